Context: an optimization exercise on an open-source flow, tuned for small area. The choices shown serve that exercise and are no tape-out recipe. In this exercise RTL edits were held to simulation tests only and were not proved equivalent to the original. The runs stand in the order in which they began. Some may have run side by side, so a run need not build on the results above it, and the first need not be the original design. Some runs may be left out. An edit can pass the tests and still lose a function that they never use. Power is estimated from default activity; no workload was simulated.

$ cat flow/config.mk
export PLATFORM = sky130hd
export DESIGN_NAME = xgpon_bridge_top
export DESIGN_NICKNAME = xgpon_bridge_top
export VERILOG_FILES = /design/flow/design.v
export SDC_FILE = /design/flow/constraint.sdc
export NUM_CORES = 4
export LEC_CHECK = 0
export CAP_MARGIN = 20
export CORE_MARGIN = 2
export CORE_UTILIZATION = 40
export SLEW_MARGIN = 20
$ cat flow/constraint.sdc
create_clock -name core_clock -period 4.0 [get_ports {axis_clk}]
set_input_delay 0.8000 -clock core_clock [delete_from_list [all_inputs] [get_ports {axis_clk}]]
set_output_delay 0.8000 -clock core_clock [all_outputs]
set_load 0.01 [all_outputs]
$ cat flow/design.v
package xgpon_bridge_pkg;
    typedef logic [31:0] pon_word_t;      
    typedef logic [7:0]  pre_len_t;       
    typedef logic [1:0]  cfg_addr_t;      
    typedef logic [15:0] frame_cnt_t;     
    localparam cfg_addr_t CFG_ADDR_PRE_LEN   = 2'd0;   
    localparam cfg_addr_t CFG_ADDR_PRE_PAT   = 2'd1;   
    localparam cfg_addr_t CFG_ADDR_TRAIL_PAT = 2'd2;   
    localparam pre_len_t  DEFAULT_PRE_LEN   = 8'd8;
    localparam pon_word_t DEFAULT_PRE_PAT   = 32'h0556_0556;
    localparam pon_word_t DEFAULT_TRAIL_PAT = 32'h3C5A_A5C3;
    typedef enum logic [1:0] {
        FR_IDLE,         
        FR_PREAMBLE,     
        FR_PAYLOAD,      
        FR_TRAILER       
    } framer_state_t;
    typedef enum logic {
        DF_HUNT,         
        DF_PAYLOAD       
    } deframer_state_t;
endpackage
`timescale 1ns/1ps
module burst_config_regs #(
    parameter int MAX_PRE_LEN = 16
) (
    input  logic                          axis_clk,
    input  logic                          rst_n,
    input  logic                          cfg_wr,
    input  xgpon_bridge_pkg::cfg_addr_t   cfg_addr,
    input  xgpon_bridge_pkg::pon_word_t   cfg_wdata,
    output xgpon_bridge_pkg::pre_len_t    pre_len,
    output xgpon_bridge_pkg::pon_word_t   pre_pat,
    output xgpon_bridge_pkg::pon_word_t   trail_pat
);
    xgpon_bridge_pkg::pre_len_t len_clamped;    
    always_comb begin
        if (cfg_wdata > xgpon_bridge_pkg::pon_word_t'(MAX_PRE_LEN)) begin
            len_clamped = xgpon_bridge_pkg::pre_len_t'(MAX_PRE_LEN);
        end else if (cfg_wdata == '0) begin
            len_clamped = 8'd1;                  
        end else begin
            len_clamped = xgpon_bridge_pkg::pre_len_t'(cfg_wdata);
        end
    end
    always_ff @(posedge axis_clk or negedge rst_n) begin
        if (!rst_n) begin
            pre_len   <= xgpon_bridge_pkg::DEFAULT_PRE_LEN;
            pre_pat   <= xgpon_bridge_pkg::DEFAULT_PRE_PAT;
            trail_pat <= xgpon_bridge_pkg::DEFAULT_TRAIL_PAT;
        end else if (cfg_wr) begin
            case (cfg_addr)
                xgpon_bridge_pkg::CFG_ADDR_PRE_LEN:   pre_len   <= len_clamped;
                xgpon_bridge_pkg::CFG_ADDR_PRE_PAT:   pre_pat   <= cfg_wdata;
                xgpon_bridge_pkg::CFG_ADDR_TRAIL_PAT: trail_pat <= cfg_wdata;
                default: ;                       
            endcase
        end
    end
endmodule
`timescale 1ns/1ps
module burst_framer #(
    parameter int MAX_PRE_LEN = 16
) (
    input  logic                          axis_clk,
    input  logic                          rst_n,
    input  xgpon_bridge_pkg::pon_word_t   eth_rx_data,
    input  logic                          eth_rx_valid,
    input  logic                          eth_rx_last,
    input  xgpon_bridge_pkg::pre_len_t    pre_len,
    input  xgpon_bridge_pkg::pon_word_t   pre_pat,
    input  xgpon_bridge_pkg::pon_word_t   trail_pat,
    output xgpon_bridge_pkg::pon_word_t   pon_tx_data,
    output logic                          pon_tx_valid
);
    localparam int DEPTH = MAX_PRE_LEN + 2;    
    localparam int PTR_W = $clog2(DEPTH);
    localparam int LEN_W = 16;                 
    xgpon_bridge_pkg::pon_word_t     buf_mem [DEPTH];
    xgpon_bridge_pkg::framer_state_t state;
    xgpon_bridge_pkg::pre_len_t      pre_cnt;      
    logic [PTR_W-1:0]                wr_ptr;
    logic [PTR_W-1:0]                rd_ptr;
    logic [LEN_W-1:0]                in_cnt;       
    logic [LEN_W-1:0]                out_cnt;      
    logic [LEN_W-1:0]                frame_len;
    logic                            len_known;    
    logic                            frame_start;
    logic                            last_rd;
    function automatic logic [PTR_W-1:0] ptr_inc(input logic [PTR_W-1:0] p);
        ptr_inc = (p == PTR_W'(DEPTH - 1)) ? '0 : p + 1'b1;
    endfunction
    assign frame_start = (state == xgpon_bridge_pkg::FR_IDLE) && eth_rx_valid;
    assign last_rd     = len_known && (out_cnt == frame_len - 1'b1);
    always_ff @(posedge axis_clk) begin
        if (eth_rx_valid) begin
            buf_mem[wr_ptr] <= eth_rx_data;
        end
    end
    always_ff @(posedge axis_clk or negedge rst_n) begin
        if (!rst_n) begin
            wr_ptr    <= '0;
            in_cnt    <= '0;
            frame_len <= '0;
            len_known <= 1'b0;
        end else if (eth_rx_valid) begin
            wr_ptr <= ptr_inc(wr_ptr);
            if (eth_rx_last) begin
                frame_len <= in_cnt + 1'b1;      
                in_cnt    <= '0;
                len_known <= 1'b1;
            end else begin
                in_cnt <= in_cnt + 1'b1;
                if (frame_start) begin
                    len_known <= 1'b0;           
                end
            end
        end
    end
    always_ff @(posedge axis_clk or negedge rst_n) begin
        if (!rst_n) begin
            state        <= xgpon_bridge_pkg::FR_IDLE;
            pon_tx_data  <= '0;
            pon_tx_valid <= 1'b0;
            pre_cnt      <= '0;
            rd_ptr       <= '0;
            out_cnt      <= '0;
        end else begin
            case (state)
                xgpon_bridge_pkg::FR_IDLE: begin
                    pon_tx_valid <= frame_start;
                    pon_tx_data  <= pre_pat;           
                    if (frame_start) begin
                        pre_cnt <= pre_len - 1'b1;
                        rd_ptr  <= wr_ptr;             
                        out_cnt <= '0;
                        state   <= (pre_len == 8'd1) ? xgpon_bridge_pkg::FR_PAYLOAD
                                                     : xgpon_bridge_pkg::FR_PREAMBLE;
                    end
                end
                xgpon_bridge_pkg::FR_PREAMBLE: begin
                    pon_tx_data <= pre_pat;
                    pre_cnt     <= pre_cnt - 1'b1;
                    if (pre_cnt == 8'd1) begin
                        state <= xgpon_bridge_pkg::FR_PAYLOAD;
                    end
                end
                xgpon_bridge_pkg::FR_PAYLOAD: begin
                    pon_tx_data <= buf_mem[rd_ptr];
                    rd_ptr      <= ptr_inc(rd_ptr);
                    out_cnt     <= out_cnt + 1'b1;
                    if (last_rd) begin
                        state <= xgpon_bridge_pkg::FR_TRAILER;
                    end
                end
                xgpon_bridge_pkg::FR_TRAILER: begin
                    pon_tx_data <= trail_pat;          
                    state       <= xgpon_bridge_pkg::FR_IDLE;
                end
                default: state <= xgpon_bridge_pkg::FR_IDLE;
            endcase
        end
    end
endmodule
`timescale 1ns/1ps
module burst_deframer #(
    parameter int SYNC_THRESHOLD = 5
) (
    input  logic                          axis_clk,
    input  logic                          rst_n,
    input  xgpon_bridge_pkg::pon_word_t   pon_rx_data,
    input  logic                          pon_rx_valid,
    input  xgpon_bridge_pkg::pon_word_t   pre_pat,
    input  xgpon_bridge_pkg::pon_word_t   trail_pat,
    output xgpon_bridge_pkg::pon_word_t   eth_tx_data,
    output logic                          eth_tx_valid,
    output logic                          eth_tx_last,
    output logic                          burst_error,
    output xgpon_bridge_pkg::frame_cnt_t  frame_count
);
    localparam int               CNT_W    = $clog2(SYNC_THRESHOLD + 1);
    localparam logic [CNT_W-1:0] SYNC_MAX = CNT_W'(SYNC_THRESHOLD);
    xgpon_bridge_pkg::deframer_state_t state;
    xgpon_bridge_pkg::pon_word_t       hold_word;    
    logic [CNT_W-1:0]                  sync_cnt;     
    logic                              is_pre;
    logic                              is_trail;
    logic                              synced;
    assign is_pre   = pon_rx_valid && (pon_rx_data == pre_pat);
    assign is_trail = (pon_rx_data == trail_pat);
    assign synced   = (sync_cnt == SYNC_MAX);
    always_ff @(posedge axis_clk) begin
        if (pon_rx_valid) begin
            hold_word <= pon_rx_data;
        end
    end
    always_ff @(posedge axis_clk) begin
        if (state == xgpon_bridge_pkg::DF_PAYLOAD && pon_rx_valid) begin
            eth_tx_data <= hold_word;
        end
    end
    always_ff @(posedge axis_clk or negedge rst_n) begin
        if (!rst_n) begin
            state        <= xgpon_bridge_pkg::DF_HUNT;
            sync_cnt     <= '0;
            eth_tx_valid <= 1'b0;
            eth_tx_last  <= 1'b0;
            burst_error  <= 1'b0;
            frame_count  <= '0;
        end else begin
            eth_tx_valid <= 1'b0;    
            eth_tx_last  <= 1'b0;
            burst_error  <= 1'b0;
            case (state)
                xgpon_bridge_pkg::DF_HUNT: begin
                    if (is_pre) begin
                        if (!synced) begin
                            sync_cnt <= sync_cnt + 1'b1;    
                        end
                    end else begin
                        sync_cnt <= '0;                     
                        if (synced && pon_rx_valid && !is_trail) begin
                            state <= xgpon_bridge_pkg::DF_PAYLOAD;
                        end
                    end
                end
                xgpon_bridge_pkg::DF_PAYLOAD: begin
                    if (!pon_rx_valid) begin
                        burst_error <= 1'b1;                
                        state       <= xgpon_bridge_pkg::DF_HUNT;
                    end else begin
                        eth_tx_valid <= 1'b1;
                        if (is_trail) begin
                            eth_tx_last <= 1'b1;            
                            frame_count <= frame_count + 1'b1;
                            state       <= xgpon_bridge_pkg::DF_HUNT;
                        end
                    end
                end
                default: state <= xgpon_bridge_pkg::DF_HUNT;
            endcase
        end
    end
endmodule
`timescale 1ns/1ps
module xgpon_bridge_top #(
    parameter int MAX_PRE_LEN    = 16,   
    parameter int SYNC_THRESHOLD = 5     
) (
    input  logic                          axis_clk,
    input  logic                          rst_n,
    input  logic                          cfg_wr,
    input  xgpon_bridge_pkg::cfg_addr_t   cfg_addr,
    input  xgpon_bridge_pkg::pon_word_t   cfg_wdata,
    input  xgpon_bridge_pkg::pon_word_t   eth_rx_data,
    input  logic                          eth_rx_valid,
    input  logic                          eth_rx_last,
    output xgpon_bridge_pkg::pon_word_t   pon_tx_data,
    output logic                          pon_tx_valid,
    input  xgpon_bridge_pkg::pon_word_t   pon_rx_data,
    input  logic                          pon_rx_valid,
    output xgpon_bridge_pkg::pon_word_t   eth_tx_data,
    output logic                          eth_tx_valid,
    output logic                          eth_tx_last,
    output logic                          burst_error,
    output xgpon_bridge_pkg::frame_cnt_t  frame_count
);
    xgpon_bridge_pkg::pre_len_t  pre_len;      
    xgpon_bridge_pkg::pon_word_t pre_pat;      
    xgpon_bridge_pkg::pon_word_t trail_pat;    
    burst_config_regs #(
        .MAX_PRE_LEN (MAX_PRE_LEN)
    ) burst_config_regs_inst (
        .axis_clk  (axis_clk),
        .rst_n     (rst_n),
        .cfg_wr    (cfg_wr),
        .cfg_addr  (cfg_addr),
        .cfg_wdata (cfg_wdata),
        .pre_len   (pre_len),
        .pre_pat   (pre_pat),
        .trail_pat (trail_pat)
    );
    burst_framer #(
        .MAX_PRE_LEN (MAX_PRE_LEN)
    ) burst_framer_inst (
        .axis_clk     (axis_clk),
        .rst_n        (rst_n),
        .eth_rx_data  (eth_rx_data),
        .eth_rx_valid (eth_rx_valid),
        .eth_rx_last  (eth_rx_last),
        .pre_len      (pre_len),
        .pre_pat      (pre_pat),
        .trail_pat    (trail_pat),
        .pon_tx_data  (pon_tx_data),
        .pon_tx_valid (pon_tx_valid)
    );
    burst_deframer #(
        .SYNC_THRESHOLD (SYNC_THRESHOLD)
    ) burst_deframer_inst (
        .axis_clk     (axis_clk),
        .rst_n        (rst_n),
        .pon_rx_data  (pon_rx_data),
        .pon_rx_valid (pon_rx_valid),
        .pre_pat      (pre_pat),
        .trail_pat    (trail_pat),
        .eth_tx_data  (eth_tx_data),
        .eth_tx_valid (eth_tx_valid),
        .eth_tx_last  (eth_tx_last),
        .burst_error  (burst_error),
        .frame_count  (frame_count)
    );
endmodule
$ cat flow/run.sh
#!/bin/bash
# synth_recipe.tcl (not shown) runs the flow's synth.tcl, then flattens the netlist and writes it again
# the make line also repeats each setting of config.mk as NAME=value (left out here)
make -C /OpenROAD-flow-scripts/flow DESIGN_CONFIG=/design/flow/config.mk WORK_HOME=/design/flow/orfs CLKGATE_MAP_FILE= SYNTH_SCRIPT=/design/flow/synth_recipe.tcl finish
==> summary.txt, run 1 <==
status complete, no violations; CP max FO 24; antenna-violating nets left 0; Critical path destination burst_framer_inst.pon_tx_data[28]; WP data required 4460 ps; Power Dens Cells 580 nW/um2; CTS clk-pin slew, worst paths 60 ps; post-route non-filler standard cell count 3,508; # port buffers 187; Worst-Margin Slew 968 ps; H-tree depth 3; Clock Sinks 837; final hold vios 0; die area 87,300 um2; Cells after Synth 2,061; sequential element share of the synthesized area 71.2%; DP Wirelength 52,600 um; vias 18.9k; Avg Inst Size Synth 16.5 um2; WL/cell 23.1 um; cts repair resizes 0; reg-to-reg critical path endpoint burst_framer_inst.pon_tx_data[28]; Initial Utilization 40.5%; first-pass GRT wire length 122,000 um; Clock Latency Late Sink 620 ps; slowest CP cell dfrtp_4; critical path, cell by cell buf_4 > mux4_2 > nor2b_1 > a211oi_1 > a31oi_1 > o21ai_0 > o21ai_0; Avg Vias per Cell 5.38; initial antenna violation count 5; CTS Buf Count 85; # placed instances 3,355; Clock Root Buffer clkbuf_16; row count 106; nets 2,432; DRC 0; largest net degree at the start of global routing 98; synth unique cells 60; vias in the first global route 19.4k; Post-Syn Area 34,000 um2; Most common cell on crit path o21ai_0; drt pass-1 iters 5; flop-to-flop setup slack 900 ps; setup tns final 0 ps; Post-Syn Nets 2,185; r2r startpoint burst_framer_inst.rd_ptr[0]; Slew Viols, Final 0; Rel. slew slack 35.5%; RSZ-0062 raised after global routing no; Fmax 322 MHz; # Post-CTS Setup Buffers 0; Clock Path Buffers 3; CP max stage delay 780 ps; Crit Path Class flop to flop; final period demand of the worst path 3100 ps; startpoint types flop; DP Worst Slack 471 ps; Synth Register Bits 837; worst hold slack 223 ps; Main synth FF type edfxtp_1; GR Overflow Total 0; share of layout cells above drive strength 1 19.1%; post-layout worst setup margin 898 ps; num ports 188; DIE WIDTH 296 um; CTS tree built; Synth warnings 3; Fin Clk Skew 18.3 ps; GRT Total Usage 18.7%; Setup crit end kind flop; Setup crit start burst_framer_inst.rd_ptr[0]; Critical Path AT 3560 ps; max_cap viols 0; endpoints failing setup 0; FFs w/ async S/R, synth 23.5%; HP Class input pin to asynchronous set/reset pin; Area Growth Syn to Fin 19.1%; r2r worst-path depth 7; leakage 14.1 nW; Post-synth EDFFs 640; number of hold buffers added after CTS 0; Worst VDD drop 0.000390 V; Die H 296 um; Iter 0 DRT Violations 1,485; final worst path period share 77.6%; core box area 84,000 um2; GPL Wtd Cong 0.840; drt total wl 81,200 um
-- critical path, delay by kind of cell, from the launching register on --
family	cells	cell delay (ps)
buffers and inverters	1	380
muxes	1	520
AOI/OAI and AO/OA	4	1080
and+or+nand+nor	1	140
DFF	1	780
-- per-stage QoR --
step           util [%]  instance area [um2]  total power, mW
2_1_floorplan         -                34000             13.7
3_3_place_gp       45.0                37800             16.0
3_5_place_dp       45.0                37800             16.1
4_1_cts            48.2                40500             23.8
5_1_grt            48.2                40500             24.5
6_report           48.2                40500             23.5
-- sequential cells by signal, indices dropped and copies added (netlist names) --
signal                            flops
burst_framer_inst.buf_mem           576
burst_deframer_inst.hold_word        32
burst_deframer_inst.sync_cnt          3
burst_config_regs_inst.pre_len        8
burst_deframer_inst.eth_tx_valid      1
burst_deframer_inst.burst_error       1
burst_deframer_inst.state             1
burst_framer_inst.pon_tx_data        32
burst_deframer_inst.eth_tx_last       1
burst_framer_inst.state               2
burst_framer_inst.frame_len          16
burst_deframer_inst.frame_count      16
burst_framer_inst.out_cnt            16
burst_config_regs_inst.pre_pat       32
burst_config_regs_inst.trail_pat     32
burst_framer_inst.len_known           1
burst_framer_inst.wr_ptr              5
burst_deframer_inst.eth_tx_data      32
burst_framer_inst.pon_tx_valid        1
burst_framer_inst.in_cnt             16
burst_framer_inst.rd_ptr              5
burst_framer_inst.pre_cnt             8
-- cell usage in the layout, fill, tap and decap left out, types with 18 or more instances in the layout --
cell type,instances
clkbuf_1,19
dfrtp_1,163
nand3_1,27
nor2_1,61
clkbuf_16,88
mux2_2,64
nor4_1,22
and3_1,22
a211oi_1,36
o21ai_0,110
xnor2_1,63
nand4_1,18
xor2_1,62
inv_1,23
mux2i_1,39
edfxtp_1,640
a22oi_1,32
a21oi_1,34
mux4_2,128
ha_1,20
a31oi_1,39
nor2b_1,39
nand2_1,148
dfstp_2,29
clkdlybuf4s50_1,186
buf_4,62
-- Yosys cell counts (all sizes together), types with 9 or more instances --
cell | number | area, um2
a211oi | 36 | 270
a21oi | 35 | 179
a22o | 15 | 131
a22oi | 32 | 240
a31oi | 39 | 244
and2 | 10 | 62.6
and3 | 22 | 138
buf | 21 | 95.1
clkbuf | 83 | 312
dfrtp | 168 | 4200
dfstp | 29 | 762
edfxtp | 640 | 19200
ha | 20 | 250
inv | 23 | 86.3
mux2 | 65 | 736
mux2i | 39 | 390
mux4 | 128 | 2880
nand2 | 148 | 556
nand2b | 14 | 87.6
nand3 | 27 | 135
nand4 | 18 | 113
nor2 | 76 | 285
nor2b | 39 | 244
nor3 | 15 | 75.1
nor4 | 23 | 150
o21ai | 113 | 566
or3 | 9 | 56.3
xnor2 | 63 | 552
xor2 | 62 | 543
-- report_power, final --
part | internal, mW | switching, mW
combinational | 2.16 | 2.61
sequential | 10.3 | 0.815
clock | 4.44 | 3.20
-- cell type report --
cell class | count | area, um2
Fill cell | 7039 | 43500
Sequential cell | 837 | 24200
Multi-Input combinational cell | 1096 | 9440
Timing Repair Buffer | 264 | 2640
Clock buffer | 112 | 2340
Tap cell | 1134 | 1420
Clock inverter | 38 | 332
Inverter | 24 | 90.1
Antenna cell | 3 | 7.51
-- logic make-up (layout without fill, tap and decap cells) --
family,after synthesis,count (layout),share of synthesized area (%)
xor gates and xnor gates,125,125,3.22
AOI/OAI and AO/OA,294,294,5.41
other,0,3,0
adders and majority gates,20,20,0.736
and+or+nand+nor,425,425,6.22
muxes,232,232,11.8
buffers and inverters,128,438,1.46
DFF,837,837,71.2
-- worst min path at each step --
stage / start / endpoint / slack [ps] / depth (start not counted)
2_1_floorplan: burst_deframer_inst.hold_word[0] / burst_deframer_inst.eth_tx_data[0] / 400 / 0
3_3_place_gp: burst_deframer_inst.hold_word[1] / burst_deframer_inst.eth_tx_data[1] / 400 / 0
3_5_place_dp: burst_deframer_inst.hold_word[19] / burst_deframer_inst.eth_tx_data[19] / 410 / 0
4_1_cts: rst_n / burst_framer_inst.pre_cnt[5] / 260 / 1
5_1_grt: rst_n / burst_framer_inst.pre_cnt[5] / 290 / 1
6_report: rst_n / burst_framer_inst.pre_cnt[5] / 220 / 1
-- routing by layer --
layer | GRT usage, % | up-vias | part of all wire (%)
met5 | 0 | - | 0.044
met2 | 31.3 | 539 | 49
met1 | 25.1 | 9729 | 43
met3 | 3.14 | 106 | 6.0
met4 | 5.65 | 6 | 2.3
li1 | - | 8484 | -
==> inputs of run 2 (changes only) <==
==> flow/design.v (replaced) <==
package xgpon_bridge_pkg;
    typedef logic [31:0] pon_word_t;      
    typedef logic [7:0]  pre_len_t;       
    typedef logic [1:0]  cfg_addr_t;      
    typedef logic [15:0] frame_cnt_t;     
    localparam cfg_addr_t CFG_ADDR_PRE_LEN   = 2'd0;   
    localparam cfg_addr_t CFG_ADDR_PRE_PAT   = 2'd1;   
    localparam cfg_addr_t CFG_ADDR_TRAIL_PAT = 2'd2;   
    localparam pre_len_t  DEFAULT_PRE_LEN   = 8'd8;
    localparam pon_word_t DEFAULT_PRE_PAT   = 32'h0556_0556;
    localparam pon_word_t DEFAULT_TRAIL_PAT = 32'h3C5A_A5C3;
    typedef enum logic [1:0] {
        FR_IDLE,         
        FR_PREAMBLE,     
        FR_PAYLOAD,      
        FR_TRAILER       
    } framer_state_t;
    typedef enum logic {
        DF_HUNT,         
        DF_PAYLOAD       
    } deframer_state_t;
endpackage
`timescale 1ns/1ps
module burst_config_regs #(
    parameter int MAX_PRE_LEN = 16
) (
    input  logic                          axis_clk,
    input  logic                          rst_n,
    input  logic                          cfg_wr,
    input  xgpon_bridge_pkg::cfg_addr_t   cfg_addr,
    input  xgpon_bridge_pkg::pon_word_t   cfg_wdata,
    output logic [3:0]                    pre_lm1,      
    output xgpon_bridge_pkg::pon_word_t   pre_pat,
    output xgpon_bridge_pkg::pon_word_t   trail_pat
);
    logic [3:0] len_clamped;    
    always_comb begin
        if (cfg_wdata > 32'd16) begin
            len_clamped = 4'd15;
        end else if (cfg_wdata == '0) begin
            len_clamped = 4'd0;                  
        end else begin
            len_clamped = cfg_wdata[3:0] - 4'd1;
        end
    end
    always_ff @(posedge axis_clk or negedge rst_n) begin
        if (!rst_n) begin
            pre_lm1   <= 4'd7;                   
            pre_pat   <= xgpon_bridge_pkg::DEFAULT_PRE_PAT;
            trail_pat <= xgpon_bridge_pkg::DEFAULT_TRAIL_PAT;
        end else if (cfg_wr) begin
            case (cfg_addr)
                xgpon_bridge_pkg::CFG_ADDR_PRE_LEN:   pre_lm1   <= len_clamped;
                xgpon_bridge_pkg::CFG_ADDR_PRE_PAT:   pre_pat   <= cfg_wdata;
                xgpon_bridge_pkg::CFG_ADDR_TRAIL_PAT: trail_pat <= cfg_wdata;
                default: ;                       
            endcase
        end
    end
endmodule
`timescale 1ns/1ps
module burst_framer (
    input  logic                          axis_clk,
    input  logic                          rst_n,
    input  xgpon_bridge_pkg::pon_word_t   eth_rx_data,
    input  logic                          eth_rx_valid,
    input  logic                          eth_rx_last,
    input  logic [3:0]                    pre_lm1,      
    input  xgpon_bridge_pkg::pon_word_t   pre_pat,
    input  xgpon_bridge_pkg::pon_word_t   trail_pat,
    output xgpon_bridge_pkg::pon_word_t   pon_tx_data,
    output logic                          pon_tx_valid
);
    typedef xgpon_bridge_pkg::pon_word_t word_t;
    word_t d0;
    word_t s8 [8];
    word_t s4 [4];
    word_t s2 [2];
    word_t s1;
    word_t a8, a4, a2, a1;
    assign a8 = pre_lm1[3] ? s8[7] : d0;
    assign a4 = pre_lm1[2] ? s4[3] : a8;
    assign a2 = pre_lm1[1] ? s2[1] : a4;
    assign a1 = pre_lm1[0] ? s1    : a2;
    always_ff @(posedge axis_clk) begin
        d0    <= eth_rx_data;
        s8[0] <= d0;
        for (int i = 1; i < 8; i++) s8[i] <= s8[i-1];
        s4[0] <= a8;
        for (int i = 1; i < 4; i++) s4[i] <= s4[i-1];
        s2[0] <= a4;
        s2[1] <= s2[0];
        s1    <= a2;
    end
    localparam logic [1:0] O_NONE = 2'd0, O_PRE = 2'd1, O_PAY = 2'd2, O_TRL = 2'd3;
    logic [1:0] cur, nxt;
    logic [3:0] pre_cnt;    
    logic [4:0] end_cnt;    
    always_comb begin
        case (cur)
            O_PRE:   nxt = (pre_cnt == 4'd0) ? O_PAY : O_PRE;
            O_PAY:   nxt = (end_cnt[4] & end_cnt[0]) ? O_TRL : O_PAY;
            default: nxt = eth_rx_valid ? O_PRE : O_NONE;
        endcase
    end
    always_ff @(posedge axis_clk or negedge rst_n) begin
        if (!rst_n) begin
            cur <= O_NONE;
        end else begin
            cur <= nxt;
        end
    end
    always_ff @(posedge axis_clk) begin
        if (cur == O_PRE) pre_cnt <= pre_cnt - 4'd1;
        else              pre_cnt <= pre_lm1;
        if (eth_rx_valid)   end_cnt <= eth_rx_last ? {1'b0, pre_lm1} : 5'd16;
        else if (!end_cnt[4]) end_cnt <= end_cnt - 5'd1;
        case (nxt)
            O_PAY:   pon_tx_data <= a1;
            O_TRL:   pon_tx_data <= trail_pat;
            default: pon_tx_data <= pre_pat;
        endcase
    end
    assign pon_tx_valid = (cur != O_NONE);
endmodule
`timescale 1ns/1ps
module burst_deframer (
    input  logic                          axis_clk,
    input  logic                          rst_n,
    input  xgpon_bridge_pkg::pon_word_t   pon_rx_data,
    input  logic                          pon_rx_valid,
    input  xgpon_bridge_pkg::pon_word_t   pre_pat,
    input  xgpon_bridge_pkg::pon_word_t   trail_pat,
    output xgpon_bridge_pkg::pon_word_t   eth_tx_data,
    output logic                          eth_tx_valid,
    output logic                          eth_tx_last,
    output logic                          burst_error,
    output xgpon_bridge_pkg::frame_cnt_t  frame_count
);
    localparam logic [2:0] SYNC_MAX = 3'd5;
    localparam logic [2:0] PAYLOAD  = 3'd7;
    xgpon_bridge_pkg::pon_word_t hold_word;    
    logic [2:0]                  run;
    logic                        is_pre;
    logic                        is_trail;
    assign is_pre   = pon_rx_valid && (pon_rx_data == pre_pat);
    assign is_trail = (pon_rx_data == trail_pat);
    always_ff @(posedge axis_clk) begin
        hold_word   <= pon_rx_data;
        eth_tx_data <= hold_word;
    end
    always_ff @(posedge axis_clk or negedge rst_n) begin
        if (!rst_n) begin
            run          <= '0;
            eth_tx_valid <= 1'b0;
            eth_tx_last  <= 1'b0;
            burst_error  <= 1'b0;
            frame_count  <= '0;
        end else begin
            eth_tx_valid <= 1'b0;    
            eth_tx_last  <= 1'b0;
            burst_error  <= 1'b0;
            if (run == PAYLOAD) begin
                if (!pon_rx_valid) begin
                    burst_error <= 1'b1;                
                    run         <= '0;
                end else begin
                    eth_tx_valid <= 1'b1;
                    if (is_trail) begin
                        eth_tx_last <= 1'b1;            
                        frame_count <= frame_count + 1'b1;
                        run         <= '0;
                    end
                end
            end else if (is_pre) begin
                if (run != SYNC_MAX) run <= run + 3'd1;
            end else if (run == SYNC_MAX && pon_rx_valid && !is_trail) begin
                run <= PAYLOAD;                         
            end else begin
                run <= '0;
            end
        end
    end
endmodule
`timescale 1ns/1ps
module xgpon_bridge_top #(
    parameter int MAX_PRE_LEN    = 16,   
    parameter int SYNC_THRESHOLD = 5     
) (
    input  logic                          axis_clk,
    input  logic                          rst_n,
    input  logic                          cfg_wr,
    input  xgpon_bridge_pkg::cfg_addr_t   cfg_addr,
    input  xgpon_bridge_pkg::pon_word_t   cfg_wdata,
    input  xgpon_bridge_pkg::pon_word_t   eth_rx_data,
    input  logic                          eth_rx_valid,
    input  logic                          eth_rx_last,
    output xgpon_bridge_pkg::pon_word_t   pon_tx_data,
    output logic                          pon_tx_valid,
    input  xgpon_bridge_pkg::pon_word_t   pon_rx_data,
    input  logic                          pon_rx_valid,
    output xgpon_bridge_pkg::pon_word_t   eth_tx_data,
    output logic                          eth_tx_valid,
    output logic                          eth_tx_last,
    output logic                          burst_error,
    output xgpon_bridge_pkg::frame_cnt_t  frame_count
);
    logic [3:0]                  pre_lm1;      
    xgpon_bridge_pkg::pon_word_t pre_pat;      
    xgpon_bridge_pkg::pon_word_t trail_pat;    
    burst_config_regs #(
        .MAX_PRE_LEN (MAX_PRE_LEN)
    ) burst_config_regs_inst (
        .axis_clk  (axis_clk),
        .rst_n     (rst_n),
        .cfg_wr    (cfg_wr),
        .cfg_addr  (cfg_addr),
        .cfg_wdata (cfg_wdata),
        .pre_lm1   (pre_lm1),
        .pre_pat   (pre_pat),
        .trail_pat (trail_pat)
    );
    burst_framer burst_framer_inst (
        .axis_clk     (axis_clk),
        .rst_n        (rst_n),
        .eth_rx_data  (eth_rx_data),
        .eth_rx_valid (eth_rx_valid),
        .eth_rx_last  (eth_rx_last),
        .pre_lm1      (pre_lm1),
        .pre_pat      (pre_pat),
        .trail_pat    (trail_pat),
        .pon_tx_data  (pon_tx_data),
        .pon_tx_valid (pon_tx_valid)
    );
    burst_deframer burst_deframer_inst (
        .axis_clk     (axis_clk),
        .rst_n        (rst_n),
        .pon_rx_data  (pon_rx_data),
        .pon_rx_valid (pon_rx_valid),
        .pre_pat      (pre_pat),
        .trail_pat    (trail_pat),
        .eth_tx_data  (eth_tx_data),
        .eth_tx_valid (eth_tx_valid),
        .eth_tx_last  (eth_tx_last),
        .burst_error  (burst_error),
        .frame_count  (frame_count)
    );
endmodule
==> run 2 against run 1 <==
Net effect: still clean; cell area is 40% lower; worst setup slack better by 180 ps; power shrank 32%; clock-buffer cell count down 9; synthesized area shrank 44%; sequential power is 28% lower; final cell count is 38% lower; sequential share of layout area grew 1.0 points; global-route usage decreased by 2.6 points; critical endpoint is now burst_deframer_inst.frame_count[14].
==> summary.txt, run 2 <==
status complete, no violations; Clock power frac 41.2% (+8.7 points); main combinational cell family by area after synthesis multiplexers; Post-Syn Area 19,200 um2 (-44%); endpoints failing setup 0 (unchanged); worst hold slack 307 ps (+84.4 ps); WP data required 4500 ps (+40 ps); Setup crit end kind flop; nets 1,635 (-33%); Clock Latency Late Sink 580 ps (-40 ps); CTS Buf Count 72 (-15%); top-count cell post-synth dfxtp_1; logic gate share of total power 8.6% (-12 points); Avg Inst Size Synth 15.1 um2 (-8.7%); Layout fillers 3,980 (-43%); H-tree depth 3 (unchanged); # placed instances 2,060 (-39%); cts repair resizes 0 (unchanged); Iter 0 DRT Violations 524 (-65%); post-route non-filler standard cell count 2,190 (-38%); Area Growth Syn to Fin 26.2%; critical path's top delay family simple AND/OR/NAND/NOR gates; Yosys top cell area share 63.9% (+7.4 points); Synth warnings 6 (+3); Internal 12.3 mW (-27%); Fin Clk Skew 20.4 ps (+2.09 ps); FFs w/ async S/R, synth 13.0% (-11 points); slowest CP cell or4_4; top flop regs burst_framer_inst.s8 (256), burst_framer_inst.s4 (128), burst_framer_inst.s2 (64); Die H 223 um (-25%); simple-gate share of the synthesized area 4.07% (-2.2 points); WL/cell 18.2 um (-22%); drt total wl 39,800 um (-51%); antenna-violating nets left 0 (unchanged); max_cap viols 0 (unchanged); Switch Pwr 3.60 mW (-46%); sequential element share of the synthesized area 76.8% (+5.6 points); Biggest register burst_framer_inst.s8; Critical Path AT 3430 ps (-130 ps); CTS clk-pin slew, worst paths 60 ps (about the same); Clock Sinks 709 (-15%); final hold vios 0 (unchanged); synth cell count leaders dfxtp_1 (613), mux2_2 (157), nand2_1 (77), xor2_1 (76), dfrtp_1 (61); Sequential cell area 14,700 um2 (-39%); most frequent cells in the layout dfxtp_1 (613), clkdlybuf4s50_1 (186), mux2_2 (157), nand2_1 (77), xor2_1 (76); Synth area leader dfxtp_1; vias in the first global route 10.2k (-48%); number of hold buffers added after CTS 1 (+1); GR Overflow Total 0 (unchanged); Synth Register Bits 709 (-15%); core box area 47,500 um2 (-43%); vias 9,988 (-47%); Slew Viols, Final 0 (unchanged); compound-gate portion of the synthesized area 2.59% (-2.8 points); Flop pwr share 50.2% (+3.0 points); Cells after Synth 1,275 (-38%); largest net degree at the start of global routing 59 (-40%); Post-synth EDFFs 4 (-99%); Post-Syn Nets 1,390 (-36%); startpoint types input pin; post-synthesis adder-cell area fraction 0.717% (-0.019 points); Worst-Margin Slew 887 ps (-80.9 ps); Fmax 342 MHz (+6.0%); DP Worst Slack 489 ps (+17.8 ps); DRC 0 (unchanged); worst path buffer plus inverter count 1 (unchanged); drt pass-1 iters 5 (unchanged); post-layout worst setup margin 1070 ps (+176 ps); num ports 188 (unchanged); setup tns final 0 ps (unchanged); Post-DP Area 21,800 um2 (-42%); RSZ-0062 raised after global routing no; first-pass GRT wire length 60,300 um (-51%); final period demand of the worst path 2930 ps (-176 ps); synth unique cells 45 (-25%); Rel. slew slack 40.6% (+5.2 points); DIE WIDTH 223 um (-25%); area of the multi-input gates 4260 um2 (-55%); Avg Vias per Cell 4.56 (-15%); GPL Wtd Cong 0.867 (+3.3%); switching share of power 22.7% (-5.5 points); post-route cell area 24,200 um2 (-40%); Area contributors post-synth dfxtp_1 (64%), mux2_2 (9.2%), dfrtp_1 (8.0%), dfstp_2 (4.2%), xor2_1 (3.5%); XOR/XNOR share of the synthesized area 3.83% (+0.61 points); DP Wirelength 27,800 um (-47%); CP max stage delay 700 ps (-80 ps); initial antenna violation count 3 (-2); critical path, cell by cell clkdlybuf4s50_1 > xor2_1 > nor4_1 > nand4_1 > or4_4 > nor4_1 > xnor2_1; final worst path period share 73.2% (-4.4 points); # port buffers 187 (unchanged); CP max FO 11 (-54%); Final Power 15.9 mW (-32%); Clock Path Buffers 3 (unchanged); Clock Root Buffer clkbuf_16; Largest register FFs 256 (-56%); row count 80 (-25%); most common cell after layout, fill and taps aside dfxtp_1; Util after Layout 51.0% (+2.8 points); Main synth FF type dfxtp_1; Most common cell on crit path nor4_1; HP Class flop to flop; die area 49,800 um2 (-43%); GRT Total Usage 16.1% (-2.6 points); share of layout cells above drive strength 1 21.1% (+1.9 points); # Post-CTS Setup Buffers 0 (unchanged); Worst VDD drop 0.000331 V (-15%); CTS tree built; Initial Utilization 40.4% (-0.11 points); Crit Path Class input pin to flop; Power Dens Cells 657 nW/um2 (+13%); post-synthesis mux area share 10.9% (-0.92 points); leakage 10.0 nW (-29%)
==> run 2: cell families (layout without fill, tap and decap cells) <==
kind of cell	count (synthesis)	after routing
compound gates	65	65
buf+inv	57	356
fa+ha+maj	11	11
xor+xnor	84	84
simple gates	160	160
flops	709	709
other cells	0	1
mux	189	189
==> run 2: final timing paths <==
kind	from	to	slack (ps)	cells after the start
worst max-delay path	pon_rx_data[31]	burst_deframer_inst.frame_count[14]	1070	7
worst min-delay path	burst_framer_inst.s4[0][1]	burst_framer_inst.s4[1][1]	310	0
worst max register to register	burst_config_regs_inst.pre_lm1[3]	burst_framer_inst.pon_tx_data[31]	1210	6
worst min register to register	burst_framer_inst.s4[0][1]	burst_framer_inst.s4[1][1]	310	0
max in group asynchronous	rst_n	burst_config_regs_inst.trail_pat[23]	2440	3
min in group asynchronous	rst_n	burst_config_regs_inst.pre_pat[14]	590	2
==> run 2: metal layers <==
metal	GRT usage, %	share of wire, %	up-vias
li1	-	-	4804
met1	21.5	47	4817
met2	25.0	44	277
met3	3.85	5.9	84
met4	7.23	3.1	6
met5	0	0.080	-
==> run 2: power by group through the flow <==
stage          Clock (mW)  Combinational [mW]  Sequential [mW]
2_1_floorplan           0               0.603             8.10
3_3_place_gp            0                1.36             8.12
3_5_place_dp            0                1.37             8.14
4_1_cts              6.72                1.38             7.99
5_1_grt              7.01                1.47             8.05
6_report             6.55                1.37             7.98
==> run 2: cell type report <==
type	instances	share of cell area [%]
antenna	1	0.0103
clock buffer	103	8.84
clock inverter	25	0.930
inverter	21	0.325
multi-input combinational	509	17.6
sequential	709	60.8
tap	615	3.18
timing repair buffer	207	8.35
==> inputs of run 3 (changes only) <==
==> flow/flow/run.sh (new file) <==
#!/bin/bash
export BUFFER_PORTS_ARGS="-buffer_cell sky130_fd_sc_hd__buf_1"
export CTS_ARGS="-sink_clustering_enable -repair_clock_nets -dont_use_dummy_load -buf_list \"sky130_fd_sc_hd__clkbuf_4 sky130_fd_sc_hd__clkbuf_8 sky130_fd_sc_hd__clkbuf_16\""
bash standard.sh > standard.log 2>&1
==> flow/standard.sh (new file) <==
#!/bin/bash
# synth_recipe.tcl (not shown) runs the flow's synth.tcl, then flattens the netlist and writes it again
# the make line also repeats each setting of config.mk as NAME=value (left out here)
make -C /OpenROAD-flow-scripts/flow DESIGN_CONFIG=/design/flow/config.mk WORK_HOME=/design/flow/orfs CLKGATE_MAP_FILE= SYNTH_SCRIPT=/design/flow/synth_recipe.tcl "${@:-finish}"
--- a/flow/config.mk
+++ b/flow/config.mk
@@ -7,5 +7,5 @@
 export LEC_CHECK = 0
 export CAP_MARGIN = 20
 export CORE_MARGIN = 2
-export CORE_UTILIZATION = 40
+export CORE_UTILIZATION = 60
 export SLEW_MARGIN = 20
removed: flow/run.sh
==> run 3 against run 2 <==
Net effect: final cell count is 13% lower; critical path depth is 1 lower; power is 12% lower; routed wire length is 10% lower; register-to-register slack better by 50 ps; core utilization is 19 points higher; non-clock buffer count is 4 lower; sequential share of layout area is 6.4 points higher; worst hold slack worse by 160 ps; die area is 33% lower; sequential cell count stayed put; global-route usage is 5.6 points higher; critical path type is now flop to flop; critical endpoint is now burst_framer_inst.pon_tx_data[13]; largest cell class unchanged; largest power group unchanged.
==> summary.txt, run 3 <==
status complete, no violations; sequential element share of the synthesized area 76.8% (unchanged); Worst VDD drop 0.000510 V (+54%); largest net degree at the start of global routing 51 (-14%); Fin Clk Skew 67.3 ps (+46.9 ps); WL/cell 18.7 um (+2.9%); Yosys top cell area share 63.9% (unchanged); Cells after Synth 1,275 (unchanged); Die H 183 um (-18%); Initial Utilization 60.8% (+20 points); Iter 0 DRT Violations 459 (-12%); top-count cell post-synth dfxtp_1; Post-Syn Nets 1,390 (unchanged); most common cell after layout, fill and taps aside dfxtp_1; first-pass GRT wire length 55,300 um (-8.2%); Area contributors post-synth dfxtp_1 (64%), mux2_2 (9.2%), dfrtp_1 (8.0%), dfstp_2 (4.2%), xor2_1 (3.5%); GPL Wtd Cong 0.811 (-6.5%); # port buffers 187 (unchanged); row count 65 (-19%); Post-Syn Area 19,200 um2 (unchanged); Rel. slew slack 36.5% (-4.1 points); area of the multi-input gates 4260 um2 (unchanged); Synth Register Bits 709 (unchanged); post-synthesis mux area share 10.9% (unchanged); Internal 10.8 mW (-12%); Fmax 365 MHz (+7.0%); DRC 0 (unchanged); synth unique cells 45 (unchanged); setup tns final 0 ps (unchanged); Synth area leader dfxtp_1; post-synthesis adder-cell area fraction 0.717% (unchanged); number of hold buffers added after CTS 0 (-1); compound-gate portion of the synthesized area 2.59% (unchanged); XOR/XNOR share of the synthesized area 3.83% (unchanged); CP max stage delay 670 ps (-30 ps); FFs w/ async S/R, synth 13.0% (unchanged); Post-synth EDFFs 4 (unchanged); most frequent cells in the layout dfxtp_1 (613), buf_1 (186), mux2_2 (157), nand2_1 (77), xor2_1 (76); RSZ-0062 raised after global routing no; WP data required 4390 ps (-110 ps); DP Worst Slack 767 ps (+278 ps); CTS Buf Count 61 (-15%); final worst path period share 68.4% (-4.8 points); HP Class input pin to asynchronous set/reset pin; Clock Sinks 709 (unchanged); post-route cell area 21,900 um2 (-9.5%); H-tree depth 2 (-1); Clock Root Buffer clkbuf_16; Final Power 14.0 mW (-12%); Area Growth Syn to Fin 14.2%; final hold vios 0 (unchanged); main combinational cell family by area after synthesis multiplexers; critical path's top delay family multiplexers; logic gate share of total power 7.6% (-1.0 points); synth cell count leaders dfxtp_1 (613), mux2_2 (157), nand2_1 (77), xor2_1 (76), dfrtp_1 (61); Flop pwr share 57.4% (+7.2 points); CP max FO 15 (+4); Main synth FF type dfxtp_1; DP Wirelength 24,700 um (-11%); Clock power frac 35.0% (-6.2 points); cts repair resizes 0 (unchanged); core box area 31,600 um2 (-34%); # Post-CTS Setup Buffers 0 (unchanged); num ports 188 (unchanged); max_cap viols 0 (unchanged); Most common cell on crit path mux2_2; Post-DP Area 20,400 um2 (-6.6%); initial antenna violation count 2 (-1); drt pass-1 iters 5 (unchanged); startpoint types flop; share of layout cells above drive strength 1 18.2% (-2.9 points); Avg Inst Size Synth 15.1 um2 (unchanged); Largest register FFs 256 (unchanged); Biggest register burst_framer_inst.s8; vias in the first global route 9,849 (-3.1%); Crit Path Class flop to flop; final period demand of the worst path 2740 ps (-190 ps); Synth warnings 6 (unchanged); CTS clk-pin slew, worst paths 60 ps (about the same); worst path buffer plus inverter count 1 (unchanged); vias 9,779 (-2.1%); slowest CP cell dfrtp_1; leakage 9.08 nW (-9.4%); nets 1,620 (-0.92%); Slew Viols, Final 0 (unchanged); GR Overflow Total 0 (unchanged); switching share of power 22.6% (-0.099 points); antenna-violating nets left 0 (unchanged); Layout fillers 2,242 (-44%); Sequential cell area 14,700 um2 (unchanged); endpoints failing setup 0 (unchanged); Worst-Margin Slew 948 ps (+61.1 ps); Clock Latency Late Sink 610 ps (+30 ps); Critical Path AT 3130 ps (-300 ps); simple-gate share of the synthesized area 4.07% (unchanged); die area 33,400 um2 (-33%); worst hold slack 146 ps (-162 ps); Switch Pwr 3.15 mW (-13%); Power Dens Cells 637 nW/um2 (-3.0%); Clock Path Buffers 3 (unchanged); critical path, cell by cell buf_4 > mux2_2 > mux2_2 > mux2_2 > mux2i_1 > o221ai_1; drt total wl 35,600 um (-10%); Setup crit end kind flop; top flop regs burst_framer_inst.s8 (256), burst_framer_inst.s4 (128), burst_framer_inst.s2 (64); GRT Total Usage 21.7% (+5.6 points); CTS tree built; Avg Vias per Cell 5.13 (+12%); DIE WIDTH 183 um (-18%); post-layout worst setup margin 1260 ps (+190 ps)
## run 3: cell counts after synthesis
Identical to the previous run, type by type.
## run 3: layout make-up
cell class	instances	share of cell area, %
tap	402	2.29
inverter	21	0.359
antenna	2	0.0228
sequential	709	67.2
multi-input combinational	509	19.4
timing repair buffer	203	3.77
clock buffer	61	6.96
## run 3: final timing paths
check | slack (ps) | endpoint | depth (start not counted) | startpoint
setup / recovery | 1260 | burst_framer_inst.pon_tx_data[13] | 6 | burst_config_regs_inst.pre_lm1[3]
hold / removal | 150 | burst_deframer_inst.frame_count[12] | 1 | rst_n
setup reg to reg | 1260 | burst_framer_inst.pon_tx_data[13] | 6 | burst_config_regs_inst.pre_lm1[3]
hold reg to reg | 300 | burst_framer_inst.s4[1][1] | 0 | burst_framer_inst.s4[0][1]
max in group asynchronous | 2910 | burst_config_regs_inst.trail_pat[31] | 2 | rst_n
min in group core_clock | 270 | burst_framer_inst.d0[0] | 1 | eth_rx_data[0]
## run 3: power groups by stage
stage	sequential [mW]	combinational [mW]	clock, mW
global placement	8.14	1.05	0
floorplan	8.10	0.603	0
CTS	8.02	1.07	4.99
finish	8.01	1.07	4.88
global route	8.06	1.18	5.27
detailed placement	8.16	1.07	0
## run 3: kinds of logic (layout without fill, tap and decap cells)
group	Yosys count	in the layout
buf+inv	57	285
flops	709	709
simple gates	160	160
other cells	0	2
fa+ha+maj	11	11
mux	189	189
compound gates	65	65
xor+xnor	84	84
## run 3: layer usage
layer,up-vias,wire (um),track usage [%]
met5,-,0,0
met3,87,1920,4.39
li1,4723,-,-
met1,4682,16400,30.0
met4,0,1490,9.34
met2,287,15800,33.7
## run 3: metrics by stage
stage	utilization, %	std cells
after CTS	69.5	1905
after detailed placement	64.6	1844
after floorplan	-	1275
after global routing	69.5	1905
after global placement	64.6	1844
final	69.5	1907
==> inputs of run 4 (changes only) <==
==> flow/flow/run.sh (replaced) <==
#!/bin/bash
export BUFFER_PORTS_ARGS="-buffer_cell sky130_fd_sc_hd__buf_1"
export CTS_ARGS="-sink_clustering_enable -repair_clock_nets -dont_use_dummy_load -buf_list sky130_fd_sc_hd__clkbuf_8 -sink_clustering_size 16 -sink_clustering_max_diameter 50"
bash standard.sh > standard.log 2>&1
==> run 4 against run 3 <==
Net effect: still clean; core utilization decreased by 2.6 points; global-route usage decreased by 0.64 points; clock-buffer cell count decreased by 9; routed wire length decreased by 2.8%; die area unchanged; combinational power about the same; synthesized cell count unchanged; clock power decreased by 36%; sequential power about the same; via count decreased by 1.6%.
==> summary.txt, run 4 <==
DIE WIDTH 183 um (unchanged); vias in the first global route 9,656 (-2.0%); Power Dens Cells 577 nW/um2 (-9.3%); largest net degree at the start of global routing 51 (unchanged); Area Growth Syn to Fin 10.0%; Largest register FFs 256 (unchanged); Iter 0 DRT Violations 455 (-0.87%); Area contributors post-synth dfxtp_1 (64%), mux2_2 (9.2%), dfrtp_1 (8.0%), dfstp_2 (4.2%), xor2_1 (3.5%); max_cap viols 0 (unchanged); endpoints failing setup 0 (unchanged); leakage 8.70 nW (-4.2%); area of the multi-input gates 4260 um2 (unchanged); synth cell count leaders dfxtp_1 (613), mux2_2 (157), nand2_1 (77), xor2_1 (76), dfrtp_1 (61); Avg Inst Size Synth 15.1 um2 (unchanged); Yosys top cell area share 63.9% (unchanged); drt total wl 34,600 um (-2.8%); CP max FO 11 (-4); Final Power 12.2 mW (-13%); Rel. slew slack 35.5% (-0.99 points); setup tns final 0 ps (unchanged); Die H 183 um (unchanged); CTS Buf Count 52 (-15%); GR Overflow Total 0 (unchanged); Initial Utilization 60.8% (unchanged); Clock Sinks 709 (unchanged); Biggest register burst_framer_inst.s8; DRC 0 (unchanged); num ports 188 (unchanged); Fmax 363 MHz (-0.74%); startpoint types flop; final period demand of the worst path 2760 ps (+20.5 ps); Clock Root Buffer clkbuf_8; row count 65 (unchanged); WL/cell 18.2 um (-2.3%); final hold vios 0 (unchanged); initial antenna violation count 3 (+1); post-layout worst setup margin 1240 ps (-20.5 ps); top-count cell post-synth dfxtp_1; CTS tree built; antenna-violating nets left 0 (unchanged); Clock Path Buffers 3 (unchanged); Sequential cell area 14,700 um2 (unchanged); Worst-Margin Slew 963 ps (+14.9 ps); Critical Path AT 3230 ps (+100 ps); number of hold buffers added after CTS 0 (unchanged); most common cell after layout, fill and taps aside dfxtp_1; sequential element share of the synthesized area 76.8% (unchanged); Synth warnings 6 (unchanged); RSZ-0062 raised after global routing no; drt pass-1 iters 5 (unchanged); HP Class input pin to asynchronous set/reset pin; Slew Viols, Final 0 (unchanged); Post-Syn Area 19,200 um2 (unchanged); Post-synth EDFFs 4 (unchanged); # port buffers 187 (unchanged); GPL Wtd Cong 0.811 (unchanged); share of layout cells above drive strength 1 17.7% (-0.49 points); first-pass GRT wire length 53,900 um (-2.6%); die area 33,400 um2 (unchanged); GRT Total Usage 21.1% (-0.64 points); Post-Syn Nets 1,390 (unchanged); Layout fillers 2,350 (+4.8%); status complete, no violations; core box area 31,600 um2 (unchanged); Avg Vias per Cell 5.07 (-1.1%); top flop regs burst_framer_inst.s8 (256), burst_framer_inst.s4 (128), burst_framer_inst.s2 (64); Main synth FF type dfxtp_1; r2r worst-path depth 6 (unchanged); Setup crit end kind flop; WP data required 4470 ps (+80 ps); CTS clk-pin slew, worst paths 80 ps (+20 ps); # Post-CTS Setup Buffers 0 (unchanged); cts repair resizes 0 (unchanged); vias 9,627 (-1.6%); DP Worst Slack 767 ps (unchanged); Synth area leader dfxtp_1; final worst path period share 68.9% (+0.51 points); nets 1,611 (-0.56%); FFs w/ async S/R, synth 13.0% (unchanged); Synth Register Bits 709 (unchanged); Clock Latency Late Sink 620 ps (about the same); most frequent cells in the layout dfxtp_1 (613), buf_1 (186), mux2_2 (157), nand2_1 (77), xor2_1 (76); synth unique cells 45 (unchanged); DP Wirelength 24,700 um (unchanged); Fin Clk Skew 81.4 ps (+14.1 ps); Crit Path Class flop to flop; worst hold slack 140 ps (-5.52 ps); Worst VDD drop 0.000492 V (-3.5%); H-tree depth 2 (unchanged); Cells after Synth 1,275 (unchanged)
[run 4: cell counts after synthesis]
No cell type changed its count.
[run 4: final cells by class]
cell class	count	area share [%]
multi-input combinational	509	20.2
timing repair buffer	203	3.91
inverter	21	0.373
antenna	2	0.0237
clock buffer	52	3.39
tap	402	2.38
sequential	709	69.8
[run 4: path summary, 6_finish.rpt]
kind / startpoint / to / slack [ps]
max reg2reg: burst_config_regs_inst.trail_pat[19] / burst_deframer_inst.frame_count[14] / 1240
min reg2reg: burst_framer_inst.s4[0][1] / burst_framer_inst.s4[1][1] / 300
min in group core_clock: eth_rx_data[0] / burst_framer_inst.d0[0] / 260
max: burst_config_regs_inst.trail_pat[19] / burst_deframer_inst.frame_count[14] / 1240
min: rst_n / burst_deframer_inst.frame_count[13] / 140
max in group asynchronous: rst_n / burst_config_regs_inst.trail_pat[3] / 2910
[run 4: routing by layer]
| layer | wire, um | global-route usage (%) | vias up | share of wire (%) |
|---|---|---|---|---|
| li1 | - | - | 4679 | - |
| met4 | 1220 | 8.16 | 0 | 3.5 |
| met5 | 0 | 0 | - | 0 |
| met1 | 16200 | 29.6 | 4616 | 47 |
| met2 | 15400 | 32.9 | 260 | 44 |
| met3 | 1780 | 3.91 | 72 | 5.1 |
[run 4: kinds of logic after synthesis]
group	after synthesis	synth area share (%)
fa+ha+maj	11	0.717
buf+inv	57	1.15
simple gates	160	4.07
compound gates	65	2.59
xor+xnor	84	3.83
flops	709	76.8
mux	189	10.9
[run 4: per-stage QoR]
| step | utilization [%] | std cells | instance area, um2 |
|---|---|---|---|
| finish | 66.9 | 1898 | 21100 |
| global route | 66.9 | 1896 | 21100 |
| CTS | 66.9 | 1896 | 21100 |
| detailed placement | 64.6 | 1844 | 20400 |
| global placement | 64.6 | 1844 | 20400 |
| floorplan | - | 1275 | 19200 |
[run 4: power breakdown]
group / switching (mW) / internal (mW) / total (mW)
Combinational: 0.625 / 0.438 / 1.06
Clock: 1.97 / 1.16 / 3.13
Sequential: 0.292 / 7.70 / 7.99
Total: 2.88 / 9.30 / 12.2
[run 4: critical path: stages, from the launching register on]
cell and delay [ps]:
dfstp_2 550, xor2_1 100, nor4_1 450, nand4_1 320, or4_4 670, nor4_1 370, xnor2_1 170
==> inputs of run 5 (changes only) <==
==> flow/flow/run.sh (replaced) <==
#!/bin/bash
export BUFFER_PORTS_ARGS="-buffer_cell sky130_fd_sc_hd__buf_1"
export CTS_ARGS="-sink_clustering_enable -repair_clock_nets -dont_use_dummy_load -buf_list sky130_fd_sc_hd__clkbuf_16 -sink_clustering_size 30 -sink_clustering_max_diameter 60"
bash standard.sh > standard.log 2>&1
==> run 5 against run 4 <==
Net effect: clock power is 18% higher; cell area rose by 1.1%; non-clock buffer count did not move; core utilization up 0.75 points; still clean; synthesized area is the same; clock-buffer cell count is 14 lower; routed wire length is 0.15% lower; via count shrank 0.69%; combinational power about the same; register-to-register slack got worse by 30 ps.
==> summary.txt, run 5 <==
first-pass GRT wire length 53,700 um (-0.35%); top flop regs burst_framer_inst.s8 (256), burst_framer_inst.s4 (128), burst_framer_inst.s2 (64); Power Dens Cells 598 nW/um2 (+3.5%); Worst-Margin Slew 974 ps (+10.7 ps); Sequential cell area 14,700 um2 (unchanged); antenna-violating nets left 0 (unchanged); initial antenna violation count 3 (unchanged); r2r startpoint burst_config_regs_inst.pre_lm1[3]; cts repair resizes 0 (unchanged); Switch Pwr 2.92 mW (+1.2%); Synth Register Bits 709 (unchanged); Clock Root Buffer clkbuf_16; logic gate share of total power 8.4% (-0.3 points); CTS Buf Count 38 (-27%); # Post-CTS Setup Buffers 0 (unchanged); final hold vios 0 (unchanged); sequential element share of the synthesized area 76.8% (unchanged); Slew Viols, Final 0 (unchanged); Post-Syn Nets 1,390 (unchanged); synth unique cells 45 (unchanged); DP Wirelength 24,700 um (unchanged); GRT Total Usage 21.1% (about the same); # port buffers 187 (unchanged); Layout fillers 2,325 (-1.1%); core box area 31,600 um2 (unchanged); post-layout worst setup margin 1210 ps (-31.9 ps); vias 9,561 (-0.69%); drt pass-1 iters 4 (-1); GR Overflow Total 0 (unchanged); share of layout cells above drive strength 1 16.9% (-0.78 points); Util after Layout 67.7% (+0.75 points); Die H 183 um (unchanged); num ports 188 (unchanged); leakage 8.79 nW (+1.1%); Crit Path Class flop to flop; Area Growth Syn to Fin 11.2%; vias in the first global route 9,496 (-1.7%); number of hold buffers added after CTS 0 (unchanged); synth cell count leaders dfxtp_1 (613), mux2_2 (157), nand2_1 (77), xor2_1 (76), dfrtp_1 (61); Clock Latency Late Sink 550 ps (-70 ps); CP max FO 15 (+4); GPL Wtd Cong 0.811 (unchanged); CTS clk-pin slew, worst paths 70 ps (about the same); status complete, no violations; largest net degree at the start of global routing 51 (unchanged); DP Worst Slack 767 ps (unchanged); most frequent cells in the layout dfxtp_1 (613), buf_1 (186), mux2_2 (157), nand2_1 (77), xor2_1 (76); Yosys top cell area share 63.9% (unchanged); Area contributors post-synth dfxtp_1 (64%), mux2_2 (9.2%), dfrtp_1 (8.0%), dfstp_2 (4.2%), xor2_1 (3.5%); Critical path destination burst_framer_inst.pon_tx_data[13]; Avg Inst Size Synth 15.1 um2 (unchanged); Fin Clk Skew 47.7 ps (-33.8 ps); nets 1,597 (-0.87%); final worst path period share 69.7% (+0.80 points); Post-synth EDFFs 4 (unchanged); Clock Sinks 709 (unchanged); Synth area leader dfxtp_1; Post-Syn Area 19,200 um2 (unchanged); Flop pwr share 62.7% (-2.9 points); DRC 0 (unchanged); HP Class input pin to asynchronous set/reset pin; reg-to-reg critical path endpoint burst_framer_inst.pon_tx_data[13]; die area 33,400 um2 (unchanged); Initial Utilization 60.8% (unchanged); WL/cell 18.3 um (+0.59%); most common cell after layout, fill and taps aside dfxtp_1; startpoint types flop; drt total wl 34,600 um (-0.15%); max_cap viols 0 (unchanged); Worst VDD drop 0.000515 V (+4.7%); Fmax 359 MHz (-1.1%); Rel. slew slack 34.8% (-0.72 points); endpoints failing setup 0 (unchanged); CTS tree built; DIE WIDTH 183 um (unchanged); switching share of power 22.9% (-0.78 points); FFs w/ async S/R, synth 13.0% (unchanged); WP data required 4330 ps (-140 ps); RSZ-0062 raised after global routing no; Iter 0 DRT Violations 513 (+13%); Synth warnings 6 (unchanged); top-count cell post-synth dfxtp_1; Largest register FFs 256 (unchanged); Cells after Synth 1,275 (unchanged); Critical Path AT 3120 ps (-110 ps); Biggest register burst_framer_inst.s8; row count 65 (unchanged); flop-to-flop setup slack 1210 ps (-30 ps); setup tns final 0 ps (unchanged); Clock power frac 29.0% (+3.3 points); Clock Path Buffers 3 (unchanged); Final Power 12.8 mW (+4.7%); Main synth FF type dfxtp_1; Avg Vias per Cell 5.07 (about the same); area of the multi-input gates 4260 um2 (unchanged); H-tree depth 2 (unchanged); r2r worst-path depth 6 (unchanged); Internal 9.84 mW (+5.8%); final period demand of the worst path 2790 ps (+31.9 ps); Setup crit end kind flop; Setup crit start burst_config_regs_inst.pre_lm1[3]
## run 5: layout make-up
cell class,count,share of cell area [%]
clock buffers,38,4.45
repair buffers,203,3.87
well taps,402,2.36
multi-input cells,509,19.9
flip-flops and latches,709,69.0
diodes,2,0.0234
inverters,21,0.369
## run 5: worst min-delay path by stage
stage	depth (start not counted)	end	slack (ps)
after global routing	1	burst_deframer_inst.frame_count[9]	190
after detailed placement	0	burst_framer_inst.s8[1][21]	310
after global placement	0	burst_framer_inst.s4[2][29]	310
final	1	burst_deframer_inst.frame_count[12]	180
after floorplan	0	burst_deframer_inst.eth_tx_data[0]	310
after CTS	1	burst_deframer_inst.frame_count[13]	170
## run 5: cells by family after synthesis
group / share of synthesized area [%]
AOI/OAI and AO/OA: 2.59
xor gates and xnor gates: 3.83
muxes: 10.9
adders and majority gates: 0.717
and+or+nand+nor: 4.07
DFF: 76.8
buffers and inverters: 1.15
## run 5: layer usage
layer,global-route usage (%),share of wire (%),up-vias,wire (um)
met5,0,0,-,0
li1,-,-,4663,-
met4,7.17,3.1,0,1070
met2,33.1,45,242,15600
met1,30.0,47,4596,16200
met3,3.65,4.9,60,1690
## run 5: worst max-delay path, cell delays in order, from the launching register on
cell and delay (ps):
dfrtp_1 660, buf_4 340, mux2_2 380, mux2_2 270
mux2_2 270, mux2i_1 470, o221ai_1 200
## run 5: metrics by stage
step           hold slack, ps  instances  area (um2)
2_1_floorplan             310       1275       19200
3_3_place_gp              310       1844       20400
3_5_place_dp              312       1844       20400
4_1_cts                   167       1882       21300
5_1_grt                   185       1882       21300
6_report                  185       1884       21400
## run 5: power by group through the flow
stage	clock (mW)	combinational (mW)	sequential [mW]
detailed placement	0	1.07	8.16
finish	3.69	1.07	8.00
global placement	0	1.05	8.14
CTS	3.80	1.07	8.01
floorplan	0	0.603	8.10
global route	4.05	1.18	8.06
==> inputs of run 6 (changes only) <==
==> flow/flow/run.sh (replaced) <==
#!/bin/bash
export BUFFER_PORTS_ARGS="-buffer_cell sky130_fd_sc_hd__buf_1"
export CTS_ARGS="-sink_clustering_enable -repair_clock_nets -dont_use_dummy_load -buf_list sky130_fd_sc_hd__clkbuf_8 -sink_clustering_size 20 -sink_clustering_max_diameter 40"
bash standard.sh > standard.log 2>&1
==> run 6 against run 5 <==
Net effect: still clean on timing, DRC and antenna; fmax rose by 0.87%; clock power fell by 12%; final cell count rose by 1.0%; combinational power barely moved; synthesized area did not move; clock skew rose by 32 ps; sequential share of layout area rose by 0.54 points; worst hold slack got worse by 65 ps; first-iteration DRC count fell by 17%; routed wire length barely moved; highest routed layer unchanged.
==> summary.txt, run 6 <==
startpoint types flop; RSZ-0062 raised after global routing no; most common cell after layout, fill and taps aside dfxtp_1; sequential element share of the synthesized area 76.8% (unchanged); row count 65 (unchanged); CTS Buf Count 57 (+50%); post-route non-filler standard cell count 1,903 (+1.0%); Post-Syn Area 19,200 um2 (unchanged); Flop pwr share 65.0% (+2.3 points); vias in the first global route 9,614 (+1.2%); setup tns final 0 ps (unchanged); number of hold buffers added after CTS 0 (unchanged); Final Power 12.3 mW (-3.6%); DRC 0 (unchanged); # port buffers 187 (unchanged); FFs w/ async S/R, synth 13.0% (unchanged); CTS clk-pin slew, worst paths 70 ps (about the same); GR Util met3 3.81% (+0.16 points); switching share of power 23.5% (+0.62 points); Iter 0 DRT Violations 425 (-17%); CTS tree built; # Post-CTS Setup Buffers 0 (unchanged); first-pass GRT wire length 53,800 um (+0.10%); DIE WIDTH 183 um (unchanged); critical path's top delay family simple AND/OR/NAND/NOR gates; final worst path period share 69.1% (-0.60 points); worst path buffer plus inverter count 0 (-1); Clock power frac 26.3% (-2.7 points); GRT Total Usage 21.1% (-0.032 points); Internal 9.41 mW (-4.4%); HP Class input pin to asynchronous set/reset pin; Util after Layout 67.1% (-0.53 points); synth cell count leaders dfxtp_1 (613), mux2_2 (157), nand2_1 (77), xor2_1 (76), dfrtp_1 (61); Critical Path AT 3250 ps (+130 ps); Main synth FF type dfxtp_1; WP data required 4490 ps (+160 ps); vias 9,615 (+0.56%); worst hold slack 119 ps (-65.3 ps); top flop regs burst_framer_inst.s8 (256), burst_framer_inst.s4 (128), burst_framer_inst.s2 (64); Crit Path Class flop to flop; Avg Inst Size Synth 15.1 um2 (unchanged); Fmax 362 MHz (+0.87%); Yosys top cell area share 63.9% (unchanged); endpoints failing setup 0 (unchanged); share of layout cells above drive strength 1 17.9% (+1.1 points); slowest CP cell or4_4; status complete, no violations; logic gate share of total power 8.7% (+0.3 points); CP max FO 11 (-4); Synth Register Bits 709 (unchanged); Post-Syn Nets 1,390 (unchanged); leakage 8.74 nW (-0.66%); critical path, cell by cell xor2_1 > nor4_1 > nand4_1 > or4_4 > nor4_1 > xnor2_1; Clock Path Buffers 3 (unchanged); CP max stage delay 690 ps (+30 ps); initial antenna violation count 3 (unchanged); drt total wl 34,500 um (about the same); num ports 188 (unchanged); Switch Pwr 2.89 mW (-0.95%); max_cap viols 0 (unchanged); Cells after Synth 1,275 (unchanged); antenna-violating nets left 0 (unchanged); largest net degree at the start of global routing 51 (unchanged); top-count cell post-synth dfxtp_1; GPL Wtd Cong 0.811 (unchanged); Synth area leader dfxtp_1; GR Overflow Total 0 (unchanged); Most common cell on crit path nor4_1; nets 1,616 (+1.2%); synth unique cells 45 (unchanged); Largest register FFs 256 (unchanged); met1 Usage GRT 29.7% (-0.34 points); cts repair resizes 0 (unchanged); Clock Root Buffer clkbuf_8; core box area 31,600 um2 (unchanged); Setup crit end kind flop; most frequent cells in the layout dfxtp_1 (613), buf_1 (186), mux2_2 (157), nand2_1 (77), xor2_1 (76); Clock Sinks 709 (unchanged); GRT met2 Usage 32.8% (-0.26 points); # placed instances 1,844 (unchanged); H-tree depth 2 (unchanged); Slew Viols, Final 0 (unchanged); Worst VDD drop 0.000505 V (-2.0%); gr busiest metal met2; Area Growth Syn to Fin 10.4%; Fin Clk Skew 79.6 ps (+32.0 ps); Initial Utilization 60.8% (unchanged); WL/cell 18.2 um (-1.0%); drt pass-1 iters 5 (+1); Clock Latency Late Sink 640 ps (+90 ps); die area 33,400 um2 (unchanged); Power Dens Cells 581 nW/um2 (-2.8%); Die H 183 um (unchanged); Avg Vias per Cell 5.05 (-0.44%); final hold vios 0 (unchanged); final period demand of the worst path 2770 ps (-23.9 ps); Worst-Margin Slew 958 ps (-15.9 ps); Rel. slew slack 35.9% (+1.1 points); Synth warnings 6 (unchanged); Post-synth EDFFs 4 (unchanged); Biggest register burst_framer_inst.s8; Area contributors post-synth dfxtp_1 (64%), mux2_2 (9.2%), dfrtp_1 (8.0%), dfstp_2 (4.2%), xor2_1 (3.5%); DP Wirelength 24,700 um (unchanged)
## run 6: final cells by class
class                           instances  area (um2)
Antenna cell                            2        5.00
Clock buffer                           57         785
Multi-Input combinational cell        509        4260
Tap cell                              402         503
Timing Repair Buffer                  203         826
Inverter                               21        78.8
Fill cell                            2357       10400
Sequential cell                       709       14700
## run 6: final timing paths
check	start	end	slack (ps)	depth (start not counted)
max	burst_config_regs_inst.trail_pat[13]	burst_deframer_inst.frame_count[14]	1230	6
min	rst_n	burst_deframer_inst.frame_count[11]	120	1
max reg2reg	burst_config_regs_inst.trail_pat[13]	burst_deframer_inst.frame_count[14]	1230	6
min reg2reg	burst_framer_inst.s4[0][16]	burst_framer_inst.s4[1][16]	290	0
max in group asynchronous	rst_n	burst_config_regs_inst.pre_pat[31]	2930	2
min in group core_clock	eth_rx_data[5]	burst_framer_inst.d0[5]	230	1
## run 6: cell families (layout without fill, tap and decap cells)
family / Yosys count / after routing / synth area share [%]
AND/OR/NAND/NOR: 160 / 160 / 4.07
multiplexers: 189 / 189 / 10.9
other: 0 / 2 / 0
AO/OA/AOI/OAI: 65 / 65 / 2.59
flip-flops: 709 / 709 / 76.8
buffers and inverters: 57 / 281 / 1.15
XOR/XNOR: 84 / 84 / 3.83
adder cells (fa/ha/maj): 11 / 11 / 0.717
## run 6: power groups by stage
stage	clock (mW)	combinational, mW	sequential, mW
after floorplan	0	0.603	8.10
after global placement	0	1.05	8.14
after detailed placement	0	1.07	8.16
after CTS	3.36	1.07	8.01
after global routing	3.62	1.17	8.06
final	3.24	1.07	8.00
## run 6: per-stage QoR
step | worst slack [ps] | area (um2)
2_1_floorplan | 1440 | 19200
3_3_place_gp | 821 | 20400
3_5_place_dp | 767 | 20400
4_1_cts | 1260 | 21200
5_1_grt | 1150 | 21200
6_report | 1230 | 21200
## run 6: routing by layer
layer / routed length, um / share of wire [%]
met5: 0 / 0
met1: 16100 / 47
met4: 1170 / 3.4
met3: 1690 / 4.9
met2: 15600 / 45
==> inputs of run 7 (changes only) <==
==> flow/flow/run.sh (replaced) <==
#!/bin/bash
export BUFFER_PORTS_ARGS="-buffer_cell sky130_fd_sc_hd__buf_1"
export CTS_ARGS="-sink_clustering_enable -repair_clock_nets -dont_use_dummy_load -buf_list sky130_fd_sc_hd__clkbuf_4 -sink_clustering_size 10 -sink_clustering_max_diameter 40"
bash standard.sh > standard.log 2>&1
==> run 7 against run 6 <==
Net effect: combinational power about the same; die area unchanged; non-clock buffer count rose by 4; via count grew 2.0%; critical endpoint is now burst_framer_inst.pon_tx_data[13]; power down 2.4%; critical path type unchanged; sequential cell count stayed put; clock skew fell by 0.78 ps; still clean; sequential power is essentially flat; critical path depth stayed put; cell area down 0.56%; synthesized area unchanged; clock power decreased by 9.0%.
==> summary.txt, run 7 <==
sequential element share of the synthesized area 76.8% (unchanged); DP Worst Slack 767 ps (unchanged); synth unique cells 45 (unchanged); GR Overflow Total 0 (unchanged); initial antenna violation count 4 (+1); met1 Usage GRT 29.4% (-0.29 points); max_cap viols 0 (unchanged); row count 65 (unchanged); first-pass GRT wire length 54,600 um (+1.5%); die area 33,400 um2 (unchanged); cts repair resizes 0 (unchanged); final period demand of the worst path 2740 ps (-20.9 ps); Fmax 364 MHz (+0.76%); Cells after Synth 1,275 (unchanged); Setup crit end kind flop; Critical Path AT 3310 ps (+60 ps); Main synth FF type dfxtp_1; status complete, no violations; Synth area leader dfxtp_1; final hold vios 0 (unchanged); Worst-Margin Slew 961 ps (+3.30 ps); Post-synth EDFFs 4 (unchanged); Post-Syn Nets 1,390 (unchanged); FFs w/ async S/R, synth 13.0% (unchanged); H-tree depth 3 (+1); startpoint types flop; Synth warnings 6 (unchanged); Crit Path Class flop to flop; Synth Register Bits 709 (unchanged); top flop regs burst_framer_inst.s8 (256), burst_framer_inst.s4 (128), burst_framer_inst.s2 (64); vias in the first global route 9,934 (+3.3%); nets 1,646 (+1.9%); share of layout cells above drive strength 1 19.3% (+1.3 points); CTS clk-pin slew, worst paths 100 ps (+30 ps); Fin Clk Skew 78.9 ps (-0.779 ps); core box area 31,600 um2 (unchanged); Clock Sinks 709 (unchanged); endpoints failing setup 0 (unchanged); Biggest register burst_framer_inst.s8; Clock Path Buffers 3 (unchanged); drt total wl 34,900 um (+1.1%); HP Class input pin to flop; largest net degree at the start of global routing 51 (unchanged); CP max FO 15 (+4); leakage 8.72 nW (-0.13%); Iter 0 DRT Violations 381 (-10%); vias 9,807 (+2.0%); Area Growth Syn to Fin 9.75%; Slew Viols, Final 0 (unchanged); final worst path period share 68.6% (-0.52 points); Clock Root Buffer clkbuf_4; GRT met2 Usage 33.1% (+0.29 points); DP Wirelength 24,700 um (unchanged); num ports 188 (unchanged); CTS Buf Count 83 (+46%); GRT Total Usage 21.6% (+0.53 points); setup tns final 0 ps (unchanged); DRC 0 (unchanged); Avg Inst Size Synth 15.1 um2 (unchanged); drt pass-1 iters 5 (unchanged); antenna-violating nets left 0 (unchanged); Initial Utilization 60.8% (unchanged); Power Dens Cells 570 nW/um2 (-1.8%); WP data required 4570 ps (+80 ps); top-count cell post-synth dfxtp_1; most common cell after layout, fill and taps aside dfxtp_1; Avg Vias per Cell 5.07 (+0.36%); Worst VDD drop 0.000423 V (-16%); CTS tree built; Clock Latency Late Sink 780 ps (+140 ps); # port buffers 187 (unchanged); Rel. slew slack 35.7% (-0.22 points); DIE WIDTH 183 um (unchanged); gr busiest metal met2; post-layout worst setup margin 1260 ps (+20.9 ps); GR Util met3 5.52% (+1.7 points); RSZ-0062 raised after global routing no; GPL Wtd Cong 0.811 (unchanged); WL/cell 18.1 um (-0.52%); Layout fillers 2,388 (+1.3%); most frequent cells in the layout dfxtp_1 (613), buf_1 (186), mux2_2 (157), clkbuf_4 (84), nand2_1 (77); Die H 183 um (unchanged); Yosys top cell area share 63.9% (unchanged); synth cell count leaders dfxtp_1 (613), mux2_2 (157), nand2_1 (77), xor2_1 (76), dfrtp_1 (61); Area contributors post-synth dfxtp_1 (64%), mux2_2 (9.2%), dfrtp_1 (8.0%), dfstp_2 (4.2%), xor2_1 (3.5%); Largest register FFs 256 (unchanged); Post-Syn Area 19,200 um2 (unchanged)
run 7: cell counts after synthesis:
Identical to the previous run, type by type.
run 7: final timing paths:
kind | slack (ps) | cells after the start | end | start
min in group asynchronous | 480 | 2 | burst_deframer_inst.frame_count[2] | rst_n
max in group asynchronous | 2540 | 3 | burst_config_regs_inst.pre_pat[19] | rst_n
min reg2reg | 300 | 0 | burst_framer_inst.s4[3][16] | burst_framer_inst.s4[2][16]
min | 110 | 1 | burst_framer_inst.d0[13] | eth_rx_data[13]
max | 1260 | 6 | burst_framer_inst.pon_tx_data[13] | burst_config_regs_inst.pre_lm1[3]
max reg2reg | 1260 | 6 | burst_framer_inst.pon_tx_data[13] | burst_config_regs_inst.pre_lm1[3]
run 7: repair_timing:
item / 4_1_cts / 5_1_grt
setup buffers: 0 / 0
endpoints found under the setup margin: 0 / 0
hold endpoints to repair: 21 / 0
hold buffers: 4 / 0
run 7: cells by family (layout without fill, tap and decap cells):
family                   count (synthesis)  count (layout)  share of synthesized area, %
flip-flops                             709             709                          76.8
multiplexers                           189             189                          10.9
AND/OR/NAND/NOR                        160             160                          4.07
XOR/XNOR                                84              84                          3.83
AO/OA/AOI/OAI                           65              65                          2.59
buffers and inverters                   57             311                          1.15
adder cells (fa/ha/maj)                 11              11                         0.717
other                                    0               3                             0
run 7: per-layer routing:
metal	share of wire [%]	up-vias
li1	-	4791
met3	5.4	79
met2	45	280
met5	0	-
met1	46	4657
met4	3.4	0
run 7: report_power, final:
part / switching (mW) / internal [mW]
Sequential: 0.292 / 7.70
Combinational: 0.627 / 0.441
Clock: 1.99 / 0.958
run 7: final cells by class:
class                   instances  area (um2)  share of cell area, %
multi-input cells             509        4260                   20.2
repair buffers                207         866                   4.11
inverters                      21        78.8                  0.374
clock buffers                  83         623                   2.96
diodes                          3        7.51                 0.0356
well taps                     402         503                   2.39
flip-flops and latches        709       14700                   69.9
run 7: worst max-delay path, stage by stage, from the launching register on:
cell	delay, ps
dfrtp_1	690
buf_4	340
mux2_2	380
mux2_2	270
mux2_2	270
mux2i_1	440
o221ai_1	180
run 7: per-stage QoR:
stage	power, mW	std cells	util, %	hold WS, ps	cell area, um2
after detailed placement	9.23	1844	64.6	312	20400
after global routing	12.6	1932	66.7	13.0	21100
after floorplan	8.70	1275	-	310	19200
after global placement	9.19	1844	64.6	310	20400
after CTS	12.2	1931	66.7	0.238	21100
final	12.0	1934	66.8	111	21100
==> inputs of run 8 (changes only) <==
--- a/flow/config.mk
+++ b/flow/config.mk
@@ -5,7 +5,7 @@
 export SDC_FILE = /design/flow/constraint.sdc
 export NUM_CORES = 4
 export LEC_CHECK = 0
-export CAP_MARGIN = 20
+export CAP_MARGIN = 0
 export CORE_MARGIN = 2
 export CORE_UTILIZATION = 60
-export SLEW_MARGIN = 20
+export SLEW_MARGIN = 0
==> run 8 against run 7 <==
Net effect: worst setup slack stayed put; final cell count is the same; sequential share of layout area is the same; routed wire length did not move; synthesized area stayed put; largest cell class unchanged; largest power group unchanged.
==> summary.txt, run 8 <==
Fin Clk Skew 78.9 ps (unchanged); endpoints failing setup 0 (unchanged); final hold vios 0 (unchanged); Fmax 364 MHz (unchanged); main combinational cell family by area after synthesis multiplexers; Clock Root Buffer clkbuf_4; Synth Register Bits 709 (unchanged); number of hold buffers added after CTS 4 (unchanged); WP data required 4570 ps (about the same); first-pass GRT wire length 54,600 um (unchanged); die area 33,400 um2 (unchanged); r2r worst-path depth 6 (unchanged); Die H 183 um (unchanged); H-tree depth 3 (unchanged); final period demand of the worst path 2740 ps (unchanged); DP Wirelength 24,700 um (unchanged); Setup crit start burst_config_regs_inst.pre_lm1[3]; Clock Path Buffers 3 (unchanged); XOR/XNOR share of the synthesized area 3.83% (unchanged); synth cell count leaders dfxtp_1 (613), mux2_2 (157), nand2_1 (77), xor2_1 (76), dfrtp_1 (61); drt pass-1 iters 5 (unchanged); Worst-Margin Slew 961 ps (unchanged); Main synth FF type dfxtp_1; core box area 31,600 um2 (unchanged); top-count cell post-synth dfxtp_1; startpoint types flop; Internal 9.10 mW (unchanged); CP max FO 15 (unchanged); FFs w/ async S/R, synth 13.0% (unchanged); Worst VDD drop 0.000423 V (unchanged); Crit Path Class flop to flop; Avg Inst Size Synth 15.1 um2 (unchanged); sequential element share of the synthesized area 76.8% (unchanged); vias in the first global route 9,934 (unchanged); switching share of power 24.2% (unchanged); WL/cell 18.1 um (unchanged); Post-synth EDFFs 4 (unchanged); post-synthesis mux area share 10.9% (unchanged); Yosys top cell area share 63.9% (unchanged); met3 routed WL 1900 um (unchanged); Layout fillers 2,388 (unchanged); max_cap viols 0 (unchanged); synth unique cells 45 (unchanged); DIE WIDTH 183 um (unchanged); Initial Utilization 60.8% (unchanged); Clock power frac 24.6% (about the same); Iter 0 DRT Violations 381 (unchanged); simple-gate share of the synthesized area 4.07% (unchanged); RSZ-0062 raised after global routing no; antenna-violating nets left 0 (unchanged); setup tns final 0 ps (unchanged); Clock Latency Late Sink 780 ps (about the same); GR Overflow Total 0 (unchanged); CTS tree built; Final Power 12.0 mW (unchanged); HP Class input pin to flop; Critical path destination burst_framer_inst.pon_tx_data[13]; Switch Pwr 2.91 mW (unchanged); cts repair resizes 0 (unchanged); # Post-CTS Setup Buffers 0 (unchanged); Slew Viols, Final 0 (unchanged); hold depth 1 (unchanged); Synth area leader dfxtp_1; final worst path period share 68.6% (unchanged); logic gate share of total power 8.9% (about the same); share of layout cells above drive strength 1 19.3% (unchanged); Rel. slew slack 35.7% (unchanged); Critical Path AT 3310 ps (about the same); DRC 0 (unchanged); Cells after Synth 1,275 (unchanged); flop-to-flop setup slack 1260 ps (about the same); most common cell after layout, fill and taps aside dfxtp_1; Power Dens Cells 570 nW/um2 (unchanged); GPL Wtd Cong 0.811 (unchanged); Flop pwr share 66.5% (about the same); vias 9,807 (unchanged); nets 1,646 (unchanged); Area Growth Syn to Fin 9.75% (unchanged); Biggest register burst_framer_inst.s8; post-synthesis adder-cell area fraction 0.717% (unchanged); status complete, no violations; Clock Sinks 709 (unchanged); Setup crit end kind flop; reg-to-reg critical path endpoint burst_framer_inst.pon_tx_data[13]; Largest register FFs 256 (unchanged); top flop regs burst_framer_inst.s8 (256), burst_framer_inst.s4 (128), burst_framer_inst.s2 (64); most frequent cells in the layout dfxtp_1 (613), buf_1 (186), mux2_2 (157), clkbuf_4 (84), nand2_1 (77); compound-gate portion of the synthesized area 2.59% (unchanged); Post-Syn Area 19,200 um2 (unchanged); Area contributors post-synth dfxtp_1 (64%), mux2_2 (9.2%), dfrtp_1 (8.0%), dfstp_2 (4.2%), xor2_1 (3.5%); top layer in use met4; num ports 188 (unchanged); largest net degree at the start of global routing 51 (unchanged); metal1 wirelength 16,200 um (unchanged); Synth warnings 6 (unchanged); row count 65 (unchanged); Avg Vias per Cell 5.07 (unchanged); CTS clk-pin slew, worst paths 100 ps (about the same); initial antenna violation count 4 (unchanged); r2r startpoint burst_config_regs_inst.pre_lm1[3]; # port buffers 187 (unchanged); drt total wl 34,900 um (unchanged); met2 wire length 15,600 um (unchanged); CTS Buf Count 83 (unchanged); GRT Total Usage 21.6% (unchanged); Post-Syn Nets 1,390 (unchanged); leakage 8.72 nW (unchanged)
==> run 8: per-stage QoR <==
stage          setup WS [ps]  cell area, um2  hold slack, ps  utilization [%]  std cells
2_1_floorplan           1440           19200             310                -       1275
4_1_cts                 1250           21100           0.238             66.7       1931
3_5_place_dp             767           20400             312             64.6       1844
3_3_place_gp             821           20400             310             64.6       1844
5_1_grt                 1110           21100            13.0             66.7       1932
6_report                1260           21100             111             66.8       1934
==> run 8: worst min path at each step <==
| stage | from | to | slack (ps) |
|---|---|---|---|
| final | eth_rx_data[13] | burst_framer_inst.d0[13] | 110 |
| after detailed placement | burst_framer_inst.s8[0][21] | burst_framer_inst.s8[1][21] | 310 |
| after floorplan | burst_deframer_inst.hold_word[0] | burst_deframer_inst.eth_tx_data[0] | 310 |
| after global routing | eth_rx_data[13] | burst_framer_inst.d0[13] | 10 |
| after global placement | burst_framer_inst.s4[1][29] | burst_framer_inst.s4[2][29] | 310 |
| after CTS | eth_rx_data[13] | burst_framer_inst.d0[13] | 0.2 |
==> run 8: area by class of cell <==
class	count	area (um2)	share of cell area [%]
Inverter	21	78.8	0.374
Timing Repair Buffer	207	866	4.11
Clock buffer	83	623	2.96
Tap cell	402	503	2.39
Antenna cell	3	7.51	0.0356
Multi-Input combinational cell	509	4260	20.2
Sequential cell	709	14700	69.9
==> run 8: kinds of logic (layout without fill, tap and decap cells) <==
kind of cell / count (synthesis) / after routing
fa+ha+maj: 11 / 11
simple gates: 160 / 160
other cells: 0 / 3
mux: 189 / 189
buf+inv: 57 / 311
flops: 709 / 709
compound gates: 65 / 65
xor+xnor: 84 / 84
==> run 8: power by group through the flow <==
stage / combinational [mW] / sequential, mW / clock, mW
global placement: 1.05 / 8.14 / 0
CTS: 1.07 / 8.00 / 3.08
floorplan: 0.603 / 8.10 / 0
finish: 1.07 / 7.99 / 2.95
global route: 1.18 / 8.06 / 3.38
detailed placement: 1.07 / 8.16 / 0
==> run 8: critical path, stage by stage, from the launching register on <==
cell and delay, ps:
dfrtp_1 690, buf_4 340, mux2_2 380, mux2_2 270
mux2_2 270, mux2i_1 440, o221ai_1 180
==> run 8: layer usage <==
layer / GRT usage [%] / up-vias
met4: 9.28 / 0
met3: 5.52 / 79
met5: 0 / -
met2: 33.1 / 280
li1: - / 4791
met1: 29.4 / 4657
==> inputs of run 9 (changes only) <==
--- a/flow/config.mk
+++ b/flow/config.mk
@@ -7,5 +7,5 @@
 export LEC_CHECK = 0
 export CAP_MARGIN = 0
 export CORE_MARGIN = 2
-export CORE_UTILIZATION = 60
+export CORE_UTILIZATION = 75
 export SLEW_MARGIN = 0
==> run 9 against run 8 <==
Net effect: still clean; first-iteration DRC count rose by 55%; sequential share of layout area rose by 0.54 points; sequential cell count did not move; power fell by 0.13%; sequential power barely moved; synthesized cell count did not move; register-to-register slack got worse by 80 ps; routed wire length rose by 3.9%; clock skew rose by 3.0 ps; clock-buffer cell count fell by 1; worst setup slack got worse by 83 ps; largest power group unchanged.
==> summary.txt, run 9 <==
HP Class input pin to flop; Clock Root Buffer clkbuf_4; status complete, no violations; Die H 164 um (-10%); Post-Syn Nets 1,390 (unchanged); vias 10.1k (+2.8%); final hold vios 0 (unchanged); top-count cell post-synth dfxtp_1; Cells after Synth 1,275 (unchanged); Power Dens Cells 574 nW/um2 (+0.64%); H-tree depth 3 (unchanged); DIE WIDTH 164 um (-10%); # Post-CTS Setup Buffers 0 (unchanged); share of layout cells above drive strength 1 19.1% (-0.21 points); vias in the first global route 10.3k (+4.0%); Main synth FF type dfxtp_1; WL/cell 19.6 um (+8.4%); first-pass GRT wire length 55,200 um (+1.1%); cts repair resizes 0 (unchanged); # port buffers 187 (unchanged); Yosys top cell area share 63.9% (unchanged); GR Overflow Total 0 (unchanged); row count 58 (-11%); Avg Inst Size Synth 15.1 um2 (unchanged); largest net degree at the start of global routing 69 (+35%); core box area 25,200 um2 (-20%); Fin Clk Skew 81.8 ps (+2.96 ps); CP max stage delay 690 ps (about the same); Slew Viols, Final 0 (unchanged); Initial Utilization 76.2% (+15 points); min-delay src eth_rx_data[23]; Clock Latency Late Sink 730 ps (-50 ps); CP max FO 11 (-4); critical path, cell by cell xor2_1 > nor4_1 > nand4_1 > or4_4 > nor4_1 > xnor2_1; Synth area leader dfxtp_1; top flop regs burst_framer_inst.s8 (256), burst_framer_inst.s4 (128), burst_framer_inst.s2 (64); Clock Sinks 709 (unchanged); Hold Path End burst_framer_inst.d0[23]; initial antenna violation count 7 (+3); Worst VDD drop 0.000459 V (+8.5%); startpoint types flop; DP Wirelength 25,100 um (+1.7%); CTS tree built; slowest CP cell or4_4; GRT Total Usage 27.4% (+5.8 points); max_cap viols 0 (unchanged); CTS Buf Count 82 (-1.2%); number of hold buffers added after CTS 0 (-4); Biggest register burst_framer_inst.s8; GPL Wtd Cong 0.844 (+4.0%); Fmax 354 MHz (-2.9%); Area contributors post-synth dfxtp_1 (64%), mux2_2 (9.2%), dfrtp_1 (8.0%), dfstp_2 (4.2%), xor2_1 (3.5%); Synth warnings 6 (unchanged); Setup crit start burst_config_regs_inst.trail_pat[13]; Crit Path Class flop to flop; r2r startpoint burst_config_regs_inst.trail_pat[13]; final worst path period share 70.7% (+2.1 points); endpoints failing setup 0 (unchanged); flop-to-flop setup slack 1170 ps (-80 ps); DP Worst Slack 696 ps (-71.4 ps); drt pass-1 iters 6 (+1); nets 1,637 (-0.55%); FFs w/ async S/R, synth 13.0% (unchanged); die area 26,900 um2 (-20%); Setup crit end kind flop; CTS clk-pin slew, worst paths 100 ps (about the same); antenna-violating nets left 0 (unchanged); Layout fillers 1,288 (-46%); post-layout worst setup margin 1170 ps (-82.8 ps); WP data required 4590 ps (+20 ps); leakage 8.68 nW (-0.46%); # placed instances 1,768 (-4.1%); r2r worst-path depth 6 (unchanged); post-route non-filler standard cell count 1,855 (-4.1%); worst hold slack 160 ps (+48.9 ps); RSZ-0062 raised after global routing no; DRC 0 (unchanged); most frequent cells in the layout dfxtp_1 (613), buf_1 (186), mux2_2 (157), clkbuf_4 (83), nand2_1 (77); synth unique cells 45 (unchanged); critical path's top delay family simple AND/OR/NAND/NOR gates; final period demand of the worst path 2830 ps (+82.8 ps); hold depth 1 (unchanged); Rel. slew slack 32.2% (-3.5 points); Most common cell on crit path nor4_1; reg-to-reg critical path endpoint burst_deframer_inst.frame_count[14]; setup tns final 0 ps (unchanged); Synth Register Bits 709 (unchanged); sequential element share of the synthesized area 76.8% (unchanged); Post-synth EDFFs 4 (unchanged); Iter 0 DRT Violations 589 (+55%); Worst-Margin Slew 1020 ps (+55.6 ps); most common cell after layout, fill and taps aside dfxtp_1; post-route cell area 20,900 um2 (-0.77%); drt total wl 36,300 um (+3.9%); Post-DP Area 20,300 um2 (-0.59%); Avg Vias per Cell 5.43 (+7.2%); Area Growth Syn to Fin 8.90%; synth cell count leaders dfxtp_1 (613), mux2_2 (157), nand2_1 (77), xor2_1 (76), dfrtp_1 (61); Clock Path Buffers 3 (unchanged); Largest register FFs 256 (unchanged); Critical Path AT 3410 ps (+100 ps); Post-Syn Area 19,200 um2 (unchanged); num ports 188 (unchanged); worst path buffer plus inverter count 0 (-1)
## run 9: power by group
part	internal (mW)	switching [mW]
sequential	7.70	0.275
combinational	0.439	0.660
clock	0.948	1.97
## run 9: worst register-to-register path: stages (launching register included)
cell and delay [ps]:
dfstp_2 560, xor2_1 90, nor4_1 560, nand4_1 280
or4_4 690, nor4_1 380, xnor2_1 160
## run 9: through the flow
step | power, mW | utilization [%]
finish | 12.0 | 83.0
global route | 12.5 | 83.0
CTS | 12.1 | 83.0
detailed placement | 9.22 | 80.5
global placement | 9.16 | 80.5
floorplan | 8.70 | -
## run 9: cell families (layout without fill, tap and decap cells)
group,Yosys count,in the layout,share of synthesized area [%]
DFF,709,709,76.8
muxes,189,189,10.9
and+or+nand+nor,160,160,4.07
xor gates and xnor gates,84,84,3.83
AOI/OAI and AO/OA,65,65,2.59
buffers and inverters,57,302,1.15
adders and majority gates,11,11,0.717
other,0,5,0
## run 9: how the worst max path moves through the flow
stage                                          end  slack, ps  cells past startpoint
3_3_place_gp   burst_deframer_inst.frame_count[14]        730                      7
2_1_floorplan  burst_deframer_inst.frame_count[12]       1440                      7
4_1_cts          burst_framer_inst.pon_tx_data[10]       1200                      8
3_5_place_dp   burst_deframer_inst.frame_count[14]        700                      7
5_1_grt          burst_framer_inst.pon_tx_data[10]       1010                      8
6_report       burst_deframer_inst.frame_count[14]       1170                      6
## run 9: final cells by class
type                    instances  area [um2]  area share, %
clock buffers                  82         616           2.94
diodes                          5        12.5         0.0599
well taps                     330         413           1.98
repair buffers                199         796           3.81
flip-flops and latches        709       14700           70.5
multi-input cells             509        4260           20.4
inverters                      21        78.8          0.377
## run 9: layer usage
metal  up-vias  wire [um]  GRT usage (%)
met5         -         44              0
met4         6       1320           12.0
met3        90       2450           6.54
met2       360      17600           45.8
met1      4842      14900           34.2
li1       4782          -              -
==> inputs of run 10 (changes only) <==
==> flow/flow/run.sh (replaced) <==
#!/bin/bash
# The standard layout, with three changes:
#  - ABC maps with an area-oriented recipe (flow/abc_area_nf.script); the
#    registers come out of Yosys exactly as in the standard synthesis
#  - port buffers use buf_1
#  - the clock tree uses clkbuf_4 in small clusters and no dummy loads
set -euo pipefail
rm -rf scripts_abc
cp -r "$FLOW_HOME/scripts" scripts_abc
cp flow/abc_area_nf.script scripts_abc/abc_speed.script
export BUFFER_PORTS_ARGS="-buffer_cell sky130_fd_sc_hd__buf_1"
export CTS_ARGS="-sink_clustering_enable -repair_clock_nets -dont_use_dummy_load -buf_list sky130_fd_sc_hd__clkbuf_4 -sink_clustering_size 10 -sink_clustering_max_diameter 40"
bash standard.sh finish SCRIPTS_DIR="$PWD/scripts_abc" > standard.log 2>&1
==> flow/flow/abc_area_nf.script (new file) <==
&get -n
&st
&dch
&nf -a -R 1000
&put
buffer -c
topo
stime -c
upsize -c
dnsize -c
==> run 10 against run 9 <==
Net effect: still clean on timing, DRC and antenna; cell area decreased by 0.86%; global-route usage increased by 0.11 points; synthesized cell count increased by 4.3%; die area decreased by 0.67%; clock-buffer cell count decreased by 1; worst setup slack improved by 220 ps; first-iteration DRC count increased by 21%; combinational power decreased by 28%; via count increased by 2.0%; final cell count increased by 2.4%; worst hold slack got worse by 5.1 ps; largest power group unchanged.
==> summary.txt, run 10 <==
status complete, no violations; RSZ-0062 raised after global routing no; number of hold buffers added after CTS 0 (unchanged); logic gate share of total power 6.8% (-2.4 points); # placed instances 1,818 (+2.8%); GR Overflow Total 0 (unchanged); # Post-CTS Setup Buffers 0 (unchanged); Avg Inst Size Synth 14.3 um2 (-4.8%); Rel. slew slack 28.7% (-3.5 points); Synth warnings 6 (unchanged); CTS Buf Count 81 (-1.2%); Fin Clk Skew 98.2 ps (+16.4 ps); Area Growth Syn to Fin 8.72%; leakage 9.26 nW (+6.6%); Util after Layout 82.8% (-0.23 points); Largest register FFs 256 (unchanged); Die H 163 um (-0.34%); Initial Utilization 76.1% (-0.088 points); core box area 25,000 um2 (-0.58%); Post-synth EDFFs 4 (unchanged); Avg Vias per Cell 5.41 (-0.40%); Worst VDD drop 0.000415 V (-9.5%); GRT Total Usage 27.5% (+0.11 points); Synth area leader dfxtp_1; CP max stage delay 570 ps (-120 ps); num ports 188 (unchanged); first-pass GRT wire length 56,300 um (+2.0%); Slew Viols, Final 0 (unchanged); GPL Wtd Cong 0.911 (+8.0%); vias in the first global route 10.9k (+5.2%); top flop regs burst_framer_inst.s8 (256), burst_framer_inst.s4 (128), burst_framer_inst.s2 (64); Power Dens Cells 562 nW/um2 (-2.0%); final hold vios 0 (unchanged); sequential element share of the synthesized area 77.3% (+0.53 points); Biggest register burst_framer_inst.s8; critical path, cell by cell xnor2_1 > nand4_1 > nor4_1 > nand4_1 > nor4_2 > nand4b_1 > o21ai_2 > nor3_1 > a22o_1; die area 26,700 um2 (-0.67%); Switch Pwr 2.71 mW (-6.7%); initial antenna violation count 1 (-6); Main synth FF type dfxtp_1; FFs w/ async S/R, synth 13.0% (unchanged); synth unique cells 48 (+6.7%); final period demand of the worst path 2610 ps (-216 ps); synth cell count leaders dfxtp_1 (613), mux2_2 (82), o21ai_0 (69), inv_1 (68), mux2i_1 (64); most common cell after layout, fill and taps aside dfxtp_1; Clock Latency Late Sink 740 ps (about the same); largest net degree at the start of global routing 62 (-10%); area of the multi-input gates 3930 um2 (-7.7%); cts repair resizes 0 (unchanged); Clock Sinks 709 (unchanged); Iter 0 DRT Violations 711 (+21%); Cells after Synth 1,330 (+4.3%); drt total wl 35,700 um (-1.7%); DIE WIDTH 163 um (-0.34%); setup tns final 0 ps (unchanged); Setup crit end kind flop; HP Class input pin to flop; CTS tree built; Post-Syn Area 19,100 um2 (-0.69%); H-tree depth 3 (unchanged); Post-Syn Nets 1,445 (+4.0%); Worst-Margin Slew 1070 ps (+52.0 ps); Most common cell on crit path nand4_1; antenna-violating nets left 0 (unchanged); Area contributors post-synth dfxtp_1 (64%), dfrtp_1 (8.0%), mux2_2 (4.8%), dfstp_2 (4.3%), mux2i_1 (3.4%); DP Worst Slack 895 ps (+200 ps); CTS clk-pin slew, worst paths 100 ps (about the same); post-layout worst setup margin 1390 ps (+216 ps); drt pass-1 iters 6 (unchanged); final worst path period share 65.3% (-5.4 points); CP max FO 5 (-6); vias 10.3k (+2.0%); switching share of power 23.3% (-0.96 points); max_cap viols 0 (unchanged); DRC 0 (unchanged); Clock Path Buffers 3 (unchanged); slowest CP cell dfstp_2; Internal 8.94 mW (-1.7%); top-count cell post-synth dfxtp_1; most frequent cells in the layout dfxtp_1 (613), buf_1 (186), mux2_2 (82), clkbuf_4 (82), o21ai_0 (69); # port buffers 187 (unchanged); share of layout cells above drive strength 1 13.5% (-5.6 points); Flop pwr share 68.1% (+1.6 points); row count 58 (unchanged); nets 1,686 (+3.0%); Final Power 11.7 mW (-2.9%); Synth Register Bits 709 (unchanged); DP Wirelength 24,700 um (-1.5%); Crit Path Class flop to flop; WL/cell 18.8 um (-4.0%); Clock power frac 25.1% (+0.8 points); Layout fillers 1,310 (+1.7%); WP data required 4550 ps (-40 ps); post-route non-filler standard cell count 1,900 (+2.4%); Critical Path AT 3160 ps (-250 ps); endpoints failing setup 0 (unchanged); startpoint types flop; Fmax 383 MHz (+8.3%); Yosys top cell area share 64.4% (+0.44 points); Sequential cell area 14,700 um2 (about the same); Clock Root Buffer clkbuf_4
run 10: cell count changes after synthesis, sizes merged, moves of 9 or more:
cell	change
a22oi	+32
inv	+47
mux2	-75
mux2i	+32
nand2	-26
nor2	+13
nor4	-9
o21ai	+64
o221ai	-32
o22ai	+9
xnor2	+14
xor2	-37
run 10: worst paths after layout:
check / from / to / slack, ps / depth (start not counted)
worst max-delay path: burst_config_regs_inst.pre_pat[6] / burst_deframer_inst.run[1] / 1390 / 9
worst min-delay path: eth_rx_data[1] / burst_framer_inst.d0[1] / 160 / 1
worst max register to register: burst_config_regs_inst.pre_pat[6] / burst_deframer_inst.run[1] / 1390 / 9
worst min register to register: burst_framer_inst.s2[0][29] / burst_framer_inst.s2[1][29] / 270 / 0
max in group asynchronous: rst_n / burst_config_regs_inst.pre_pat[24] / 2960 / 2
min in group asynchronous: rst_n / burst_deframer_inst.frame_count[12] / 260 / 1
run 10: layout make-up:
class,instances,share of cell area (%)
Timing Repair Buffer,196,3.79
Sequential cell,709,71.1
Tap cell,330,1.99
Antenna cell,1,0.0121
Multi-Input combinational cell,515,18.9
Clock buffer,81,2.93
Inverter,68,1.23
run 10: per-stage QoR:
step / instance area [um2] / hold WS (ps)
3_5_place_dp: 20100 / 312
6_report: 20700 / 155
4_1_cts: 20700 / 91.3
5_1_grt: 20700 / 85.8
3_3_place_gp: 20100 / 310
2_1_floorplan: 19100 / 310
run 10: power groups by stage:
| stage | registers [mW] | clock network [mW] | logic (mW) |
|---|---|---|---|
| 4_1_cts | 7.93 | 3.00 | 0.795 |
| 3_3_place_gp | 8.05 | 0 | 0.754 |
| 3_5_place_dp | 8.08 | 0 | 0.787 |
| 5_1_grt | 7.98 | 3.26 | 0.873 |
| 2_1_floorplan | 8.02 | 0 | 0.448 |
| 6_report | 7.93 | 2.93 | 0.793 |
run 10: worst max-delay path: cells and delay by family, from the launching register on:
| kind | cells | cell delay (ps) |
|---|---|---|
| compound gates | 2 | 330 |
| xor+xnor | 1 | 180 |
| simple gates | 6 | 1410 |
| flops | 1 | 570 |
run 10: cells by family after synthesis:
group | share of synthesized area (%)
buf+inv | 2.11
compound gates | 5.10
flops | 77.3
fa+ha+maj | 0.722
xor+xnor | 2.80
mux | 8.20
simple gates | 3.77
run 10: per-layer routing:
metal / global-route usage (%) / wire, um
met4: 13.7 / 1450
met3: 5.99 / 2100
met5: 0 / 0
met1: 34.3 / 14800
met2: 45.6 / 17300
==> inputs of run 11 (changes only) <==
--- a/flow/design.v
+++ b/flow/design.v
@@ -77,11 +77,10 @@
     word_t s4 [4];
     word_t s2 [2];
     word_t s1;
-    word_t a8, a4, a2, a1;
+    word_t a8, a4, a2;
     assign a8 = pre_lm1[3] ? s8[7] : d0;
     assign a4 = pre_lm1[2] ? s4[3] : a8;
     assign a2 = pre_lm1[1] ? s2[1] : a4;
-    assign a1 = pre_lm1[0] ? s1    : a2;
     always_ff @(posedge axis_clk) begin
         d0    <= eth_rx_data;
         s8[0] <= d0;
@@ -103,6 +102,8 @@
             default: nxt = eth_rx_valid ? O_PRE : O_NONE;
         endcase
     end
+    logic [1:0] osel;
+    assign osel = (nxt == O_PAY) ? {1'b1, pre_lm1[0]} : {1'b0, nxt == O_TRL};
     always_ff @(posedge axis_clk or negedge rst_n) begin
         if (!rst_n) begin
             cur <= O_NONE;
@@ -115,10 +116,11 @@
         else              pre_cnt <= pre_lm1;
         if (eth_rx_valid)   end_cnt <= eth_rx_last ? {1'b0, pre_lm1} : 5'd16;
         else if (!end_cnt[4]) end_cnt <= end_cnt - 5'd1;
-        case (nxt)
-            O_PAY:   pon_tx_data <= a1;
-            O_TRL:   pon_tx_data <= trail_pat;
-            default: pon_tx_data <= pre_pat;
+        case (osel)
+            2'd0:    pon_tx_data <= pre_pat;
+            2'd1:    pon_tx_data <= trail_pat;
+            2'd2:    pon_tx_data <= a2;
+            default: pon_tx_data <= s1;
         endcase
     end
     assign pon_tx_valid = (cur != O_NONE);
--- a/flow/flow/run.sh
+++ b/flow/flow/run.sh
@@ -1,6 +1,6 @@
 #!/bin/bash
 # The standard layout, with three changes:
-#  - ABC maps with an area-oriented recipe (flow/abc_area_nf.script); the
+#  - ABC maps with an area-oriented recipe and no upsizing (flow/abc_area_nf.script); the
 #    registers come out of Yosys exactly as in the standard synthesis
 #  - port buffers use buf_1
 #  - the clock tree uses clkbuf_4 in small clusters and no dummy loads
==> flow/flow/abc_area_nf.script (replaced) <==
&get -n
&st
&dch
&nf -a -R 1000
&put
topo
stime -c
dnsize -c
--- a/flow/config.mk
+++ b/flow/config.mk
@@ -5,7 +5,7 @@
 export SDC_FILE = /design/flow/constraint.sdc
 export NUM_CORES = 4
 export LEC_CHECK = 0
-export CAP_MARGIN = 0
+export CAP_MARGIN = 20
 export CORE_MARGIN = 2
-export CORE_UTILIZATION = 75
-export SLEW_MARGIN = 0
+export CORE_UTILIZATION = 65
+export SLEW_MARGIN = 20
==> run 11 against run 10 <==
Net effect: still clean; synthesized area fell by 1.8%; cell area fell by 0.43%; combinational power fell by 5.2%; fmax fell by 8.7%; final cell count rose by 3.2%; power fell by 0.72%; routed wire length fell by 2.1%; global-route usage fell by 3.7 points; sequential cell count did not move; worst hold slack improved by 9.1 ps; sequential share of layout area rose by 0.31 points; worst setup slack got worse by 250 ps; largest power group unchanged.
==> summary.txt, run 11 <==
WP data required 4550 ps (about the same); sequential element share of the synthesized area 78.7% (+1.4 points); Clock Sinks 709 (unchanged); post-route cell area 20,600 um2 (-0.43%); XOR/XNOR share of the synthesized area 3.00% (+0.19 points); DP Wirelength 23,800 um (-3.9%); DP Worst Slack 607 ps (-288 ps); GRT Total Usage 23.8% (-3.7 points); post-synthesis mux area share 6.59% (-1.6 points); most frequent cells in the layout dfxtp_1 (613), buf_1 (186), nand2_1 (114), clkbuf_4 (82), mux2_1 (81); drt pass-1 iters 5 (-1); CTS Buf Count 81 (unchanged); Area contributors post-synth dfxtp_1 (66%), dfrtp_1 (8.2%), mux2_1 (4.9%), dfstp_2 (4.4%), nand2_1 (2.3%); Area Growth Syn to Fin 10.3%; Biggest register burst_framer_inst.s8; Main synth FF type dfxtp_1; Initial Utilization 65.6% (-11 points); first-pass GRT wire length 55,400 um (-1.6%); Clock Root Buffer clkbuf_4; Worst VDD drop 0.000409 V (-1.6%); Iter 0 DRT Violations 594 (-16%); DRC 0 (unchanged); DIE WIDTH 174 um (+6.3%); nets 1,688 (+0.12%); share of layout cells above drive strength 1 8.21% (-5.3 points); core box area 28,500 um2 (+14%); FFs w/ async S/R, synth 13.0% (unchanged); HP Class input pin to flop; drt total wl 34,900 um (-2.1%); largest net degree at the start of global routing 62 (unchanged); Fmax 350 MHz (-8.7%); WL/cell 17.8 um (-5.1%); antenna-violating nets left 0 (unchanged); simple-gate share of the synthesized area 4.92% (+1.1 points); Synth warnings 6 (unchanged); Layout fillers 2,038 (+56%); Post-synth EDFFs 4 (unchanged); startpoint types flop; Largest register FFs 256 (unchanged); main combinational cell family by area after synthesis multiplexers; most common cell after layout, fill and taps aside dfxtp_1; Critical Path AT 3410 ps (+250 ps); Power Dens Cells 561 nW/um2 (-0.29%); Worst-Margin Slew 1020 ps (-53.3 ps); Avg Inst Size Synth 14.5 um2 (+1.1%); synth cell count leaders dfxtp_1 (613), nand2_1 (114), mux2_1 (81), clkinv_1 (64), dfrtp_1 (61); post-layout worst setup margin 1140 ps (-248 ps); Rel. slew slack 32.3% (+3.6 points); area of the multi-input gates 3760 um2 (-4.3%); Post-Syn Nets 1,407 (-2.6%); final worst path period share 71.5% (+6.2 points); Crit Path Class flop to flop; top-count cell post-synth dfxtp_1; Synth Register Bits 709 (unchanged); Yosys top cell area share 65.6% (+1.2 points); worst hold slack 164 ps (+9.12 ps); GR Overflow Total 0 (unchanged); CTS tree built; number of hold buffers added after CTS 0 (unchanged); CTS clk-pin slew, worst paths 100 ps (about the same); H-tree depth 3 (unchanged); Synth area leader dfxtp_1; CP max FO 5 (unchanged); status complete, no violations; GPL Wtd Cong 0.845 (-7.2%); Clock Latency Late Sink 720 ps (-20 ps); Post-DP Area 20,000 um2 (-0.50%); compound-gate portion of the synthesized area 4.75% (-0.35 points); Die H 174 um (+6.3%); setup tns final 0 ps (unchanged); Sequential cell area 14,700 um2 (unchanged); # Post-CTS Setup Buffers 0 (unchanged); Fin Clk Skew 89.2 ps (-9.01 ps); Util after Layout 72.3% (-10 points); num ports 188 (unchanged); top flop regs burst_framer_inst.s8 (256), burst_framer_inst.s4 (128), burst_framer_inst.s2 (64); cts repair resizes 0 (unchanged); max_cap viols 0 (unchanged); row count 62 (+6.9%); vias in the first global route 10.3k (-4.9%); Cells after Synth 1,292 (-2.9%); vias 10.1k (-1.7%); # port buffers 187 (unchanged); final period demand of the worst path 2860 ps (+248 ps); synth unique cells 42 (-13%); RSZ-0062 raised after global routing no; post-synthesis adder-cell area fraction 0.735% (+0.013 points); Clock Path Buffers 3 (unchanged); leakage 8.69 nW (-6.2%); die area 30,200 um2 (+13%); Setup crit end kind flop; final hold vios 0 (unchanged); Avg Vias per Cell 5.16 (-4.7%); Post-Syn Area 18,700 um2 (-1.8%); endpoints failing setup 0 (unchanged); initial antenna violation count 8 (+7); Slew Viols, Final 0 (unchanged)
run 11: through the flow:
step	total power, mW	cells
5_1_grt	12.1	1958
4_1_cts	11.7	1955
3_5_place_dp	8.81	1874
3_3_place_gp	8.77	1874
2_1_floorplan	8.44	1292
6_report	11.6	1961
run 11: power by group:
part | leakage, nW | switching [mW] | internal [mW]
clock network | 0.373 | 1.98 | 0.937
logic | 2.02 | 0.431 | 0.321
registers | 6.30 | 0.246 | 7.65
total | 8.69 | 2.66 | 8.91
run 11: kinds of logic (layout without fill, tap and decap cells):
family | Yosys count | after routing
flops | 709 | 709
mux | 113 | 113
xor+xnor | 64 | 64
compound gates | 123 | 123
simple gates | 208 | 208
buf+inv | 64 | 343
other cells | 0 | 6
fa+ha+maj | 11 | 11
run 11: final cells by class:
class                           count  share of cell area [%]
Timing Repair Buffer              198                    3.88
Clock buffer                       81                    2.95
Inverter                           64                    1.16
Tap cell                          384                    2.33
Sequential cell                   709                    71.4
Antenna cell                        6                  0.0728
Multi-Input combinational cell    519                    18.2
run 11: final timing paths:
check / endpoint / slack, ps / cells past startpoint / from
max: burst_deframer_inst.run[1] / 1140 / 10 / burst_config_regs_inst.pre_pat[28]
min: burst_framer_inst.d0[7] / 160 / 1 / eth_rx_data[7]
max reg2reg: burst_deframer_inst.run[1] / 1140 / 10 / burst_config_regs_inst.pre_pat[28]
min reg2reg: burst_framer_inst.s4[1][10] / 280 / 0 / burst_framer_inst.s4[0][10]
max in group asynchronous: burst_config_regs_inst.trail_pat[7] / 2900 / 2 / rst_n
min in group asynchronous: burst_deframer_inst.frame_count[14] / 220 / 1 / rst_n
run 11: worst max-delay path: stages (launching register included):
cell	delay [ps]
dfrtp_1	380
clkinv_1	150
a221oi_1	310
o2111ai_1	160
nor4_1	300
nand3_1	130
nor4_1	540
nand4b_1	180
o21ai_0	230
nor3_1	150
a22o_1	200
run 11: per-layer routing:
| layer | vias up | share of wire (%) | GRT usage [%] |
|---|---|---|---|
| li1 | 4897 | - | - |
| met1 | 4817 | 45 | 32.0 |
| met4 | 4 | 3.5 | 10.1 |
| met2 | 311 | 45 | 37.4 |
| met5 | - | 0.089 | 0 |
| met3 | 83 | 6.2 | 5.50 |
==> inputs of run 12 (changes only) <==
==> flow/flow/run.sh (replaced) <==
#!/bin/bash
# The standard layout, with three changes:
#  - ABC maps with an area-oriented recipe and no upsizing (flow/abc_area_nf.script); the
#    registers come out of Yosys exactly as in the standard synthesis
#  - port buffers use buf_1
#  - the clock tree uses clkbuf_8 in clusters of up to 16 and no dummy loads
set -euo pipefail
rm -rf scripts_abc
cp -r "$FLOW_HOME/scripts" scripts_abc
cp flow/abc_area_nf.script scripts_abc/abc_speed.script
export BUFFER_PORTS_ARGS="-buffer_cell sky130_fd_sc_hd__buf_1"
export CTS_ARGS="-sink_clustering_enable -repair_clock_nets -dont_use_dummy_load -buf_list sky130_fd_sc_hd__clkbuf_8 -sink_clustering_size 16 -sink_clustering_max_diameter 50"
bash standard.sh finish SCRIPTS_DIR="$PWD/scripts_abc" > standard.log 2>&1
==> run 12 against run 11 <==
Net effect: via count down 1.6%; largest power group unchanged; global-route usage shrank 0.36 points; fmax about the same; worst hold slack gained 120 ps; clock skew decreased by 33 ps; register-to-register slack about the same; still clean on timing, DRC and antenna; critical endpoint unchanged.
==> summary.txt, run 12 <==
status complete, no violations; Slew Viols, Final 0 (unchanged); most common cell after layout, fill and taps aside dfxtp_1; top layer in use met5; Layout fillers 1,998 (-2.0%); drt pass-1 iters 7 (+2); top flop regs burst_framer_inst.s8 (256), burst_framer_inst.s4 (128), burst_framer_inst.s2 (64); leakage 8.69 nW (about the same); Rel. slew slack 33.4% (+1.1 points); GRT Total Usage 23.4% (-0.36 points); final worst path period share 71.5% (about the same); post-route non-filler standard cell count 1,932 (-1.5%); cts repair resizes 0 (unchanged); Fmax 350 MHz (about the same); initial antenna violation count 7 (-1); CTS Buf Count 52 (-36%); synth cell count leaders dfxtp_1 (613), nand2_1 (114), mux2_1 (81), clkinv_1 (64), dfrtp_1 (61); Post-synth EDFFs 4 (unchanged); Main synth FF type dfxtp_1; endpoints failing setup 0 (unchanged); Fin Clk Skew 56.1 ps (-33.1 ps); CP max stage delay 540 ps (about the same); FFs w/ async S/R, synth 13.0% (unchanged); GR Overflow Total 0 (unchanged); metal1 wirelength 15,600 um (-0.61%); DRC 0 (unchanged); Largest register FFs 256 (unchanged); sequential element share of the synthesized area 78.7% (unchanged); simple-gate share of the synthesized area 4.92% (unchanged); synth unique cells 42 (unchanged); row count 62 (unchanged); DP Wirelength 23,800 um (unchanged); antenna-violating nets left 0 (unchanged); met2 wire length 15,800 um (-0.25%); num ports 188 (unchanged); drt total wl 34,500 um (-1.2%); Post-DP Area 20,000 um2 (unchanged); Post-Syn Area 18,700 um2 (unchanged); Critical Path AT 3300 ps (-110 ps); Power Dens Cells 566 nW/um2 (+1.0%); post-layout worst setup margin 1140 ps (-1.25 ps); Util after Layout 72.7% (+0.38 points); # port buffers 187 (unchanged); Area contributors post-synth dfxtp_1 (66%), dfrtp_1 (8.2%), mux2_1 (4.9%), dfstp_2 (4.4%), nand2_1 (2.3%); Clock Path Buffers 3 (unchanged); Die H 174 um (unchanged); GPL Wtd Cong 0.845 (unchanged); Post-Syn Nets 1,407 (unchanged); worst path buffer plus inverter count 1 (unchanged); Synth area leader dfxtp_1; most frequent cells in the layout dfxtp_1 (613), buf_1 (186), nand2_1 (114), mux2_1 (81), clkinv_1 (64); H-tree depth 2 (-1); final period demand of the worst path 2860 ps (+1.25 ps); Avg Inst Size Synth 14.5 um2 (unchanged); critical path, cell by cell clkinv_1 > o22ai_1 > a221oi_1 > o2111ai_1 > nor4_1 > nand3_1 > nor4_1 > nand4b_1 > o21ai_0 > nor3_1 > a22o_1; vias 9,954 (-1.6%); CTS tree built; main combinational cell family by area after synthesis multiplexers; post-synthesis adder-cell area fraction 0.735% (unchanged); XOR/XNOR share of the synthesized area 3.00% (unchanged); Initial Utilization 65.6% (unchanged); Final Power 11.8 mW (+1.6%); compound-gate portion of the synthesized area 4.75% (unchanged); setup tns final 0 ps (unchanged); CTS clk-pin slew, worst paths 100 ps (about the same); Yosys top cell area share 65.6% (unchanged); Clock Root Buffer clkbuf_8; CP max FO 5 (unchanged); Area Growth Syn to Fin 10.9%; met3 routed WL 2090 um (-4.0%); die area 30,200 um2 (unchanged); Sequential cell area 14,700 um2 (unchanged); core box area 28,500 um2 (unchanged); # placed instances 1,874 (unchanged); worst hold slack 286 ps (+122 ps); first-pass GRT wire length 54,900 um (-0.90%); Clock Latency Late Sink 600 ps (-120 ps); Setup crit end kind flop; max_cap viols 0 (unchanged); slowest CP cell nor4_1; RSZ-0062 raised after global routing no; WL/cell 17.9 um (+0.30%); area of the multi-input gates 3760 um2 (unchanged); final hold vios 0 (unchanged); largest net degree at the start of global routing 62 (unchanged); top-count cell post-synth dfxtp_1; Iter 0 DRT Violations 592 (-0.34%); Most common cell on crit path nor4_1; DP Worst Slack 607 ps (unchanged); WP data required 4440 ps (-110 ps); Cells after Synth 1,292 (unchanged); number of hold buffers added after CTS 0 (unchanged); Crit Path Class flop to flop; nets 1,659 (-1.7%); Synth warnings 6 (unchanged); Worst-Margin Slew 1000 ps (-15.8 ps); vias in the first global route 10.1k (-2.4%); startpoint types flop; Clock Sinks 709 (unchanged); # Post-CTS Setup Buffers 0 (unchanged); Synth Register Bits 709 (unchanged); Avg Vias per Cell 5.15 (about the same); HP Class input pin to flop; post-synthesis mux area share 6.59% (unchanged); DIE WIDTH 174 um (unchanged); post-route cell area 20,700 um2 (+0.52%); Biggest register burst_framer_inst.s8; Worst VDD drop 0.000585 V (+43%); share of layout cells above drive strength 1 6.49% (-1.7 points); critical path's top delay family simple AND/OR/NAND/NOR gates
-- run 12: cell counts after synthesis --
No cell type changed its count.
-- run 12: layout make-up --
type	count	share of cell area [%]
timing repair buffer	198	3.86
sequential	709	71.0
multi-input combinational	519	18.1
clock buffer	52	3.45
tap	384	2.32
antenna	6	0.0724
inverter	64	1.16
-- run 12: logic make-up (layout without fill, tap and decap cells) --
group	Yosys count	after routing
compound gates	123	123
flops	709	709
xor+xnor	64	64
buf+inv	64	314
mux	113	113
other cells	0	6
simple gates	208	208
fa+ha+maj	11	11
-- run 12: per-layer routing --
layer	up-vias	global-route usage (%)
met5	-	0
met4	2	8.30
met3	70	4.74
met2	284	37.1
met1	4763	32.5
li1	4835	-
-- run 12: power by group --
group	switching, mW	total [mW]	internal, mW	leakage [nW]
Clock	1.93	3.10	1.16	0.374
Combinational	0.431	0.752	0.321	2.02
Sequential	0.246	7.90	7.65	6.30
-- run 12: final timing paths --
| check | startpoint | end | slack (ps) | cells past startpoint |
|---|---|---|---|---|
| worst max register to register | burst_config_regs_inst.pre_pat[28] | burst_deframer_inst.run[1] | 1140 | 11 |
| worst max-delay path | burst_config_regs_inst.pre_pat[28] | burst_deframer_inst.run[1] | 1140 | 11 |
| worst min-delay path | eth_rx_data[30] | burst_framer_inst.d0[30] | 290 | 1 |
| min in group asynchronous | rst_n | burst_config_regs_inst.pre_pat[28] | 370 | 1 |
| max in group asynchronous | rst_n | burst_config_regs_inst.trail_pat[6] | 2800 | 2 |
| worst min register to register | burst_framer_inst.s4[0][10] | burst_framer_inst.s4[1][10] | 320 | 0 |
==> inputs of run 13 (changes only) <==
==> flow/flow/run.sh (replaced) <==
#!/bin/bash
# The standard layout, with three changes:
#  - ABC maps with an area-oriented recipe and no upsizing (flow/abc_area_nf.script); the
#    registers come out of Yosys exactly as in the standard synthesis
#  - port buffers use buf_1
#  - the clock tree uses clkbuf_4 in small clusters and no dummy loads
set -euo pipefail
rm -rf scripts_abc
cp -r "$FLOW_HOME/scripts" scripts_abc
cp flow/abc_area_nf.script scripts_abc/abc_speed.script
export BUFFER_PORTS_ARGS="-buffer_cell sky130_fd_sc_hd__buf_1"
export CTS_ARGS="-sink_clustering_enable -repair_clock_nets -dont_use_dummy_load -buf_list sky130_fd_sc_hd__clkbuf_4 -sink_clustering_size 8 -sink_clustering_max_diameter 35"
bash standard.sh finish SCRIPTS_DIR="$PWD/scripts_abc" > standard.log 2>&1
==> run 13 against run 12 <==
Net effect: first-iteration DRC count grew 1.9%; worst hold slack got worse by 160 ps; largest cell class unchanged; combinational power about the same; final cell count rose by 2.6%.
==> summary.txt, run 13 <==
startpoint types flop; CTS tree built; Crit Path Class flop to flop; first-pass GRT wire length 56,200 um (+2.3%); Die H 174 um (unchanged); Most common cell on crit path nor4_1; nets 1,711 (+3.1%); Main synth FF type dfxtp_1; endpoints failing setup 0 (unchanged); DP Wirelength 23,800 um (unchanged); simple-gate share of the synthesized area 4.92% (unchanged); main combinational cell family by area after synthesis multiplexers; # port buffers 187 (unchanged); DRC 0 (unchanged); Rel. slew slack 33.8% (+0.48 points); H-tree depth 3 (+1); Util after Layout 72.9% (+0.22 points); vias 10.2k (+2.8%); WL/cell 17.7 um (-0.99%); final hold vios 0 (unchanged); CP max stage delay 530 ps (about the same); gr busiest metal met2; Synth warnings 6 (unchanged); status complete, no violations; max_cap viols 0 (unchanged); drt total wl 35,100 um (+1.6%); initial antenna violation count 7 (unchanged); compound-gate portion of the synthesized area 4.75% (unchanged); Post-Syn Nets 1,407 (unchanged); DIE WIDTH 174 um (unchanged); final worst path period share 71.2% (-0.28 points); Clock Sinks 709 (unchanged); Clock Path Buffers 3 (unchanged); RSZ-0062 raised after global routing no; Area contributors post-synth dfxtp_1 (66%), dfrtp_1 (8.2%), mux2_1 (4.9%), dfstp_2 (4.4%), nand2_1 (2.3%); final period demand of the worst path 2850 ps (-11.3 ps); HP Class input pin to flop; Setup crit end kind flop; Post-synth EDFFs 4 (unchanged); Synth Register Bits 709 (unchanged); Post-DP Area 20,000 um2 (unchanged); post-synthesis mux area share 6.59% (unchanged); Fin Clk Skew 126 ps (+70.3 ps); Power Dens Cells 571 nW/um2 (+0.86%); met1 Usage GRT 32.4% (-0.089 points); Cells after Synth 1,292 (unchanged); Avg Inst Size Synth 14.5 um2 (unchanged); FFs w/ async S/R, synth 13.0% (unchanged); number of hold buffers added after CTS 0 (unchanged); Area Growth Syn to Fin 11.2%; die area 30,200 um2 (unchanged); WP data required 4540 ps (+100 ps); GR Overflow Total 0 (unchanged); GRT met2 Usage 37.5% (+0.43 points); Slew Viols, Final 0 (unchanged); Worst VDD drop 0.000425 V (-27%); hold depth 1 (unchanged); top flop regs burst_framer_inst.s8 (256), burst_framer_inst.s4 (128), burst_framer_inst.s2 (64); vias in the first global route 10.5k (+4.3%); post-route cell area 20,800 um2 (+0.30%); GRT Total Usage 24.0% (+0.60 points); most frequent cells in the layout dfxtp_1 (613), buf_1 (186), nand2_1 (114), clkbuf_4 (105), mux2_1 (81); Post-Syn Area 18,700 um2 (unchanged); post-route non-filler standard cell count 1,983 (+2.6%); Synth area leader dfxtp_1; leakage 8.79 nW (+1.2%); share of layout cells above drive strength 1 9.54% (+3.1 points); slowest CP cell nor4_1; GPL Wtd Cong 0.845 (unchanged); GR Util met3 5.94% (+1.2 points); critical path, cell by cell clkinv_1 > o22ai_1 > a221oi_1 > o2111ai_1 > nor4_1 > nand3_1 > nor4_1 > nand4b_1 > o21ai_0 > nor3_1 > a22o_1; Clock Root Buffer clkbuf_4; setup tns final 0 ps (unchanged); CTS Buf Count 104 (+100%); drt pass-1 iters 6 (-1); Avg Vias per Cell 5.16 (+0.15%); CTS clk-pin slew, worst paths 80 ps (-20 ps); # Post-CTS Setup Buffers 0 (unchanged); worst hold slack 130 ps (-156 ps); Clock Latency Late Sink 750 ps (+150 ps); Initial Utilization 65.6% (unchanged); DP Worst Slack 607 ps (unchanged); synth unique cells 42 (unchanged); Layout fillers 2,040 (+2.1%); post-synthesis adder-cell area fraction 0.735% (unchanged); CP max FO 5 (unchanged); Largest register FFs 256 (unchanged); Yosys top cell area share 65.6% (unchanged); core box area 28,500 um2 (unchanged); largest net degree at the start of global routing 62 (unchanged); # placed instances 1,874 (unchanged); num ports 188 (unchanged); cts repair resizes 0 (unchanged); antenna-violating nets left 0 (unchanged); r2r worst-path depth 11 (unchanged); sequential element share of the synthesized area 78.7% (unchanged); most common cell after layout, fill and taps aside dfxtp_1; synth cell count leaders dfxtp_1 (613), nand2_1 (114), mux2_1 (81), clkinv_1 (64), dfrtp_1 (61); Final Power 11.9 mW (+1.2%); post-layout worst setup margin 1150 ps (+11.3 ps); Fmax 351 MHz (+0.40%); Critical Path AT 3390 ps (+90 ps); Iter 0 DRT Violations 603 (+1.9%); Worst-Margin Slew 992 ps (-7.24 ps); XOR/XNOR share of the synthesized area 3.00% (unchanged); Biggest register burst_framer_inst.s8; top-count cell post-synth dfxtp_1; row count 62 (unchanged)
run 13: report_power, final:
group / leakage [nW] / internal, mW / switching (mW)
logic: 2.02 / 0.321 / 0.432
registers: 6.30 / 7.65 / 0.246
clock network: 0.479 / 1.19 / 2.04
total: 8.79 / 9.17 / 2.72
run 13: worst paths after layout:
path	from	end	slack (ps)
worst max-delay path	burst_config_regs_inst.pre_pat[28]	burst_deframer_inst.run[2]	1150
worst min-delay path	eth_rx_data[23]	burst_framer_inst.d0[23]	130
worst max register to register	burst_config_regs_inst.pre_pat[28]	burst_deframer_inst.run[2]	1150
worst min register to register	burst_framer_inst.s4[2][20]	burst_framer_inst.s4[3][20]	260
max in group asynchronous	rst_n	burst_config_regs_inst.pre_pat[6]	2920
min in group asynchronous	rst_n	burst_deframer_inst.frame_count[1]	210
run 13: routing by layer:
| metal | share of wire (%) | vias up |
|---|---|---|
| li1 | - | 4973 |
| met1 | 45 | 4835 |
| met2 | 45 | 331 |
| met3 | 6.3 | 89 |
| met4 | 3.4 | 4 |
| met5 | 0.086 | - |
run 13: cell families after synthesis:
logic type / Yosys count
AO/OA/AOI/OAI: 123
adder cells (fa/ha/maj): 11
multiplexers: 113
flip-flops: 709
XOR/XNOR: 64
buffers and inverters: 64
AND/OR/NAND/NOR: 208
run 13: area by class of cell:
cell class | instances | area (um2) | area share (%)
repair buffers | 198 | 801 | 3.85
inverters | 64 | 240 | 1.15
clock buffers | 104 | 781 | 3.75
well taps | 384 | 480 | 2.31
multi-input cells | 519 | 3760 | 18.1
diodes | 5 | 12.5 | 0.0601
flip-flops and latches | 709 | 14700 | 70.8
run 13: critical path, delay by kind of cell, from the launching register on:
family / cells / cell delay (ps)
and+or+nand+nor: 5 / 1290
AOI/OAI and AO/OA: 5 / 910
DFF: 1 / 400
buffers and inverters: 1 / 100
==> inputs of run 14 (changes only) <==
--- a/flow/design.v
+++ b/flow/design.v
@@ -114,8 +114,8 @@
     always_ff @(posedge axis_clk) begin
         if (cur == O_PRE) pre_cnt <= pre_cnt - 4'd1;
         else              pre_cnt <= pre_lm1;
-        if (eth_rx_valid)   end_cnt <= eth_rx_last ? {1'b0, pre_lm1} : 5'd16;
-        else if (!end_cnt[4]) end_cnt <= end_cnt - 5'd1;
+        if (eth_rx_valid) end_cnt <= eth_rx_last ? {1'b0, pre_lm1} : 5'd16;
+        else              end_cnt <= end_cnt - 5'd1;
         case (osel)
             2'd0:    pon_tx_data <= pre_pat;
             2'd1:    pon_tx_data <= trail_pat;
==> flow/flow/run.sh (replaced) <==
#!/bin/bash
# The standard layout, with three changes:
#  - ABC maps with an area-oriented recipe and no upsizing (flow/abc_area_nf.script); the
#    registers come out of Yosys exactly as in the standard synthesis
#  - port buffers use buf_1
#  - the clock tree uses clkbuf_8 in clusters of up to 16 and no dummy loads
set -euo pipefail
rm -rf scripts_abc
cp -r "$FLOW_HOME/scripts" scripts_abc
cp flow/abc_area_nf.script scripts_abc/abc_speed.script
export BUFFER_PORTS_ARGS="-buffer_cell sky130_fd_sc_hd__buf_1"
export CTS_ARGS="-sink_clustering_enable -repair_clock_nets -dont_use_dummy_load -buf_list sky130_fd_sc_hd__clkbuf_8 -sink_clustering_size 16 -sink_clustering_max_diameter 50"
bash standard.sh finish SCRIPTS_DIR="$PWD/scripts_abc" > standard.log 2>&1
==> run 14 against run 13 <==
Net effect: non-clock buffer count did not move; die area fell by 0.20%; synthesized cell count rose by 0.31%; sequential power barely moved; first-iteration DRC count rose by 19%; clock-buffer cell count fell by 52; final cell count fell by 2.4%; synthesized area fell by 0.21%; clock power fell by 4%; still clean on timing, DRC and antenna.
==> summary.txt, run 14 <==
Post-Syn Nets 1,411 (+0.28%); CP max stage delay 740 ps (+210 ps); Post-synth EDFFs 0 (-4); synth unique cells 39 (-7.1%); # Post-CTS Setup Buffers 0 (unchanged); initial antenna violation count 10 (+3); DRC 0 (unchanged); endpoints failing setup 0 (unchanged); sequential element share of the synthesized area 78.7% (about the same); worst path buffer plus inverter count 2 (+1); Clock Root Buffer clkbuf_8; number of hold buffers added after CTS 0 (unchanged); cts repair resizes 0 (unchanged); RSZ-0062 raised after global routing no; met1 Usage GRT 32.1% (-0.25 points); final period demand of the worst path 2850 ps (+0.730 ps); setup tns final 0 ps (unchanged); DIE WIDTH 174 um (-0.10%); Iter 0 DRT Violations 719 (+19%); Yosys top cell area share 66.1% (+0.56 points); top flop regs burst_framer_inst.s8 (256), burst_framer_inst.s4 (128), burst_framer_inst.s2 (64); Crit Path Class flop to flop; Die H 174 um (-0.10%); HP Class input pin to flop; core box area 28,500 um2 (-0.27%); r2r startpoint burst_framer_inst.cur[1]; GR Overflow Total 0 (unchanged); H-tree depth 2 (-1); gr busiest metal met2; worst hold slack 287 ps (+157 ps); # port buffers 187 (unchanged); Fmax 351 MHz (about the same); vias in the first global route 9,966 (-5.3%); WL/cell 17.9 um (+1.2%); Post-Syn Area 18,700 um2 (-0.21%); Final Power 11.8 mW (-1.1%); top-count cell post-synth dfxtp_1; most common cell after layout, fill and taps aside dfxtp_1; Largest register FFs 256 (unchanged); final worst path period share 71.2% (about the same); most frequent cells in the layout dfxtp_1 (617), buf_1 (186), nand2_1 (120), mux2_1 (83), clkinv_1 (67); Clock Path Buffers 3 (unchanged); Critical path destination burst_framer_inst.pon_tx_data[20]; r2r worst-path depth 8 (-3); CTS Buf Count 52 (-50%); share of layout cells above drive strength 1 6.47% (-3.1 points); cell depth of the worst setup path 8 (-3); nets 1,663 (-2.8%); critical path's top delay family simple AND/OR/NAND/NOR gates; Post-DP Area 20,000 um2 (-0.18%); Clock Sinks 709 (unchanged); Avg Inst Size Synth 14.4 um2 (-0.52%); leakage 8.60 nW (-2.2%); WP data required 4440 ps (-100 ps); Critical Path AT 3290 ps (-100 ps); antenna-violating nets left 0 (unchanged); GRT met2 Usage 37.2% (-0.32 points); Biggest register burst_framer_inst.s8; drt total wl 34,600 um (-1.3%); first-pass GRT wire length 54,400 um (-3.1%); largest net degree at the start of global routing 74 (+19%); Synth Register Bits 709 (unchanged); Power Dens Cells 568 nW/um2 (-0.60%); GRT Total Usage 23.5% (-0.53 points); DP Wirelength 24,000 um (+0.94%); Rel. slew slack 30.8% (-3.1 points); Synth warnings 6 (unchanged); Area Growth Syn to Fin 10.9%; Clock Latency Late Sink 600 ps (-150 ps); Setup crit end kind flop; FFs w/ async S/R, synth 13.0% (unchanged); Initial Utilization 65.6% (about the same); CTS tree built; Area contributors post-synth dfxtp_1 (66%), dfrtp_1 (8.2%), mux2_1 (5.0%), dfstp_2 (4.4%), nand2_1 (2.4%); status complete, no violations; critical path, cell by cell clkinv_1 > ha_1 > and3_1 > o21ai_2 > clkinv_1 > and3_2 > nand2_1 > nand2_1; final hold vios 0 (unchanged); Avg Vias per Cell 5.15 (-0.10%); Main synth FF type dfxtp_1; Cells after Synth 1,296 (+0.31%); vias 9,974 (-2.5%); flop-to-flop setup slack 1150 ps (about the same); slowest CP cell o21ai_2; Setup crit start burst_framer_inst.cur[1]; post-route cell area 20,700 um2 (-0.49%); CTS clk-pin slew, worst paths 90 ps (about the same); CP max FO 32 (+27); Worst-Margin Slew 1040 ps (+45.8 ps); GPL Wtd Cong 0.844 (-0.12%); Slew Viols, Final 0 (unchanged); num ports 188 (unchanged); Fin Clk Skew 53.0 ps (-73.4 ps); row count 62 (unchanged); GR Util met3 5.64% (-0.31 points); synth cell count leaders dfxtp_1 (617), nand2_1 (120), mux2_1 (83), clkinv_1 (67), dfrtp_1 (61); Worst VDD drop 0.000484 V (+14%); reg-to-reg critical path endpoint burst_framer_inst.pon_tx_data[20]; max_cap viols 0 (unchanged); Synth area leader dfxtp_1; die area 30,100 um2 (-0.20%); drt pass-1 iters 5 (-1); startpoint types flop
## run 14: worst min-delay path by stage
stage,cells past startpoint,end,start
global placement,0,burst_framer_inst.s4[3][0],burst_framer_inst.s4[2][0]
detailed placement,0,burst_framer_inst.s2[1][24],burst_framer_inst.s2[0][24]
floorplan,0,burst_deframer_inst.eth_tx_data[0],burst_deframer_inst.hold_word[0]
finish,1,burst_framer_inst.d0[21],eth_rx_data[21]
global route,1,burst_framer_inst.d0[30],eth_rx_data[30]
CTS,1,burst_framer_inst.d0[21],eth_rx_data[21]
## run 14: through the flow
stage	setup slack (ps)	utilization, %	cells
final	1150	72.7	1935
after global routing	948	72.7	1932
after CTS	1140	72.7	1930
after detailed placement	848	70.2	1878
after global placement	1000	70.1	1877
after floorplan	539	-	1296
## run 14: power breakdown
part | leakage (nW) | total, mW | internal [mW] | switching [mW]
sequential | 6.29 | 7.91 | 7.65 | 0.260
clock | 0.374 | 3.09 | 1.16 | 1.93
combinational | 1.94 | 0.754 | 0.335 | 0.419
total | 8.60 | 11.8 | 9.15 | 2.61
## run 14: layout make-up
| type | count | area [um2] |
|---|---|---|
| sequential | 709 | 14700 |
| clock buffer | 52 | 716 |
| tap | 384 | 480 |
| antenna | 5 | 12.5 |
| multi-input combinational | 520 | 3740 |
| fill | 1978 | 7760 |
| inverter | 67 | 251 |
| timing repair buffer | 198 | 808 |
## run 14: worst register-to-register path, cell delays in order (launching register included)
cell	delay (ps)
dfrtp_1	360
clkinv_1	90
ha_1	310
and3_1	210
o21ai_2	740
clkinv_1	210
and3_2	540
nand2_1	170
nand2_1	110
## run 14: logic make-up after synthesis
kind of cell               after synthesis  synth area share [%]
DFF                                    709                  78.7
muxes                                  115                  6.72
AOI/OAI and AO/OA                      125                  4.75
adders and majority gates               11                 0.737
and+or+nand+nor                        207                  4.86
xor gates and xnor gates                62                  2.91
buffers and inverters                   67                  1.35
## run 14: layer usage
metal  part of all wire (%)  vias up  wire [um]
met4                    2.8       10        957
met3                    7.1       73       2440
met5                   0.19        -         65
met2                     45      304      15700
met1                     45     4743      15500
li1                       -     4844          -
==> inputs of run 15 (changes only) <==
--- a/flow/flow/run.sh
+++ b/flow/flow/run.sh
@@ -9,5 +9,5 @@
 cp -r "$FLOW_HOME/scripts" scripts_abc
 cp flow/abc_area_nf.script scripts_abc/abc_speed.script
 export BUFFER_PORTS_ARGS="-buffer_cell sky130_fd_sc_hd__buf_1"
-export CTS_ARGS="-sink_clustering_enable -repair_clock_nets -dont_use_dummy_load -buf_list sky130_fd_sc_hd__clkbuf_8 -sink_clustering_size 16 -sink_clustering_max_diameter 50"
+export CTS_ARGS="-sink_clustering_enable -repair_clock_nets -dont_use_dummy_load -buf_list sky130_fd_sc_hd__clkbuf_8 -sink_clustering_size 20 -sink_clustering_max_diameter 45"
 bash standard.sh finish SCRIPTS_DIR="$PWD/scripts_abc" > standard.log 2>&1
==> run 15 against run 14 <==
Net effect: combinational power barely moved; register-to-register slack barely moved; core utilization down 0.19 points; critical path type unchanged.
==> summary.txt, run 15 <==
top-count cell post-synth dfxtp_1; synth unique cells 39 (unchanged); Largest register FFs 256 (unchanged); final worst path period share 71.2% (about the same); Clock Sinks 709 (unchanged); Clock Latency Late Sink 600 ps (about the same); CTS Buf Count 48 (-7.7%); GPL Wtd Cong 0.844 (unchanged); drt pass-1 iters 5 (unchanged); Area contributors post-synth dfxtp_1 (66%), dfrtp_1 (8.2%), mux2_1 (5.0%), dfstp_2 (4.4%), nand2_1 (2.4%); hold depth 1 (unchanged); synth cell count leaders dfxtp_1 (617), nand2_1 (120), mux2_1 (83), clkinv_1 (67), dfrtp_1 (61); GR Overflow Total 0 (unchanged); status complete, no violations; nets 1,659 (-0.24%); Post-synth EDFFs 0 (unchanged); Post-DP Area 20,000 um2 (unchanged); Worst VDD drop 0.000469 V (-3.1%); Die H 174 um (unchanged); vias 9,917 (-0.57%); Critical path destination burst_framer_inst.pon_tx_data[19]; HP Class input pin to flop; drt total wl 34,500 um (-0.27%); CTS clk-pin slew, worst paths 110 ps (+20 ps); Critical Path AT 3270 ps (-20 ps); Worst-Margin Slew 1060 ps (+17.9 ps); core box area 28,500 um2 (unchanged); startpoint types flop; share of layout cells above drive strength 1 6.23% (-0.24 points); Yosys top cell area share 66.1% (unchanged); top flop regs burst_framer_inst.s8 (256), burst_framer_inst.s4 (128), burst_framer_inst.s2 (64); Rel. slew slack 29.6% (-1.2 points); GR Util met3 5.44% (-0.20 points); flop-to-flop setup slack 1150 ps (about the same); # port buffers 187 (unchanged); cts repair resizes 0 (unchanged); DP Wirelength 24,000 um (unchanged); FFs w/ async S/R, synth 13.0% (unchanged); Biggest register burst_framer_inst.s8; num ports 188 (unchanged); Main synth FF type dfxtp_1; Slew Viols, Final 0 (unchanged); reg-to-reg critical path endpoint burst_framer_inst.pon_tx_data[19]; gr busiest metal met2; met1 Usage GRT 31.8% (-0.30 points); Fmax 351 MHz (about the same); H-tree depth 2 (unchanged); Post-Syn Area 18,700 um2 (unchanged); Setup crit start burst_framer_inst.cur[1]; final hold vios 0 (unchanged); Initial Utilization 65.6% (unchanged); CP max FO 32 (unchanged); Avg Inst Size Synth 14.4 um2 (unchanged); # Post-CTS Setup Buffers 0 (unchanged); initial antenna violation count 10 (unchanged); sequential element share of the synthesized area 78.7% (unchanged); Synth area leader dfxtp_1; Clock Root Buffer clkbuf_8; Crit Path Class flop to flop; DIE WIDTH 174 um (unchanged); DRC 0 (unchanged); post-route cell area 20,700 um2 (-0.27%); Synth warnings 6 (unchanged); Layout fillers 2,003 (+1.3%); Clock Path Buffers 3 (unchanged); endpoints failing setup 0 (unchanged); WL/cell 17.9 um (about the same); r2r worst-path depth 8 (unchanged); vias in the first global route 9,859 (-1.1%); RSZ-0062 raised after global routing no; GRT Total Usage 23.4% (-0.10 points); Iter 0 DRT Violations 674 (-6.3%); WP data required 4430 ps (about the same); antenna-violating nets left 0 (unchanged); most common cell after layout, fill and taps aside dfxtp_1; die area 30,100 um2 (unchanged); Setup crit end kind flop; Power Dens Cells 565 nW/um2 (-0.59%); Cells after Synth 1,296 (unchanged); most frequent cells in the layout dfxtp_1 (617), buf_1 (186), nand2_1 (120), mux2_1 (83), clkinv_1 (67); largest net degree at the start of global routing 74 (unchanged); GRT met2 Usage 37.4% (+0.15 points); first-pass GRT wire length 54,100 um (-0.51%); row count 62 (unchanged); final period demand of the worst path 2850 ps (-1.57 ps); CTS tree built; Area Growth Syn to Fin 10.6%; Fin Clk Skew 54.9 ps (+1.90 ps); Post-Syn Nets 1,411 (unchanged); max_cap viols 0 (unchanged); r2r startpoint burst_framer_inst.cur[1]; leakage 8.57 nW (-0.33%); setup tns final 0 ps (unchanged); Avg Vias per Cell 5.14 (-0.37%); number of hold buffers added after CTS 0 (unchanged); Synth Register Bits 709 (unchanged)
## run 15: worst max-delay path, stage by stage (launching register included)
cell      delay (ps)
dfrtp_1          360
clkinv_1          90
ha_1             310
and3_1           210
o21ai_2          710
clkinv_1         200
and3_2           550
nand2_1          160
nand2_1          100
## run 15: logic make-up (layout without fill, tap and decap cells)
family          count (synthesis)  count (layout)  share of synthesized area [%]
simple gates                  207             207                           4.86
fa+ha+maj                      11              11                          0.737
buf+inv                        67             313                           1.35
xor+xnor                       62              62                           2.91
other cells                     0               5                              0
mux                           115             115                           6.72
flops                         709             709                           78.7
compound gates                125             125                           4.75
## run 15: area by class of cell
type                       instances  area [um2]  share of cell area [%]
sequential                       709       14700                    71.2
multi-input combinational        520        3740                    18.1
timing repair buffer             198         808                    3.91
clock buffer                      48         661                    3.20
tap                              384         480                    2.33
inverter                          67         251                    1.22
antenna                            5        12.5                  0.0606
## run 15: stage by stage
stage	cells	worst slack [ps]	hold slack [ps]	power [mW]	util [%]
after detailed placement	1878	848	312	8.83	70.2
final	1931	1150	272	11.7	72.5
after global placement	1877	1000	310	8.79	70.1
after CTS	1926	1110	243	11.8	72.5
after floorplan	1296	539	310	8.45	-
after global routing	1928	949	248	12.1	72.5
## run 15: metal layers
layer | wire (um) | part of all wire, % | vias to the layer above
met4 | 959 | 2.8 | 10
li1 | - | - | 4832
met5 | 68 | 0.20 | -
met2 | 15700 | 45 | 268
met3 | 2280 | 6.6 | 71
met1 | 15500 | 45 | 4736
## run 15: worst min-delay path by stage
stage / endpoint / startpoint
2_1_floorplan: burst_deframer_inst.eth_tx_data[0] / burst_deframer_inst.hold_word[0]
3_3_place_gp: burst_framer_inst.s4[3][0] / burst_framer_inst.s4[2][0]
3_5_place_dp: burst_framer_inst.s2[1][24] / burst_framer_inst.s2[0][24]
4_1_cts: burst_framer_inst.d0[2] / eth_rx_data[2]
5_1_grt: burst_framer_inst.d0[3] / eth_rx_data[3]
6_report: burst_framer_inst.d0[2] / eth_rx_data[2]
## run 15: power by group
group	switching [mW]	leakage (nW)	internal (mW)
Clock	1.91	0.345	1.08
Combinational	0.421	1.94	0.335
Sequential	0.259	6.29	7.65
Total	2.59	8.57	9.07
==> inputs of run 16 (changes only) <==
--- a/flow/flow/run.sh
+++ b/flow/flow/run.sh
@@ -9,5 +9,5 @@
 cp -r "$FLOW_HOME/scripts" scripts_abc
 cp flow/abc_area_nf.script scripts_abc/abc_speed.script
 export BUFFER_PORTS_ARGS="-buffer_cell sky130_fd_sc_hd__buf_1"
-export CTS_ARGS="-sink_clustering_enable -repair_clock_nets -dont_use_dummy_load -buf_list sky130_fd_sc_hd__clkbuf_8 -sink_clustering_size 20 -sink_clustering_max_diameter 45"
+export CTS_ARGS="-sink_clustering_enable -repair_clock_nets -dont_use_dummy_load -buf_list sky130_fd_sc_hd__clkbuf_4 -sink_clustering_size 10 -sink_clustering_max_diameter 30"
 bash standard.sh finish SCRIPTS_DIR="$PWD/scripts_abc" > standard.log 2>&1
==> run 16 against run 15 <==
Net effect: worst hold slack worse by 120 ps; via count is 3.0% higher; non-clock buffer count stayed put; critical path depth stayed put; sequential cell count stayed put; fmax hardly changed; die area stayed put; synthesized area stayed put; highest routed layer unchanged.
==> summary.txt, run 16 <==
most common cell after layout, fill and taps aside dfxtp_1; final worst path period share 71.2% (about the same); Clock Latency Late Sink 710 ps (+110 ps); Clock Sinks 709 (unchanged); Avg Inst Size Synth 14.4 um2 (unchanged); Clock Root Buffer clkbuf_4; Worst VDD drop 0.000448 V (-4.5%); Post-Syn Nets 1,411 (unchanged); core box area 28,500 um2 (unchanged); CTS Buf Count 98 (+100%); WL/cell 17.6 um (-1.6%); Synth Register Bits 709 (unchanged); largest net degree at the start of global routing 74 (unchanged); Initial Utilization 65.6% (unchanged); Synth warnings 6 (unchanged); number of hold buffers added after CTS 0 (unchanged); post-route cell area 20,700 um2 (+0.38%); Slew Viols, Final 0 (unchanged); # Post-CTS Setup Buffers 0 (unchanged); final hold vios 0 (unchanged); most frequent cells in the layout dfxtp_1 (617), buf_1 (186), nand2_1 (120), clkbuf_4 (98), mux2_1 (83); Post-DP Area 20,000 um2 (unchanged); Sequential cell area 14,700 um2 (unchanged); Rel. slew slack 31.3% (+1.7 points); sequential element share of the synthesized area 78.7% (unchanged); num ports 188 (unchanged); Main synth FF type dfxtp_1; RSZ-0062 raised after global routing no; Worst-Margin Slew 1030 ps (-26.1 ps); HP Class input pin to flop; Synth area leader dfxtp_1; status complete, no violations; endpoints failing setup 0 (unchanged); Clock Path Buffers 3 (unchanged); die area 30,100 um2 (unchanged); Iter 0 DRT Violations 670 (-0.59%); FFs w/ async S/R, synth 13.0% (unchanged); synth cell count leaders dfxtp_1 (617), nand2_1 (120), mux2_1 (83), clkinv_1 (67), dfrtp_1 (61); Avg Vias per Cell 5.16 (+0.38%); drt pass-1 iters 6 (+1); DIE WIDTH 174 um (unchanged); # port buffers 187 (unchanged); Critical Path AT 3390 ps (+120 ps); area of the multi-input gates 3740 um2 (unchanged); leakage 8.68 nW (+1.2%); GRT Total Usage 24.0% (+0.62 points); max_cap viols 0 (unchanged); CTS clk-pin slew, worst paths 90 ps (-20 ps); Util after Layout 72.8% (+0.27 points); CP max FO 32 (unchanged); nets 1,709 (+3.0%); Post-synth EDFFs 0 (unchanged); synth unique cells 39 (unchanged); antenna-violating nets left 0 (unchanged); Fmax 351 MHz (about the same); CTS tree built; drt total wl 34,900 um (+1.0%); cts repair resizes 0 (unchanged); share of layout cells above drive strength 1 9.17% (+2.9 points); Area Growth Syn to Fin 11.0%; H-tree depth 3 (+1); top flop regs burst_framer_inst.s8 (256), burst_framer_inst.s4 (128), burst_framer_inst.s2 (64); Layout fillers 1,993 (-0.50%); initial antenna violation count 11 (+1); startpoint types flop; Area contributors post-synth dfxtp_1 (66%), dfrtp_1 (8.2%), mux2_1 (5.0%), dfstp_2 (4.4%), nand2_1 (2.4%); Largest register FFs 256 (unchanged); DP Wirelength 24,000 um (unchanged); DRC 0 (unchanged); setup tns final 0 ps (unchanged); GR Overflow Total 0 (unchanged); Power Dens Cells 569 nW/um2 (+0.74%); first-pass GRT wire length 55,500 um (+2.5%); Biggest register burst_framer_inst.s8; Fin Clk Skew 72.5 ps (+17.5 ps); row count 62 (unchanged); top-count cell post-synth dfxtp_1; Yosys top cell area share 66.1% (unchanged); Die H 174 um (unchanged); vias 10.2k (+3.0%); GPL Wtd Cong 0.844 (unchanged); WP data required 4540 ps (+110 ps); final period demand of the worst path 2850 ps (-1.07 ps); vias in the first global route 10.3k (+4.9%); worst hold slack 154 ps (-118 ps); Post-Syn Area 18,700 um2 (unchanged); Setup crit end kind flop; Crit Path Class flop to flop; Cells after Synth 1,296 (unchanged)
-- run 16: cell types whose count changed in the layout (fill, tap and decap cells not counted) --
cell      before  now
clkbuf_4       0   98
clkbuf_8      48    0
diode_2        5    6
-- run 16: path summary, 6_finish.rpt --
| kind | from | end | slack [ps] | depth (start not counted) |
|---|---|---|---|---|
| max | burst_framer_inst.cur[1] | burst_framer_inst.pon_tx_data[19] | 1150 | 8 |
| min in group asynchronous | rst_n | burst_config_regs_inst.trail_pat[3] | 200 | 1 |
| max reg2reg | burst_framer_inst.cur[1] | burst_framer_inst.pon_tx_data[19] | 1150 | 8 |
| max in group asynchronous | rst_n | burst_config_regs_inst.trail_pat[14] | 2870 | 2 |
| min reg2reg | burst_framer_inst.s8[4][19] | burst_framer_inst.s8[5][19] | 270 | 0 |
| min | eth_rx_data[16] | burst_framer_inst.d0[16] | 150 | 1 |
-- run 16: kinds of logic (layout without fill, tap and decap cells) --
| logic type | Yosys count | after routing | share of synthesized area, % |
|---|---|---|---|
| mux | 115 | 115 | 6.72 |
| flops | 709 | 709 | 78.7 |
| other cells | 0 | 6 | 0 |
| xor+xnor | 62 | 62 | 2.91 |
| fa+ha+maj | 11 | 11 | 0.737 |
| compound gates | 125 | 125 | 4.75 |
| buf+inv | 67 | 363 | 1.35 |
| simple gates | 207 | 207 | 4.86 |
-- run 16: stage by stage --
step	std cells	power, mW	setup WS [ps]
after floorplan	1296	8.45	539
after global placement	1877	8.79	1000
after detailed placement	1878	8.83	848
after CTS	1976	11.9	1090
after global routing	1979	12.4	954
final	1982	11.8	1150
-- run 16: layout make-up --
| cell class | count | share of cell area [%] |
|---|---|---|
| sequential | 709 | 70.9 |
| multi-input combinational | 520 | 18.1 |
| timing repair buffer | 198 | 3.90 |
| clock buffer | 98 | 3.55 |
| tap | 384 | 2.32 |
| inverter | 67 | 1.21 |
| antenna | 6 | 0.0724 |
-- run 16: power by group --
group / internal [mW] / total, mW / switching, mW
logic: 0.335 / 0.754 / 0.419
clock network: 1.12 / 3.13 / 2.00
registers: 7.65 / 7.91 / 0.257
-- run 16: metal layers --
layer	routed length (um)	vias to the layer above	GRT usage (%)
li1	-	4968	-
met1	15500	4841	32.1
met2	15900	323	37.5
met3	2530	76	7.06
met4	901	10	8.79
met5	63	-	0
-- run 16: worst max-delay path, stage by stage (launching register included) --
cell and delay [ps]:
dfrtp_1 360, clkinv_1 90, ha_1 310, and3_1 210
o21ai_2 710, clkinv_1 210, and3_2 540, nand2_1 160
nand2_1 90
==> inputs of run 17 (changes only) <==
--- a/flow/design.v
+++ b/flow/design.v
@@ -145,6 +145,10 @@
     logic [2:0]                  run;
     logic                        is_pre;
     logic                        is_trail;
+    logic [1:0]                  strobe;       
+    assign eth_tx_valid = strobe[0];
+    assign eth_tx_last  = strobe[1] & strobe[0];
+    assign burst_error  = strobe[1] & ~strobe[0];
     assign is_pre   = pon_rx_valid && (pon_rx_data == pre_pat);
     assign is_trail = (pon_rx_data == trail_pat);
     always_ff @(posedge axis_clk) begin
@@ -154,22 +158,18 @@
     always_ff @(posedge axis_clk or negedge rst_n) begin
         if (!rst_n) begin
             run          <= '0;
-            eth_tx_valid <= 1'b0;
-            eth_tx_last  <= 1'b0;
-            burst_error  <= 1'b0;
+            strobe       <= 2'b00;
             frame_count  <= '0;
         end else begin
-            eth_tx_valid <= 1'b0;    
-            eth_tx_last  <= 1'b0;
-            burst_error  <= 1'b0;
+            strobe <= 2'b00;         
             if (run == PAYLOAD) begin
                 if (!pon_rx_valid) begin
-                    burst_error <= 1'b1;                
+                    strobe      <= 2'b10;               
                     run         <= '0;
                 end else begin
-                    eth_tx_valid <= 1'b1;
+                    strobe <= 2'b01;
                     if (is_trail) begin
-                        eth_tx_last <= 1'b1;            
+                        strobe      <= 2'b11;           
                         frame_count <= frame_count + 1'b1;
                         run         <= '0;
                     end
==> flow/flow/run.sh (replaced) <==
#!/bin/bash
# The standard layout, with three changes:
#  - ABC maps with an area-oriented recipe and no upsizing (flow/abc_area_nf.script); the
#    registers come out of Yosys exactly as in the standard synthesis
#  - port buffers use buf_1
#  - the clock tree uses clkbuf_8 in clusters of up to 20 and no dummy loads
set -euo pipefail
rm -rf scripts_abc
cp -r "$FLOW_HOME/scripts" scripts_abc
cp flow/abc_area_nf.script scripts_abc/abc_speed.script
export BUFFER_PORTS_ARGS="-buffer_cell sky130_fd_sc_hd__buf_1"
export CTS_ARGS="-sink_clustering_enable -repair_clock_nets -dont_use_dummy_load -buf_list sky130_fd_sc_hd__clkbuf_8 -sink_clustering_size 20 -sink_clustering_max_diameter 45"
bash standard.sh finish SCRIPTS_DIR="$PWD/scripts_abc" > standard.log 2>&1
==> run 17 against run 16 <==
Net effect: clock-buffer cell count is 50 lower; sequential power about the same; sequential share of layout area rose by 0.29 points; fmax shrank 5.0%; worst setup slack lost 150 ps; critical endpoint is now burst_deframer_inst.run[2]; clock power down 4%; clock skew shrank 11 ps.
==> summary.txt, run 17 <==
status complete, no violations; share of layout cells above drive strength 1 6.15% (-3.0 points); Area contributors post-synth dfxtp_1 (66%), dfrtp_1 (8.0%), mux2_1 (4.9%), dfstp_2 (4.4%), xnor2_1 (2.5%); Layout fillers 2,013 (+1.0%); GR Overflow Total 0 (unchanged); die area 30,100 um2 (about the same); Synth area leader dfxtp_1; drt total wl 34,100 um (-2.2%); synth unique cells 39 (unchanged); DP Wirelength 23,700 um (-1.3%); Die H 173 um (about the same); final hold vios 0 (unchanged); CTS tree built; worst hold slack 279 ps (+125 ps); WL/cell 17.7 um (+0.26%); Cells after Synth 1,300 (+0.31%); antenna-violating nets left 0 (unchanged); Worst-Margin Slew 1010 ps (-25.1 ps); Synth Register Bits 708 (-0.14%); first-pass GRT wire length 53,400 um (-3.9%); Yosys top cell area share 66.2% (about the same); CTS clk-pin slew, worst paths 110 ps (+20 ps); initial antenna violation count 8 (-3); FFs w/ async S/R, synth 12.9% (-0.12 points); most frequent cells in the layout dfxtp_1 (617), buf_1 (186), nand2_1 (117), mux2_1 (81), clkinv_1 (66); Power Dens Cells 564 nW/um2 (-0.75%); GPL Wtd Cong 0.812 (-3.8%); H-tree depth 2 (-1); # port buffers 187 (unchanged); Post-synth EDFFs 0 (unchanged); most common cell after layout, fill and taps aside dfxtp_1; num ports 188 (unchanged); DRC 0 (unchanged); final period demand of the worst path 3000 ps (+149 ps); leakage 8.56 nW (-1.4%); Clock Path Buffers 3 (unchanged); largest net degree at the start of global routing 60 (-19%); top flop regs burst_framer_inst.s8 (256), burst_framer_inst.s4 (128), burst_framer_inst.s2 (64); Largest register FFs 256 (unchanged); DIE WIDTH 173 um (about the same); nets 1,662 (-2.8%); WP data required 4430 ps (-110 ps); Crit Path Class flop to flop; Iter 0 DRT Violations 612 (-8.7%); row count 62 (unchanged); # Post-CTS Setup Buffers 0 (unchanged); vias 9,893 (-3.2%); Setup crit end kind flop; Fin Clk Skew 61.7 ps (-10.8 ps); Clock Root Buffer clkbuf_8; max_cap viols 0 (unchanged); sequential element share of the synthesized area 78.6% (-0.081 points); startpoint types flop; Clock Latency Late Sink 600 ps (-110 ps); Avg Inst Size Synth 14.4 um2 (-0.37%); core box area 28,500 um2 (unchanged); Area Growth Syn to Fin 10.4%; Avg Vias per Cell 5.12 (-0.73%); Post-Syn Area 18,700 um2 (about the same); top-count cell post-synth dfxtp_1; Clock Sinks 708 (-0.14%); final worst path period share 74.9% (+3.7 points); Worst VDD drop 0.000529 V (+18%); Critical Path AT 3430 ps (+40 ps); Post-Syn Nets 1,415 (+0.28%); drt pass-1 iters 5 (-1); vias in the first global route 9,846 (-4.8%); RSZ-0062 raised after global routing no; setup tns final 0 ps (unchanged); Slew Viols, Final 0 (unchanged); Rel. slew slack 33.0% (+1.7 points); Main synth FF type dfxtp_1; Initial Utilization 65.6% (about the same); Synth warnings 6 (unchanged); CP max FO 6 (-81%); endpoints failing setup 0 (unchanged); HP Class input pin to flop; Fmax 334 MHz (-5.0%); cts repair resizes 0 (unchanged); GRT Total Usage 22.9% (-1.1 points); Biggest register burst_framer_inst.s8; synth cell count leaders dfxtp_1 (617), nand2_1 (117), mux2_1 (81), clkinv_1 (66), dfrtp_1 (60); number of hold buffers added after CTS 0 (unchanged); CTS Buf Count 48 (-51%)
-- run 17: path summary, 6_finish.rpt --
kind                                                    from                             endpoint  slack (ps)  cells after the start
max reg2reg                burst_config_regs_inst.pre_pat[4]           burst_deframer_inst.run[2]        1000                     10
min in group asynchronous                              rst_n  burst_config_regs_inst.trail_pat[4]         330                      1
min                                           eth_rx_data[9]              burst_framer_inst.d0[9]         280                      1
max                        burst_config_regs_inst.pre_pat[4]           burst_deframer_inst.run[2]        1000                     10
max in group asynchronous                              rst_n   burst_config_regs_inst.pre_pat[20]        2770                      2
min reg2reg                burst_deframer_inst.hold_word[15]  burst_deframer_inst.eth_tx_data[15]         280                      0
-- run 17: final cells by class --
cell class                      instances  area, um2  area share [%]
Timing Repair Buffer                  197        781            3.79
Tap cell                              384        480            2.33
Inverter                               66        248            1.20
Multi-Input combinational cell        526       3760            18.2
Sequential cell                       708      14700            71.2
Antenna cell                            4       10.0          0.0486
Clock buffer                           48        661            3.21
-- run 17: report_power, final --
part,switching [mW],internal (mW)
clock,1.91,1.08
combinational,0.420,0.339
sequential,0.242,7.64
total,2.58,9.06
-- run 17: metal layers --
metal / wire (um) / share of wire [%] / global-route usage, % / vias to the layer above
met2: 15600 / 46 / 36.9 / 240
met3: 2190 / 6.4 / 6.01 / 63
met1: 15500 / 45 / 31.1 / 4752
met4: 767 / 2.2 / 6.32 / 8
met5: 51 / 0.15 / 0 / -
li1: - / - / - / 4830
-- run 17: kinds of logic after synthesis --
family                     Yosys count  synth area share (%)
adders and majority gates           11                 0.737
xor gates and xnor gates            64                  3.00
DFF                                708                  78.6
buffers and inverters               66                  1.33
and+or+nand+nor                    212                  5.01
muxes                              113                  6.60
AOI/OAI and AO/OA                  126                  4.73
-- run 17: metrics by stage --
stage / setup WS [ps] / power (mW) / cell area, um2 / cells / util [%]
global placement: 870 / 8.77 / 19900 / 1881 / 70.0
global route: 851 / 12.1 / 20600 / 1930 / 72.4
CTS: 1030 / 11.7 / 20600 / 1929 / 72.4
floorplan: 536 / 8.44 / 18700 / 1300 / -
finish: 1000 / 11.6 / 20600 / 1933 / 72.4
detailed placement: 612 / 8.81 / 19900 / 1881 / 70.0
-- run 17: worst max-delay path: stages, from the launching register on --
cell	delay (ps)
dfstp_2	570
xnor2_1	140
nand4_1	220
nor4_1	380
nand4_1	120
or4_1	600
clkinv_1	110
a31oi_1	80
nor2_1	300
nor3_1	100
a22o_1	210
==> inputs of run 18 (changes only) <==
--- a/flow/config.mk
+++ b/flow/config.mk
@@ -7,5 +7,5 @@
 export LEC_CHECK = 0
 export CAP_MARGIN = 20
 export CORE_MARGIN = 2
-export CORE_UTILIZATION = 65
+export CORE_UTILIZATION = 55
 export SLEW_MARGIN = 20
==> run 18 against run 17 <==
Net effect: still clean on timing, DRC and antenna; first-iteration DRC count rose by 3.3%; non-clock buffer count rose by 1; sequential share of layout area fell by 0.37 points; synthesized area did not move; global-route usage fell by 2.7 points; clock power rose by 4%; die area rose by 18%.
==> summary.txt, run 18 <==
status complete, no violations; CP max stage delay 580 ps (-20 ps); vias in the first global route 9,619 (-2.3%); max_cap viols 0 (unchanged); area of the multi-input gates 3760 um2 (about the same); initial antenna violation count 9 (+1); Clock Root Buffer clkbuf_8; Power Dens Cells 566 nW/um2 (+0.36%); most frequent cells in the layout dfxtp_1 (617), buf_1 (186), nand2_1 (117), mux2_1 (81), clkinv_1 (66); sequential element share of the synthesized area 78.6% (unchanged); RSZ-0062 raised after global routing no; final period demand of the worst path 2890 ps (-110 ps); Critical path destination burst_deframer_inst.run[0]; # placed instances 1,946 (+3.5%); Clock Path Buffers 3 (unchanged); DIE WIDTH 188 um (+8.5%); Area Growth Syn to Fin 11.0%; Biggest register burst_framer_inst.s8; largest net degree at the start of global routing 59 (-1.7%); post-route cell area 20,700 um2 (+0.53%); slowest CP cell or4_1; Avg Inst Size Synth 14.4 um2 (unchanged); startpoint types flop; Fin Clk Skew 89.7 ps (+28.0 ps); r2r startpoint burst_config_regs_inst.pre_pat[4]; top-count cell post-synth dfxtp_1; Post-synth EDFFs 0 (unchanged); CTS tree built; Post-DP Area 20,000 um2 (+0.43%); Setup crit end kind flop; GR Overflow Total 0 (unchanged); post-route non-filler standard cell count 1,998 (+3.4%); num ports 188 (unchanged); # port buffers 187 (unchanged); Main synth FF type dfxtp_1; Post-Syn Area 18,700 um2 (unchanged); GRT Total Usage 20.2% (-2.7 points); Worst VDD drop 0.000457 V (-14%); Fmax 347 MHz (+3.8%); share of layout cells above drive strength 1 6.27% (+0.12 points); H-tree depth 2 (unchanged); Iter 0 DRT Violations 632 (+3.3%); Worst-Margin Slew 1070 ps (+62.4 ps); first-pass GRT wire length 54,600 um (+2.3%); drt total wl 35,200 um (+3.1%); cts repair resizes 0 (unchanged); CP max FO 6 (unchanged); DP Wirelength 24,100 um (+2.0%); number of hold buffers added after CTS 0 (unchanged); drt pass-1 iters 8 (+3); setup tns final 0 ps (unchanged); Initial Utilization 55.8% (-9.8 points); DRC 0 (unchanged); nets 1,665 (+0.18%); Critical Path AT 3380 ps (-50 ps); Clock Latency Late Sink 650 ps (+50 ps); Synth warnings 6 (unchanged); Synth area leader dfxtp_1; DP Worst Slack 729 ps (+117 ps); Largest register FFs 256 (unchanged); Clock Sinks 708 (unchanged); GPL Wtd Cong 0.788 (-3.0%); core box area 33,400 um2 (+17%); row count 67 (+8.1%); WL/cell 17.6 um (-0.27%); synth unique cells 39 (unchanged); final hold vios 0 (unchanged); final worst path period share 72.1% (-2.7 points); post-layout worst setup margin 1110 ps (+110 ps); Avg Vias per Cell 4.93 (-3.6%); Synth Register Bits 708 (unchanged); Post-Syn Nets 1,415 (unchanged); critical path, cell by cell xnor2_1 > nand4_1 > nor4_1 > nand4_1 > or4_1 > clkinv_1 > a31oi_1 > nor2_1 > a211oi_1 > a22o_1; HP Class input pin to flop; die area 35,400 um2 (+18%); Layout fillers 2,684 (+33%); Final Power 11.7 mW (+0.89%); leakage 8.58 nW (+0.24%); Die H 188 um (+8.5%); worst path buffer plus inverter count 1 (unchanged); Cells after Synth 1,300 (unchanged); CTS clk-pin slew, worst paths 110 ps (about the same); synth cell count leaders dfxtp_1 (617), nand2_1 (117), mux2_1 (81), clkinv_1 (66), dfrtp_1 (60); top flop regs burst_framer_inst.s8 (256), burst_framer_inst.s4 (128), burst_framer_inst.s2 (64); most common cell after layout, fill and taps aside dfxtp_1; critical path's top delay family simple AND/OR/NAND/NOR gates; Crit Path Class flop to flop; Most common cell on crit path nand4_1; Slew Viols, Final 0 (unchanged); CTS Buf Count 50 (+4.2%); Yosys top cell area share 66.2% (unchanged); Rel. slew slack 28.8% (-4.2 points); FFs w/ async S/R, synth 12.9% (unchanged); Area contributors post-synth dfxtp_1 (66%), dfrtp_1 (8.0%), mux2_1 (4.9%), dfstp_2 (4.4%), xnor2_1 (2.5%); vias 9,855 (-0.38%); reg-to-reg critical path endpoint burst_deframer_inst.run[0]; Sequential cell area 14,700 um2 (unchanged); # Post-CTS Setup Buffers 0 (unchanged); cell depth of the worst setup path 10 (unchanged); Setup crit start burst_config_regs_inst.pre_pat[4]; flop-to-flop setup slack 1110 ps (+110 ps); r2r worst-path depth 10 (unchanged); antenna-violating nets left 0 (unchanged); WP data required 4490 ps (+60 ps); endpoints failing setup 0 (unchanged)
run 18: cell counts after synthesis:
No cell type changed its count.
run 18: per-layer routing:
metal  up-vias  GRT usage [%]  part of all wire (%)
met5         -              0                  0.23
met4        14           7.36                   2.7
met3        75           4.92                   6.2
met2       247           30.7                    44
met1      4679           28.4                    47
li1       4840              -                     -
run 18: layout make-up:
type | count | area share, %
diodes | 2 | 0.0242
clock buffers | 50 | 3.32
inverters | 66 | 1.20
multi-input cells | 526 | 18.1
flip-flops and latches | 708 | 70.8
well taps | 448 | 2.71
repair buffers | 198 | 3.80
run 18: cells by family after synthesis:
kind of cell / share of synthesized area, %
and+or+nand+nor: 5.01
muxes: 6.60
adders and majority gates: 0.737
xor gates and xnor gates: 3.00
DFF: 78.6
AOI/OAI and AO/OA: 4.73
buffers and inverters: 1.33
run 18: worst min-delay path by stage:
stage / from / endpoint / slack [ps] / cells after the start
finish: eth_rx_data[13] / burst_framer_inst.d0[13] / 220 / 1
global route: eth_rx_data[6] / burst_framer_inst.d0[6] / 170 / 1
CTS: eth_rx_data[29] / burst_framer_inst.d0[29] / 160 / 1
global placement: burst_deframer_inst.hold_word[9] / burst_deframer_inst.eth_tx_data[9] / 310 / 0
detailed placement: burst_framer_inst.s4[2][11] / burst_framer_inst.s4[3][11] / 310 / 0
floorplan: burst_deframer_inst.hold_word[0] / burst_deframer_inst.eth_tx_data[0] / 310 / 0
run 18: power by group:
group | switching [mW] | internal [mW]
logic | 0.423 | 0.338
clock network | 1.98 | 1.12
registers | 0.239 | 7.64
run 18: metrics by stage:
stage,hold slack (ps),utilization (%)
floorplan,310,-
global route,167,61.9
global placement,310,59.9
finish,217,61.9
CTS,163,61.9
detailed placement,312,59.9
run 18: worst register-to-register path, cell delays in order, from the launching register on:
cell and delay, ps:
dfstp_2 560, xnor2_1 150, nand4_1 200, nor4_1 310, nand4_1 120, or4_1 580, clkinv_1 110, a31oi_1 80
nor2_1 300, a211oi_1 110, a22o_1 230
==> inputs of run 19 (changes only) <==
--- a/flow/config.mk
+++ b/flow/config.mk
@@ -7,5 +7,5 @@
 export LEC_CHECK = 0
 export CAP_MARGIN = 20
 export CORE_MARGIN = 2
-export CORE_UTILIZATION = 55
+export CORE_UTILIZATION = 72
 export SLEW_MARGIN = 20
==> run 19 against run 18 <==
Net effect: synthesized area unchanged; highest routed layer is now met4; critical path depth unchanged; cell area down 0.82%; largest cell class unchanged; fmax down 0.76%; clock power down 3%; via count up 3.5%; largest power group unchanged; worst setup slack worse by 22 ps; sequential share of layout area up 0.58 points; sequential cell count unchanged.
==> summary.txt, run 19 <==
DP Wirelength 24,900 um (+3.2%); DRC 0 (unchanged); first-pass GRT wire length 56,300 um (+3.2%); vias 10.2k (+3.5%); CTS Buf Count 47 (-6.0%); # Post-CTS Setup Buffers 0 (unchanged); top flop regs burst_framer_inst.s8 (256), burst_framer_inst.s4 (128), burst_framer_inst.s2 (64); Area contributors post-synth dfxtp_1 (66%), dfrtp_1 (8.0%), mux2_1 (4.9%), dfstp_2 (4.4%), xnor2_1 (2.5%); setup tns final 0 ps (unchanged); antenna-violating nets left 0 (unchanged); Switch Pwr 2.64 mW (+0.20%); switching share of power 22.6% (+0.15 points); area of the multi-input gates 3760 um2 (+0.13%); leakage 8.56 nW (-0.17%); Fin Clk Skew 57.6 ps (-32.1 ps); Synth Register Bits 708 (unchanged); FFs w/ async S/R, synth 12.9% (unchanged); logic gate share of total power 6.6% (about the same); DIE WIDTH 165 um (-12%); most common cell after layout, fill and taps aside dfxtp_1; Worst-Margin Slew 1010 ps (-60.8 ps); # port buffers 187 (unchanged); r2r worst-path depth 10 (unchanged); row count 58 (-13%); Die H 165 um (-12%); most frequent cells in the layout dfxtp_1 (617), buf_1 (186), nand2_1 (117), mux2_1 (81), clkinv_1 (66); Yosys top cell area share 66.2% (unchanged); top-count cell post-synth dfxtp_1; CP max FO 6 (unchanged); Synth area leader dfxtp_1; Internal 9.04 mW (-0.65%); final worst path period share 72.7% (+0.56 points); nets 1,664 (-0.060%); Power Dens Cells 569 nW/um2 (+0.36%); final hold vios 0 (unchanged); Setup crit end kind flop; Clock power frac 25.8% (-0.6 points); # placed instances 1,830 (-6.0%); Worst VDD drop 0.000607 V (+33%); die area 27,200 um2 (-23%); drt total wl 37,000 um (+5.2%); vias in the first global route 10.2k (+6.2%); HP Class input pin to flop; H-tree depth 2 (unchanged); Post-Syn Nets 1,415 (unchanged); Post-synth EDFFs 0 (unchanged); synth unique cells 39 (unchanged); Clock Path Buffers 3 (unchanged); Synth warnings 6 (unchanged); Crit Path Class flop to flop; Critical Path AT 3350 ps (-30 ps); sequential element share of the synthesized area 78.6% (unchanged); Critical path destination burst_deframer_inst.run[1]; RSZ-0062 raised after global routing no; WP data required 4440 ps (-50 ps); Setup crit start burst_config_regs_inst.pre_pat[4]; CTS tree built; core box area 25,300 um2 (-24%); Initial Utilization 73.7% (+18 points); Largest register FFs 256 (unchanged); num ports 188 (unchanged); Main synth FF type dfxtp_1; number of hold buffers added after CTS 0 (unchanged); Slew Viols, Final 0 (unchanged); Rel. slew slack 32.7% (+3.9 points); Area Growth Syn to Fin 10.1%; r2r startpoint burst_config_regs_inst.pre_pat[4]; Flop pwr share 67.6% (+0.5 points); Sequential cell area 14,700 um2 (unchanged); initial antenna violation count 2 (-7); startpoint types flop; cts repair resizes 0 (unchanged); flop-to-flop setup slack 1090 ps (-20 ps); post-route non-filler standard cell count 1,879 (-6.0%); drt pass-1 iters 8 (unchanged); Layout fillers 1,444 (-46%); Clock Sinks 708 (unchanged); reg-to-reg critical path endpoint burst_deframer_inst.run[1]; Cells after Synth 1,300 (unchanged); GPL Wtd Cong 0.860 (+9.1%); Clock Root Buffer clkbuf_8; max_cap viols 0 (unchanged); largest net degree at the start of global routing 60 (+1.7%); share of layout cells above drive strength 1 6.21% (-0.061 points); Biggest register burst_framer_inst.s8; Post-Syn Area 18,700 um2 (unchanged); final period demand of the worst path 2910 ps (+22.2 ps); GR Overflow Total 0 (unchanged); GRT Total Usage 27.6% (+7.3 points); status complete, no violations; Fmax 344 MHz (-0.76%); Clock Latency Late Sink 600 ps (-50 ps); CTS clk-pin slew, worst paths 110 ps (about the same); WL/cell 19.7 um (+12%); Avg Vias per Cell 5.43 (+10%); Avg Inst Size Synth 14.4 um2 (unchanged); Iter 0 DRT Violations 986 (+56%); synth cell count leaders dfxtp_1 (617), nand2_1 (117), mux2_1 (81), clkinv_1 (66), dfrtp_1 (60); endpoints failing setup 0 (unchanged)
[run 19: worst max-delay path, cell delays in order, from the launching register on]
cell,delay (ps)
dfstp_2,570
xnor2_1,150
nand4_1,210
nor4_1,310
nand4_1,120
or4_1,570
clkinv_1,100
a31oi_1,90
nor2_1,310
a211oi_1,110
a22o_1,220
[run 19: layer usage]
metal | share of wire [%] | GRT usage (%)
met1 | 42 | 36.3
met2 | 48 | 46.6
met3 | 6.5 | 5.27
met4 | 2.7 | 8.42
met5 | 0 | 0
[run 19: area by class of cell]
| type | count | share of cell area, % |
|---|---|---|
| Sequential cell | 708 | 71.4 |
| Tap cell | 330 | 2.01 |
| Antenna cell | 2 | 0.0244 |
| Inverter | 66 | 1.21 |
| Timing Repair Buffer | 200 | 3.91 |
| Clock buffer | 47 | 3.15 |
| Multi-Input combinational cell | 526 | 18.3 |
[run 19: cells by family (layout without fill, tap and decap cells)]
group,after synthesis,after routing,share of synthesized area (%)
other cells,0,2,0
compound gates,126,126,4.73
flops,708,708,78.6
buf+inv,66,313,1.33
xor+xnor,64,64,3.00
mux,113,113,6.60
simple gates,212,212,5.01
fa+ha+maj,11,11,0.737
[run 19: through the flow]
stage                     power (mW)  utilization (%)  area (um2)  hold WS (ps)  worst slack, ps
after floorplan                 8.44                -       18700           310              536
after global placement          8.76             78.6       19900           310              868
after detailed placement        8.81             78.6       19900           312              733
after CTS                       11.7             81.1       20500           254             1150
after global routing            12.1             81.1       20500           261              916
final                           11.7             81.1       20500           286             1090
[run 19: power groups by stage]
| stage | Sequential (mW) | Clock, mW | Combinational (mW) |
|---|---|---|---|
| CTS | 7.90 | 3.05 | 0.777 |
| finish | 7.90 | 3.01 | 0.771 |
| detailed placement | 8.05 | 0 | 0.765 |
| floorplan | 8.00 | 0 | 0.442 |
| global placement | 8.02 | 0 | 0.739 |
| global route | 7.95 | 3.28 | 0.859 |
[run 19: worst min-delay path by stage]
stage	cells after the start	endpoint	startpoint
after floorplan	0	burst_deframer_inst.eth_tx_data[0]	burst_deframer_inst.hold_word[0]
after global placement	0	burst_framer_inst.s4[3][15]	burst_framer_inst.s4[2][15]
after detailed placement	0	burst_deframer_inst.eth_tx_data[10]	burst_deframer_inst.hold_word[10]
after CTS	1	burst_framer_inst.d0[25]	eth_rx_data[25]
after global routing	1	burst_framer_inst.d0[25]	eth_rx_data[25]
final	1	burst_framer_inst.d0[27]	eth_rx_data[27]

-- static timing again, ports no longer ideal --
The results above use ideal ports. As a check the final layouts listed here were re-extracted and re-timed, cells and wires unchanged. Step 1 assumes that a clkbuf_16 drives the clock port and a buf_2 every other input. Step 2 times the ports against the registers' clock, not the clock port: input delays grow and output delays shrink by t, the midpoint of the rising clock arrivals with the driver on. Slacks: ideal ports / drivers / drivers and shift; pairs: ideal ports / drivers.
run | shift t [ns] | setup slack, ns | worst setup path after step 2
run 1 | 0.678 | 0.898 / 0.898 / 0.463 | input to register
run 2 | 0.631 | 1.073 / 1.104 / 0.472 | input to register
run 3 | 0.627 | 1.263 / 1.263 / 0.693 | input to register
run 4 | 0.627 | 1.243 / 1.243 / 0.671 | input to register
run 5 | 0.579 | 1.211 / 1.211 / 0.742 | input to register
run 6 | 0.653 | 1.235 / 1.235 / 0.641 | input to register
run 7 | 0.781 | 1.256 / 1.256 / 0.705 | input to register
run 8 | 0.781 | 1.256 / 1.256 / 0.705 | input to register
run 9 | 0.736 | 1.173 / 1.173 / 0.624 | input to register
run 10 | 0.730 | 1.389 / 1.389 / 0.845 | input to register
run 11 | 0.723 | 1.142 / 1.142 / 0.498 | input to register
run 12 | 0.619 | 1.140 / 1.117 / 0.498 | input to register
run 13 | 0.744 | 1.152 / 1.152 / 0.470 | input to register
run 14 | 0.621 | 1.151 / 1.151 / 0.654 | input to register
run 15 | 0.627 | 1.152 / 1.152 / 0.656 | input to register
run 16 | 0.732 | 1.154 / 1.154 / 0.685 | input to register
run 17 | 0.617 | 1.004 / 1.004 / 0.553 | input to register
run 18 | 0.661 | 1.114 / 1.114 / 0.661 | input to register
run 19 | 0.613 | 1.092 / 1.092 / 0.622 | input to register
After both steps every run listed still meets setup and hold. The setup slack of run 13, which loses most, moves by 0.000 ns with the drivers and by -0.682 ns with both steps.
